This is an optimization exercise on Yosys and OpenROAD, whose aim is small area and a short achievable clock period, not a production implementation. RTL that was checked went through simulation tests only; none was proved equivalent to the original. Runs are listed by start time; runs that overlapped did not see each other's results, and the first one shown may already differ from the original design. Some runs may be left out. An edit can pass the tests and still lose a function that they never use. Only the layout flow was run in runs 5, 6 and 8; the RTL was not checked for function there.

### design/flow/constraint.sdc
create_clock -name core_clock -period 7.0 [get_ports {step}]
set_input_delay 1.4000 -clock core_clock [delete_from_list [all_inputs] [get_ports {step}]]
set_output_delay 1.4000 -clock core_clock [all_outputs]
set_load 0.01 [all_outputs]
### design/flow/config.mk
export PLATFORM = sky130hd
export DESIGN_NAME = rpn_sequencer
export DESIGN_NICKNAME = rpn_sequencer
export VERILOG_FILES = /design/flow/design.v
export SDC_FILE = /design/flow/constraint.sdc
export NUM_CORES = 4
export LEC_CHECK = 0
export CAP_MARGIN = 20
export CORE_MARGIN = 2
export CORE_UTILIZATION = 40
export SETUP_SLACK_MARGIN = 0.4
export SLEW_MARGIN = 20
export SYNTH_MEMORY_MAX_BITS = 8192
### design/flow/design.v
package rpn_pkg;
   localparam int DW_DEF      = 16;
   localparam int CNT_W_DEF   = 10;
   localparam int PROG_AW_DEF = 8;
   typedef enum logic [1:0] {
      KIND_PUSH = 2'b00,
      KIND_OP   = 2'b01,
      KIND_END  = 2'b10,
      KIND_NOP  = 2'b11
   } kind_t;
   typedef enum logic [1:0] {
      OP_NOP = 2'd0,
      OP_NEG = 2'd1,
      OP_ADD = 2'd2,
      OP_MUL = 2'd3
   } op_t;
   typedef enum logic [2:0] {
      ST_IDLE = 3'd0,
      ST_CLR  = 3'd1,
      ST_RUN  = 3'd2,
      ST_DONE = 3'd3,
      ST_ERR  = 3'd4
   } state_t;
   typedef struct packed {
      kind_t              kind;
      logic [DW_DEF-1:0]  imm;
   } instr_t;
   function automatic logic [DW_DEF+1:0] mk_instr(kind_t kind, logic [DW_DEF-1:0] imm);
      mk_instr = {kind, imm};
   endfunction
endpackage
module rpn_prog_mem #(
   parameter int AW = 8,
   parameter int W  = 18
) (
   input  logic          step,
   input  logic          wr,
   input  logic [AW-1:0] waddr,
   input  logic [W-1:0]  wdata,
   input  logic [AW-1:0] raddr,
   output logic [W-1:0]  rdata
);
   logic [W-1:0] mem [2**AW];
   always_ff @(posedge step) begin
      if (wr) mem[waddr] <= wdata;
   end
   assign rdata = mem[raddr];
endmodule
module rpn_sequencer #(
   parameter int PROG_AW = 8,
   parameter int DW      = 16,
   parameter int CNT_W   = 10
) (
   input  logic               step,
   input  logic               nrst,
   input  logic               start,
   input  logic               prog_wr,
   input  logic [PROG_AW-1:0] prog_addr,
   input  logic [DW+1:0]      prog_data,
   output logic               busy,
   output logic               done,
   output logic               err,
   output logic [DW-1:0]      result,
   output logic               calc_nrst,
   output logic               calc_push,
   output logic [DW-1:0]      calc_d,
   output logic [1:0]         calc_op,
   input  logic [CNT_W-1:0]   calc_cnt,
   input  logic [DW-1:0]      calc_out,
   output logic [15:0]        icount
);
   localparam logic [CNT_W-1:0] CNT_FULL = {CNT_W{1'b1}};
   rpn_pkg::state_t             state, state_nx;
   logic [PROG_AW-1:0] pc, pc_nx;
   logic [DW-1:0]      result_nx;
   logic [DW+1:0]      instr;
   rpn_pkg::kind_t              kind;
   rpn_pkg::op_t                op;
   logic               issue;
   logic               restart;
   rpn_prog_mem #(.AW(PROG_AW), .W(DW+2)) u_prog_mem (
      .step  (step),
      .wr    (prog_wr && !busy),
      .waddr (prog_addr),
      .wdata (prog_data),
      .raddr (pc),
      .rdata (instr)
   );
   assign kind    = rpn_pkg::kind_t'(instr[DW+1:DW]);
   assign op      = rpn_pkg::op_t'(instr[1:0]);
   assign restart = start && (state == rpn_pkg::ST_IDLE || state == rpn_pkg::ST_DONE || state == rpn_pkg::ST_ERR);
   always_ff @(posedge step) begin
      if (!nrst) begin
         state  <= rpn_pkg::ST_IDLE;
         pc     <= '0;
         result <= '0;
      end else begin
         state  <= state_nx;
         pc     <= pc_nx;
         result <= result_nx;
      end
   end
   always_comb begin
      state_nx       = state;
      pc_nx          = pc;
      result_nx      = result;
      issue          = 1'b0;
      calc_push = 1'b0;
      calc_d    = '0;
      calc_op   = rpn_pkg::OP_NOP;
      case (state)
         rpn_pkg::ST_IDLE, rpn_pkg::ST_DONE, rpn_pkg::ST_ERR: begin
            if (restart) begin
               state_nx = rpn_pkg::ST_CLR;
               pc_nx    = '0;
            end
         end
         rpn_pkg::ST_CLR: state_nx = rpn_pkg::ST_RUN;
         rpn_pkg::ST_RUN: begin
            case (kind)
               rpn_pkg::KIND_PUSH: begin
                  if (calc_cnt == CNT_FULL) begin
                     state_nx = rpn_pkg::ST_ERR;
                  end else begin
                     calc_push = 1'b1;
                     calc_d    = instr[DW-1:0];
                     issue          = 1'b1;
                  end
               end
               rpn_pkg::KIND_OP: begin
                  if ((op == rpn_pkg::OP_ADD || op == rpn_pkg::OP_MUL) && calc_cnt < CNT_W'(2)) begin
                     state_nx = rpn_pkg::ST_ERR;
                  end else begin
                     calc_op = op;
                     issue        = 1'b1;
                  end
               end
               rpn_pkg::KIND_NOP: issue = 1'b1;
               default: begin
                  result_nx = calc_out;
                  state_nx  = rpn_pkg::ST_DONE;
               end
            endcase
            if (issue) begin
               pc_nx = pc + 1'b1;
               if (pc == {PROG_AW{1'b1}}) state_nx = rpn_pkg::ST_ERR;
            end
         end
         default: state_nx = rpn_pkg::ST_IDLE;
      endcase
   end
   assign busy           = (state == rpn_pkg::ST_CLR) || (state == rpn_pkg::ST_RUN);
   assign done           = (state == rpn_pkg::ST_DONE);
   assign err            = (state == rpn_pkg::ST_ERR);
   assign calc_nrst = nrst && (state != rpn_pkg::ST_CLR);
   logic [15:0] icount_q;
   always_ff @(posedge step) begin
      if (!nrst || restart) icount_q <= '0;
      else if (issue && icount_q != 16'hFFFF) icount_q <= icount_q + 16'd1;
   end
   assign icount = icount_q;
endmodule
### design/flow/run.sh
#!/bin/bash
# synth_recipe.tcl (not shown) runs the flow's synth.tcl, then flattens the netlist and writes it again
# the make line also repeats each setting of config.mk as NAME=value (left out here)
make -C /OpenROAD-flow-scripts/flow DESIGN_CONFIG=/design/flow/config.mk WORK_HOME=/design/flow/orfs CLKGATE_MAP_FILE= SYNTH_SCRIPT=/design/flow/synth_recipe.tcl finish
==> results of run 1 <==
## layout make-up
cell class	instances	area [um^2]
Tap cell	5928	7420
Timing Repair Buffer	640	7970
Sequential cell	4659	139000
Inverter	14	65.1
Antenna cell	20	50.0
Fill cell	35900	237000
Clock buffer	552	11900
Multi-Input combinational cell	2260	38500
Clock inverter	281	2590
## worst max path at each step
stage                     startpoint          to  slack [ns]
after CTS                       flop  calc_d[11]        0.28
after global routing            flop  calc_d[10]        0.30
after detailed placement        flop  calc_d[11]        0.38
after global placement          flop  calc_d[11]        0.47
final                           flop  calc_op[0]        0.28
after floorplan                 flop  calc_d[10]        1.82
## sequential cells by signal (all words and copies together) (netlist names), named ones only
name and count:
result 16, pc 8, icount_q 16, state 3
u_prog_mem.mem 4608
## Yosys cell counts (all sizes together), types with 3 or more instances
library cell | n | share of area [%]
edfxtp | 4608 | 77
mux4 | 1443 | 18
nor2 | 312 | 0.66
clkbuf | 209 | 0.44
buf | 189 | 0.74
mux2i | 89 | 0.50
nand2 | 68 | 0.14
dfxtp | 51 | 0.57
a22oi | 43 | 0.18
nor2b | 36 | 0.13
nand3 | 34 | 0.095
a21oi | 29 | 0.081
nand2b | 22 | 0.077
nand4 | 20 | 0.070
nor3 | 16 | 0.048
o22ai | 15 | 0.053
nor4 | 14 | 0.049
inv | 12 | 0.025
and3 | 11 | 0.039
o21ai | 11 | 0.031
and2 | 8 | 0.028
a31o | 6 | 0.029
a31oi | 6 | 0.021
mux2 | 6 | 0.038
or4 | 6 | 0.025
or3 | 5 | 0.018
o221ai | 4 | 0.020
or2 | 4 | 0.014
a21o | 3 | 0.013
nand3b | 3 | 0.013
o21a | 3 | 0.013
o31ai | 3 | 0.013
or3b | 3 | 0.015
xor2 | 3 | 0.015
## critical path: stages, from the launching register on
cell      delay, ns
dfxtp_4        0.38
buf_12         0.15
buf_12         0.15
buf_4          0.19
buf_16         0.17
buf_12         0.14
mux4_2         0.35
nand2_1        0.06
a31oi_1        0.52
nand3_1        0.41
a32oi_1        0.38
nand2_2        0.16
buf_12         0.18
buf_4          0.18
nor4bb_4       0.65
buf_12         0.18
## through the flow
step / cells / utilization, %
after floorplan: 7329 / -
after global placement: 13300 / 42.6
after detailed placement: 13300 / 42.6
after CTS: 14300 / 46.5
after global routing: 14300 / 46.7
final: 14400 / 46.7
## what timing repair did
action | in CTS | in global routing
gates cloned | 49 | 8
setup buffers | 57 | 60
pin swaps | 3 | 4
setup endpoints to repair | 19 | 18
gates resized for setup | 131 | 40
## per-layer routing
layer  share of wire, %  vias up  track usage [%]
met2                 47     4483             33.6
met4                2.9       18             5.63
met5               0.14        -                0
met3                9.7      723             4.94
met1                 40    47000             30.0
li1                   -    33200                -
## cell families (layout without fill, tap and decap cells)
logic type	count (synthesis)	in the layout	synth area share [%]
AND/OR/NAND/NOR	568	570	1.44
AO/OA/AOI/OAI	146	146	0.570
XOR/XNOR	4	4	0.0196
buffers and inverters	412	1487	1.21
adder cells (fa/ha/maj)	2	2	0.0140
multiplexers	1538	1538	18.7
other	0	20	0
flip-flops	4659	4659	78.0
==> qor.yml, run 1 <==
dp_hpwl_um: 279000
dr.first_iter.drc_count: 11800
drt_wl_total_um: 491000
post_dp_cell_area_mm2: 0.190
clock_skew_ns: 0.0709
min_path_cells: 2
async_flop_share_pct: 0
htreeDepth: 5
slew_headroom_pct: 21.7
cts_tree: "done"
synth.avg_cell_area_um2: 24.4
grt_overflow_total: 0
clk_pin_slew_ns: 0.06
r2r_end: "pc[5]"
preCtsSetupSlack_ns: 0.376
min_to: "icount_q[8]"
root_buffer: "clkbuf_16"
worstPathRequired_ns: 5.60
setup_ws_ns: 0.279
max_freq_ghz: 0.149
rows: 245
ys.flop_type: "edfxtp_1"
finalNetCount: 8089
die_y_um: 672
areaGrowthSynthToFinish_pct: 16.4
start_util_pct: 40.1
io_buffer_count: 110
rsz0062_at_grt: "true"
slew_viol_final: 0
avgViaCountPerCell: 5.95
worstMarginPinSlew_ns: 1.18
fin_hold_ws_ns: 0.491
insertion_delay_ns: 1.00
reg2reg_depth: 17
ctsHoldBuffers: 0
reg2reg_setup_slack_ns: 1.20
yosys_register_bits: 4659
maxCapViolCount: 0
fin_area_mm2: 0.208
grt_usage_pct: 21.3
ant_nets: 0
dr.pass1.iters: 8
dieArea_mm2: 0.452
worstSetupStartpointType: "flop"
worst_ep_arrival_time_ns: 5.32
tns_ns: 0
clock_sinks: 4659
numCtsBuffers: 456
drive_gt1_share_pct: 35.1
seq_area_frac_synth_pct: 78.0
critical_path_class: "flop to primary output"
antenna_found_initial: 40
grt_max_degree: 212
drc: 0
synth_cell_types: 59
period_share_pct: 96.0
hold_violations: 0
mostFrequentLayoutCells: "edfxtp_1, mux4_2, clkbuf_16"
grt_pass1_vias: 84100
synthCells: 7329
wl_per_cell_um: 34.2
hold_path.class: "flop to flop"
fp.dieW_um: 672
min_period_ns: 6.72
grt_pass1_wl_um: 675000
num_vias: 85400
ios: 111
crit_fanout: 9
final_common_cell: "edfxtp_1"
endpoint_kind: "primary output"
coreArea_mm2: 0.445
outcome: "complete, no violations"
worstHoldStart: "icount_q[8]"
place.gp.congestion: 0.862
finalSetupViolations: 0
synth_area_mm2: 0.179
synth-edff-count: 4608
clockBufferDepth: 4
yosys_warnings: 2
Power of run 1 is not shown: the default activity estimate is doubtful for this run.
==> run 2: changes to the inputs <==
==> design/flow/design.v (replaced) <==
package rpn_pkg;
   localparam int DW_DEF      = 16;
   localparam int CNT_W_DEF   = 10;
   localparam int PROG_AW_DEF = 8;
   typedef enum logic [1:0] {
      KIND_PUSH = 2'b00,
      KIND_OP   = 2'b01,
      KIND_END  = 2'b10,
      KIND_NOP  = 2'b11
   } kind_t;
endpackage
module rpn_prog_mem #(
   parameter int AW = 8,
   parameter int W  = 17
) (
   input  logic          step,
   input  logic          wr,
   input  logic [AW-1:0] waddr,
   input  logic [W-1:0]  wdata,
   input  logic [AW-1:0] raddr,
   output logic [W-1:0]  rdata
);
   logic [W-1:0] mem [2**AW];
   always_ff @(posedge step) begin
      if (wr) mem[waddr] <= wdata;
   end
   assign rdata = mem[raddr];
endmodule
module rpn_sequencer (
   input  logic        step,
   input  logic        nrst,
   input  logic        start,
   input  logic        prog_wr,
   input  logic [7:0]  prog_addr,
   input  logic [17:0] prog_data,
   output logic        busy,
   output logic        done,
   output logic        err,
   output logic [15:0] result,
   output logic        calc_nrst,
   output logic        calc_push,
   output logic [15:0] calc_d,
   output logic [1:0]  calc_op,
   input  logic [9:0]  calc_cnt,
   input  logic [15:0] calc_out,
   output logic [15:0] icount
);
   logic st_clr, st_run, st_done, st_err;
   logic [7:0]  raddr;       
   logic [16:0] fi;          
   logic [8:0]  ic;          
   logic [16:0] rdata;
   logic [16:0] wenc;
   wire w_push = (prog_data[17:16] == rpn_pkg::KIND_PUSH);
   assign wenc = {w_push,
                  w_push ? prog_data[15:14] : prog_data[17:16],
                  prog_data[13:0]};
   rpn_prog_mem #(.AW(8), .W(17)) u_prog_mem (
      .step  (step),
      .wr    (prog_wr && !busy),
      .waddr (prog_addr),
      .wdata (wenc),
      .raddr (raddr),
      .rdata (rdata)
   );
   wire f_push = fi[16];
   wire f_op   = !fi[16] && (fi[15:14] == rpn_pkg::KIND_OP);
   wire f_end  = !fi[16] && (fi[15:14] == rpn_pkg::KIND_END);
   wire full   = &calc_cnt;
   wire lt2    = ~|calc_cnt[9:1];
   wire fail   = (f_push && full) || (f_op && fi[1] && lt2);
   wire issue  = st_run && !f_end && !fail;
   wire last   = &ic[7:0];
   wire restart = start && !st_clr && !st_run;
   always_ff @(posedge step) begin
      if (!nrst) begin
         st_clr  <= 1'b0;
         st_run  <= 1'b0;
         st_done <= 1'b0;
         st_err  <= 1'b0;
      end else begin
         st_clr  <= restart;
         st_run  <= st_clr || (issue && !last);
         st_done <= !restart && (st_done || (st_run && f_end));
         st_err  <= !restart && (st_err || (st_run && fail) || (issue && last));
      end
   end
   always_ff @(posedge step) begin
      if (!nrst || restart) ic <= '0;
      else if (issue)       ic <= ic + 9'd1;
   end
   always_ff @(posedge step) begin
      if (!nrst)                 result <= '0;
      else if (st_run && f_end)  result <= calc_out;
   end
   always_ff @(posedge step) begin
      raddr <= restart ? 8'd0 : raddr + 8'd1;
      fi    <= rdata;
   end
   assign busy      = st_clr || st_run;
   assign done      = st_done;
   assign err       = st_err;
   assign calc_nrst = nrst && !st_clr;
   assign calc_push = st_run && f_push && !full;
   assign calc_d    = calc_push ? fi[15:0] : 16'd0;
   assign calc_op   = (st_run && f_op && !(fi[1] && lt2)) ? fi[1:0] : 2'd0;
   assign icount    = {7'd0, ic};
endmodule
==> qor.yml, run 2 <==
outcome: "complete, no violations"  # unchanged
worstPathRequired_ns: 5.60  # about the same
coreArea_mm2: 0.423  # was 0.445 mm^2
largest-register: "u_prog_mem.mem"  # unchanged
grt_max_degree: 168  # was 212
min_path_cells: 2  # unchanged
path_cells: "clkdlybuf4s50_1 -> nand4_1 -> o311a_1 -> buf_4 -> and2_1 -> clkdlybuf4s50_1"  # was buf_12 -> buf_12 -> buf_4 -> buf_16 -> buf_12 -> mux4_2 -> nand2_1 -> a31oi_1 -> nand3_1 -> a32oi_1 -> nand2_2 -> buf_12 -> buf_4 -> nor4bb_4 -> buf_12
wl_per_cell_um: 34.9  # was 34.2 um
hold_path.class: "flop to flop"  # unchanged
num_vias: 84700  # was 85.4k
hold_violations: 0  # unchanged
maxCapViolCount: 0  # unchanged
crit_slowest_cell: "clkdlybuf4s50_1"  # was nor4bb_4
endpoint_kind: "primary output"  # unchanged
async_flop_share_pct: 0  # unchanged
grt_usage_pct: 22.6  # was 21.3%
dieArea_mm2: 0.429  # was 0.452 mm^2
ant_nets: 0  # unchanged
critical_path_class: "input port to primary output"  # was flop to primary output
numCtsBuffers: 438  # was 456
ys.flop_type: "edfxtp_1"  # unchanged
crit_family: "buffers and inverters"  # unchanged
netlist_top_cells_count: "edfxtp_1, mux4_2, mux2i_1, nor2_1, nand2_1"  # was edfxtp_1, mux4_2, nor2_1, clkbuf_1, mux2i_1
max_freq_ghz: 0.206  # was 0.149 GHz
areaGrowthSynthToFinish_pct: 13.8  # was 16.4%
start_util_pct: 40.1  # about the same
reg2reg_depth: 8  # was 17
insertion_delay_ns: 1.00  # about the same
synthCells: 7709  # was 7329
min_period_ns: 4.84  # was 6.72 ns
clock_skew_ns: 0.0583  # was 0.0709 ns
worst_path_most_repeated_cell: "clkdlybuf4s50_1"  # was buf_12
yosysTopAreaCellShare_pct: 77.1  # was 77.4%
cts_tree: "done"  # unchanged
ios: 111  # unchanged
crit_buf_inv: 3  # was 8
die_y_um: 655  # was 672 um
clk_pin_slew_ns: 0.06  # about the same
finalNetCount: 8127  # was 8089
post_cts_buffers: 0  # was 57
synth.most_common_cell: "edfxtp_1"  # unchanged
ctsHoldBuffers: 0  # unchanged
grt_pass1_vias: 82700  # was 84.1k
yosys_warnings: 2  # unchanged
top_regs: "u_prog_mem.mem: 4352 flops, fi: 17 flops, result: 16 flops"  # was u_prog_mem.mem: 4608 flops, icount_q: 16 flops, result: 16 flops
yosys.area.top_type: "edfxtp_1"  # unchanged
period_share_pct: 69.2  # was 96.0%
rows: 239  # was 245
grt_overflow_total: 0  # unchanged
drive_gt1_share_pct: 26.1  # was 35.1%
drc: 0  # unchanged
min_to: "result[13]"  # was icount_q[8]
seq_area_frac_synth_pct: 77.7  # was 78.0%
synthTopCellsByArea: "edfxtp_1, mux4_2, mux2i_1"  # was edfxtp_1, mux4_2, nor2_1
largest_reg_flops: 4352  # was 4608
finalSetupViolations: 0  # unchanged
r2r_end: "fi[12]"  # was pc[5]
clock_sinks: 4406  # was 4659
post_cts_resized: 0  # was 131
antenna_found_initial: 43  # was 40
worstMarginPinSlew_ns: 1.30  # was 1.18 ns
fin_hold_ws_ns: 0.469  # was 0.491 ns
tns_ns: 0  # unchanged
drt_wl_total_um: 493000  # was 491000 um
rr_startpoint: "raddr[0]"
synth-edff-count: 4352  # was 4608
slew_viol_final: 0  # unchanged
worstHoldStart: "result[13]"  # was icount_q[8]
synth_area_mm2: 0.169  # was 0.179 mm^2
worst_ep_arrival_time_ns: 3.44  # was 5.32 ns
clockBufferDepth: 4  # unchanged
htreeDepth: 5  # unchanged
worstSetupStartpointType: "input port"  # was flop
mostFrequentLayoutCells: "edfxtp_1, mux4_2, clkbuf_16"  # unchanged
dr.pass1.iters: 6  # was 8
dp_hpwl_um: 295000  # was 279000 um
dr.first_iter.drc_count: 12600  # was 11.8k
avgViaCountPerCell: 5.99  # was 5.95
final_common_cell: "edfxtp_1"  # unchanged
fp.dieW_um: 655  # was 672 um
reg2reg_setup_slack_ns: 2.18  # was 1.20 ns
yosys_register_bits: 4406  # was 4659
seq_area_mm2: 0.132  # was 0.139 mm^2
rsz0062_at_grt: "false"  # was true
synth.avg_cell_area_um2: 22.0  # was 24.4 um^2
synth_cell_types: 72  # was 59
nFillCells: 34900  # was 35.9k
crit_fanout: 14  # was 9
io_buffer_count: 103  # was 110
slowest_delay_ns: 0.49  # was 0.65 ns
place.gp.congestion: 0.915  # was 0.862
slew_headroom_pct: 13.3  # was 21.7%
multi_input_area_mm2: 0.0360  # was 0.0385 mm^2
grt_pass1_wl_um: 675000  # about the same
root_buffer: "clkbuf_16"  # unchanged
[run 2: cell count changes in the layout (fill, tap and decap cells not counted), sizes merged, moves of 69 or more]
cell    delta
mux4     -421
a221oi    +69
mux2i    +355
buf      -231
nand2    +168
o21ai     +72
a21oi     +90
edfxtp   -256
[run 2: through the flow]
stage / cells / instance area, um^2 / worst slack (ns) / util, %
final: 14100 / 193000 / 2.16 / 45.6
after floorplan: 7715 / 170000 / 1.00 / -
after CTS: 14100 / 193000 / 2.14 / 45.6
after global placement: 13300 / 179000 / 1.71 / 42.2
after global routing: 14100 / 193000 / 2.10 / 45.6
after detailed placement: 13300 / 179000 / 1.69 / 42.2
[run 2: how the worst max path moves through the flow]
stage,from,end,slack (ns),cells past startpoint
3_3_place_gp,prog_addr[1],u_prog_mem.mem[138][11],1.71,5
3_5_place_dp,prog_addr[1],u_prog_mem.mem[138][11],1.69,5
2_1_floorplan,prog_data[15],u_prog_mem.mem[0][15],1.00,2
6_report,calc_cnt[9],calc_d[12],2.16,6
4_1_cts,calc_cnt[9],calc_d[3],2.14,6
5_1_grt,calc_cnt[9],calc_d[3],2.10,6
[run 2: cell type report]
class                           count  share of cell area, %
Tap cell                         5663                   3.67
Inverter                           13                 0.0298
Timing Repair Buffer              369                   1.91
Multi-Input combinational cell   2841                   18.7
Antenna cell                       43                 0.0558
Clock inverter                    282                   1.41
Clock buffer                      528                   5.93
Sequential cell                  4406                   68.3
[run 2: cells by family (layout without fill, tap and decap cells)]
family / Yosys count / after routing / synth area share, %
xor+xnor: 14 / 14 / 0.0723
mux: 1480 / 1480 / 16.3
compound gates: 616 / 616 / 2.55
other cells: 1 / 50 / 0.00221
buf+inv: 468 / 1192 / 1.52
fa+ha+maj: 2 / 2 / 0.0148
flops: 4406 / 4406 / 77.7
simple gates: 722 / 722 / 1.80
[run 2: tightest hold or removal path, stage by stage (launching register included)]
cell	delay [ns]
dfxtp_1	0.31
nand2_1	0.05
a21boi_0	0.06
[run 2: layer usage]
layer,wire length (um),track usage (%),vias to the layer above
li1,-,-,33300
met5,168,0,-
met2,231000,35.2,4899
met4,21900,9.11,24
met1,191000,31.2,45600
met3,48900,4.56,885
Power of run 2 is not shown: the default activity estimate is doubtful for this run.
==> run 3: changes to the inputs <==
--- a/design/flow/design.v
+++ b/design/flow/design.v
@@ -22,7 +22,15 @@
 );
-   logic [W-1:0] mem [2**AW];
-   always_ff @(posedge step) begin
-      if (wr) mem[waddr] <= wdata;
+   localparam int N = 2**AW;
+   logic [W-1:0] mem [N];
+   logic [N-1:0] rsel;
+   for (genvar w = 0; w < N; w++) begin : g_word
+      always_ff @(posedge step) begin
+         if (wr && waddr == AW'(w)) mem[w] <= wdata;
+      end
+      assign rsel[w] = (raddr == AW'(w));
    end
-   assign rdata = mem[raddr];
+   always_comb begin
+      rdata = '0;
+      for (int w = 0; w < N; w++) rdata = rdata | ({W{rsel[w]}} & mem[w]);
+   end
 endmodule
--- a/design/flow/config.mk
+++ b/design/flow/config.mk
@@ -9,4 +9,4 @@
 export CORE_MARGIN = 2
-export CORE_UTILIZATION = 40
-export SETUP_SLACK_MARGIN = 0.4
+export CORE_UTILIZATION = 65
+export SETUP_SLACK_MARGIN = 3.3
 export SLEW_MARGIN = 20
==> qor.yml, run 3 <==
outcome: "aborted with a tool error"  # was complete, no violations
stop_stage: "5_1_grt"
firstError: "[ERROR GRT-0116] Global routing finished with congestion. Check the congestion regions in the DRC Viewer."
grt_pass1_wl_um: 1560000
ctsHoldBuffers: 0  # unchanged
htreeDepth: 5  # unchanged
async_flop_share_pct: 0  # unchanged
synth.most_common_cell: "edfxtp_1"  # unchanged
rows: 183  # was 239
netlist_top_cells_count: "edfxtp_1, a22oi_1, nor2_1, clkbuf_1, nand2_1"  # was edfxtp_1, mux4_2, mux2i_1, nor2_1, nand2_1
synth-edff-count: 4352  # unchanged
grt_overflow_total: 5888
synth_area_mm2: 0.162  # was 0.169 mm^2
die_y_um: 504  # was 655 um
grt_usage_pct: 94.6
ios: 111  # unchanged
yosysTopAreaCellShare_pct: 80.5  # was 77.1%
synth.avg_cell_area_um2: 17.6  # was 22.0 um^2
post_dp_cell_area_mm2: 0.176  # was 0.179 mm^2
yosys_register_bits: 4406  # unchanged
io_buffer_count: 103  # unchanged
clock_sinks: 4406  # unchanged
dp_hpwl_um: 688000  # was 295000 um
preCtsSetupSlack_ns: 1.10  # was 1.69 ns
numCtsBuffers: 433  # was 438
clockBufferDepth: 4  # unchanged
seq_area_frac_synth_pct: 81.2  # was 77.7%
start_util_pct: 65.3  # was 40.1%
fp.dieW_um: 504  # was 655 um
synthCells: 9212  # was 7709
ys.flop_type: "edfxtp_1"  # unchanged
place.gp.congestion: 1.38  # was 0.915
yosys_warnings: 3  # was 2
synthTopCellsByArea: "edfxtp_1, a22oi_1, nor2_1"  # was edfxtp_1, mux4_2, mux2i_1
synth_cell_types: 85  # was 72
yosys.area.top_type: "edfxtp_1"  # unchanged
grt_pass1_vias: 145000
root_buffer: "clkbuf_16"  # unchanged
grt_max_degree: 152
-- run 3: changes by cell type after synthesis, moves of 189 or more --
cell / previous run / this run
a22oi_1: 55 / 1377
and3_1: 6 / 203
clkbuf_1: 175 / 385
mux2i_1: 444 / 43
mux4_2: 1022 / 0
nand4_1: 10 / 199
nor2_1: 332 / 546
-- run 3: stage by stage --
step | cells | hold WS [ns]
floorplan | 9218 | 0.456
detailed placement | 13000 | 0.470
CTS | 14200 | 0.475
global placement | 12900 | 0.466
-- run 3: routing by layer --
| layer | GRT usage, % | GRT overflow |
|---|---|---|
| met1 | 94.5 | 1024 |
| met2 | 100 | 2552 |
| met3 | 91.4 | 905 |
| met4 | 90.4 | 1286 |
| met5 | 83.2 | 121 |
-- run 3: worst max-delay path by stage --
stage | startpoint | to | cells after the start
2_1_floorplan | prog_data[15] | u_prog_mem.mem[0][15] | 2
3_3_place_gp | raddr[0] | fi[4] | 9
3_5_place_dp | raddr[4] | fi[5] | 10
4_1_cts | calc_cnt[3] | calc_d[10] | 8
-- run 3: what timing repair did --
action                                  CTS
endpoints found under the hold margin     0
setup endpoints to repair              1544
setup buffers                           456
pin swaps                               283
cloned                                   28
gates resized for setup                 937
-- run 3: cell families after synthesis --
logic type | count (synthesis) | synth area share [%]
flops | 4406 | 81.2
simple gates | 1798 | 5.69
compound gates | 2356 | 11.1
fa+ha+maj | 5 | 0.0385
buf+inv | 577 | 1.50
other cells | 1 | 0.00231
xor+xnor | 12 | 0.0648
mux | 57 | 0.362
==> run 4: changes to the inputs <==
--- a/design/flow/config.mk
+++ b/design/flow/config.mk
@@ -10,2 +10,3 @@
 export CORE_UTILIZATION = 65
+export CTS_BUF_LIST = sky130_fd_sc_hd__clkbuf_4 sky130_fd_sc_hd__clkbuf_8
 export SETUP_SLACK_MARGIN = 3.3
==> qor.yml, run 4 <==
ctsHoldBuffers: 0  # unchanged
clock_sinks: 4406  # unchanged
clockBufferDepth: 4  # unchanged
io_buffer_count: 103  # unchanged
grt_pass1_wl_um: 1560000
place.gp.congestion: 1.38  # unchanged
start_util_pct: 65.3  # unchanged
seq_area_frac_synth_pct: 81.2  # unchanged
numCtsBuffers: 684  # was 433
root_buffer: "clkbuf_8"  # was clkbuf_16
yosysTopAreaCellShare_pct: 80.5  # unchanged
yosys_register_bits: 4406  # unchanged
ios: 111  # unchanged
htreeDepth: 6  # was 5
outcome: "aborted with a tool error"  # unchanged
yosys.area.top_type: "edfxtp_1"  # unchanged
synth_area_mm2: 0.162  # unchanged
ys.flop_type: "edfxtp_1"  # unchanged
grt_max_degree: 152
grt_pass1_vias: 147000
netlist_top_cells_count: "edfxtp_1, a22oi_1, nor2_1, clkbuf_1, nand2_1"  # unchanged
firstError: "[ERROR GRT-0116] Global routing finished with congestion. Check the congestion regions in the DRC Viewer."  # unchanged
synthCells: 9212  # unchanged
grt_overflow_total: 5548
synth-edff-count: 4352  # unchanged
yosys_warnings: 3  # unchanged
synth.avg_cell_area_um2: 17.6  # unchanged
synth_cell_types: 85  # unchanged
synth.most_common_cell: "edfxtp_1"  # unchanged
rows: 183  # unchanged
synthTopCellsByArea: "edfxtp_1, a22oi_1, nor2_1"  # unchanged
die_y_um: 504  # unchanged
fp.dieW_um: 504  # unchanged
dp_hpwl_um: 688000  # unchanged
async_flop_share_pct: 0  # unchanged
stop_stage: "5_1_grt"  # unchanged
grt_usage_pct: 94.2
==> run 4: cell families after synthesis <==
logic type | share of synthesized area, %
multiplexers | 0.362
buffers and inverters | 1.50
XOR/XNOR | 0.0648
adder cells (fa/ha/maj) | 0.0385
AND/OR/NAND/NOR | 5.69
AO/OA/AOI/OAI | 11.1
flip-flops | 81.2
other | 0.00231
==> run 4: layer usage <==
metal | track usage [%] | overflow
met5 | 82.1 | 95
met4 | 90.6 | 1286
met3 | 90.9 | 835
met2 | 99.8 | 2360
met1 | 94.1 | 972
==> run 4: timing repair <==
item / CTS
gates resized for setup: 864
cloned: 28
endpoints found under the setup margin: 1274
setup buffers: 404
pin swaps: 246
hold endpoints to repair: 0
==> run 4: worst max-delay path by stage <==
| stage | end | slack, ns |
|---|---|---|
| 2_1_floorplan | u_prog_mem.mem[0][15] | 2.64 |
| 3_3_place_gp | fi[4] | -0.12 |
| 3_5_place_dp | fi[5] | 1.10 |
| 4_1_cts | calc_d[3] | 2.80 |
==> run 4: per-stage QoR <==
| step | hold slack [ns] | util, % | worst slack [ns] | area [um^2] | instances |
|---|---|---|---|---|---|
| 3_3_place_gp | 0.466 | 70.3 | -0.120 | 175000 | 12900 |
| 2_1_floorplan | 0.456 | - | 2.64 | 162000 | 9218 |
| 3_5_place_dp | 0.470 | 71.0 | 1.10 | 176000 | 13000 |
| 4_1_cts | 0.475 | 79.5 | 2.80 | 197000 | 14600 |
==> run 5: changes to the inputs <==
--- a/design/flow/design.v
+++ b/design/flow/design.v
@@ -15,10 +15,12 @@
 ) (
-   input  logic          step,
-   input  logic          wr,
-   input  logic [AW-1:0] waddr,
-   input  logic [W-1:0]  wdata,
-   input  logic [AW-1:0] raddr,
-   output logic [W-1:0]  rdata
+   input  logic                step,
+   input  logic                wr,
+   input  logic [AW-1:0]       waddr,
+   input  logic [W-1:0]        wdata,
+   input  logic [2**(AW/2)-1:0] rlo,
+   input  logic [2**(AW/2)-1:0] rhi,
+   output logic [W-1:0]        rdata
 );
-   localparam int N = 2**AW;
+   localparam int N  = 2**AW;
+   localparam int HN = 2**(AW/2);
    logic [W-1:0] mem [N];
@@ -29,3 +31,3 @@
       end
-      assign rsel[w] = (raddr == AW'(w));
+      assign rsel[w] = rlo[w % HN] && rhi[w / HN];
    end
@@ -56,3 +58,3 @@
    logic st_clr, st_run, st_done, st_err;
-   logic [7:0]  raddr;       
+   logic [15:0] rlo, rhi;    
    logic [16:0] fi;          
@@ -70,3 +72,4 @@
       .wdata (wenc),
-      .raddr (raddr),
+      .rlo   (rlo),
+      .rhi   (rhi),
       .rdata (rdata)
@@ -104,4 +107,10 @@
    always_ff @(posedge step) begin
-      raddr <= restart ? 8'd0 : raddr + 8'd1;
-      fi    <= rdata;
+      if (restart) begin
+         rlo <= 16'd1;
+         rhi <= 16'd1;
+      end else begin
+         rlo <= {rlo[14:0], rlo[15]};
+         if (rlo[15]) rhi <= {rhi[14:0], rhi[15]};
+      end
+      fi <= rdata;
    end
--- a/design/flow/config.mk
+++ b/design/flow/config.mk
@@ -9,6 +9,9 @@
 export CORE_MARGIN = 2
-export CORE_UTILIZATION = 65
-export CTS_BUF_LIST = sky130_fd_sc_hd__clkbuf_4 sky130_fd_sc_hd__clkbuf_8
-export SETUP_SLACK_MARGIN = 3.3
+export CORE_UTILIZATION = 50
+export CTS_BUF_LIST = sky130_fd_sc_hd__clkbuf_8
+export CTS_CLUSTER_DIAMETER = 60
+export CTS_CLUSTER_SIZE = 24
+export SETUP_SLACK_MARGIN = 3.4
 export SLEW_MARGIN = 20
 export SYNTH_MEMORY_MAX_BITS = 8192
+export TNS_END_PERCENT = 0
==> qor.yml, run 5 <==
outcome: "aborted with a tool error"  # unchanged
stop_stage: "5_1_grt"  # unchanged
firstError: "[ERROR GRT-0116] Global routing finished with congestion. Check the congestion regions in the DRC Viewer."  # unchanged
clockBufferDepth: 4  # unchanged
ios: 111  # unchanged
synthXorXnorAreaFrac_pct: 0.0432  # was 0.0648%
synthTopCellsByArea: "edfxtp_1, a22oi_1, a22o_1"  # was edfxtp_1, a22oi_1, nor2_1
synth_cell_types: 65  # was 85
synth.most_common_cell: "edfxtp_1"  # unchanged
synth-edff-count: 4352  # unchanged
seq_area_frac_synth_pct: 81.5  # was 81.2%
grt_overflow_total: 3726
root_buffer: "clkbuf_8"  # unchanged
synthCells: 9005  # was 9212
ys.flop_type: "edfxtp_1"  # unchanged
clock_sinks: 4430  # was 4406
synth_fa_ha_area_share_pct: 0.00771  # was 0.0385%
async_flop_share_pct: 0  # unchanged
dp_hpwl_um: 857000  # was 688000 um
grt_max_degree: 137
synth-compound-area-share_pct: 11.6  # was 11.1%
synthMuxAreaShare_pct: 0.0185  # was 0.362%
synth_comb_area_leader: "compound AO/OA/AOI/OAI gates"  # unchanged
synth.avg_cell_area_um2: 18.0  # was 17.6 um^2
die_y_um: 574  # was 504 um
io_buffer_count: 103  # unchanged
yosys.area.top_type: "edfxtp_1"  # unchanged
grt_pass1_vias: 150000
yosys_warnings: 3  # unchanged
numCtsBuffers: 292  # was 684
yosysTopAreaCellShare_pct: 80.5  # about the same
grt_usage_pct: 87.4
synthSimpleGateAreaFrac_pct: 5.17  # was 5.69%
grt_pass1_wl_um: 1870000
start_util_pct: 50.1  # was 65.3%
fp.dieW_um: 574  # was 504 um
rows: 209  # was 183
netlist_top_cells_count: "edfxtp_1, a22oi_1, clkbuf_1, a22o_1, nor2_1"  # was edfxtp_1, a22oi_1, nor2_1, clkbuf_1, nand2_1
place.gp.congestion: 1.40  # was 1.38
htreeDepth: 5  # was 6
yosys_register_bits: 4430  # was 4406
synth_area_mm2: 0.162  # about the same
[run 5: changes by cell type after synthesis, sizes merged, moves of 63 or more]
cell,before,now
a22oi,1377,899
nor2,547,337
and2,22,225
a221oi,106,283
a22o,192,345
nand2,255,117
a32oi,77,200
a32o,5,90
clkbuf,386,469
nand3,223,286
[run 5: how the worst min path moves through the flow]
stage           endpoint  slack [ns]  cells past startpoint
3_5_place_dp   result[8]        0.47                      2
2_1_floorplan     st_run        0.48                      2
4_1_cts        result[8]        0.49                      2
3_3_place_gp   result[3]        0.50                      2
[run 5: what timing repair did]
item                       4_1_cts
setup buffers                    7
gates cloned                     1
pin swaps                       23
gates resized for setup        175
hold buffers                     0
setup endpoints to repair     2742
[run 5: metal layers]
metal / GRT usage, % / overflow
met5: 73.2 / 85
met3: 84.4 / 521
met1: 88.3 / 540
met4: 82.5 / 938
met2: 92.4 / 1642
[run 5: metrics by stage]
step / cells / util (%) / hold slack, ns / cell area [um^2] / worst slack [ns]
floorplan: 9011 / - / 0.482 / 162000 / 2.64
global placement: 13600 / 54.3 / 0.497 / 176000 / 1.26
CTS: 14200 / 56.8 / 0.490 / 184000 / 2.54
detailed placement: 13600 / 54.6 / 0.473 / 177000 / 1.43
[run 5: kinds of logic after synthesis]
| kind of cell | Yosys count |
|---|---|
| buf+inv | 677 |
| flops | 4430 |
| other cells | 1 |
| mux | 3 |
| simple gates | 1564 |
| fa+ha+maj | 1 |
| compound gates | 2321 |
| xor+xnor | 8 |
==> run 6: changes to the inputs <==
--- a/design/flow/config.mk
+++ b/design/flow/config.mk
@@ -10,5 +10,2 @@
 export CORE_UTILIZATION = 50
-export CTS_BUF_LIST = sky130_fd_sc_hd__clkbuf_8
-export CTS_CLUSTER_DIAMETER = 60
-export CTS_CLUSTER_SIZE = 24
 export SETUP_SLACK_MARGIN = 3.4
==> qor.yml, run 6 <==
placed_cells: 13600  # unchanged
io_buffer_count: 103  # unchanged
synth.most_common_cell: "edfxtp_1"  # unchanged
synth_area_mm2: 0.162  # unchanged
dp_hpwl_um: 857000  # unchanged
die_y_um: 574  # unchanged
grt_pass1_vias: 152000
clockBufferDepth: 4  # unchanged
rows: 209  # unchanged
seq_area_frac_synth_pct: 81.5  # unchanged
clock_sinks: 4430  # unchanged
ys.flop_type: "edfxtp_1"  # unchanged
htreeDepth: 5  # unchanged
yosys.area.top_type: "edfxtp_1"  # unchanged
synth_cell_types: 65  # unchanged
synth-edff-count: 4352  # unchanged
grt_overflow_total: 4023
outcome: "aborted with a tool error"  # unchanged
grt_max_degree: 137
grt_pass1_wl_um: 1890000
synthCells: 9005  # unchanged
numCtsBuffers: 435  # was 292
grt_usage_pct: 88.3
fp.dieW_um: 574  # unchanged
post_dp_cell_area_mm2: 0.177  # unchanged
firstError: "[ERROR GRT-0116] Global routing finished with congestion. Check the congestion regions in the DRC Viewer."  # unchanged
async_flop_share_pct: 0  # unchanged
root_buffer: "clkbuf_16"  # was clkbuf_8
synthTopCellsByArea: "edfxtp_1, a22oi_1, a22o_1"  # unchanged
ios: 111  # unchanged
stop_stage: "5_1_grt"  # unchanged
place.gp.congestion: 1.40  # unchanged
start_util_pct: 50.1  # unchanged
synth.avg_cell_area_um2: 18.0  # unchanged
netlist_top_cells_count: "edfxtp_1, a22oi_1, clkbuf_1, a22o_1, nor2_1"  # unchanged
yosys_warnings: 3  # unchanged
yosys_register_bits: 4430  # unchanged
yosysTopAreaCellShare_pct: 80.5  # unchanged
## run 6: timing repair
item | 4_1_cts
pin swaps | 23
gates cloned | 1
endpoints found under the setup margin | 3701
setup buffers | 6
resized for setup | 206
hold buffers | 0
## run 6: kinds of logic after synthesis
| logic type | synth area share (%) |
|---|---|
| flip-flops | 81.5 |
| AND/OR/NAND/NOR | 5.17 |
| multiplexers | 0.0185 |
| other | 0.00231 |
| adder cells (fa/ha/maj) | 0.00771 |
| AO/OA/AOI/OAI | 11.6 |
| XOR/XNOR | 0.0432 |
| buffers and inverters | 1.65 |
## run 6: how the worst min path moves through the flow
stage	from	cells after the start	to	slack, ns
floorplan	st_clr	2	st_run	0.48
global placement	result[3]	2	result[3]	0.50
detailed placement	result[8]	2	result[8]	0.47
CTS	result[8]	2	result[8]	0.48
## run 6: stage by stage
stage | hold WS [ns] | setup slack, ns
after floorplan | 0.482 | 2.64
after global placement | 0.497 | 1.26
after detailed placement | 0.473 | 1.43
after CTS | 0.479 | 2.64
## run 6: metal layers
| layer | overflow | global-route usage, % |
|---|---|---|
| met1 | 566 | 89.0 |
| met3 | 599 | 85.5 |
| met5 | 95 | 73.3 |
| met2 | 1752 | 93.2 |
| met4 | 1011 | 83.7 |
==> run 7: changes to the inputs <==
--- a/design/flow/design.v
+++ b/design/flow/design.v
@@ -26,3 +26,3 @@
    logic [W-1:0] mem [N];
-   logic [N-1:0] rsel;
+   logic [W-1:0] grp [HN];    
    for (genvar w = 0; w < N; w++) begin : g_word
@@ -31,7 +31,10 @@
       end
-      assign rsel[w] = rlo[w % HN] && rhi[w / HN];
    end
    always_comb begin
+      for (int g = 0; g < HN; g++) begin
+         grp[g] = '0;
+         for (int j = 0; j < HN; j++) grp[g] = grp[g] | ({W{rlo[j]}} & mem[g*HN + j]);
+      end
       rdata = '0;
-      for (int w = 0; w < N; w++) rdata = rdata | ({W{rsel[w]}} & mem[w]);
+      for (int g = 0; g < HN; g++) rdata = rdata | ({W{rhi[g]}} & grp[g]);
    end
--- a/design/flow/config.mk
+++ b/design/flow/config.mk
@@ -9,6 +9,9 @@
 export CORE_MARGIN = 2
-export CORE_UTILIZATION = 50
-export SETUP_SLACK_MARGIN = 3.4
+export CORE_UTILIZATION = 55
+export CTS_BUF_LIST = sky130_fd_sc_hd__clkbuf_8
+export CTS_CLUSTER_DIAMETER = 40
+export CTS_CLUSTER_SIZE = 16
+export SETUP_SLACK_MARGIN = 3.0
 export SLEW_MARGIN = 20
 export SYNTH_MEMORY_MAX_BITS = 8192
-export TNS_END_PERCENT = 0
+export TNS_END_PERCENT = 100
==> qor.yml, run 7 <==
worstMarginPinSlew_ns: 1.21
slowest_delay_ns: 0.81
period_share_pct: 61.3
antenna_found_initial: 31
mostFrequentLayoutCells: "edfxtp_1, a22oi_1, clkbuf_8"
drive_gt1_share_pct: 15.7
critical_path_class: "flop to flop"
place.gp.congestion: 0.926  # was 1.40
grt_overflow_total: 0
drc: 0
largest-register: "u_prog_mem.mem"
io_buffer_count: 103  # unchanged
rr_startpoint: "rlo[2]"
top_regs: "u_prog_mem.mem: 4352 flops, fi: 17 flops"
synthCells: 8511  # was 9005
grt_pass1_vias: 86400
worst_path_most_repeated_cell: "nand4_1"
finalNetCount: 8872
ys.flop_type: "edfxtp_1"  # unchanged
ios: 111  # unchanged
hold_path.class: "flop to flop"
dp_hpwl_um: 294000  # was 857000 um
post-route-util_pct: 61.9
slew_headroom_pct: 19.2
synth-compound-area-share_pct: 11.9  # was 11.6%
synth-edff-count: 4352  # unchanged
outcome: "complete, no violations"  # was aborted with a tool error
synthTopCellsByArea: "edfxtp_1, a22oi_1, a22o_1"  # unchanged
synth_cell_types: 41  # was 65
synth.avg_cell_area_um2: 18.7  # was 18.0 um^2
numCtsBuffers: 543  # was 435
synth.most_common_cell: "edfxtp_1"  # unchanged
endpoint_kind: "flop"
min_period_ns: 4.29
avgViaCountPerCell: 7.02
rsz0062_at_grt: "true"
async_flop_share_pct: 0  # unchanged
rows: 197  # was 209
insertion_delay_ns: 1.24
drt_wl_total_um: 503000
tns_ns: 0
dieArea_mm2: 0.294
hold_violations: 0
coreArea_mm2: 0.288
maxCapViolCount: 0
seq_area_frac_synth_pct: 83.1  # was 81.5%
reg2reg_depth: 7
netlist_top_cells_count: "edfxtp_1, a22oi_1, a22o_1, a221oi_1, nand3_1"  # was edfxtp_1, a22oi_1, clkbuf_1, a22o_1, nor2_1
crit_fanout: 105
path_cells: "buf_4 -> buf_12 -> a22oi_1 -> nand4_1 -> o21ai_0 -> nand4_1 -> or4_1"
crit_start: "rlo[2]"
dr.first_iter.drc_count: 15300
synthMuxAreaShare_pct: 0.107  # was 0.0185%
fp.dieW_um: 542  # was 574 um
grt_pass1_wl_um: 688000
clock_sinks: 4430  # unchanged
num_vias: 91600
worstHoldStart: "result[4]"
start_util_pct: 55.3  # was 50.1%
areaGrowthSynthToFinish_pct: 11.9
yosysTopAreaCellShare_pct: 82.1  # was 80.5%
clockBufferDepth: 4  # unchanged
cts_tree: "done"
synth_comb_area_leader: "compound AO/OA/AOI/OAI gates"  # unchanged
largest_reg_flops: 4352
yosys.area.top_type: "edfxtp_1"  # unchanged
synthSimpleGateAreaFrac_pct: 3.28  # was 5.17%
reg2reg_setup_slack_ns: 2.71
final_common_cell: "edfxtp_1"
ant_nets: 0
endpoint: "fi[2]"
synth_area_mm2: 0.159  # was 0.162 mm^2
clk_pin_slew_ns: 0.09
max_freq_ghz: 0.233
clock_skew_ns: 0.0831
grt_usage_pct: 33.6
wl_per_cell_um: 38.5
synthXorXnorAreaFrac_pct: 0.0440  # was 0.0432%
grt_max_degree: 127
worstPathRequired_ns: 8.05
root_buffer: "clkbuf_8"  # was clkbuf_16
r2r_end: "fi[2]"
worstSetupStartpointType: "flop"
worst_ep_arrival_time_ns: 5.34
dr.pass1.iters: 6
htreeDepth: 6  # was 5
crit_slowest_cell: "or4_1"
die_y_um: 542  # was 574 um
yosys_register_bits: 4430  # unchanged
finalSetupViolations: 0
slew_viol_final: 0
synth_fa_ha_area_share_pct: 0.00786  # was 0.00771%
yosys_warnings: 4  # was 3
## run 7: cell count changes after synthesis, moves of 77 or more
| cell | change |
|---|---|
| a32oi_1 | -200 |
| and3_1 | -150 |
| a222oi_1 | -140 |
| a32o_1 | -90 |
| a221oi_1 | +118 |
| o21ai_0 | +203 |
| o22ai_1 | -99 |
| a22oi_1 | +476 |
| buf_2 | +77 |
| nor4_1 | -78 |
| and2_1 | -167 |
| clkbuf_1 | -228 |
## run 7: cell families after synthesis
family          after synthesis
fa+ha+maj                     1
compound gates             2460
flops                      4430
simple gates               1032
buf+inv                     562
xor+xnor                      8
other cells                   1
mux                          17
## run 7: layer usage
metal | part of all wire (%) | global-route usage [%] | up-vias | wire length, um
li1 | - | - | 36600 | -
met5 | 0.063 | 0.230 | - | 318
met4 | 4.1 | 12.9 | 34 | 20700
met3 | 12 | 8.16 | 929 | 59300
met1 | 38 | 47.7 | 47700 | 192000
met2 | 46 | 50.8 | 6351 | 230000
## run 7: worst min-delay path by stage
| stage | end | slack [ns] | depth (start not counted) |
|---|---|---|---|
| detailed placement | result[4] | 0.46 | 2 |
| finish | result[4] | 0.46 | 2 |
| floorplan | st_run | 0.48 | 2 |
| global placement | result[2] | 0.46 | 2 |
| global route | result[2] | 0.49 | 2 |
| CTS | result[4] | 0.47 | 2 |
## run 7: critical path, delay by kind of cell, from the launching register on
kind,cells,cell delay [ns]
DFF,1,0.49
and+or+nand+nor,3,1.70
buffers and inverters,2,0.60
AOI/OAI and AO/OA,2,1.00
## run 7: what timing repair did
| item | in CTS | in global routing |
|---|---|---|
| endpoints found under the setup margin | 26 | 698 |
| setup buffers | 14 | 3 |
| cloned | 2 | 0 |
| pin swaps | 14 | 15 |
| hold buffers | 0 | 0 |
| gates resized for setup | 124 | 71 |
## run 7: cell type report
class	count	area [um^2]
clock inverters	441	4590
inverters	5	26.3
well taps	3781	4730
flip-flops and latches	4430	132000
diodes	16	40.0
fillers	20400	110000
multi-input cells	3527	25600
clock buffers	554	7620
repair buffers	308	3140
## run 7: metrics by stage
stage          std cells  instance area, um^2  setup slack [ns]  hold WS (ns)
6_report           13100               178000              2.71         0.463
5_1_grt            13100               178000              2.81         0.494
4_1_cts            13000               178000              2.95         0.468
3_5_place_dp       12000               165000              1.80         0.460
3_3_place_gp       12000               165000              1.81         0.456
2_1_floorplan       8517               159000              2.64         0.482
Power of run 7 is not shown: the default activity estimate is doubtful for this run.
==> run 8: changes to the inputs <==
--- a/design/flow/design.v
+++ b/design/flow/design.v
@@ -25,9 +25,19 @@
    localparam int HN = 2**(AW/2);
-   logic [W-1:0] mem [N];
-   logic [W-1:0] grp [HN];    
+   logic [W-1:0]  mem [N];
+   logic [W-1:0]  grp [HN];    
+   logic          pw;          
+   logic [AW-1:0] pa;
+   logic [W-1:0]  pd;
+   logic [W-1:0]  word0;       
+   always_ff @(posedge step) begin
+      pw <= wr;
+      pa <= waddr;
+      pd <= wdata;
+   end
    for (genvar w = 0; w < N; w++) begin : g_word
       always_ff @(posedge step) begin
-         if (wr && waddr == AW'(w)) mem[w] <= wdata;
+         if (pw && pa == AW'(w)) mem[w] <= pd;
       end
    end
+   assign word0 = (pw && pa == '0) ? pd : mem[0];
    always_comb begin
@@ -35,3 +45,3 @@
          grp[g] = '0;
-         for (int j = 0; j < HN; j++) grp[g] = grp[g] | ({W{rlo[j]}} & mem[g*HN + j]);
+         for (int j = 0; j < HN; j++) grp[g] = grp[g] | ({W{rlo[j]}} & ((g*HN + j == 0) ? word0 : mem[g*HN + j]));
       end
--- a/design/flow/config.mk
+++ b/design/flow/config.mk
@@ -10,8 +10,8 @@
 export CORE_UTILIZATION = 55
-export CTS_BUF_LIST = sky130_fd_sc_hd__clkbuf_8
-export CTS_CLUSTER_DIAMETER = 40
-export CTS_CLUSTER_SIZE = 16
-export SETUP_SLACK_MARGIN = 3.0
+export CTS_BUF_LIST = sky130_fd_sc_hd__clkbuf_16
+export CTS_CLUSTER_DIAMETER = 60
+export CTS_CLUSTER_SIZE = 30
+export SETUP_SLACK_MARGIN = 3.3
 export SLEW_MARGIN = 20
 export SYNTH_MEMORY_MAX_BITS = 8192
-export TNS_END_PERCENT = 100
+export TNS_END_PERCENT = 20
==> qor.yml, run 8 <==
outcome: "complete, no violations"  # unchanged
seq_area_frac_synth_pct: 83.2  # was 83.1%
cts_tree: "done"  # unchanged
ctsHoldBuffers: 0  # unchanged
synthMuxAreaShare_pct: 0.251  # was 0.107%
grt_pass1_wl_um: 650000  # was 688000 um
yosys_register_bits: 4456  # was 4430
endpoint_kind: "primary output"  # was flop
synthXorXnorAreaFrac_pct: 0.0330  # was 0.0440%
avgViaCountPerCell: 7.00  # was 7.02
nFillCells: 20300  # was 20.4k
clock_sinks: 4456  # was 4430
root_buffer: "clkbuf_16"  # was clkbuf_8
largest_reg_flops: 4352  # unchanged
rows: 197  # unchanged
mostFrequentLayoutCells: "edfxtp_1, a22oi_1, a22o_1"  # was edfxtp_1, a22oi_1, clkbuf_8
worstPathRequired_ns: 5.60  # was 8.05 ns
worst_ep_arrival_time_ns: 2.59  # was 5.34 ns
finalNetCount: 8712  # was 8872
maxCapViolCount: 0  # unchanged
finalSetupViolations: 0  # unchanged
antenna_found_initial: 21  # was 31
synthTopCellsByArea: "edfxtp_1, a22oi_1, a221oi_1"  # was edfxtp_1, a22oi_1, a22o_1
dr.pass1.iters: 11  # was 6
synthSimpleGateAreaFrac_pct: 2.88  # was 3.28%
drive_gt1_share_pct: 12.7  # was 15.7%
ant_nets: 0  # unchanged
synth_comb_area_leader: "compound AO/OA/AOI/OAI gates"  # unchanged
grt_usage_pct: 31.5  # was 33.6%
io_buffer_count: 103  # unchanged
synth.avg_cell_area_um2: 19.0  # was 18.7 um^2
drt_wl_total_um: 479000  # was 503000 um
reg2reg_depth: 7  # unchanged
fp.dieW_um: 542  # about the same
min_path_cells: 2  # unchanged
min_period_ns: 3.99  # was 4.29 ns
dp_hpwl_um: 264000  # was 294000 um
max_freq_ghz: 0.250  # was 0.233 GHz
rr_startpoint: "rlo[10]"  # was rlo[2]
worstMarginPinSlew_ns: 1.23  # was 1.21 ns
insertion_delay_ns: 0.94  # was 1.24 ns
die_y_um: 542  # about the same
yosys_warnings: 4  # unchanged
dr.first_iter.drc_count: 14100  # was 15.3k
largest-register: "u_prog_mem.mem"  # unchanged
netlist_top_cells_count: "edfxtp_1, a22oi_1, a221oi_1, a22o_1, clkbuf_1"  # was edfxtp_1, a22oi_1, a22o_1, a221oi_1, nand3_1
r2r_end: "fi[4]"  # was fi[2]
clockBufferDepth: 4  # unchanged
yosysTopAreaCellShare_pct: 81.7  # was 82.1%
final_common_cell: "edfxtp_1"  # unchanged
synth.most_common_cell: "edfxtp_1"  # unchanged
htreeDepth: 5  # was 6
ios: 111  # unchanged
hold_violations: 0  # unchanged
hold_path.class: "flop to flop"  # unchanged
grt_overflow_total: 0  # unchanged
synth_fa_ha_area_share_pct: 0.00785  # was 0.00786%
slew_headroom_pct: 18.0  # was 19.2%
top_regs: "u_prog_mem.mem: 4352 flops, fi: 17 flops, u_prog_mem.pd: 17 flops"  # was u_prog_mem.mem: 4352 flops, fi: 17 flops
clk_pin_slew_ns: 0.08  # was 0.09 ns
clock_skew_ns: 0.0512  # was 0.0831 ns
synth-edff-count: 4335  # was 4352
coreArea_mm2: 0.288  # about the same
synthCells: 8380  # was 8511
synth_cell_types: 48  # was 41
grt_pass1_vias: 83500  # was 86.4k
drc: 0  # unchanged
period_share_pct: 57.1  # was 61.3%
worstHoldStart: "result[5]"  # was result[4]
num_vias: 88600  # was 91.6k
grt_max_degree: 160  # was 127
ys.flop_type: "edfxtp_1"  # unchanged
yosys.area.top_type: "edfxtp_1"  # unchanged
synth-compound-area-share_pct: 12.2  # was 11.9%
min_to: "result[5]"  # was result[4]
async_flop_share_pct: 0  # unchanged
slew_viol_final: 0  # unchanged
rsz0062_at_grt: "true"  # unchanged
wl_per_cell_um: 37.8  # was 38.5 um
worstSetupStartpointType: "input port"  # was flop
synth_area_mm2: 0.159  # about the same
tns_ns: 0  # unchanged
numCtsBuffers: 273  # was 543
dieArea_mm2: 0.294  # about the same
crit_fanout: 4  # was 105
place.gp.congestion: 0.875  # was 0.926
critical_path_class: "input port to primary output"  # was flop to flop
reg2reg_setup_slack_ns: 3.09  # was 2.71 ns
areaGrowthSynthToFinish_pct: 11.5  # was 11.9%
start_util_pct: 55.3  # about the same
## run 8: cell count changes after synthesis, sizes merged, moves of 34 or more
| cell | previous run | this run |
|---|---|---|
| dfxtp | 78 | 121 |
| a221oi | 407 | 638 |
| clkbuf | 241 | 462 |
| a222oi | 0 | 34 |
| o21ai | 247 | 139 |
| nand3 | 330 | 210 |
| buf | 316 | 96 |
| a22o | 407 | 638 |
| a22oi | 1375 | 900 |
## run 8: routing by layer
metal / global-route usage [%] / vias to the layer above / share of wire, %
met5: 0 / - / 0.013
met4: 12.2 / 4 / 4.3
met3: 5.15 / 708 / 10
met2: 49.1 / 5084 / 47
met1: 44.9 / 46600 / 39
li1: - / 36200 / -
## run 8: how the worst max path moves through the flow
| stage | endpoint | slack, ns | start |
|---|---|---|---|
| floorplan | calc_d[10] | 3.31 | calc_cnt[0] |
| detailed placement | calc_d[9] | 2.37 | calc_cnt[3] |
| global route | calc_d[13] | 2.92 | calc_cnt[8] |
| global placement | calc_op[1] | 2.27 | calc_cnt[3] |
| finish | calc_d[13] | 3.01 | calc_cnt[8] |
| CTS | calc_d[13] | 3.03 | calc_cnt[9] |
## run 8: cells by family after synthesis
kind of cell / Yosys count
compound gates: 2409
xor+xnor: 6
fa+ha+maj: 1
buf+inv: 563
flops: 4456
mux: 34
other cells: 1
simple gates: 910
## run 8: worst max-delay path, cell delays in order
cell and delay [ns]:
buf_8 0.08, nand4_1 0.15, buf_4 0.19, o311a_4 0.39, buf_6 0.13, and2_4 0.15, buf_6 0.11
## run 8: stage by stage
stage	instance area, um^2	utilization, %	hold slack [ns]	setup slack (ns)	instances
after floorplan	159000	-	0.447	3.31	8386
after global placement	167000	57.9	0.454	2.27	12100
after detailed placement	167000	57.9	0.459	2.37	12100
after CTS	177000	61.3	0.471	3.03	12600
after global routing	178000	61.6	0.482	2.92	12700
final	178000	61.6	0.468	3.01	12700
## run 8: what timing repair did
action,CTS,global route
endpoints found under the setup margin,36,64
setup buffers,7,38
hold endpoints to repair,0,0
gates resized for setup,138,45
gates cloned,2,6
pin swaps,13,12
## run 8: cell type report
cell class	count	area (um^2)	share of cell area [%]
antenna	15	37.5	0.0211
inverter	5	18.8	0.0106
tap	3781	4730	2.66
clock inverter	205	2400	1.35
multi-input combinational	3369	25200	14.2
clock buffer	286	7160	4.03
timing repair buffer	550	5370	3.02
sequential	4456	133000	74.7
Power of run 8 is not shown: the default activity estimate is doubtful for this run.
==> run 9: changes to the inputs <==
--- a/design/flow/design.v
+++ b/design/flow/design.v
@@ -25,19 +25,9 @@
    localparam int HN = 2**(AW/2);
-   logic [W-1:0]  mem [N];
-   logic [W-1:0]  grp [HN];    
-   logic          pw;          
-   logic [AW-1:0] pa;
-   logic [W-1:0]  pd;
-   logic [W-1:0]  word0;       
-   always_ff @(posedge step) begin
-      pw <= wr;
-      pa <= waddr;
-      pd <= wdata;
-   end
+   logic [W-1:0] mem [N];
+   logic [W-1:0] grp [HN];    
    for (genvar w = 0; w < N; w++) begin : g_word
       always_ff @(posedge step) begin
-         if (pw && pa == AW'(w)) mem[w] <= pd;
+         if (wr && waddr == AW'(w)) mem[w] <= wdata;
       end
    end
-   assign word0 = (pw && pa == '0) ? pd : mem[0];
    always_comb begin
@@ -45,3 +35,3 @@
          grp[g] = '0;
-         for (int j = 0; j < HN; j++) grp[g] = grp[g] | ({W{rlo[j]}} & ((g*HN + j == 0) ? word0 : mem[g*HN + j]));
+         for (int j = 0; j < HN; j++) grp[g] = grp[g] | ({W{rlo[j]}} & mem[g*HN + j]);
       end
==> qor.yml, run 9 <==
insertion_delay_ns: 0.95  # was 0.94 ns
worstSetupStartpointType: "flop"  # was input port
yosys_warnings: 4  # unchanged
fin_cells: 12600  # was 12.7k
synthCells: 8511  # was 8380
largest-register: "u_prog_mem.mem"  # unchanged
netlist_top_cells_count: "edfxtp_1, a22oi_1, a22o_1, a221oi_1, nand3_1"  # was edfxtp_1, a22oi_1, a221oi_1, a22o_1, clkbuf_1
coreArea_mm2: 0.288  # about the same
yosysTopAreaCellShare_pct: 82.1  # was 81.7%
slew_headroom_pct: 16.9  # was 18.0%
ant_nets: 0  # unchanged
synth.most_common_cell: "edfxtp_1"  # unchanged
hold_violations: 0  # unchanged
crit_buf_inv: 2  # was 4
tns_ns: 0  # unchanged
synth_comb_area_leader: "compound AO/OA/AOI/OAI gates"  # unchanged
wl_per_cell_um: 39.7  # was 37.8 um
placed_cells: 12000  # was 12.1k
drive_gt1_share_pct: 12.3  # was 12.7%
grt_max_degree: 129  # was 160
fin_area_mm2: 0.176  # was 0.178 mm^2
htreeDepth: 5  # unchanged
worstPathRequired_ns: 7.83  # was 5.60 ns
numCtsBuffers: 275  # was 273
post_dp_cell_area_mm2: 0.165  # was 0.167 mm^2
worst_path_most_repeated_cell: "buf_4"  # was buf_6
place.gp.congestion: 0.936  # was 0.875
nFillCells: 20500  # was 20.3k
wl_met2_um: 228000  # was 224000 um
synthTopCellsByArea: "edfxtp_1, a22oi_1, a22o_1"  # was edfxtp_1, a22oi_1, a221oi_1
maxCapViolCount: 0  # unchanged
clk_pin_slew_ns: 0.10  # was 0.08 ns
finalNetCount: 8622  # was 8712
clock_skew_ns: 0.0385  # was 0.0512 ns
synth_area_mm2: 0.159  # about the same
ios: 111  # unchanged
synthXorXnorAreaFrac_pct: 0.0440  # was 0.0330%
slew_viol_final: 0  # unchanged
cts_tree: "done"  # unchanged
dr.pass1.iters: 8  # was 11
io_buffer_count: 103  # unchanged
root_buffer: "clkbuf_16"  # unchanged
worstMarginPinSlew_ns: 1.23  # about the same
met1Wirelength_um: 191000  # was 187000 um
synth_fa_ha_area_share_pct: 0.00786  # was 0.00785%
start_util_pct: 55.3  # about the same
outcome: "complete, no violations"  # unchanged
ctsHoldBuffers: 0  # unchanged
synthSimpleGateAreaFrac_pct: 3.28  # was 2.88%
synth.avg_cell_area_um2: 18.7  # was 19.0 um^2
final_common_cell: "edfxtp_1"  # unchanged
top_regs: "u_prog_mem.mem: 4352 flops, fi: 17 flops"  # was u_prog_mem.mem: 4352 flops, fi: 17 flops, u_prog_mem.pd: 17 flops
dieArea_mm2: 0.294  # about the same
slowest_delay_ns: 0.98  # was 0.39 ns
avgViaCountPerCell: 7.11  # was 7.00
synthMuxAreaShare_pct: 0.107  # was 0.251%
hold_path.class: "flop to flop"  # unchanged
synth-edff-count: 4352  # was 4335
wl_met3_um: 55900  # was 48000 um
fp.dieW_um: 542  # about the same
max_freq_ghz: 0.238  # was 0.250 GHz
grt_pass1_wl_um: 683000  # was 650000 um
grt_overflow_total: 0  # unchanged
top_layer: "met5"  # unchanged
drc: 0  # unchanged
rsz0062_at_grt: "true"  # unchanged
crit_slowest_cell: "o21ai_0"  # was o311a_4
rows: 197  # unchanged
path_cells: "buf_4 -> buf_4 -> a221oi_1 -> nand3_1 -> o21ai_0 -> nand4_1 -> or4_1"  # was buf_8 -> nand4_1 -> buf_4 -> o311a_4 -> buf_6 -> and2_4 -> buf_6
finalSetupViolations: 0  # unchanged
ys.flop_type: "edfxtp_1"  # unchanged
yosys.area.top_type: "edfxtp_1"  # unchanged
period_share_pct: 60.0  # was 57.1%
dr.first_iter.drc_count: 15400  # was 14.1k
die_y_um: 542  # about the same
clockBufferDepth: 4  # unchanged
grt_usage_pct: 33.5  # was 31.5%
yosys_register_bits: 4430  # was 4456
min_period_ns: 4.20  # was 3.99 ns
endpoint_kind: "flop"  # was primary output
crit_fanout: 53  # was 4
synth_cell_types: 41  # was 48
crit_family: "simple AND/OR/NAND/NOR gates"  # was buffers and inverters
largest_reg_flops: 4352  # unchanged
clock_sinks: 4430  # was 4456
antenna_found_initial: 33  # was 21
areaGrowthSynthToFinish_pct: 10.7  # was 11.5%
fin_hold_ws_ns: 0.471  # was 0.468 ns
worst_ep_arrival_time_ns: 5.03  # was 2.59 ns
mostFrequentLayoutCells: "edfxtp_1, a22oi_1, a22o_1"  # unchanged
critical_path_class: "flop to flop"  # was input port to primary output
synth-compound-area-share_pct: 11.9  # was 12.2%
async_flop_share_pct: 0  # unchanged
seq_area_frac_synth_pct: 83.1  # was 83.2%
dp_hpwl_um: 299000  # was 264000 um
grt_pass1_vias: 84200  # was 83.5k
num_vias: 89500  # was 88.6k
drt_wl_total_um: 500000  # was 479000 um
-- run 9: worst paths after layout --
| check | from | endpoint | slack, ns | cells after the start |
|---|---|---|---|---|
| worst max-delay path | rlo[3] | fi[16] | 2.80 | 7 |
| worst min-delay path | result[11] | result[11] | 0.47 | 2 |
| worst max register to register | rlo[3] | fi[16] | 2.80 | 7 |
| worst min register to register | result[11] | result[11] | 0.47 | 2 |
-- run 9: routing by layer --
| metal | up-vias | GRT usage, % |
|---|---|---|
| met5 | - | 0 |
| met3 | 743 | 6.47 |
| met1 | 46800 | 48.0 |
| met4 | 6 | 14.2 |
| li1 | 36000 | - |
| met2 | 5965 | 50.8 |
-- run 9: cell type report --
class | count | area (um^2) | share of cell area (%)
Antenna cell | 18 | 45.0 | 0.0256
Clock buffer | 284 | 7110 | 4.04
Tap cell | 3781 | 4730 | 2.69
Multi-Input combinational cell | 3527 | 26000 | 14.8
Inverter | 5 | 26.3 | 0.0149
Clock inverter | 217 | 2460 | 1.40
Timing Repair Buffer | 326 | 3440 | 1.95
Sequential cell | 4430 | 132000 | 75.1
-- run 9: cells by family after synthesis --
family,after synthesis
muxes,17
adders and majority gates,1
DFF,4430
and+or+nand+nor,1032
xor gates and xnor gates,8
AOI/OAI and AO/OA,2460
buffers and inverters,562
other,1
-- run 9: stage by stage --
stage               setup WS (ns)  utilization (%)
detailed placement           1.56             57.4
global route                 2.95             61.2
floorplan                    2.64                -
finish                       2.80             61.2
global placement             1.61             57.4
CTS                          3.00             60.9
-- run 9: what timing repair did --
item | in CTS | in global routing
setup endpoints to repair | 2266 | 2510
pin swaps | 9 | 21
cloned | 2 | 0
setup buffers | 12 | 14
gates resized for setup | 201 | 132
-- run 9: tightest hold or removal path: cells and delay by family, from the launching register on --
kind | cells | cell delay [ns]
AO/OA/AOI/OAI | 1 | 0.06
flip-flops | 1 | 0.32
AND/OR/NAND/NOR | 1 | 0.05
Power of run 9 is not shown: the default activity estimate is doubtful for this run.
==> run 10: changes to the inputs <==
--- a/design/flow/design.v
+++ b/design/flow/design.v
@@ -25,9 +25,19 @@
    localparam int HN = 2**(AW/2);
-   logic [W-1:0] mem [N];
-   logic [W-1:0] grp [HN];    
+   logic [W-1:0]  mem [N];
+   logic [W-1:0]  grp [HN];    
+   logic          pw;          
+   logic [AW-1:0] pa;
+   logic [W-1:0]  pd;
+   logic [W-1:0]  word0;       
+   always_ff @(posedge step) begin
+      pw <= wr;
+      pa <= waddr;
+      pd <= wdata;
+   end
    for (genvar w = 0; w < N; w++) begin : g_word
       always_ff @(posedge step) begin
-         if (wr && waddr == AW'(w)) mem[w] <= wdata;
+         if (pw && pa == AW'(w)) mem[w] <= pd;
       end
    end
+   assign word0 = (pw && pa == '0) ? pd : mem[0];
    always_comb begin
@@ -35,3 +45,3 @@
          grp[g] = '0;
-         for (int j = 0; j < HN; j++) grp[g] = grp[g] | ({W{rlo[j]}} & mem[g*HN + j]);
+         for (int j = 0; j < HN; j++) grp[g] = grp[g] | ({W{rlo[j]}} & ((g*HN + j == 0) ? word0 : mem[g*HN + j]));
       end
@@ -60,3 +70,3 @@
 );
-   logic st_clr, st_run, st_done, st_err;
+   logic st_clr, st_run, st_done, st_err, busy_q;
    logic [15:0] rlo, rhi;    
@@ -66,9 +76,14 @@
    logic [16:0] wenc;
-   wire w_push = (prog_data[17:16] == rpn_pkg::KIND_PUSH);
-   assign wenc = {w_push,
-                  w_push ? prog_data[15:14] : prog_data[17:16],
-                  prog_data[13:0]};
+   wire [1:0] w_kind = prog_data[17:16];
+   always_comb begin
+      case (w_kind)
+         rpn_pkg::KIND_PUSH: wenc = {1'b1, prog_data[15:0]};
+         rpn_pkg::KIND_OP:   wenc = {1'b0, 14'd0, prog_data[1:0]};
+         rpn_pkg::KIND_END:  wenc = {1'b0, 13'd0, 1'b1, 2'b00};
+         default:            wenc = '0;
+      endcase
+   end
    rpn_prog_mem #(.AW(8), .W(17)) u_prog_mem (
       .step  (step),
-      .wr    (prog_wr && !busy),
+      .wr    (prog_wr && !busy_q),
       .waddr (prog_addr),
@@ -80,10 +95,11 @@
    wire f_push = fi[16];
-   wire f_op   = !fi[16] && (fi[15:14] == rpn_pkg::KIND_OP);
-   wire f_end  = !fi[16] && (fi[15:14] == rpn_pkg::KIND_END);
+   wire f_op1  = !fi[16] && fi[1];       
+   wire f_op0  = !fi[16] && fi[0];
+   wire f_end  = !fi[16] && fi[2];
    wire full   = &calc_cnt;
-   wire lt2    = ~|calc_cnt[9:1];
-   wire fail   = (f_push && full) || (f_op && fi[1] && lt2);
+   wire ge2    = |calc_cnt[9:1];
+   wire fail   = (f_push && full) || (f_op1 && !ge2);
    wire issue  = st_run && !f_end && !fail;
    wire last   = &ic[7:0];
-   wire restart = start && !st_clr && !st_run;
+   wire restart = start && !busy_q;
    always_ff @(posedge step) begin
@@ -92,2 +108,3 @@
          st_run  <= 1'b0;
+         busy_q  <= 1'b0;
          st_done <= 1'b0;
@@ -97,2 +114,3 @@
          st_run  <= st_clr || (issue && !last);
+         busy_q  <= restart || st_clr || (issue && !last);
          st_done <= !restart && (st_done || (st_run && f_end));
@@ -119,3 +137,3 @@
    end
-   assign busy      = st_clr || st_run;
+   assign busy      = busy_q;
    assign done      = st_done;
@@ -123,6 +141,18 @@
    assign calc_nrst = nrst && !st_clr;
-   assign calc_push = st_run && f_push && !full;
-   assign calc_d    = calc_push ? fi[15:0] : 16'd0;
-   assign calc_op   = (st_run && f_op && !(fi[1] && lt2)) ? fi[1:0] : 2'd0;
+   assign calc_op   = {st_run && f_op1 && ge2,
+                       st_run && f_op0 && (!fi[1] || ge2)};
    assign icount    = {7'd0, ic};
+   wire push_en = st_run && f_push;
+   rpn_full_gate u_push_gate (.cnt(calc_cnt), .en(push_en), .d(1'b1), .y(calc_push));
+   for (genvar i = 0; i < 16; i++) begin : g_d
+      rpn_full_gate u_d_gate (.cnt(calc_cnt), .en(push_en), .d(fi[i]), .y(calc_d[i]));
+   end
 endmodule
+module rpn_full_gate (
+   input  logic [9:0] cnt,
+   input  logic       en,
+   input  logic       d,
+   output logic       y
+);
+   assign y = en && d && !(&cnt);
+endmodule
--- a/design/flow/config.mk
+++ b/design/flow/config.mk
@@ -15,3 +15,5 @@
 export SLEW_MARGIN = 20
+export SYNTH_HIERARCHICAL = 1
 export SYNTH_MEMORY_MAX_BITS = 8192
+export SYNTH_MINIMUM_KEEP_SIZE = 0
 export TNS_END_PERCENT = 20
==> qor.yml, run 10 <==
hold_violations: 0  # unchanged
ctsHoldBuffers: 0  # unchanged
synthTopCellsByArea: "edfxtp_1, a22oi_1, a221oi_1"  # was edfxtp_1, a22oi_1, a22o_1
synthMuxAreaShare_pct: 0.243  # was 0.107%
ant_nets: 0  # unchanged
async_flop_share_pct: 0  # unchanged
fin_cells: 12800  # was 12.6k
synth-compound-area-share_pct: 12.3  # was 11.9%
grt_usage_pct: 32.0  # was 33.5%
min_path_cells: 2  # unchanged
synthSimpleGateAreaFrac_pct: 3.07  # was 3.28%
hold_path.class: "flop to flop"  # unchanged
dp_hpwl_um: 271000  # was 299000 um
worst_ep_arrival_time_ns: 4.69  # was 5.03 ns
start_util_pct: 55.4  # was 55.3%
grt_pass1_vias: 83700  # was 84.2k
grt_max_degree: 164  # was 129
min_period_ns: 3.85  # was 4.20 ns
grt_overflow_total: 0  # unchanged
clockBufferDepth: 4  # unchanged
place.gp.congestion: 0.886  # was 0.936
seq_area_frac_synth_pct: 83.0  # was 83.1%
crit_fanout: 72  # was 53
synth_fa_ha_area_share_pct: 0.00783  # was 0.00786%
wl_per_cell_um: 37.7  # was 39.7 um
critical_path_class: "flop to flop"  # unchanged
synth.avg_cell_area_um2: 18.9  # was 18.7 um^2
num_vias: 89800  # was 89.5k
final_common_cell: "edfxtp_1"  # unchanged
dr.pass1.iters: 9  # was 8
synth_comb_area_leader: "compound AO/OA/AOI/OAI gates"  # unchanged
dieArea_mm2: 0.295  # was 0.294 mm^2
period_share_pct: 55.0  # was 60.0%
finalNetCount: 8757  # was 8622
rsz0062_at_grt: "true"  # unchanged
avgViaCountPerCell: 7.00  # was 7.11
mostFrequentLayoutCells: "edfxtp_1, a22oi_1, a22o_1"  # unchanged
synthCells: 8455  # was 8511
yosys_register_bits: 4457  # was 4430
tns_ns: 0  # unchanged
drive_gt1_share_pct: 12.4  # was 12.3%
dr.first_iter.drc_count: 13900  # was 15.4k
drc: 0  # unchanged
largest_reg_flops: 4352  # unchanged
grt_pass1_wl_um: 662000  # was 683000 um
die_y_um: 543  # was 542 um
synth_cell_types: 49  # was 41
synth-edff-count: 4335  # was 4352
ys.flop_type: "edfxtp_1"  # unchanged
slew_viol_final: 0  # unchanged
worstMarginPinSlew_ns: 1.26  # was 1.23 ns
coreArea_mm2: 0.289  # was 0.288 mm^2
numCtsBuffers: 276  # was 275
root_buffer: "clkbuf_16"  # unchanged
slowest_delay_ns: 0.80  # was 0.98 ns
htreeDepth: 5  # unchanged
reg2reg_depth: 7  # unchanged
nFillCells: 20400  # was 20.5k
synth_area_mm2: 0.160  # was 0.159 mm^2
antenna_found_initial: 32  # was 33
clock_skew_ns: 0.0955  # was 0.0385 ns
finalSetupViolations: 0  # unchanged
areaGrowthSynthToFinish_pct: 11.2  # was 10.7%
preCtsSetupSlack_ns: 2.11  # was 1.56 ns
drt_wl_total_um: 483000  # was 500000 um
cts_tree: "done"  # unchanged
seq_area_mm2: 0.133  # was 0.132 mm^2
top_regs: "u_prog_mem.mem: 4352 flops, fi: 17 flops, u_prog_mem.pd: 17 flops"  # was u_prog_mem.mem: 4352 flops, fi: 17 flops
yosysTopAreaCellShare_pct: 81.5  # was 82.1%
path_cells: "buf_12 -> a22o_1 -> a221oi_1 -> nand3_1 -> o21ai_0 -> nand4_1 -> a2111o_1"  # was buf_4 -> buf_4 -> a221oi_1 -> nand3_1 -> o21ai_0 -> nand4_1 -> or4_1
fp.dieW_um: 543  # was 542 um
worstSetupStartpointType: "flop"  # unchanged
endpoint_kind: "flop"  # unchanged
synthXorXnorAreaFrac_pct: 0.0110  # was 0.0440%
io_buffer_count: 103  # unchanged
yosys_warnings: 10  # was 4
insertion_delay_ns: 0.97  # was 0.95 ns
clock_sinks: 4457  # was 4430
largest-register: "u_prog_mem.mem"  # unchanged
synth.most_common_cell: "edfxtp_1"  # unchanged
ios: 111  # unchanged
fin_hold_ws_ns: 0.468  # was 0.471 ns
multi_input_area_mm2: 0.0256  # was 0.0260 mm^2
crit_slowest_cell: "o21ai_0"  # unchanged
maxCapViolCount: 0  # unchanged
max_freq_ghz: 0.260  # was 0.238 GHz
outcome: "complete, no violations"  # unchanged
clk_pin_slew_ns: 0.10  # about the same
netlist_top_cells_count: "edfxtp_1, a22oi_1, a221oi_1, a22o_1, clkbuf_1"  # was edfxtp_1, a22oi_1, a22o_1, a221oi_1, nand3_1
worstPathRequired_ns: 7.84  # was 7.83 ns
rows: 197  # unchanged
setup_ws_ns: 3.15  # was 2.80 ns
yosys.area.top_type: "edfxtp_1"  # unchanged
slew_headroom_pct: 15.9  # was 16.9%
placed_cells: 12300  # was 12.0k
## run 10: cell count changes after synthesis, sizes merged, moves of 26 or more
cell and delta:
a22o +232, dfxtp +44, nand4 +39, buf -237, nand3 -115, a221oi +232
o21ai -108, nand2 +26, clkbuf +239, a222oi +34, a22oi -477
## run 10: layer usage
layer | part of all wire, % | global-route usage (%) | routed length (um) | vias up
li1 | - | - | - | 36500
met4 | 3.4 | 9.86 | 16400 | 12
met1 | 39 | 46.8 | 190000 | 47100
met2 | 46 | 49.2 | 224000 | 5496
met3 | 11 | 6.05 | 52200 | 719
met5 | 0.016 | 0 | 76 | -
## run 10: logic make-up after synthesis
group                    Yosys count
AO/OA/AOI/OAI                   2431
XOR/XNOR                           2
adder cells (fa/ha/maj)            1
buffers and inverters            561
flip-flops                      4457
multiplexers                      33
other                              2
AND/OR/NAND/NOR                  968
## run 10: repair_timing
item / in CTS / in global routing
gates cloned: 2 / 3
pin swaps: 5 / 12
resized for setup: 124 / 42
setup endpoints to repair: 43 / 67
setup buffers: 7 / 9
## run 10: modules after synthesis (local to each module, per instance), excerpt
| module | flops+latches | copies in the design |
|---|---|---|
| rpn_full_gate | 0 | 17 |
| rpn_sequencer | 79 | 1 |
## run 10: path summary, 6_finish.rpt
check / from / end / slack (ns)
setup / recovery: rlo[14] / fi[1] / 3.15
hold / removal: result[15] / result[15] / 0.47
setup reg to reg: rlo[14] / fi[1] / 3.15
hold reg to reg: result[15] / result[15] / 0.47
## run 10: cell type report
class	count	share of cell area, %
diodes	26	0.0366
well taps	3880	2.73
inverters	2	0.00422
clock buffers	284	4.00
multi-input cells	3445	14.4
repair buffers	518	2.76
clock inverters	210	1.36
flip-flops and latches	4457	74.7
## run 10: worst max-delay path: cells and delay by family (launching register included)
family                 cells  cell delay, ns
flip-flops                 1            0.53
buffers and inverters      1            0.28
AND/OR/NAND/NOR            2            0.78
AO/OA/AOI/OAI              4            1.93
## run 10: through the flow
stage / util, % / cell area [um^2]
after floorplan: - / 160000
after global placement: 58.0 / 167000
after detailed placement: 58.1 / 168000
after CTS: 61.4 / 177000
after global routing: 61.6 / 178000
final: 61.6 / 178000
Power of run 10 is not shown: the default activity estimate is doubtful for this run.
==> run 11: changes to the inputs <==
--- a/design/flow/design.v
+++ b/design/flow/design.v
@@ -12,21 +12,23 @@
 module rpn_prog_mem #(
-   parameter int AW = 8,
-   parameter int W  = 17
+   parameter int W = 17
 ) (
-   input  logic                step,
-   input  logic                wr,
-   input  logic [AW-1:0]       waddr,
-   input  logic [W-1:0]        wdata,
-   input  logic [2**(AW/2)-1:0] rlo,
-   input  logic [2**(AW/2)-1:0] rhi,
-   output logic [W-1:0]        rdata
+   input  logic         step,
+   input  logic         wr,
+   input  logic [7:0]   waddr,
+   input  logic [W-1:0] wdata,
+   input  logic [7:0]   a8,
+   input  logic [7:0]   b8,
+   input  logic [3:0]   q4,
+   input  logic         rd0,
+   output logic [W-1:0] rdata
 );
-   localparam int N  = 2**AW;
-   localparam int HN = 2**(AW/2);
-   logic [W-1:0]  mem [N];
-   logic [W-1:0]  grp [HN];    
-   logic          pw;          
-   logic [AW-1:0] pa;
-   logic [W-1:0]  pd;
-   logic [W-1:0]  word0;       
+   logic [W-1:0] mem [256];
+   logic         pw;            
+   logic [7:0]   pa;
+   logic [W-1:0] pd;
+   logic [W-1:0] view [256];    
+   logic [W-1:0] cl [4][8];     
+   logic [W-1:0] qs [4];        
+   logic [W-1:0] qw [4];        
+   logic [W-1:0] st2;
    always_ff @(posedge step) begin
@@ -36,16 +38,28 @@
    end
-   for (genvar w = 0; w < N; w++) begin : g_word
+   for (genvar w = 0; w < 256; w++) begin : g_word
       always_ff @(posedge step) begin
-         if (pw && pa == AW'(w)) mem[w] <= pd;
+         if (pw && pa == 8'(w)) mem[w] <= pd;
+      end
+      if (w < 2) begin : g_fwd
+         assign view[w] = (pw && pa == 8'(w)) ? pd : mem[w];
+      end else begin : g_nofwd
+         assign view[w] = mem[w];
       end
    end
-   assign word0 = (pw && pa == '0) ? pd : mem[0];
    always_comb begin
-      for (int g = 0; g < HN; g++) begin
-         grp[g] = '0;
-         for (int j = 0; j < HN; j++) grp[g] = grp[g] | ({W{rlo[j]}} & ((g*HN + j == 0) ? word0 : mem[g*HN + j]));
+      for (int q = 0; q < 4; q++) begin
+         qs[q] = '0;
+         for (int c = 0; c < 8; c++) begin
+            cl[q][c] = '0;
+            for (int i = 0; i < 8; i++) cl[q][c] = cl[q][c] | ({W{a8[i]}} & view[q*64 + c*8 + i]);
+            qs[q] = qs[q] | ({W{b8[c]}} & cl[q][c]);
+         end
       end
-      rdata = '0;
-      for (int g = 0; g < HN; g++) rdata = rdata | ({W{rhi[g]}} & grp[g]);
+      st2 = '0;
+      for (int q = 0; q < 4; q++) st2 = st2 | ({W{q4[q]}} & qw[q]);
    end
+   always_ff @(posedge step) begin
+      for (int q = 0; q < 4; q++) qw[q] <= qs[q];
+   end
+   assign rdata = rd0 ? view[0] : st2;
 endmodule
@@ -71,3 +85,4 @@
    logic st_clr, st_run, st_done, st_err, busy_q;
-   logic [15:0] rlo, rhi;    
+   logic [7:0]  a8, b8;      
+   logic [3:0]  h4, q4;      
    logic [16:0] fi;          
@@ -85,3 +100,3 @@
    end
-   rpn_prog_mem #(.AW(8), .W(17)) u_prog_mem (
+   rpn_prog_mem #(.W(17)) u_prog_mem (
       .step  (step),
@@ -90,4 +105,6 @@
       .wdata (wenc),
-      .rlo   (rlo),
-      .rhi   (rhi),
+      .a8    (a8),
+      .b8    (b8),
+      .q4    (q4),
+      .rd0   (st_clr),
       .rdata (rdata)
@@ -129,8 +146,11 @@
       if (restart) begin
-         rlo <= 16'd1;
-         rhi <= 16'd1;
+         a8 <= 8'd2;
+         b8 <= 8'd1;
+         h4 <= 4'd1;
       end else begin
-         rlo <= {rlo[14:0], rlo[15]};
-         if (rlo[15]) rhi <= {rhi[14:0], rhi[15]};
+         a8 <= {a8[6:0], a8[7]};
+         if (a8[7])          b8 <= {b8[6:0], b8[7]};
+         if (a8[7] && b8[7]) h4 <= {h4[2:0], h4[3]};
       end
+      q4 <= h4;
       fi <= rdata;
==> qor.yml, run 11 <==
crit_slowest_cell: "or4_4"  # was o21ai_0
fin_cells: 13100  # was 12.8k
numCtsBuffers: 272  # was 276
antenna_found_initial: 23  # was 32
wl_per_cell_um: 36.1  # was 37.7 um
rsz0062_at_grt: "true"  # unchanged
worstSetupStartpointType: "input port"  # was flop
synthCells: 8912  # was 8455
largest_reg_flops: 4352  # unchanged
top_regs: "u_prog_mem.mem: 4352 flops, u_prog_mem.qw: 68 flops"  # was u_prog_mem.mem: 4352 flops, fi: 17 flops, u_prog_mem.pd: 17 flops
hold_path.class: "flop to flop"  # unchanged
largest-register: "u_prog_mem.mem"  # unchanged
critical_path_class: "input port to primary output"  # was flop to flop
worstPathRequired_ns: 5.60  # was 7.84 ns
insertion_delay_ns: 0.95  # was 0.97 ns
clock_skew_ns: 0.0659  # was 0.0955 ns
slew_viol_final: 0  # unchanged
worstMarginPinSlew_ns: 1.20  # was 1.26 ns
clock_sinks: 4517  # was 4457
die_y_um: 547  # was 543 um
outcome: "complete, no violations"  # unchanged
grt_max_degree: 158  # was 164
io_buffer_count: 103  # unchanged
rows: 199  # was 197
hold_violations: 0  # unchanged
endpoint_kind: "primary output"  # was flop
ant_nets: 0  # unchanged
fin_hold_ws_ns: 0.371  # was 0.468 ns
clk_pin_slew_ns: 0.09  # was 0.10 ns
num_vias: 91700  # was 89.8k
placed_cells: 12600  # was 12.3k
maxCapViolCount: 0  # unchanged
dp_hpwl_um: 260000  # was 271000 um
crit_family: "simple AND/OR/NAND/NOR gates"  # was compound AO/OA/AOI/OAI gates
grt_pass1_wl_um: 663000  # was 662000 um
grt_usage_pct: 31.0  # was 32.0%
clockBufferDepth: 4  # unchanged
max_freq_ghz: 0.251  # was 0.260 GHz
ios: 111  # unchanged
yosys_warnings: 13  # was 10
tns_ns: 0  # unchanged
crit_buf_inv: 2  # was 1
yosys.area.top_type: "edfxtp_1"  # unchanged
yosys_register_bits: 4517  # was 4457
synth-edff-count: 4318  # was 4335
drt_wl_total_um: 474000  # was 483000 um
synth_cell_types: 54  # was 49
worst_ep_arrival_time_ns: 2.58  # was 4.69 ns
path_cells: "buf_6 -> or4_4 -> nor4_4 -> nor2_1 -> buf_2"  # was buf_12 -> a22o_1 -> a221oi_1 -> nand3_1 -> o21ai_0 -> nand4_1 -> a2111o_1
fp.dieW_um: 547  # was 543 um
slowest_delay_ns: 0.49  # was 0.80 ns
ctsHoldBuffers: 0  # unchanged
seq_area_frac_synth_pct: 82.5  # was 83.0%
final_common_cell: "edfxtp_1"  # unchanged
cts_tree: "done"  # unchanged
mostFrequentLayoutCells: "edfxtp_1, a22oi_1, nand4_1"  # was edfxtp_1, a22oi_1, a22o_1
synth_area_mm2: 0.162  # was 0.160 mm^2
htreeDepth: 5  # unchanged
start_util_pct: 55.2  # was 55.4%
dr.pass1.iters: 9  # unchanged
dieArea_mm2: 0.299  # was 0.295 mm^2
place.gp.congestion: 0.916  # was 0.886
synth.most_common_cell: "edfxtp_1"  # unchanged
min_period_ns: 3.98  # was 3.85 ns
grt_pass1_vias: 86200  # was 83.7k
slew_headroom_pct: 19.9  # was 15.9%
ys.flop_type: "edfxtp_1"  # unchanged
grt_overflow_total: 0  # unchanged
drive_gt1_share_pct: 11.9  # was 12.4%
areaGrowthSynthToFinish_pct: 10.7  # was 11.2%
avgViaCountPerCell: 6.99  # was 7.00
yosysTopAreaCellShare_pct: 80.0  # was 81.5%
crit_fanout: 19  # was 72
synthTopCellsByArea: "edfxtp_1, a22oi_1, dfxtp_1"  # was edfxtp_1, a22oi_1, a221oi_1
finalSetupViolations: 0  # unchanged
async_flop_share_pct: 0  # unchanged
synth.avg_cell_area_um2: 18.2  # was 18.9 um^2
finalNetCount: 9037  # was 8757
period_share_pct: 56.8  # was 55.0%
drc: 0  # unchanged
dr.first_iter.drc_count: 14600  # was 13.9k
coreArea_mm2: 0.294  # was 0.289 mm^2
netlist_top_cells_count: "edfxtp_1, a22oi_1, nand4_1, clkbuf_1, nor2_1"  # was edfxtp_1, a22oi_1, a221oi_1, a22o_1, clkbuf_1
root_buffer: "clkbuf_16"  # unchanged
nFillCells: 20800  # was 20.4k
run 11: cell types whose count changed in the layout (fill, tap and decap cells not counted), sizes merged, moves of 18 or more:
cell / delta
nand2: +69
dfxtp: +77
nand3: -172
a22oi: +1482
diode: -18
buf: -106
a221oi: -622
o21ai: -138
a22o: -589
nand4: +316
run 11: routing by layer:
metal	vias to the layer above	global-route usage (%)	share of wire [%]
li1	37600	-	-
met1	48000	46.4	41
met2	5401	47.0	46
met3	665	5.16	10
met4	4	9.63	3.3
met5	-	0	0.0057
run 11: cell families after synthesis:
logic type | Yosys count | share of synthesized area [%]
flip-flops | 4517 | 82.5
AO/OA/AOI/OAI | 2552 | 11.9
AND/OR/NAND/NOR | 1191 | 3.92
buffers and inverters | 618 | 1.46
multiplexers | 28 | 0.187
XOR/XNOR | 3 | 0.0162
other | 2 | 0.00464
adder cells (fa/ha/maj) | 1 | 0.00772
run 11: what timing repair did:
| item | in CTS | in global routing |
|---|---|---|
| gates cloned | 1 | 0 |
| resized for setup | 116 | 22 |
| pin swaps | 7 | 3 |
| setup endpoints to repair | 27 | 63 |
| setup buffers | 8 | 1 |
run 11: final cells by class:
| cell class | instances | area (um^2) | area share, % |
|---|---|---|---|
| well taps | 3919 | 4900 | 2.73 |
| inverters | 1 | 3.75 | 0.00209 |
| clock inverters | 207 | 2520 | 1.40 |
| flip-flops and latches | 4517 | 134000 | 74.6 |
| clock buffers | 283 | 7080 | 3.95 |
| repair buffers | 405 | 3910 | 2.18 |
| multi-input cells | 3783 | 27100 | 15.1 |
| diodes | 8 | 20.0 | 0.0112 |
run 11: metrics by stage:
stage / cell area [um^2] / util, % / worst slack, ns
2_1_floorplan: 162000 / - / 2.74
3_3_place_gp: 169000 / 57.5 / 1.80
3_5_place_dp: 169000 / 57.6 / 1.76
4_1_cts: 179000 / 60.9 / 3.10
5_1_grt: 179000 / 61.1 / 2.98
6_report: 179000 / 61.1 / 3.02
run 11: final timing paths:
check / startpoint / to / slack (ns) / cells after the start
setup / recovery: calc_cnt[4] / calc_op[1] / 3.02 / 5
hold / removal: h4[1] / q4[1] / 0.37 / 0
setup reg to reg: u_prog_mem.pa[2] / u_prog_mem.mem[230][9] / 3.28 / 4
hold reg to reg: h4[1] / q4[1] / 0.37 / 0
run 11: per-module statistics from Yosys, one instance, submodules excluded, excerpt:
module	times used	cells	flops+latches	cell area [um^2]
rpn_sequencer	1	268	71	2560
rpn_full_gate	17	4	0	26.3
Power of run 11 is not shown: the default activity estimate is doubtful for this run.
==> run 12: changes to the inputs <==
--- a/design/flow/design.v
+++ b/design/flow/design.v
@@ -161,4 +161,6 @@
    assign calc_nrst = nrst && !st_clr;
-   assign calc_op   = {st_run && f_op1 && ge2,
-                       st_run && f_op0 && (!fi[1] || ge2)};
+   rpn_ge2_gate u_op1_gate (.cnt(calc_cnt[9:1]), .en(st_run && f_op1), .x(1'b0),
+                            .y(calc_op[1]));
+   rpn_ge2_gate u_op0_gate (.cnt(calc_cnt[9:1]), .en(st_run && f_op0), .x(!fi[1]),
+                            .y(calc_op[0]));
    assign icount    = {7'd0, ic};
@@ -178 +180,9 @@
 endmodule
+module rpn_ge2_gate (
+   input  logic [8:0] cnt,
+   input  logic       en,
+   input  logic       x,
+   output logic       y
+);
+   assign y = en && (x || (|cnt));
+endmodule
==> qor.yml, run 12 <==
outcome: "complete, no violations"  # unchanged
clk_pin_slew_ns: 0.10  # was 0.09 ns
min_path_cells: 0  # unchanged
tns_ns: 0  # unchanged
io_buffer_count: 103  # unchanged
r2r_end: "u_prog_mem.mem[254][16]"  # was u_prog_mem.mem[230][9]
coreArea_mm2: 0.294  # unchanged
rr_startpoint: "u_prog_mem.pa[1]"  # was u_prog_mem.pa[2]
yosys_warnings: 13  # unchanged
hold_violations: 0  # unchanged
crit_start: "u_prog_mem.pa[1]"  # was calc_cnt[4]
post_dp_cell_area_mm2: 0.169  # about the same
synthTopCellsByArea: "edfxtp_1, a22oi_1, dfxtp_1"  # unchanged
placed_cells: 12600  # about the same
numCtsBuffers: 238  # was 272
start_util_pct: 55.2  # about the same
fp.dieW_um: 547  # about the same
worst_ep_arrival_time_ns: 4.43  # was 2.58 ns
rows: 199  # unchanged
min_period_ns: 3.76  # was 3.98 ns
antenna_found_initial: 29  # was 23
maxCapViolCount: 0  # unchanged
worstSetupStartpointType: "flop"  # was input port
fin_hold_ws_ns: 0.375  # was 0.371 ns
nFillCells: 21000  # was 20.8k
synth.most_common_cell: "edfxtp_1"  # unchanged
yosysTopAreaCellShare_pct: 80.0  # about the same
die_y_um: 547  # about the same
ys.flop_type: "edfxtp_1"  # unchanged
htreeDepth: 4  # was 5
endpoint: "u_prog_mem.mem[254][16]"  # was calc_op[1]
endpoint_kind: "flop"  # was primary output
reg2reg_setup_slack_ns: 3.24  # was 3.28 ns
hold_path.class: "flop to flop"  # unchanged
synth_area_mm2: 0.162  # about the same
wl_per_cell_um: 36.1  # about the same
ios: 111  # unchanged
drc: 0  # unchanged
fin_area_mm2: 0.178  # was 0.179 mm^2
clock_sinks: 4517  # unchanged
netlist_top_cells_count: "edfxtp_1, a22oi_1, nand4_1, clkbuf_1, nor2_1"  # unchanged
top_regs: "u_prog_mem.mem: 4352 flops, u_prog_mem.qw: 68 flops"  # unchanged
grt_overflow_total: 0  # unchanged
clockBufferDepth: 4  # unchanged
dp_hpwl_um: 257000  # was 260000 um
critical_path_class: "flop to flop"  # was input port to primary output
period_share_pct: 53.7  # was 56.8%
largest_reg_flops: 4352  # unchanged
slew_headroom_pct: 17.5  # was 19.9%
seq_area_frac_synth_pct: 82.5  # about the same
mostFrequentLayoutCells: "edfxtp_1, a22oi_1, nand4_1"  # unchanged
worstPathRequired_ns: 7.67  # was 5.60 ns
drt_wl_total_um: 471000  # was 474000 um
dr.pass1.iters: 9  # unchanged
final_common_cell: "edfxtp_1"  # unchanged
synthCells: 8920  # was 8912
ant_nets: 0  # unchanged
finalNetCount: 8956  # was 9037
rsz0062_at_grt: "true"  # unchanged
max_freq_ghz: 0.266  # was 0.251 GHz
avgViaCountPerCell: 6.99  # about the same
grt_pass1_vias: 85300  # was 86.2k
largest-register: "u_prog_mem.mem"  # unchanged
synth-edff-count: 4318  # unchanged
async_flop_share_pct: 0  # unchanged
yosys_register_bits: 4517  # unchanged
clock_skew_ns: 0.0519  # was 0.0659 ns
areaGrowthSynthToFinish_pct: 9.87  # was 10.7%
cts_tree: "done"  # unchanged
grt_pass1_wl_um: 659000  # was 663000 um
crit_fanout: 15  # was 19
drive_gt1_share_pct: 11.0  # was 11.9%
worstMarginPinSlew_ns: 1.24  # was 1.20 ns
yosys.area.top_type: "edfxtp_1"  # unchanged
root_buffer: "clkbuf_16"  # unchanged
finalSetupViolations: 0  # unchanged
dr.first_iter.drc_count: 14700  # was 14.6k
reg2reg_depth: 5  # was 4
insertion_delay_ns: 1.00  # was 0.95 ns
grt_usage_pct: 30.8  # was 31.0%
slew_viol_final: 0  # unchanged
place.gp.congestion: 0.915  # was 0.916
num_vias: 91000  # was 91.7k
synth_cell_types: 53  # was 54
synth.avg_cell_area_um2: 18.2  # about the same
grt_max_degree: 161  # was 158
fin_cells: 13000  # was 13.1k
dieArea_mm2: 0.299  # about the same
==> run 12: cell types whose count changed after synthesis, sizes merged, moves of 2 or more <==
cell / previous run / this run
a211oi: 2 / 0
a31o: 4 / 2
a31oi: 18 / 20
and2: 25 / 29
and3: 7 / 5
buf: 67 / 70
clkbuf: 550 / 544
inv: 1 / 7
nand2: 153 / 155
nor2: 282 / 279
nor3: 18 / 20
nor4: 2 / 9
==> run 12: cell families (layout without fill, tap and decap cells) <==
family                   after synthesis  count (layout)  synth area share, %
flip-flops                          4517            4517                 82.5
AO/OA/AOI/OAI                       2550            2550                 11.9
AND/OR/NAND/NOR                     1199            1199                 3.98
buffers and inverters                621             796                 1.47
multiplexers                          26              26                0.174
XOR/XNOR                               4               4               0.0216
other                                  2              15              0.00463
adder cells (fa/ha/maj)                1               1              0.00772
==> run 12: cell type report <==
type                       instances  area, um^2  share of cell area, %
timing repair buffer             346        3600                   2.02
inverter                           7        26.3                 0.0148
clock buffer                     241        6030                   3.39
multi-input combinational       3789       27300                   15.3
clock inverter                   202        2420                   1.36
tap                             3919        4900                   2.75
antenna                            6        15.0                0.00843
sequential                      4517      134000                   75.1
==> run 12: how the worst min path moves through the flow <==
stage                     startpoint  endpoint  slack (ns)
after floorplan                h4[0]     q4[0]        0.35
after global placement         h4[1]     q4[1]        0.36
after detailed placement       h4[3]     q4[3]        0.36
after CTS                      h4[3]     q4[3]        0.37
after global routing           h4[2]     q4[2]        0.38
final                          h4[3]     q4[3]        0.38
==> run 12: per-layer routing <==
metal / GRT usage (%) / share of wire (%)
met1: 46.4 / 40
met2: 46.7 / 46
met3: 4.93 / 10
met4: 9.29 / 3.3
met5: 0 / 0.049
==> run 12: repair_timing <==
action,in CTS,in global routing
setup endpoints to repair,20,65
gates cloned,0,0
pin swaps,1,5
setup buffers,0,0
endpoints found under the hold margin,0,0
resized for setup,109,29
hold buffers,0,0
==> run 12: Yosys stat by module, one instance, submodules excluded, a selection <==
module | cell area [um^2] | flops+latches
rpn_full_gate | 26.3 | 0
rpn_ge2_gate | 26.3 | 0
rpn_sequencer | 2580 | 71
==> run 12: through the flow <==
stage | util, % | worst slack [ns]
after floorplan | - | 2.74
after global placement | 57.5 | 2.25
after detailed placement | 57.6 | 2.15
after CTS | 60.5 | 3.12
after global routing | 60.7 | 3.25
final | 60.7 | 3.24
==> run 12: critical path: stages, from the launching register on <==
cell and delay (ns):
dfxtp_1 0.39, nand2_1 0.07, nor2_1 0.64, nand3_4 0.91
nor2_1 1.06, buf_4 0.35
Power of run 12 is not shown: the default activity estimate is doubtful for this run.
==> run 13: changes to the inputs <==
==> design/flow/flow/run.sh (new file) <==
#!/bin/bash
# Layout flow: the standard flow (standard.sh: ORFS synthesis through
# finish, unchanged), except that clock tree synthesis is run without dummy
# loads. Each tool's output goes to its own log in this folder, and ORFS
# keeps its per-step logs under orfs/logs/.
set -euo pipefail
export CTS_ARGS="-sink_clustering_enable -repair_clock_nets -sink_clustering_size 30 -sink_clustering_max_diameter 60 -buf_list sky130_fd_sc_hd__clkbuf_16 -dont_use_dummy_load"
bash standard.sh > standard_flow.log 2>&1
==> design/flow/standard.sh (new file) <==
#!/bin/bash
# synth_recipe.tcl (not shown) runs the flow's synth.tcl, then flattens the netlist and writes it again
# the make line also repeats each setting of config.mk as NAME=value (left out here)
make -C /OpenROAD-flow-scripts/flow DESIGN_CONFIG=/design/flow/config.mk WORK_HOME=/design/flow/orfs CLKGATE_MAP_FILE= SYNTH_SCRIPT=/design/flow/synth_recipe.tcl "${@:-finish}"
removed: design/flow/run.sh
==> qor.yml, run 13 <==
outcome: "complete, no violations"  # unchanged
critical_path_class: "input port to primary output"  # was flop to flop
synth-compound-area-share_pct: 11.9  # unchanged
hold_violations: 0  # unchanged
wl_met2_um: 215000  # was 216000 um
grt_pass1_wl_um: 657000  # was 659000 um
synth-edff-count: 4318  # unchanged
slew_viol_final: 0  # unchanged
max_freq_ghz: 0.258  # was 0.266 GHz
synthSimpleGateAreaFrac_pct: 3.98  # unchanged
post-route-util_pct: 59.8  # was 60.7%
grt_overflow_total: 0  # unchanged
top_regs: "u_prog_mem.mem: 4352 flops, u_prog_mem.qw: 68 flops"  # unchanged
crit_fanout: 21  # was 15
period_share_pct: 55.4  # was 53.7%
fin_hold_ws_ns: 0.368  # was 0.375 ns
numCtsBuffers: 238  # unchanged
root_buffer: "clkbuf_16"  # unchanged
slowest_delay_ns: 0.48  # was 1.06 ns
worst_ep_arrival_time_ns: 2.47  # was 4.43 ns
min_period_ns: 3.87  # was 3.76 ns
top_layer: "met5"  # unchanged
antenna_found_initial: 30  # was 29
path_cells: "buf_8 -> nand4_1 -> o311a_1 -> clkdlybuf4s50_1"  # was nand2_1 -> nor2_1 -> nand3_4 -> nor2_1 -> buf_4
rsz0062_at_grt: "true"  # unchanged
grt_pass1_vias: 85200  # was 85.3k
endpoint_kind: "primary output"  # was flop
synthMuxAreaShare_pct: 0.174  # unchanged
grt_max_degree: 161  # unchanged
cts_tree: "done"  # unchanged
num_vias: 90200  # was 91.0k
ant_nets: 0  # unchanged
dieArea_mm2: 0.299  # unchanged
preCtsSetupSlack_ns: 2.15  # unchanged
start_util_pct: 55.2  # unchanged
final_common_cell: "edfxtp_1"  # unchanged
clockBufferDepth: 4  # unchanged
worstSetupStartpointType: "input port"  # was flop
io_buffer_count: 103  # unchanged
coreArea_mm2: 0.294  # unchanged
finalSetupViolations: 0  # unchanged
crit_buf_inv: 2  # was 1
synth_area_mm2: 0.162  # unchanged
worstPathRequired_ns: 5.60  # was 7.67 ns
fp.dieW_um: 547  # unchanged
drt_wl_total_um: 470000  # was 471000 um
synth_cell_types: 53  # unchanged
setup_ws_ns: 3.13  # was 3.24 ns
mostFrequentLayoutCells: "edfxtp_1, a22oi_1, nand4_1"  # unchanged
drive_gt1_share_pct: 9.08  # was 11.0%
areaGrowthSynthToFinish_pct: 8.32  # was 9.87%
largest-register: "u_prog_mem.mem"  # unchanged
netlist_top_cells_count: "edfxtp_1, a22oi_1, nand4_1, clkbuf_1, nor2_1"  # unchanged
ys.flop_type: "edfxtp_1"  # unchanged
insertion_delay_ns: 0.98  # was 1.00 ns
synth_fa_ha_area_share_pct: 0.00772  # unchanged
finalNetCount: 8957  # was 8956
dr.pass1.iters: 9  # unchanged
yosysTopAreaCellShare_pct: 80.0  # unchanged
clock_sinks: 4517  # unchanged
maxCapViolCount: 0  # unchanged
die_y_um: 547  # unchanged
synth.most_common_cell: "edfxtp_1"  # unchanged
synth_comb_area_leader: "compound AO/OA/AOI/OAI gates"  # unchanged
tns_ns: 0  # unchanged
dr.first_iter.drc_count: 14600  # was 14.7k
hold_path.class: "flop to flop"  # unchanged
crit_family: "buffers and inverters"  # was simple AND/OR/NAND/NOR gates
synthTopCellsByArea: "edfxtp_1, a22oi_1, dfxtp_1"  # unchanged
crit_slowest_cell: "clkdlybuf4s50_1"  # was nor2_1
async_flop_share_pct: 0  # unchanged
avgViaCountPerCell: 7.04  # was 6.99
ios: 111  # unchanged
largest_reg_flops: 4352  # unchanged
met1Wirelength_um: 190000  # was 189000 um
yosys_warnings: 13  # unchanged
yosys_register_bits: 4517  # unchanged
grt_usage_pct: 30.7  # was 30.8%
synthXorXnorAreaFrac_pct: 0.0216  # unchanged
slew_headroom_pct: 19.1  # was 17.5%
place.gp.congestion: 0.915  # unchanged
wl_met3_um: 47600  # was 49300 um
dp_hpwl_um: 257000  # unchanged
synthCells: 8920  # unchanged
seq_area_frac_synth_pct: 82.5  # unchanged
wl_per_cell_um: 36.6  # was 36.1 um
synth.avg_cell_area_um2: 18.2  # unchanged
clock_skew_ns: 0.0916  # was 0.0519 ns
rows: 199  # unchanged
worstMarginPinSlew_ns: 1.21  # was 1.24 ns
htreeDepth: 4  # unchanged
clk_pin_slew_ns: 0.06  # was 0.10 ns
drc: 0  # unchanged
yosys.area.top_type: "edfxtp_1"  # unchanged
[run 13: cell counts after synthesis]
No cell type changed its count.
[run 13: cell families after synthesis]
kind of cell | count (synthesis)
fa+ha+maj | 1
other cells | 2
xor+xnor | 4
flops | 4517
compound gates | 2550
buf+inv | 621
simple gates | 1199
mux | 26
[run 13: final timing paths]
kind	start	to	slack, ns	cells past startpoint
max	calc_cnt[8]	calc_push	3.13	4
max reg2reg	u_prog_mem.pa[1]	u_prog_mem.mem[254][5]	3.29	5
min	h4[1]	q4[1]	0.37	0
min reg2reg	h4[1]	q4[1]	0.37	0
[run 13: stage by stage]
stage / cells / instance area [um^2]
floorplan: 8927 / 162000
CTS: 12800 / 175000
finish: 12800 / 176000
global route: 12800 / 176000
detailed placement: 12600 / 169000
global placement: 12600 / 169000
[run 13: final cells by class]
type | count | area, um^2
Clock buffer | 238 | 5960
Inverter | 7 | 26.3
Fill cell | 21200 | 118000
Tap cell | 3919 | 4900
Timing Repair Buffer | 347 | 3580
Sequential cell | 4517 | 134000
Antenna cell | 9 | 22.5
Multi-Input combinational cell | 3789 | 27300
[run 13: repair_timing]
item                                    4_1_cts  5_1_grt
setup buffers                                 0        0
pin swaps                                     1        0
hold buffers                                  0        0
gates resized for setup                     109       16
endpoints found under the setup margin       20       36
[run 13: metal layers]
layer  track usage, %  up-vias
li1                 -    37200
met1             46.0    47300
met2             46.5     5109
met3             5.10      641
met4             9.73        8
met5                0        -
[run 13: modules after synthesis, one instance, submodules excluded, excerpt]
module | cell area, um^2 | copies in the design
rpn_ge2_gate | 26.3 | 2
rpn_full_gate | 26.3 | 17
rpn_sequencer | 2580 | 1
[run 13: worst register-to-register path, cell delays in order, from the launching register on]
cell and delay (ns):
dfxtp_1 0.38, nand2_1 0.07, nor2_1 0.65, nand3_4 0.90, nor2_1 1.06, buf_4 0.35
Power of run 13 is not shown: the default activity estimate is doubtful for this run.
==> run 14: changes to the inputs <==
--- a/design/flow/design.v
+++ b/design/flow/design.v
@@ -25,4 +25,3 @@
    logic [W-1:0] mem [256];
-   logic         pw;            
-   logic [7:0]   pa;
+   logic [15:0]  plo_n, phi_n;  
    logic [W-1:0] pd;
@@ -34,4 +33,6 @@
    always_ff @(posedge step) begin
-      pw <= wr;
-      pa <= waddr;
+      for (int i = 0; i < 16; i++) begin
+         plo_n[i] <= !(wr && waddr[3:0] == 4'(i));
+         phi_n[i] <= !(waddr[7:4] == 4'(i));
+      end
       pd <= wdata;
@@ -40,6 +41,6 @@
       always_ff @(posedge step) begin
-         if (pw && pa == 8'(w)) mem[w] <= pd;
+         if (!(plo_n[w % 16] || phi_n[w / 16])) mem[w] <= pd;
       end
       if (w < 2) begin : g_fwd
-         assign view[w] = (pw && pa == 8'(w)) ? pd : mem[w];
+         assign view[w] = (!(plo_n[w % 16] || phi_n[w / 16])) ? pd : mem[w];
       end else begin : g_nofwd
==> design/flow/run.sh (new file) <==
#!/bin/bash
# synth_recipe.tcl (not shown) runs the flow's synth.tcl, then flattens the netlist and writes it again
# the make line also repeats each setting of config.mk as NAME=value (left out here)
make -C /OpenROAD-flow-scripts/flow DESIGN_CONFIG=/design/flow/config.mk WORK_HOME=/design/flow/orfs CLKGATE_MAP_FILE= SYNTH_SCRIPT=/design/flow/synth_recipe.tcl finish
--- a/design/flow/config.mk
+++ b/design/flow/config.mk
@@ -13,3 +13,3 @@
 export CTS_CLUSTER_SIZE = 30
-export SETUP_SLACK_MARGIN = 3.3
+export SETUP_SLACK_MARGIN = 3.6
 export SLEW_MARGIN = 20
@@ -18,2 +18,2 @@
 export SYNTH_MINIMUM_KEEP_SIZE = 0
-export TNS_END_PERCENT = 20
+export TNS_END_PERCENT = 30
removed: design/flow/flow/run.sh
removed: design/flow/standard.sh
==> qor.yml, run 14 <==
dp_hpwl_um: 258000  # was 257000 um
final_common_cell: "edfxtp_1"  # unchanged
grt_max_degree: 175  # was 161
crit_fanout: 4  # was 21
grt_usage_pct: 30.9  # was 30.7%
hold_path.class: "flop to flop"  # unchanged
async_flop_share_pct: 0  # unchanged
r2r_end: "u_prog_mem.qw[2][11]"  # was u_prog_mem.mem[254][5]
rr_startpoint: "a8[2]"  # was u_prog_mem.pa[1]
coreArea_mm2: 0.294  # about the same
numCtsBuffers: 264  # was 238
num_vias: 91100  # was 90.2k
endpoint_kind: "primary output"  # unchanged
die_y_um: 548  # was 547 um
clock_sinks: 4540  # was 4517
ys.flop_type: "edfxtp_1"  # unchanged
yosys_warnings: 13  # unchanged
fin_area_mm2: 0.180  # was 0.176 mm^2
maxCapViolCount: 0  # unchanged
reg2reg_setup_slack_ns: 3.67  # was 3.29 ns
worstHoldStart: "h4[1]"  # unchanged
multi_input_area_mm2: 0.0267  # was 0.0273 mm^2
avgViaCountPerCell: 6.94  # was 7.04
ios: 111  # unchanged
period_share_pct: 51.9  # was 55.4%
yosys_register_bits: 4540  # was 4517
reg2reg_depth: 6  # was 5
dr.pass1.iters: 10  # was 9
rows: 199  # unchanged
tns_ns: 0  # unchanged
slew_headroom_pct: 20.7  # was 19.1%
htreeDepth: 5  # was 4
clk_pin_slew_ns: 0.08  # was 0.06 ns
finalNetCount: 9045  # was 8957
clock_skew_ns: 0.0603  # was 0.0916 ns
synth_area_mm2: 0.163  # was 0.162 mm^2
fp.dieW_um: 548  # was 547 um
wl_per_cell_um: 36.2  # was 36.6 um
post_dp_cell_area_mm2: 0.170  # was 0.169 mm^2
min_to: "q4[1]"  # unchanged
seq_area_mm2: 0.134  # about the same
seq_area_frac_synth_pct: 82.4  # was 82.5%
critical_path_class: "input port to primary output"  # unchanged
ctsHoldBuffers: 0  # unchanged
hold_violations: 0  # unchanged
ant_nets: 0  # unchanged
synth-edff-count: 4318  # unchanged
areaGrowthSynthToFinish_pct: 10.7  # was 8.32%
synth.avg_cell_area_um2: 18.3  # was 18.2 um^2
worstMarginPinSlew_ns: 1.19  # was 1.21 ns
preCtsSetupSlack_ns: 2.18  # was 2.15 ns
clockBufferDepth: 4  # unchanged
outcome: "complete, no violations"  # unchanged
crit_slowest_cell: "nor4_4"  # was clkdlybuf4s50_1
mostFrequentLayoutCells: "edfxtp_1, a22oi_1, nand4_1"  # unchanged
grt_pass1_wl_um: 662000  # was 657000 um
top_regs: "u_prog_mem.mem: 4352 flops, u_prog_mem.qw: 68 flops"  # unchanged
path_cells: "buf_16 -> nor4_4 -> a31oi_1 -> clkbuf_2"  # was buf_8 -> nand4_1 -> o311a_1 -> clkdlybuf4s50_1
worst_ep_arrival_time_ns: 2.23  # was 2.47 ns
setup_ws_ns: 3.37  # was 3.13 ns
synth.most_common_cell: "edfxtp_1"  # unchanged
drt_wl_total_um: 475000  # was 470000 um
rsz0062_at_grt: "true"  # unchanged
yosys.area.top_type: "edfxtp_1"  # unchanged
nFillCells: 20900  # was 21.2k
dr.first_iter.drc_count: 13800  # was 14.6k
slowest_delay_ns: 0.43  # was 0.48 ns
start_util_pct: 55.3  # was 55.2%
io_buffer_count: 103  # unchanged
synthCells: 8893  # was 8920
netlist_top_cells_count: "edfxtp_1, a22oi_1, nand4_1, clkbuf_1, nor2_1"  # unchanged
finalSetupViolations: 0  # unchanged
synth_cell_types: 51  # was 53
min_period_ns: 3.63  # was 3.87 ns
worstPathRequired_ns: 5.60  # about the same
drive_gt1_share_pct: 12.9  # was 9.08%
max_freq_ghz: 0.275  # was 0.258 GHz
min_path_cells: 0  # unchanged
root_buffer: "clkbuf_16"  # unchanged
place.gp.congestion: 0.896  # was 0.915
drc: 0  # unchanged
worstSetupStartpointType: "input port"  # unchanged
grt_pass1_vias: 86400  # was 85.2k
grt_overflow_total: 0  # unchanged
largest-register: "u_prog_mem.mem"  # unchanged
fin_hold_ws_ns: 0.374  # was 0.368 ns
yosysTopAreaCellShare_pct: 79.7  # was 80.0%
antenna_found_initial: 24  # was 30
dieArea_mm2: 0.300  # was 0.299 mm^2
slew_viol_final: 0  # unchanged
synthTopCellsByArea: "edfxtp_1, a22oi_1, dfxtp_1"  # unchanged
cts_tree: "done"  # unchanged
largest_reg_flops: 4352  # unchanged
insertion_delay_ns: 0.96  # was 0.98 ns
-- run 14: cell count changes in the layout (fill, tap and decap cells not counted), moves of 21 or more --
cell / before / now
nor2_4: 96 / 61
inv_6: 0 / 38
a22o_1: 50 / 0
nor2_2: 138 / 166
clkinv_4: 0 / 21
clkinv_8: 0 / 30
clkbuf_16: 238 / 290
nand4_1: 633 / 570
nand2_1: 137 / 74
a21oi_1: 8 / 59
a41oi_1: 0 / 51
inv_8: 0 / 23
buf_4: 182 / 295
nor2_1: 45 / 72
-- run 14: cells by family after synthesis --
family          after synthesis  synth area share [%]
compound gates             2600                  12.0
xor+xnor                      4                0.0215
fa+ha+maj                     1               0.00769
buf+inv                     656                  1.74
flops                      4540                  82.4
mux                          41                 0.301
other cells                   2               0.00462
simple gates               1049                  3.48
-- run 14: how the worst max path moves through the flow --
stage | depth (start not counted) | start | to
final | 4 | calc_cnt[2] | calc_op[1]
after global routing | 4 | calc_cnt[2] | calc_op[1]
after CTS | 4 | calc_cnt[1] | calc_d[8]
after detailed placement | 4 | calc_cnt[3] | calc_d[2]
after global placement | 4 | calc_cnt[5] | calc_d[15]
after floorplan | 2 | calc_cnt[0] | calc_d[0]
-- run 14: metrics by stage --
stage	utilization [%]	std cells
detailed placement	57.7	12600
global placement	57.6	12600
finish	61.2	13100
global route	61.2	13100
floorplan	-	8900
CTS	61.1	13100
-- run 14: cell type report --
class,count,area share [%]
repair buffers,468,2.61
flip-flops and latches,4540,74.6
multi-input cells,3705,14.8
clock buffers,283,3.93
clock inverters,197,1.30
diodes,8,0.0111
inverters,9,0.0195
well taps,3919,2.72
-- run 14: per-layer routing --
metal	part of all wire [%]	wire length [um]	vias to the layer above	track usage, %
li1	-	-	37500	-
met1	40	191000	47800	45.6
met2	46	220000	5112	47.5
met3	10	49000	657	6.08
met4	3.0	14400	6	8.52
met5	0.0095	45	-	0
-- run 14: modules after synthesis (local to each module, per instance), a selection --
module | copies in the design | cells inside | flops+latches | area (um^2)
rpn_ge2_gate | 2 | 5 | 0 | 26.3
rpn_full_gate | 17 | 4 | 0 | 26.3
rpn_sequencer | 1 | 266 | 71 | 2580
-- run 14: critical path: cells and delay by family --
family	cells	cell delay (ns)
AOI/OAI and AO/OA	1	0.14
and+or+nand+nor	1	0.43
buffers and inverters	2	0.26
-- run 14: repair_timing --
item,in CTS,in global routing
setup endpoints to repair,22,26
setup buffers,5,0
gates resized for setup,156,39
gates cloned,15,7
pin swaps,12,12
Power of run 14 is not shown: the default activity estimate is doubtful for this run.
==> run 15: changes to the inputs <==
--- a/design/flow/design.v
+++ b/design/flow/design.v
@@ -86,2 +86,3 @@
    logic st_clr, st_run, st_done, st_err, busy_q;
+   logic run_push, run_op1, run_op0;
    logic [7:0]  a8, b8;      
@@ -122,15 +123,22 @@
    wire restart = start && !busy_q;
+   wire run_nx = st_clr || (issue && !last);
    always_ff @(posedge step) begin
       if (!nrst) begin
-         st_clr  <= 1'b0;
-         st_run  <= 1'b0;
-         busy_q  <= 1'b0;
-         st_done <= 1'b0;
-         st_err  <= 1'b0;
+         st_clr   <= 1'b0;
+         st_run   <= 1'b0;
+         busy_q   <= 1'b0;
+         st_done  <= 1'b0;
+         st_err   <= 1'b0;
+         run_push <= 1'b0;
+         run_op1  <= 1'b0;
+         run_op0  <= 1'b0;
       end else begin
-         st_clr  <= restart;
-         st_run  <= st_clr || (issue && !last);
-         busy_q  <= restart || st_clr || (issue && !last);
-         st_done <= !restart && (st_done || (st_run && f_end));
-         st_err  <= !restart && (st_err || (st_run && fail) || (issue && last));
+         st_clr   <= restart;
+         st_run   <= run_nx;
+         busy_q   <= restart || run_nx;
+         run_push <= run_nx && rdata[16];
+         run_op1  <= run_nx && !rdata[16] && rdata[1];
+         run_op0  <= run_nx && !rdata[16] && rdata[0];
+         st_done  <= !restart && (st_done || (st_run && f_end));
+         st_err   <= !restart && (st_err || (st_run && fail) || (issue && last));
       end
@@ -162,11 +170,10 @@
    assign calc_nrst = nrst && !st_clr;
-   rpn_ge2_gate u_op1_gate (.cnt(calc_cnt[9:1]), .en(st_run && f_op1), .x(1'b0),
+   rpn_ge2_gate u_op1_gate (.cnt(calc_cnt[9:1]), .en(run_op1), .x(1'b0),
                             .y(calc_op[1]));
-   rpn_ge2_gate u_op0_gate (.cnt(calc_cnt[9:1]), .en(st_run && f_op0), .x(!fi[1]),
+   rpn_ge2_gate u_op0_gate (.cnt(calc_cnt[9:1]), .en(run_op0), .x(!fi[1]),
                             .y(calc_op[0]));
    assign icount    = {7'd0, ic};
-   wire push_en = st_run && f_push;
-   rpn_full_gate u_push_gate (.cnt(calc_cnt), .en(push_en), .d(1'b1), .y(calc_push));
+   rpn_full_gate u_push_gate (.cnt(calc_cnt), .en(run_push), .d(1'b1), .y(calc_push));
    for (genvar i = 0; i < 16; i++) begin : g_d
-      rpn_full_gate u_d_gate (.cnt(calc_cnt), .en(push_en), .d(fi[i]), .y(calc_d[i]));
+      rpn_full_gate u_d_gate (.cnt(calc_cnt), .en(run_push), .d(fi[i]), .y(calc_d[i]));
    end
==> design/flow/flow/run.sh (new file) <==
#!/bin/bash
# Layout flow: the standard flow (standard.sh: ORFS synthesis through
# finish, unchanged), except that clock tree synthesis is run without dummy
# loads. Each tool's output goes to its own log in this folder, and ORFS
# keeps its per-step logs under orfs/logs/.
set -euo pipefail
export CTS_ARGS="-sink_clustering_enable -repair_clock_nets -sink_clustering_size 30 -sink_clustering_max_diameter 60 -buf_list sky130_fd_sc_hd__clkbuf_16 -dont_use_dummy_load"
bash standard.sh > standard_flow.log 2>&1
==> design/flow/standard.sh (new file) <==
#!/bin/bash
# synth_recipe.tcl (not shown) runs the flow's synth.tcl, then flattens the netlist and writes it again
# the make line also repeats each setting of config.mk as NAME=value (left out here)
make -C /OpenROAD-flow-scripts/flow DESIGN_CONFIG=/design/flow/config.mk WORK_HOME=/design/flow/orfs CLKGATE_MAP_FILE= SYNTH_SCRIPT=/design/flow/synth_recipe.tcl "${@:-finish}"
removed: design/flow/run.sh
==> qor.yml, run 15 <==
outcome: "complete, no violations"  # unchanged
areaGrowthSynthToFinish_pct: 9.12  # was 10.7%
finalSetupViolations: 0  # unchanged
clk_pin_slew_ns: 0.08  # about the same
mostFrequentLayoutCells: "edfxtp_1, a22oi_1, nand4_1"  # unchanged
clock_skew_ns: 0.0811  # was 0.0603 ns
worst_ep_arrival_time_ns: 2.21  # was 2.23 ns
clockBufferDepth: 4  # unchanged
drc: 0  # unchanged
synth-compound-area-share_pct: 12.0  # about the same
ios: 111  # unchanged
dr.pass1.iters: 13  # was 10
synth_comb_area_leader: "compound AO/OA/AOI/OAI gates"  # unchanged
min_path_cells: 0  # unchanged
preCtsSetupSlack_ns: 2.16  # was 2.18 ns
htreeDepth: 5  # unchanged
grt_overflow_total: 0  # unchanged
grt_max_degree: 146  # was 175
worstSetupStartpointType: "input port"  # unchanged
fp.dieW_um: 548  # about the same
yosys_register_bits: 4543  # was 4540
slew_headroom_pct: 18.4  # was 20.7%
min_period_ns: 3.61  # was 3.63 ns
slowest_delay_ns: 0.39  # was 0.43 ns
avgViaCountPerCell: 7.02  # was 6.94
synth.avg_cell_area_um2: 18.3  # about the same
path_cells: "clkbuf_16 -> nand4_1 -> o311a_1 -> buf_2"  # was buf_16 -> nor4_4 -> a31oi_1 -> clkbuf_2
worstPathRequired_ns: 5.60  # about the same
async_flop_share_pct: 0  # unchanged
fin_hold_ws_ns: 0.362  # was 0.374 ns
rows: 199  # unchanged
numCtsBuffers: 271  # was 264
post-route-util_pct: 60.4  # was 61.2%
endpoint_kind: "primary output"  # unchanged
ant_nets: 0  # unchanged
synthCells: 8904  # was 8893
cts_tree: "done"  # unchanged
grt_pass1_wl_um: 657000  # was 662000 um
reg2reg_setup_slack_ns: 3.75  # was 3.67 ns
synthTopCellsByArea: "edfxtp_1, a22oi_1, dfxtp_1"  # unchanged
yosys_warnings: 13  # unchanged
dr.first_iter.drc_count: 13600  # was 13.8k
drt_wl_total_um: 471000  # was 475000 um
die_y_um: 548  # about the same
yosys.area.top_type: "edfxtp_1"  # unchanged
place.gp.congestion: 0.898  # was 0.896
synth_area_mm2: 0.163  # about the same
antenna_found_initial: 20  # was 24
period_share_pct: 51.6  # was 51.9%
ys.flop_type: "edfxtp_1"  # unchanged
worstHoldStart: "h4[1]"  # unchanged
hold_path.class: "flop to flop"  # unchanged
synthMuxAreaShare_pct: 0.332  # was 0.301%
clock_sinks: 4543  # was 4540
slew_viol_final: 0  # unchanged
largest_reg_flops: 4352  # unchanged
largest-register: "u_prog_mem.mem"  # unchanged
synthXorXnorAreaFrac_pct: 0  # was 0.0215%
worst-path-stages: 4  # unchanged
synth_fa_ha_area_share_pct: 0.00768  # was 0.00769%
synth_cell_types: 61  # was 51
rsz0062_at_grt: "true"  # unchanged
rr_startpoint: "a8[3]"  # was a8[2]
seq_area_mm2: 0.134  # about the same
tns_ns: 0  # unchanged
crit_family: "compound AO/OA/AOI/OAI gates"  # was simple AND/OR/NAND/NOR gates
crit_buf_inv: 2  # unchanged
drive_gt1_share_pct: 11.3  # was 12.9%
crit_fanout: 5  # was 4
crit_start: "calc_cnt[1]"  # was calc_cnt[2]
grt_usage_pct: 30.5  # was 30.9%
max_freq_ghz: 0.277  # was 0.275 GHz
crit_slowest_cell: "o311a_1"  # was nor4_4
netlist_top_cells_count: "edfxtp_1, a22oi_1, nand4_1, clkbuf_1, nor2_1"  # unchanged
wl_per_cell_um: 36.4  # was 36.2 um
hold_violations: 0  # unchanged
finalNetCount: 9077  # was 9045
root_buffer: "clkbuf_16"  # unchanged
io_buffer_count: 103  # unchanged
grt_pass1_vias: 85700  # was 86.4k
nFillCells: 21200  # was 20.9k
synth.most_common_cell: "edfxtp_1"  # unchanged
top_regs: "u_prog_mem.mem: 4352 flops, u_prog_mem.qw: 68 flops"  # unchanged
coreArea_mm2: 0.294  # about the same
maxCapViolCount: 0  # unchanged
insertion_delay_ns: 0.94  # was 0.96 ns
dieArea_mm2: 0.300  # about the same
critical_path_class: "input port to primary output"  # unchanged
worstMarginPinSlew_ns: 1.22  # was 1.19 ns
multi_input_area_mm2: 0.0267  # about the same
yosysTopAreaCellShare_pct: 79.6  # was 79.7%
reg2reg_depth: 6  # unchanged
seq_area_frac_synth_pct: 82.4  # about the same
synth-edff-count: 4318  # unchanged
synthSimpleGateAreaFrac_pct: 3.48  # about the same
start_util_pct: 55.3  # about the same
final_common_cell: "edfxtp_1"  # unchanged
num_vias: 90900  # was 91.1k
setup_ws_ns: 3.39  # was 3.37 ns
dp_hpwl_um: 257000  # was 258000 um
run 15: worst register-to-register path, cell delays in order, from the launching register on:
cell and delay (ns):
dfxtp_4 0.58, buf_4 0.44, buf_4 0.37, a22oi_1 0.21, nand4_1 0.20, a222oi_1 1.00, o2111ai_1 0.26
run 15: through the flow:
step                      cell area, um^2  cells
after floorplan                    163000   8911
after global placement             170000  12600
after detailed placement           170000  12600
after CTS                          177000  12900
after global routing               178000  12900
final                              178000  12900
run 15: path summary, 6_finish.rpt:
check	endpoint
setup / recovery	calc_d[14]
hold / removal	q4[1]
setup reg to reg	u_prog_mem.qw[0][13]
hold reg to reg	q4[1]
run 15: cell families after synthesis:
| family | after synthesis |
|---|---|
| other cells | 2 |
| mux | 46 |
| buf+inv | 660 |
| fa+ha+maj | 1 |
| flops | 4543 |
| compound gates | 2601 |
| simple gates | 1051 |
run 15: layout make-up:
| cell class | count | share of cell area (%) |
|---|---|---|
| inverters | 9 | 0.0218 |
| repair inverters | 1 | 0.00282 |
| multi-input cells | 3708 | 15.0 |
| well taps | 3919 | 2.76 |
| clock buffers | 271 | 3.82 |
| repair buffers | 486 | 2.74 |
| diodes | 9 | 0.0127 |
| flip-flops and latches | 4543 | 75.6 |
run 15: layer usage:
layer  part of all wire [%]  track usage (%)  vias up  routed length (um)
li1                       -                -    37400                   -
met1                     40             45.0    47500              188000
met2                     47             47.6     5269              220000
met3                     10             5.45      740               48600
met4                    3.0             8.10        4               14200
met5                 0.0066                0        -                  31
run 15: repair_timing:
action | in CTS | in global routing
endpoints found under the setup margin | 21 | 22
setup buffers | 4 | 5
cloned | 15 | 10
hold buffers | 0 | 0
resized for setup | 193 | 4
pin swaps | 32 | 12
run 15: Yosys stat by module, one instance, submodules excluded, a selection:
module,flops+latches,cells,times used
rpn_full_gate,0,4,17
rpn_ge2_gate,0,5,2
rpn_sequencer,74,277,1
Power of run 15 is not shown: the default activity estimate is doubtful for this run.
==> run 16: changes to the inputs <==
--- a/design/flow/config.mk
+++ b/design/flow/config.mk
@@ -9,3 +9,3 @@
 export CORE_MARGIN = 2
-export CORE_UTILIZATION = 55
+export CORE_UTILIZATION = 62
 export CTS_BUF_LIST = sky130_fd_sc_hd__clkbuf_16
==> qor.yml, run 16 <==
outcome: "complete, no violations"  # unchanged
coreArea_mm2: 0.262  # was 0.294 mm^2
crit_slowest_cell: "nor4_2"  # was o311a_1
numCtsBuffers: 240  # was 271
ctsHoldBuffers: 0  # unchanged
post-route-util_pct: 67.3  # was 60.4%
preCtsSetupSlack_ns: 2.13  # was 2.16 ns
ant_nets: 0  # unchanged
synth.avg_cell_area_um2: 18.3  # unchanged
seq_area_frac_synth_pct: 82.4  # unchanged
avgViaCountPerCell: 7.30  # was 7.02
top_regs: "u_prog_mem.mem: 4352 flops, u_prog_mem.qw: 68 flops"  # unchanged
hold_violations: 0  # unchanged
areaGrowthSynthToFinish_pct: 8.15  # was 9.12%
crit_buf_inv: 2  # unchanged
nFillCells: 17200  # was 21.2k
yosys_register_bits: 4543  # unchanged
reg2reg_setup_slack_ns: 3.52  # was 3.75 ns
r2r_end: "u_prog_mem.qw[2][16]"  # was u_prog_mem.qw[0][13]
antenna_found_initial: 18  # was 20
start_util_pct: 62.2  # was 55.3%
clockBufferDepth: 4  # unchanged
min_path_cells: 0  # unchanged
htreeDepth: 4  # was 5
clock_skew_ns: 0.0626  # was 0.0811 ns
largest-register: "u_prog_mem.mem"  # unchanged
mostFrequentLayoutCells: "edfxtp_1, a22oi_1, nand4_1"  # unchanged
synthCells: 8904  # unchanged
slew_viol_final: 0  # unchanged
rsz0062_at_grt: "true"  # unchanged
slew_headroom_pct: 8.69  # was 18.4%
worst_ep_arrival_time_ns: 2.21  # about the same
grt_overflow_total: 0  # unchanged
place.gp.congestion: 0.886  # was 0.898
die_y_um: 516  # was 548 um
clk_pin_slew_ns: 0.09  # was 0.08 ns
min_to: "q4[0]"  # was q4[1]
root_buffer: "clkbuf_16"  # unchanged
insertion_delay_ns: 0.97  # was 0.94 ns
synth.most_common_cell: "edfxtp_1"  # unchanged
hold_path.class: "flop to flop"  # unchanged
num_vias: 91100  # was 90.9k
dieArea_mm2: 0.267  # was 0.300 mm^2
async_flop_share_pct: 0  # unchanged
worstSetupStartpointType: "input port"  # unchanged
period_share_pct: 51.5  # was 51.6%
endpoint_kind: "primary output"  # unchanged
tns_ns: 0  # unchanged
maxCapViolCount: 0  # unchanged
io_buffer_count: 103  # unchanged
yosysTopAreaCellShare_pct: 79.6  # unchanged
drc: 0  # unchanged
rows: 188  # was 199
dr.pass1.iters: 7  # was 13
min_period_ns: 3.61  # about the same
critical_path_class: "input port to primary output"  # unchanged
reg2reg_depth: 6  # unchanged
grt_pass1_vias: 84700  # was 85.7k
synthTopCellsByArea: "edfxtp_1, a22oi_1, dfxtp_1"  # unchanged
multi_input_area_mm2: 0.0267  # about the same
ios: 111  # unchanged
synth-edff-count: 4318  # unchanged
cts_tree: "done"  # unchanged
grt_max_degree: 176  # was 146
crit_fanout: 10  # was 5
synth_area_mm2: 0.163  # unchanged
dp_hpwl_um: 258000  # was 257000 um
setup_ws_ns: 3.39  # about the same
crit_family: "simple AND/OR/NAND/NOR gates"  # was compound AO/OA/AOI/OAI gates
max_freq_ghz: 0.277  # about the same
final_common_cell: "edfxtp_1"  # unchanged
fp.dieW_um: 516  # was 548 um
yosys.area.top_type: "edfxtp_1"  # unchanged
seq_area_mm2: 0.134  # about the same
drive_gt1_share_pct: 10.7  # was 11.3%
path_cells: "buf_16 -> nor4_2 -> a31oi_1 -> buf_2"  # was clkbuf_16 -> nand4_1 -> o311a_1 -> buf_2
slowest_delay_ns: 0.35  # was 0.39 ns
ys.flop_type: "edfxtp_1"  # unchanged
worstPathRequired_ns: 5.60  # about the same
largest_reg_flops: 4352  # unchanged
grt_pass1_wl_um: 653000  # was 657000 um
dr.first_iter.drc_count: 14000  # was 13.6k
finalSetupViolations: 0  # unchanged
worstHoldStart: "h4[0]"  # was h4[1]
netlist_top_cells_count: "edfxtp_1, a22oi_1, nand4_1, clkbuf_1, nor2_1"  # unchanged
clock_sinks: 4543  # unchanged
drt_wl_total_um: 471000  # about the same
rr_startpoint: "a8[6]"  # was a8[3]
grt_usage_pct: 34.7  # was 30.5%
synth_cell_types: 61  # unchanged
wl_per_cell_um: 37.7  # was 36.4 um
worstMarginPinSlew_ns: 1.37  # was 1.22 ns
yosys_warnings: 13  # unchanged
finalNetCount: 9025  # was 9077
==> run 16: cell counts after synthesis <==
Identical to the previous run, type by type.
==> run 16: layout make-up <==
type                    count  area share (%)
flip-flops and latches   4543            76.3
multi-input cells        3708            15.2
clock buffers             240            3.41
repair buffers            466            2.63
well taps                3515            2.50
inverters                   9          0.0199
diodes                      5         0.00710
==> run 16: worst max path at each step <==
stage                            from         end  cells after the start
final                     calc_cnt[9]  calc_op[1]                      4
after global routing      calc_cnt[9]  calc_op[1]                      4
after CTS                 calc_cnt[3]   calc_d[3]                      4
after detailed placement  calc_cnt[1]  calc_d[10]                      4
after global placement    calc_cnt[1]   calc_d[2]                      4
after floorplan                  nrst   calc_nrst                      4
==> run 16: cell families after synthesis <==
family	count (synthesis)	synth area share, %
flops	4543	82.4
fa+ha+maj	1	0.00768
mux	46	0.332
other cells	2	0.00461
buf+inv	660	1.77
simple gates	1051	3.48
compound gates	2601	12.0
==> run 16: what timing repair did <==
item                                   4_1_cts  5_1_grt
gates cloned                                15        4
gates resized for setup                    198        1
setup buffers                                3        0
endpoints found under the hold margin        0        0
setup endpoints to repair                   21       31
pin swaps                                   32        8
==> run 16: layer usage <==
metal,wire length [um],global-route usage (%),vias to the layer above
li1,-,-,37200
met1,186000,52.8,47600
met2,215000,52.0,5578
met3,53300,6.27,712
met4,16400,10.5,6
met5,42,0,-
==> run 16: Yosys stat by module (local to each module, per instance), excerpt <==
module,times used,area [um^2],flip-flops and latches
rpn_full_gate,17,26.3,0
rpn_ge2_gate,2,26.3,0
rpn_sequencer,1,2720,74
==> run 16: per-stage QoR <==
| step | instances | hold WS [ns] | area [um^2] |
|---|---|---|---|
| global route | 12500 | 0.384 | 176000 |
| floorplan | 8911 | 0.351 | 163000 |
| finish | 12500 | 0.363 | 176000 |
| global placement | 12200 | 0.356 | 169000 |
| detailed placement | 12200 | 0.364 | 169000 |
| CTS | 12500 | 0.363 | 176000 |
Power of run 16 is not shown: the default activity estimate is doubtful for this run.
==> run 17: changes to the inputs <==
--- a/design/flow/config.mk
+++ b/design/flow/config.mk
@@ -9,3 +9,3 @@
 export CORE_MARGIN = 2
-export CORE_UTILIZATION = 62
+export CORE_UTILIZATION = 55
 export CTS_BUF_LIST = sky130_fd_sc_hd__clkbuf_16
@@ -13,3 +13,3 @@
 export CTS_CLUSTER_SIZE = 30
-export SETUP_SLACK_MARGIN = 3.6
+export SETUP_SLACK_MARGIN = 3.8
 export SLEW_MARGIN = 20
==> qor.yml, run 17 <==
critical_path_class: "input port to primary output"  # unchanged
yosysTopAreaCellShare_pct: 79.6  # unchanged
areaGrowthSynthToFinish_pct: 9.15  # was 8.15%
slew_headroom_pct: 16.4  # was 8.69%
ant_nets: 0  # unchanged
antenna_found_initial: 19  # was 18
worst_ep_arrival_time_ns: 2.23  # was 2.21 ns
grt_max_degree: 146  # was 176
synthTopCellsByArea: "edfxtp_1, a22oi_1, dfxtp_1"  # unchanged
crit_buf_inv: 3  # was 2
largest-register: "u_prog_mem.mem"  # unchanged
grt_usage_pct: 30.6  # was 34.7%
crit_fanout: 5  # was 10
dr.first_iter.drc_count: 13800  # was 14.0k
wl_met3_um: 48300  # was 53300 um
ctsHoldBuffers: 0  # unchanged
async_flop_share_pct: 0  # unchanged
synth.most_common_cell: "edfxtp_1"  # unchanged
min_period_ns: 3.63  # was 3.61 ns
insertion_delay_ns: 0.94  # was 0.97 ns
netlist_top_cells_count: "edfxtp_1, a22oi_1, nand4_1, clkbuf_1, nor2_1"  # unchanged
tns_ns: 0  # unchanged
worstSetupStartpointType: "input port"  # unchanged
synth.avg_cell_area_um2: 18.3  # unchanged
outcome: "complete, no violations"  # unchanged
numCtsBuffers: 271  # was 240
hold_violations: 0  # unchanged
top_layer: "met5"  # unchanged
io_buffer_count: 103  # unchanged
hold_path.class: "flop to flop"  # unchanged
drt_wl_total_um: 471000  # about the same
max_freq_ghz: 0.275  # was 0.277 GHz
seq_area_frac_synth_pct: 82.4  # unchanged
yosys_register_bits: 4543  # unchanged
slowest_delay_ns: 0.24  # was 0.35 ns
ios: 111  # unchanged
grt_overflow_total: 0  # unchanged
finalSetupViolations: 0  # unchanged
fin_cells: 12900  # was 12.5k
top_regs: "u_prog_mem.mem: 4352 flops, u_prog_mem.qw: 68 flops"  # unchanged
drive_gt1_share_pct: 11.3  # was 10.7%
path_cells: "clkbuf_16 -> buf_4 -> nor4_4 -> a31oi_1 -> buf_2"  # was buf_16 -> nor4_2 -> a31oi_1 -> buf_2
synth_cell_types: 61  # unchanged
worstPathRequired_ns: 5.60  # about the same
yosys_warnings: 13  # unchanged
fp.dieW_um: 548  # was 516 um
drc: 0  # unchanged
place.gp.congestion: 0.898  # was 0.886
ys.flop_type: "edfxtp_1"  # unchanged
clock_skew_ns: 0.0749  # was 0.0626 ns
coreArea_mm2: 0.294  # was 0.262 mm^2
clockBufferDepth: 4  # unchanged
placed_cells: 12600  # was 12.2k
synthCells: 8904  # unchanged
wl_met2_um: 221000  # was 215000 um
rsz0062_at_grt: "true"  # unchanged
start_util_pct: 55.3  # was 62.2%
crit_slowest_cell: "nor4_4"  # was nor4_2
largest_reg_flops: 4352  # unchanged
dieArea_mm2: 0.300  # was 0.267 mm^2
mostFrequentLayoutCells: "edfxtp_1, a22oi_1, nand4_1"  # unchanged
grt_pass1_wl_um: 657000  # was 653000 um
finalNetCount: 9080  # was 9025
clock_sinks: 4543  # unchanged
cts_tree: "done"  # unchanged
worstMarginPinSlew_ns: 1.25  # was 1.37 ns
die_y_um: 548  # was 516 um
met1Wirelength_um: 188000  # was 186000 um
avgViaCountPerCell: 7.02  # was 7.30
dr.pass1.iters: 9  # was 7
rows: 199  # was 188
period_share_pct: 51.9  # was 51.5%
crit_family: "buffers and inverters"  # was simple AND/OR/NAND/NOR gates
root_buffer: "clkbuf_16"  # unchanged
slew_viol_final: 0  # unchanged
post-route-util_pct: 60.4  # was 67.3%
dp_hpwl_um: 257000  # was 258000 um
wl_per_cell_um: 36.4  # was 37.7 um
htreeDepth: 5  # was 4
synth_area_mm2: 0.163  # unchanged
fin_hold_ws_ns: 0.356  # was 0.363 ns
grt_pass1_vias: 85700  # was 84.7k
synth-edff-count: 4318  # unchanged
yosys.area.top_type: "edfxtp_1"  # unchanged
clk_pin_slew_ns: 0.08  # was 0.09 ns
num_vias: 90900  # was 91.1k
final_common_cell: "edfxtp_1"  # unchanged
maxCapViolCount: 0  # unchanged
endpoint_kind: "primary output"  # unchanged
run 17: cell counts after synthesis:
No cell type changed its count.
run 17: final timing paths:
| check | slack [ns] | from | endpoint | cells past startpoint |
|---|---|---|---|---|
| max reg2reg | 3.72 | a8[3] | u_prog_mem.qw[0][13] | 6 |
| min | 0.36 | h4[1] | q4[1] | 0 |
| max | 3.37 | calc_cnt[3] | calc_op[1] | 5 |
| min reg2reg | 0.36 | h4[1] | q4[1] | 0 |
run 17: cell type report:
type	count	area, um^2
inverters	9	38.8
repair buffers	489	4910
flip-flops and latches	4543	134000
multi-input cells	3708	26800
fillers	21100	117000
clock buffers	271	6780
diodes	8	20.0
repair inverters	1	5.00
well taps	3919	4900
run 17: metrics by stage:
step | setup slack (ns) | instance area [um^2]
CTS | 3.49 | 177000
global route | 3.35 | 178000
finish | 3.37 | 178000
detailed placement | 2.16 | 170000
floorplan | 3.38 | 163000
global placement | 2.22 | 170000
run 17: modules after synthesis (local to each module, per instance), a selection:
module         times used  flops+latches  cells  cell area (um^2)
rpn_sequencer           1             74    277              2720
rpn_full_gate          17              0      4              26.3
rpn_ge2_gate            2              0      5              26.3
run 17: what timing repair did:
action                     4_1_cts  5_1_grt
gates cloned                    15       10
gates resized for setup        193       12
setup buffers                    6        6
pin swaps                       35       19
setup endpoints to repair       49       54
run 17: cell families after synthesis:
logic type	after synthesis	share of synthesized area (%)
AND/OR/NAND/NOR	1051	3.48
flip-flops	4543	82.4
buffers and inverters	660	1.77
adder cells (fa/ha/maj)	1	0.00768
AO/OA/AOI/OAI	2601	12.0
multiplexers	46	0.332
other	2	0.00461
run 17: layer usage:
metal  vias up  track usage [%]
met1     47600             45.1
met3       691             5.30
met5         -                0
met2      5304             47.7
li1      37400                -
met4         2             7.95
run 17: worst reg2reg max path, stage by stage (launching register included):
cell and delay (ns):
dfxtp_4 0.58, buf_4 0.44, buf_4 0.37, a22oi_1 0.21
nand4_1 0.20, a222oi_1 1.02, o2111ai_1 0.26
Power of run 17 is not shown: the default activity estimate is doubtful for this run.
==> run 18: changes to the inputs <==
--- a/design/flow/design.v
+++ b/design/flow/design.v
@@ -49,11 +49,26 @@
    end
+   for (genvar q = 0; q < 4; q++) begin : g_q
+      for (genvar k = 0; k < W; k++) begin : g_k
+         logic [2:0] z;
+         for (genvar c = 0; c < 8; c++) begin : g_c
+            logic [2:0] y;
+            rpn_sel3_n u_y0 (.s(a8[2:0]), .d0(view[q*64 + c*8 + 0][k]),
+                             .d1(view[q*64 + c*8 + 1][k]), .d2(view[q*64 + c*8 + 2][k]),
+                             .y_n(y[0]));
+            rpn_sel3_n u_y1 (.s(a8[5:3]), .d0(view[q*64 + c*8 + 3][k]),
+                             .d1(view[q*64 + c*8 + 4][k]), .d2(view[q*64 + c*8 + 5][k]),
+                             .y_n(y[1]));
+            assign y[2] = ~((a8[6] & view[q*64 + c*8 + 6][k]) |
+                            (a8[7] & view[q*64 + c*8 + 7][k]));
+            assign cl[q][c][k] = ~&y;
+         end
+         rpn_sel3_n u_z0 (.s(b8[2:0]), .d0(cl[q][0][k]), .d1(cl[q][1][k]), .d2(cl[q][2][k]),
+                          .y_n(z[0]));
+         rpn_sel3_n u_z1 (.s(b8[5:3]), .d0(cl[q][3][k]), .d1(cl[q][4][k]), .d2(cl[q][5][k]),
+                          .y_n(z[1]));
+         assign z[2] = ~((b8[6] & cl[q][6][k]) | (b8[7] & cl[q][7][k]));
+         assign qs[q][k] = ~&z;
+      end
+   end
    always_comb begin
-      for (int q = 0; q < 4; q++) begin
-         qs[q] = '0;
-         for (int c = 0; c < 8; c++) begin
-            cl[q][c] = '0;
-            for (int i = 0; i < 8; i++) cl[q][c] = cl[q][c] | ({W{a8[i]}} & view[q*64 + c*8 + i]);
-            qs[q] = qs[q] | ({W{b8[c]}} & cl[q][c]);
-         end
-      end
       st2 = '0;
@@ -65,2 +80,11 @@
    assign rdata = rd0 ? view[0] : st2;
+endmodule
+module rpn_sel3_n (
+   input  logic [2:0] s,
+   input  logic       d0,
+   input  logic       d1,
+   input  logic       d2,
+   output logic       y_n
+);
+   assign y_n = ~((s[0] & d0) | (s[1] & d1) | (s[2] & d2));
 endmodule
--- a/design/flow/config.mk
+++ b/design/flow/config.mk
@@ -9,3 +9,3 @@
 export CORE_MARGIN = 2
-export CORE_UTILIZATION = 55
+export CORE_UTILIZATION = 62
 export CTS_BUF_LIST = sky130_fd_sc_hd__clkbuf_16
@@ -13,3 +13,3 @@
 export CTS_CLUSTER_SIZE = 30
-export SETUP_SLACK_MARGIN = 3.8
+export SETUP_SLACK_MARGIN = 3.6
 export SLEW_MARGIN = 20
==> qor.yml, run 18 <==
outcome: "complete, no violations"  # unchanged
crit_slowest_cell: "o311a_1"  # was nor4_4
synth-edff-count: 4318  # unchanged
insertion_delay_ns: 0.94  # about the same
largest-register: "u_prog_mem.mem"  # unchanged
reg2reg_setup_slack_ns: 3.45  # was 3.72 ns
root_buffer: "clkbuf_16"  # unchanged
grt_pass1_vias: 84000  # was 85.7k
io_buffer_count: 103  # unchanged
synth_area_mm2: 0.160  # was 0.163 mm^2
clock_skew_ns: 0.0979  # was 0.0749 ns
synth.most_common_cell: "edfxtp_1"  # unchanged
min_period_ns: 3.56  # was 3.63 ns
antenna_found_initial: 36  # was 19
clockBufferDepth: 3  # was 4
seq_area_frac_synth_pct: 84.1  # was 82.4%
largest_reg_flops: 4352  # unchanged
period_share_pct: 50.8  # was 51.9%
synth.avg_cell_area_um2: 19.7  # was 18.3 um^2
max_freq_ghz: 0.281  # was 0.275 GHz
dieArea_mm2: 0.261  # was 0.300 mm^2
ios: 111  # unchanged
hold_violations: 0  # unchanged
finalNetCount: 8704  # was 9080
synthTopCellsByArea: "edfxtp_1, a222oi_1, dfxtp_1"  # was edfxtp_1, a22oi_1, dfxtp_1
synthCells: 8095  # was 8904
clk_pin_slew_ns: 0.09  # was 0.08 ns
yosys_warnings: 18  # was 13
path_cells: "buf_16 -> nand4_1 -> o311a_1 -> buf_6"  # was clkbuf_16 -> buf_4 -> nor4_4 -> a31oi_1 -> buf_2
worstHoldStart: "h4[0]"  # was h4[1]
critical_path_class: "input port to primary output"  # unchanged
reg2reg_depth: 7  # was 6
rr_startpoint: "a8[5]"  # was a8[3]
start_util_pct: 62.2  # was 55.3%
rsz0062_at_grt: "true"  # unchanged
finalSetupViolations: 0  # unchanged
grt_pass1_wl_um: 634000  # was 657000 um
crit_buf_inv: 2  # was 3
r2r_end: "u_prog_mem.qw[3][14]"  # was u_prog_mem.qw[0][13]
min_path_cells: 0  # unchanged
areaGrowthSynthToFinish_pct: 9.34  # was 9.15%
async_flop_share_pct: 0  # unchanged
num_vias: 90100  # was 90.9k
numCtsBuffers: 224  # was 271
fp.dieW_um: 511  # was 548 um
tns_ns: 0  # unchanged
met3_usage_pct: 6.11  # was 5.30%
die_y_um: 511  # was 548 um
synth_cell_types: 59  # was 61
worstSetupStartpointType: "input port"  # unchanged
slew_viol_final: 0  # unchanged
dp_hpwl_um: 254000  # was 257000 um
crit_start: "calc_cnt[4]"  # was calc_cnt[3]
yosys_register_bits: 4543  # unchanged
mostFrequentLayoutCells: "edfxtp_1, a222oi_1, nand3_1"  # was edfxtp_1, a22oi_1, nand4_1
clock_sinks: 4543  # unchanged
avgViaCountPerCell: 7.48  # was 7.02
endpoint_kind: "primary output"  # unchanged
use_met2_pct: 53.1  # was 47.7%
dr.pass1.iters: 10  # was 9
maxCapViolCount: 0  # unchanged
crit_fanout: 6  # was 5
yosys.area.top_type: "edfxtp_1"  # unchanged
final_common_cell: "edfxtp_1"  # unchanged
ys.flop_type: "edfxtp_1"  # unchanged
grt_max_degree: 170  # was 146
worstMarginPinSlew_ns: 1.22  # was 1.25 ns
cts_tree: "done"  # unchanged
drc: 0  # unchanged
top_regs: "u_prog_mem.mem: 4352 flops, u_prog_mem.qw: 68 flops"  # unchanged
worstPathRequired_ns: 5.60  # about the same
dr.first_iter.drc_count: 19100  # was 13.8k
wl_per_cell_um: 38.1  # was 36.4 um
netlist_top_cells_count: "edfxtp_1, a222oi_1, nand3_1, a22oi_1, nand2_1"  # was edfxtp_1, a22oi_1, nand4_1, clkbuf_1, nor2_1
slowest_delay_ns: 0.39  # was 0.24 ns
yosysTopAreaCellShare_pct: 81.3  # was 79.6%
drive_gt1_share_pct: 10.8  # was 11.3%
drt_wl_total_um: 459000  # was 471000 um
htreeDepth: 4  # was 5
coreArea_mm2: 0.256  # was 0.294 mm^2
worst_ep_arrival_time_ns: 2.16  # was 2.23 ns
grt_usage_pct: 34.0  # was 30.6%
min_to: "q4[0]"  # was q4[1]
place.gp.congestion: 0.848  # was 0.898
slew_headroom_pct: 18.5  # was 16.4%
hold_path.class: "flop to flop"  # unchanged
grt_overflow_total: 0  # unchanged
ant_nets: 0  # unchanged
busiest_layer: "met2"  # unchanged
rows: 186  # was 199
crit_family: "compound AO/OA/AOI/OAI gates"  # was buffers and inverters
met1_usage_pct: 49.7  # was 45.1%
run 18: worst reg2reg max path: stages (launching register included):
cell      delay (ns)
dfxtp_4         0.53
buf_12          0.30
a222oi_1        0.67
nand3_1         0.29
a222oi_1        0.68
nand2_1         0.30
a21oi_1         0.53
nand3_1         0.13
run 18: modules after synthesis (local to each module, per instance), excerpt:
module | flops+latches | cell area [um^2] | cells inside | copies in the design
rpn_sequencer | 74 | 2720 | 277 | 1
rpn_full_gate | 0 | 26.3 | 4 | 17
rpn_ge2_gate | 0 | 26.3 | 5 | 2
rpn_sel3_n | 0 | 10.0 | 1 | 1224
run 18: kinds of logic (layout without fill, tap and decap cells):
family / Yosys count / in the layout / share of synthesized area, %
and+or+nand+nor: 1256 / 1256 / 3.68
AOI/OAI and AO/OA: 1989 / 1989 / 11.0
adders and majority gates: 1 / 1 / 0.00784
other: 2 / 25 / 0.00471
muxes: 63 / 63 / 0.482
buffers and inverters: 241 / 784 / 0.732
DFF: 4543 / 4543 / 84.1
run 18: timing repair:
item,4_1_cts,5_1_grt
resized for setup,187,49
setup endpoints to repair,64,252
pin swaps,15,34
cloned,3,25
hold buffers,0,0
setup buffers,8,37
run 18: layout make-up:
cell class | instances | area, um^2
Timing Repair Buffer | 552 | 5520
Timing Repair inverter | 1 | 5.00
Clock buffer | 224 | 5610
Inverter | 7 | 30.0
Multi-Input combinational cell | 3318 | 24700
Fill cell | 16500 | 82000
Tap cell | 3384 | 4230
Sequential cell | 4543 | 134000
Antenna cell | 16 | 40.0
run 18: stage by stage:
step / cell area, um^2 / setup WS, ns / util (%) / hold slack, ns / cells
floorplan: 160000 / 3.14 / - / 0.351 / 8102
global placement: 167000 / 2.06 / 65.2 / 0.358 / 11700
detailed placement: 167000 / 2.11 / 65.2 / 0.360 / 11700
CTS: 173000 / 3.43 / 67.5 / 0.375 / 12000
global route: 174000 / 3.45 / 68.0 / 0.387 / 12000
finish: 174000 / 3.44 / 68.0 / 0.380 / 12000
run 18: worst max path at each step:
stage / to / slack [ns] / cells past startpoint
2_1_floorplan: u_prog_mem.qw[1][3] / 3.14 / 6
3_3_place_gp: calc_d[15] / 2.06 / 4
3_5_place_dp: calc_d[15] / 2.11 / 4
4_1_cts: u_prog_mem.qw[0][5] / 3.43 / 8
5_1_grt: calc_d[9] / 3.45 / 4
6_report: calc_d[7] / 3.44 / 4
run 18: layer usage:
metal	vias to the layer above	routed length [um]
met5	-	90
met3	711	54500
met2	6004	215000
met1	46700	173000
li1	36600	-
met4	14	16900
Power of run 18 is not shown: the default activity estimate is doubtful for this run.
==> run 19: changes to the inputs <==
--- a/design/flow/config.mk
+++ b/design/flow/config.mk
@@ -9,3 +9,3 @@
 export CORE_MARGIN = 2
-export CORE_UTILIZATION = 62
+export CORE_UTILIZATION = 68
 export CTS_BUF_LIST = sky130_fd_sc_hd__clkbuf_16
==> qor.yml, run 19 <==
synthCells: 8095  # unchanged
grt_pass1_vias: 84000  # about the same
crit_slowest_cell: "a222oi_1"  # was o311a_1
hold_path.class: "flop to flop"  # unchanged
fin_cells: 11700  # was 12.0k
synth.most_common_cell: "edfxtp_1"  # unchanged
synth.avg_cell_area_um2: 19.7  # unchanged
num_vias: 91000  # was 90.1k
slowest_delay_ns: 0.72  # was 0.39 ns
worstSetupStartpointType: "flop"  # was input port
mostFrequentLayoutCells: "edfxtp_1, a222oi_1, nand3_1"  # unchanged
drt_wl_total_um: 453000  # was 459000 um
ant_nets: 0  # unchanged
synth-edff-count: 4318  # unchanged
clockBufferDepth: 3  # unchanged
start_util_pct: 68.5  # was 62.2%
worstPathRequired_ns: 7.79  # was 5.60 ns
async_flop_share_pct: 0  # unchanged
synth_cell_types: 59  # unchanged
crit_start: "u_prog_mem.pd[8]"  # was calc_cnt[4]
final_common_cell: "edfxtp_1"  # unchanged
synthMuxAreaShare_pct: 0.482  # unchanged
largest_reg_flops: 4352  # unchanged
max_freq_ghz: 0.269  # was 0.281 GHz
placed_cells: 11500  # was 11.7k
clk_pin_slew_ns: 0.11  # was 0.09 ns
ctsHoldBuffers: 0  # unchanged
clock_sinks: 4543  # unchanged
grt_usage_pct: 37.5  # was 34.0%
grt_overflow_total: 0  # unchanged
reg2reg_setup_slack_ns: 3.29  # was 3.45 ns
netlist_top_cells_count: "edfxtp_1, a222oi_1, nand3_1, a22oi_1, nand2_1"  # unchanged
crit_family: "compound AO/OA/AOI/OAI gates"  # unchanged
finalSetupViolations: 0  # unchanged
drive_gt1_share_pct: 10.0  # was 10.8%
synthSimpleGateAreaFrac_pct: 3.68  # unchanged
numCtsBuffers: 210  # was 224
worst-path-stages: 8  # was 4
drc: 0  # unchanged
grt_pass1_wl_um: 628000  # was 634000 um
rsz0062_at_grt: "true"  # unchanged
yosys.area.top_type: "edfxtp_1"  # unchanged
finalNetCount: 8652  # was 8704
coreArea_mm2: 0.233  # was 0.256 mm^2
place.gp.congestion: 0.881  # was 0.848
endpoint: "u_prog_mem.qw[0][8]"  # was calc_d[7]
synth_fa_ha_area_share_pct: 0.00784  # unchanged
rr_startpoint: "u_prog_mem.pd[8]"  # was a8[5]
seq_area_frac_synth_pct: 84.1  # unchanged
cts_tree: "done"  # unchanged
top_regs: "u_prog_mem.mem: 4352 flops, u_prog_mem.qw: 68 flops"  # unchanged
worst_ep_arrival_time_ns: 4.50  # was 2.16 ns
worstMarginPinSlew_ns: 1.31  # was 1.22 ns
largest-register: "u_prog_mem.mem"  # unchanged
dr.first_iter.drc_count: 20700  # was 19.1k
ios: 111  # unchanged
dieArea_mm2: 0.239  # was 0.261 mm^2
critical_path_class: "flop to flop"  # was input port to primary output
rows: 177  # was 186
tns_ns: 0  # unchanged
yosys_warnings: 18  # unchanged
io_buffer_count: 103  # unchanged
dr.pass1.iters: 9  # was 10
grt_max_degree: 175  # was 170
ys.flop_type: "edfxtp_1"  # unchanged
antenna_found_initial: 31  # was 36
synthTopCellsByArea: "edfxtp_1, a222oi_1, dfxtp_1"  # unchanged
wl_per_cell_um: 38.6  # was 38.1 um
root_buffer: "clkbuf_16"  # unchanged
nFillCells: 13500  # was 16.5k
crit_fanout: 90  # was 6
clock_skew_ns: 0.0765  # was 0.0979 ns
reg2reg_depth: 8  # was 7
path_cells: "buf_4 -> mux2_4 -> a222oi_1 -> nand3_1 -> a222oi_1 -> nand2_1 -> a21oi_1 -> nand3_1"  # was buf_16 -> nand4_1 -> o311a_1 -> buf_6
r2r_end: "u_prog_mem.qw[0][8]"  # was u_prog_mem.qw[3][14]
outcome: "complete, no violations"  # unchanged
yosys_register_bits: 4543  # unchanged
dp_hpwl_um: 248000  # was 254000 um
period_share_pct: 53.0  # was 50.8%
min_period_ns: 3.71  # was 3.56 ns
die_y_um: 488  # was 511 um
yosysTopAreaCellShare_pct: 81.3  # unchanged
synth_comb_area_leader: "compound AO/OA/AOI/OAI gates"  # unchanged
synth-compound-area-share_pct: 11.0  # unchanged
fp.dieW_um: 488  # was 511 um
endpoint_kind: "flop"  # was primary output
insertion_delay_ns: 0.93  # was 0.94 ns
htreeDepth: 4  # unchanged
min_path_cells: 0  # unchanged
avgViaCountPerCell: 7.75  # was 7.48
synth_area_mm2: 0.160  # unchanged
hold_violations: 0  # unchanged
areaGrowthSynthToFinish_pct: 8.72  # was 9.34%
crit_buf_inv: 1  # was 2
slew_viol_final: 0  # unchanged
synthXorXnorAreaFrac_pct: 0  # unchanged
slew_headroom_pct: 12.6  # was 18.5%
maxCapViolCount: 0  # unchanged
run 19: cell types whose count changed in the layout (fill, tap and decap cells not counted), moves of 10 or more:
cell | before | now
a21oi_1 | 75 | 85
a21oi_2 | 11 | 1
buf_12 | 45 | 28
buf_16 | 13 | 25
buf_4 | 361 | 337
clkbuf_16 | 242 | 213
nor2_1 | 188 | 210
nor2_2 | 62 | 49
o311a_1 | 17 | 7
o311a_4 | 0 | 10
run 19: metrics by stage:
step                cell area (um^2)  setup WS [ns]  hold WS (ns)  util, %
floorplan                     160000           3.14         0.351        -
global placement              167000           1.61         0.355     71.6
detailed placement            167000           1.58         0.362     71.6
CTS                           173000           3.29         0.352     74.3
global route                  173000           3.27         0.370     74.5
finish                        174000           3.29         0.341     74.5
run 19: what timing repair did:
action | 4_1_cts | 5_1_grt
cloned | 19 | 3
pin swaps | 43 | 2
setup buffers | 18 | 6
hold endpoints to repair | 0 | 0
endpoints found under the setup margin | 160 | 137
gates resized for setup | 250 | 4
run 19: worst min-delay path by stage:
| stage | startpoint | to | slack [ns] |
|---|---|---|---|
| after floorplan | h4[0] | q4[0] | 0.35 |
| after global placement | h4[0] | q4[0] | 0.36 |
| after detailed placement | h4[2] | q4[2] | 0.36 |
| after CTS | h4[3] | q4[3] | 0.35 |
| after global routing | h4[3] | q4[3] | 0.37 |
| final | h4[3] | q4[3] | 0.34 |
run 19: per-module statistics from Yosys, one instance, submodules excluded, excerpt:
module         copies in the design  flops+latches
rpn_full_gate                    17              0
rpn_ge2_gate                      2              0
rpn_sel3_n                     1224              0
rpn_sequencer                     1             74
run 19: cells by family after synthesis:
kind of cell | count (synthesis)
adder cells (fa/ha/maj) | 1
AND/OR/NAND/NOR | 1256
AO/OA/AOI/OAI | 1989
buffers and inverters | 241
flip-flops | 4543
multiplexers | 63
other | 2
run 19: final cells by class:
type,instances,area (um^2),share of cell area [%]
Tap cell,3132,3920,2.26
Inverter,7,30.0,0.0173
Timing Repair inverter,1,5.00,0.00288
Antenna cell,12,30.0,0.0173
Timing Repair Buffer,514,5240,3.02
Sequential cell,4543,134000,77.4
Clock buffer,210,5260,3.03
Multi-Input combinational cell,3318,24700,14.2
run 19: layer usage:
metal / part of all wire, % / GRT usage [%] / vias up
met3: 15 / 9.10 / 858
met2: 46 / 56.0 / 7320
met4: 4.6 / 15.5 / 16
li1: - / - / 36500
met5: 0.022 / 0 / -
met1: 35 / 54.2 / 46300
Power of run 19 is not shown: the default activity estimate is doubtful for this run.
==> run 20: changes to the inputs <==
--- a/design/flow/config.mk
+++ b/design/flow/config.mk
@@ -7,5 +7,5 @@
 export LEC_CHECK = 0
-export CAP_MARGIN = 20
+export CAP_MARGIN = 10
 export CORE_MARGIN = 2
-export CORE_UTILIZATION = 68
+export CORE_UTILIZATION = 62
 export CTS_BUF_LIST = sky130_fd_sc_hd__clkbuf_16
@@ -14,3 +14,3 @@
 export SETUP_SLACK_MARGIN = 3.6
-export SLEW_MARGIN = 20
+export SLEW_MARGIN = 10
 export SYNTH_HIERARCHICAL = 1
==> qor.yml, run 20 <==
post-route-util_pct: 68.0  # was 74.5%
multi_input_area_mm2: 0.0246  # was 0.0247 mm^2
clockBufferDepth: 3  # unchanged
clock_skew_ns: 0.0767  # was 0.0765 ns
critical_path_class: "flop to flop"  # unchanged
wl_met2_um: 216000  # was 207000 um
avgViaCountPerCell: 7.48  # was 7.75
nFillCells: 16600  # was 13.5k
netlist_top_cells_count: "edfxtp_1, a222oi_1, nand3_1, a22oi_1, nand2_1"  # unchanged
fp.dieW_um: 511  # was 488 um
slew_headroom_pct: 10.9  # was 12.6%
worstSetupStartpointType: "flop"  # unchanged
dr.first_iter.drc_count: 18700  # was 20.7k
synthCells: 8095  # unchanged
drc: 0  # unchanged
grt_max_degree: 170  # was 175
slowest_delay_ns: 0.68  # was 0.72 ns
place.gp.congestion: 0.848  # was 0.881
endpoint_kind: "flop"  # unchanged
crit_slowest_cell: "a222oi_1"  # unchanged
wl_per_cell_um: 38.1  # was 38.6 um
start_util_pct: 62.2  # was 68.5%
wl_met3_um: 53600  # was 66000 um
crit_fanout: 102  # was 90
die_y_um: 511  # was 488 um
yosysTopAreaCellShare_pct: 81.3  # unchanged
path_cells: "buf_12 -> a222oi_1 -> nand3_1 -> a222oi_1 -> nand2_1 -> a21oi_1 -> nand3_1"  # was buf_4 -> mux2_4 -> a222oi_1 -> nand3_1 -> a222oi_1 -> nand2_1 -> a21oi_1 -> nand3_1
antenna_found_initial: 32  # was 31
worst_ep_arrival_time_ns: 4.32  # was 4.50 ns
finalSetupViolations: 0  # unchanged
async_flop_share_pct: 0  # unchanged
finalNetCount: 8694  # was 8652
clk_pin_slew_ns: 0.09  # was 0.11 ns
seq_area_mm2: 0.134  # about the same
met1Wirelength_um: 173000  # was 159000 um
yosys_register_bits: 4543  # unchanged
yosys_warnings: 18  # unchanged
hold_violations: 0  # unchanged
worstMarginPinSlew_ns: 1.34  # was 1.31 ns
drt_wl_total_um: 459000  # was 453000 um
grt_overflow_total: 0  # unchanged
dieArea_mm2: 0.261  # was 0.239 mm^2
synth_cell_types: 59  # unchanged
grt_pass1_wl_um: 637000  # was 628000 um
seq_area_frac_synth_pct: 84.1  # unchanged
ios: 111  # unchanged
num_vias: 90000  # was 91.0k
rows: 186  # was 177
synth.most_common_cell: "edfxtp_1"  # unchanged
reg2reg_setup_slack_ns: 3.43  # was 3.29 ns
synth-edff-count: 4318  # unchanged
placed_cells: 11700  # was 11.5k
fin_cells: 12000  # was 11.7k
coreArea_mm2: 0.256  # was 0.233 mm^2
rsz0062_at_grt: "true"  # unchanged
grt_pass1_vias: 84300  # was 84.0k
grt_usage_pct: 34.2  # was 37.5%
period_share_pct: 51.0  # was 53.0%
ant_nets: 0  # unchanged
dp_hpwl_um: 254000  # was 248000 um
worstPathRequired_ns: 7.75  # was 7.79 ns
final_common_cell: "edfxtp_1"  # unchanged
dr.pass1.iters: 10  # was 9
io_buffer_count: 103  # unchanged
max_freq_ghz: 0.280  # was 0.269 GHz
min_period_ns: 3.57  # was 3.71 ns
outcome: "complete, no violations"  # unchanged
top_layer: "met5"  # unchanged
synth.avg_cell_area_um2: 19.7  # unchanged
htreeDepth: 4  # unchanged
synth_area_mm2: 0.160  # unchanged
ys.flop_type: "edfxtp_1"  # unchanged
numCtsBuffers: 227  # was 210
insertion_delay_ns: 0.93  # about the same
hold_path.class: "flop to flop"  # unchanged
cts_tree: "done"  # unchanged
maxCapViolCount: 0  # unchanged
tns_ns: 0  # unchanged
yosys.area.top_type: "edfxtp_1"  # unchanged
slew_viol_final: 0  # unchanged
mostFrequentLayoutCells: "edfxtp_1, a222oi_1, nand3_1"  # unchanged
setup_ws_ns: 3.43  # was 3.29 ns
synthTopCellsByArea: "edfxtp_1, a222oi_1, dfxtp_1"  # unchanged
drive_gt1_share_pct: 10.6  # was 10.0%
preCtsSetupSlack_ns: 2.12  # was 1.58 ns
largest_reg_flops: 4352  # unchanged
root_buffer: "clkbuf_16"  # unchanged
top_regs: "u_prog_mem.mem: 4352 flops, u_prog_mem.qw: 68 flops"  # unchanged
clock_sinks: 4543  # unchanged
largest-register: "u_prog_mem.mem"  # unchanged
areaGrowthSynthToFinish_pct: 9.26  # was 8.72%
==> run 20: cell counts after synthesis <==
Identical to the previous run, type by type.
==> run 20: worst max-delay path, delay by kind of cell (launching register included) <==
family / cells / cell delay (ns)
AND/OR/NAND/NOR: 3 / 0.75
AO/OA/AOI/OAI: 3 / 1.73
flip-flops: 1 / 0.48
buffers and inverters: 1 / 0.25
==> run 20: cells by family (layout without fill, tap and decap cells) <==
logic type      count (synthesis)  after routing  synth area share [%]
compound gates               1989           1989                  11.0
fa+ha+maj                       1              1               0.00784
buf+inv                       241            774                 0.732
flops                        4543           4543                  84.1
mux                            63             63                 0.482
other cells                     2             27               0.00471
simple gates                 1256           1256                  3.68
==> run 20: worst paths after layout <==
kind	endpoint	depth (start not counted)	from
hold reg to reg	q4[0]	0	h4[0]
setup reg to reg	u_prog_mem.qw[3][14]	7	a8[5]
setup / recovery	u_prog_mem.qw[3][14]	7	a8[5]
hold / removal	q4[0]	0	h4[0]
==> run 20: per-layer routing <==
metal  track usage, %  vias up
met3             5.61      669
li1                 -    36600
met4             10.7        8
met1             50.2    46700
met2             53.5     5989
met5                0        -
==> run 20: Yosys stat by module (local to each module, per instance), excerpt <==
module	cell area, um^2	flip-flops and latches
rpn_sel3_n	10.0	0
rpn_sequencer	2720	74
rpn_full_gate	26.3	0
rpn_ge2_gate	26.3	0
==> run 20: cell type report <==
| class | count | share of cell area [%] |
|---|---|---|
| multi-input combinational | 3318 | 14.1 |
| timing repair buffer | 539 | 3.14 |
| timing repair inverter | 1 | 0.00287 |
| inverter | 7 | 0.0172 |
| antenna | 18 | 0.0258 |
| sequential | 4543 | 77.0 |
| tap | 3384 | 2.43 |
| clock buffer | 227 | 3.26 |
==> run 20: metrics by stage <==
step | hold WS (ns) | area [um^2]
after floorplan | 0.351 | 160000
after global placement | 0.358 | 167000
after detailed placement | 0.359 | 167000
after CTS | 0.375 | 174000
after global routing | 0.385 | 174000
final | 0.376 | 174000
==> run 20: what timing repair did <==
| item | 4_1_cts | 5_1_grt |
|---|---|---|
| resized for setup | 212 | 18 |
| setup endpoints to repair | 68 | 264 |
| hold buffers | 0 | 0 |
| pin swaps | 45 | 18 |
| setup buffers | 27 | 13 |
| gates cloned | 19 | 9 |
Power of run 20 is not shown: the default activity estimate is doubtful for this run.

[afterwards: timing with drivers on the ports]
Ports are ideal in the flow. The routed layouts listed here were re-timed in OpenROAD.
Step 1, drivers: a clkbuf_16 drives step and a buf_2 each remaining input, both assumed.
Step 2, shift: input delay + t, output delay - t, t = (earliest + latest rising clock arrival at the registers) / 2. This alone moves slack from input paths to output paths.
a / b / c = ideal / step 1 / step 2; a / b = the first two.
| run | t (ns) | setup WS [ns] | worst setup path at the end | slew at the worst register clock pin (ns) | cell pins on the clock port's net |
|---|---|---|---|---|---|
| run 1 | 1.094 | 0.279 / 0.167 / 1.199 | register to register | 0.07 / 0.07 | 1 |
| run 2 | 1.083 | 2.157 / 2.125 / 1.609 | input to register | 0.07 / 0.07 | 1 |
| run 7 | 1.295 | 2.709 / 2.709 / 1.746 | input to register | 0.10 / 0.10 | 1 |
| run 8 | 1.015 | 3.006 / 2.941 / 2.941 | input to output | 0.10 / 0.10 | 1 |
| run 9 | 1.026 | 2.801 / 2.801 / 1.883 | input to register | 0.10 / 0.10 | 1 |
| run 10 | 1.028 | 3.149 / 3.084 / 3.149 | register to register | 0.11 / 0.11 | 1 |
| run 11 | 1.018 | 3.021 / 2.961 / 2.961 | input to output | 0.11 / 0.11 | 1 |
| run 12 | 1.075 | 3.243 / 3.191 / 3.191 | input to output | 0.12 / 0.12 | 1 |
| run 13 | 1.034 | 3.125 / 3.055 / 3.055 | input to output | 0.12 / 0.12 | 1 |
| run 14 | 1.028 | 3.366 / 3.059 / 3.059 | input to output | 0.11 / 0.11 | 1 |
| run 15 | 0.984 | 3.387 / 3.071 / 3.071 | input to output | 0.11 / 0.11 | 1 |
| run 16 | 1.025 | 3.394 / 3.187 / 3.187 | input to output | 0.11 / 0.11 | 1 |
| run 17 | 0.985 | 3.365 / 3.087 / 3.087 | input to output | 0.11 / 0.11 | 1 |
| run 18 | 0.991 | 3.444 / 3.190 / 3.190 | input to output | 0.11 / 0.11 | 1 |
| run 19 | 0.990 | 3.287 / 2.917 / 2.917 | input to output | 0.12 / 0.12 | 1 |
| run 20 | 0.981 | 3.428 / 3.135 / 3.135 | input to output | 0.11 / 0.11 | 1 |
After both steps every run listed still meets setup and hold. The setup slack of run 7, which loses most, moves by 0.000 ns with the drivers and by -0.963 ns with both steps.
